From an optimization exercise on the open Yosys and OpenROAD flow, aimed at small area; shortcuts taken in it are not production practice. Where RTL was checked, it was by simulation tests only, not by an equivalence proof against the original. The runs stand in the order in which they began. Some may have run side by side, so a run need not build on the results above it, and the first need not be the original design. Not every run is shown, and edits may drop behaviour that the tests do not exercise. No functional check of the RTL was part of runs 1, 4 and 5. The flow treats the clock pin as an ideal source, which a real chip does not have. Power is estimated from default activity; no workload was simulated.

==> flow/config.mk <==
export PLATFORM = sky130hd
export DESIGN_NAME = motionIoTop
export DESIGN_NICKNAME = motionIoTop
export VERILOG_FILES = /design/flow/design.v
export SDC_FILE = /design/flow/constraint.sdc
export NUM_CORES = 4
export LEC_CHECK = 0
export CAP_MARGIN = 20
export CORE_MARGIN = 2
export CORE_UTILIZATION = 40
export SLEW_MARGIN = 20
==> flow/constraint.sdc <==
create_clock -name core_clock -period 10.0 [get_ports {OSC_FPGA}]
set_input_delay 2.0000 -clock core_clock [delete_from_list [all_inputs] [get_ports {OSC_FPGA}]]
set_output_delay 2.0000 -clock core_clock [all_outputs]
set_load 0.01 [all_outputs]
==> flow/design.v <==
package robotCfgPkg;
	typedef logic [7:0] percent_t;
	typedef logic [31:0] pulseWidth_t;
	typedef logic [31:0] encCount_t;
	localparam logic [31:0] framePeriodCycles = 32'd1100000;
	localparam logic [31:0] pulseLowLimit = 32'd50000;
	localparam logic [31:0] pulseRangeStep = 32'd250;
	localparam logic [31:0] centerPercent = 32'd100;
	localparam pulseWidth_t pulseRestWidth = pulseLowLimit + centerPercent * pulseRangeStep;
	localparam encCount_t encResetCount = 32'h80000000;
endpackage
package robotRegPkg;
	typedef logic [31:0] regWord_t;
	typedef logic [7:0] apbAddr_t;
	typedef enum logic [7:0] {
		CTRL        = 8'h00,
		LEFT_SPEED  = 8'h04,
		RIGHT_SPEED = 8'h08,
		PAN_POS     = 8'h0C,
		TILT_POS    = 8'h10,
		ENC_LEFT    = 8'h14,
		ENC_RIGHT   = 8'h18,
		BOARD_ID    = 8'h1C
	} regAddr_e;
	localparam int ctrlBits = 3;
	localparam logic [31:0] ctrlMotorSelBit = 32'd0;
	localparam logic [31:0] ctrlCamSelBit = 32'd1;
	localparam logic [31:0] ctrlAlarmBit = 32'd2;
	localparam logic [ctrlBits-1:0] ctrlResetValue = '0;
	localparam regWord_t boardIdWord = 32'hDEADBEEF;
endpackage
`timescale 1ns/1ps
module hostRegs (
	input  logic                   OSC_FPGA,
	input  logic                   arstN_i,
	input  logic                   psel_i,
	input  logic                   penable_i,
	input  logic                   pwrite_i,
	input  robotRegPkg::apbAddr_t  paddr_i,
	input  robotRegPkg::regWord_t  pwdata_i,
	output robotRegPkg::regWord_t  prdata_o,
	output logic                   pready_o,
	output logic                   pslverr_o,
	input  robotCfgPkg::encCount_t encLeft_i,
	input  robotCfgPkg::encCount_t encRight_i,
	output robotCfgPkg::percent_t  leftSpeed_o,
	output robotCfgPkg::percent_t  rightSpeed_o,
	output robotCfgPkg::percent_t  panPos_o,
	output robotCfgPkg::percent_t  tiltPos_o,
	output logic                   motorSel_o,
	output logic                   camSel_o,
	output logic                   alarm_o
);
	logic [robotRegPkg::ctrlBits-1:0] ctrlReg;
	robotCfgPkg::percent_t leftSpeedReg;
	robotCfgPkg::percent_t rightSpeedReg;
	robotCfgPkg::percent_t panPosReg;
	robotCfgPkg::percent_t tiltPosReg;
	robotRegPkg::regAddr_e addrSel;
	robotRegPkg::regWord_t readData;
	logic accessPhase;
	logic addrKnown;
	logic addrReadOnly;
	logic writeEn;
	assign addrSel = robotRegPkg::regAddr_e'(paddr_i);
	always_comb
	begin
		addrKnown = 1'b1;
		addrReadOnly = 1'b0;
		readData = '0;
		case (addrSel)
			robotRegPkg::CTRL:
				readData = robotRegPkg::regWord_t'(ctrlReg);
			robotRegPkg::LEFT_SPEED:
				readData = robotRegPkg::regWord_t'(leftSpeedReg);
			robotRegPkg::RIGHT_SPEED:
				readData = robotRegPkg::regWord_t'(rightSpeedReg);
			robotRegPkg::PAN_POS:
				readData = robotRegPkg::regWord_t'(panPosReg);
			robotRegPkg::TILT_POS:
				readData = robotRegPkg::regWord_t'(tiltPosReg);
			robotRegPkg::ENC_LEFT:
			begin
				readData = encLeft_i;
				addrReadOnly = 1'b1;
			end
			robotRegPkg::ENC_RIGHT:
			begin
				readData = encRight_i;
				addrReadOnly = 1'b1;
			end
			robotRegPkg::BOARD_ID:
			begin
				readData = robotRegPkg::boardIdWord;
				addrReadOnly = 1'b1;
			end
			default:
				addrKnown = 1'b0;
		endcase
	end
	assign accessPhase = psel_i & penable_i;
	assign pready_o = accessPhase;
	assign prdata_o = readData;
	assign pslverr_o = accessPhase & (~addrKnown | (pwrite_i & addrReadOnly));
	assign writeEn = accessPhase & pwrite_i & addrKnown & ~addrReadOnly;
	always_ff @(posedge OSC_FPGA or negedge arstN_i)
	begin
		if (!arstN_i)
		begin
			ctrlReg <= robotRegPkg::ctrlResetValue;
			leftSpeedReg <= robotCfgPkg::percent_t'(robotCfgPkg::centerPercent);
			rightSpeedReg <= robotCfgPkg::percent_t'(robotCfgPkg::centerPercent);
			panPosReg <= robotCfgPkg::percent_t'(robotCfgPkg::centerPercent);
			tiltPosReg <= robotCfgPkg::percent_t'(robotCfgPkg::centerPercent);
		end
		else if (writeEn)
		begin
			case (addrSel)
				robotRegPkg::CTRL:
					ctrlReg <= pwdata_i[robotRegPkg::ctrlBits-1:0];
				robotRegPkg::LEFT_SPEED:
					leftSpeedReg <= robotCfgPkg::percent_t'(pwdata_i);
				robotRegPkg::RIGHT_SPEED:
					rightSpeedReg <= robotCfgPkg::percent_t'(pwdata_i);
				robotRegPkg::PAN_POS:
					panPosReg <= robotCfgPkg::percent_t'(pwdata_i);
				robotRegPkg::TILT_POS:
					tiltPosReg <= robotCfgPkg::percent_t'(pwdata_i);
				default:
					ctrlReg <= ctrlReg;
			endcase
		end
	end
	assign leftSpeed_o = leftSpeedReg;
	assign rightSpeed_o = rightSpeedReg;
	assign panPos_o = panPosReg;
	assign tiltPos_o = tiltPosReg;
	assign motorSel_o = ctrlReg[robotRegPkg::ctrlMotorSelBit];
	assign camSel_o = ctrlReg[robotRegPkg::ctrlCamSelBit];
	assign alarm_o = ctrlReg[robotRegPkg::ctrlAlarmBit];
endmodule
`timescale 1ns/1ps
module servoChannel (
	input  logic                  OSC_FPGA,
	input  logic                  arstN_i,
	input  robotCfgPkg::percent_t setpoint_i,
	input  logic                  genSel_i,
	input  logic                  rcIn_i,
	output logic                  pulse_o
);
	robotCfgPkg::pulseWidth_t convWidth;
	robotCfgPkg::pulseWidth_t activeWidth;
	robotCfgPkg::pulseWidth_t frameCount;
	logic frameEnd;
	logic genPulse;
	always_ff @(posedge OSC_FPGA or negedge arstN_i)
	begin
		if (!arstN_i)
		begin
			convWidth <= robotCfgPkg::pulseRestWidth;
		end
		else
		begin
			convWidth <= robotCfgPkg::pulseLowLimit
				+ robotCfgPkg::pulseWidth_t'(setpoint_i) * robotCfgPkg::pulseRangeStep;
		end
	end
	assign frameEnd = (frameCount == robotCfgPkg::framePeriodCycles - 1);
	always_ff @(posedge OSC_FPGA or negedge arstN_i)
	begin
		if (!arstN_i)
		begin
			frameCount <= '0;
			activeWidth <= robotCfgPkg::pulseRestWidth;
		end
		else if (frameEnd)
		begin
			frameCount <= '0;
			activeWidth <= convWidth;
		end
		else
		begin
			frameCount <= frameCount + 1;
		end
	end
	assign genPulse = (frameCount < activeWidth);
	assign pulse_o = genSel_i ? genPulse : rcIn_i;
endmodule
`timescale 1ns/1ps
module quadDecoder (
	input  logic                   OSC_FPGA,
	input  logic                   arstN_i,
	input  logic                   encA_i,
	input  logic                   encB_i,
	output robotCfgPkg::encCount_t count_o
);
	typedef enum logic [1:0] {
		STEP_NONE,
		STEP_UP,
		STEP_DOWN
	} step_e;
	logic [1:0] syncA;
	logic [1:0] syncB;
	logic [1:0] currPair;
	logic [1:0] prevPair;
	step_e step;
	robotCfgPkg::encCount_t countReg;
	always_ff @(posedge OSC_FPGA or negedge arstN_i)
	begin
		if (!arstN_i)
		begin
			syncA <= '0;
			syncB <= '0;
			prevPair <= '0;
		end
		else
		begin
			syncA <= {syncA[0], encA_i};
			syncB <= {syncB[0], encB_i};
			prevPair <= currPair;
		end
	end
	assign currPair = {syncA[1], syncB[1]};
	always_comb
	begin
		case ({prevPair, currPair})
			4'b00_10, 4'b10_11, 4'b11_01, 4'b01_00:
				step = STEP_UP;
			4'b10_00, 4'b11_10, 4'b01_11, 4'b00_01:
				step = STEP_DOWN;
			default:
				step = STEP_NONE;
		endcase
	end
	always_ff @(posedge OSC_FPGA or negedge arstN_i)
	begin
		if (!arstN_i)
			countReg <= robotCfgPkg::encResetCount;
		else if (step == STEP_UP)
			countReg <= countReg + 1;
		else if (step == STEP_DOWN)
			countReg <= countReg - 1;
	end
	assign count_o = countReg;
endmodule
`timescale 1ns/1ps
module motionIoTop (
	input  logic                  OSC_FPGA,
	input  logic                  arstN_i,
	input  logic                  psel_i,
	input  logic                  penable_i,
	input  logic                  pwrite_i,
	input  robotRegPkg::apbAddr_t paddr_i,
	input  robotRegPkg::regWord_t pwdata_i,
	output robotRegPkg::regWord_t prdata_o,
	output logic                  pready_o,
	output logic                  pslverr_o,
	input  logic                  rcLeftElev_i,
	input  logic                  rcRightAile_i,
	input  logic                  rcPanRudd_i,
	input  logic                  rcTiltThro_i,
	input  logic                  encLeftA_i,
	input  logic                  encLeftB_i,
	input  logic                  encRightA_i,
	input  logic                  encRightB_i,
	output logic                  motorLeft_o,
	output logic                  motorRight_o,
	output logic                  camPan_o,
	output logic                  camTilt_o,
	output logic                  alarm_o
);
	robotCfgPkg::percent_t leftSpeed;
	robotCfgPkg::percent_t rightSpeed;
	robotCfgPkg::percent_t panPos;
	robotCfgPkg::percent_t tiltPos;
	robotCfgPkg::encCount_t encLeftCount;
	robotCfgPkg::encCount_t encRightCount;
	logic motorSel;
	logic camSel;
	hostRegs regs (
		.OSC_FPGA     (OSC_FPGA),
		.arstN_i      (arstN_i),
		.psel_i       (psel_i),
		.penable_i    (penable_i),
		.pwrite_i     (pwrite_i),
		.paddr_i      (paddr_i),
		.pwdata_i     (pwdata_i),
		.prdata_o     (prdata_o),
		.pready_o     (pready_o),
		.pslverr_o    (pslverr_o),
		.encLeft_i    (encLeftCount),
		.encRight_i   (encRightCount),
		.leftSpeed_o  (leftSpeed),
		.rightSpeed_o (rightSpeed),
		.panPos_o     (panPos),
		.tiltPos_o    (tiltPos),
		.motorSel_o   (motorSel),
		.camSel_o     (camSel),
		.alarm_o      (alarm_o)
	);
	servoChannel servoLeft (
		.OSC_FPGA   (OSC_FPGA),
		.arstN_i    (arstN_i),
		.setpoint_i (leftSpeed),
		.genSel_i   (motorSel),
		.rcIn_i     (rcLeftElev_i),
		.pulse_o    (motorLeft_o)
	);
	servoChannel servoRight (
		.OSC_FPGA   (OSC_FPGA),
		.arstN_i    (arstN_i),
		.setpoint_i (rightSpeed),
		.genSel_i   (motorSel),
		.rcIn_i     (rcRightAile_i),
		.pulse_o    (motorRight_o)
	);
	servoChannel servoPan (
		.OSC_FPGA   (OSC_FPGA),
		.arstN_i    (arstN_i),
		.setpoint_i (panPos),
		.genSel_i   (camSel),
		.rcIn_i     (rcPanRudd_i),
		.pulse_o    (camPan_o)
	);
	servoChannel servoTilt (
		.OSC_FPGA   (OSC_FPGA),
		.arstN_i    (arstN_i),
		.setpoint_i (tiltPos),
		.genSel_i   (camSel),
		.rcIn_i     (rcTiltThro_i),
		.pulse_o    (camTilt_o)
	);
	quadDecoder decLeft (
		.OSC_FPGA (OSC_FPGA),
		.arstN_i  (arstN_i),
		.encA_i   (encLeftA_i),
		.encB_i   (encLeftB_i),
		.count_o  (encLeftCount)
	);
	quadDecoder decRight (
		.OSC_FPGA (OSC_FPGA),
		.arstN_i  (arstN_i),
		.encA_i   (encRightA_i),
		.encB_i   (encRightB_i),
		.count_o  (encRightCount)
	);
endmodule
==> flow/run.sh <==
#!/bin/bash
# synth_recipe.tcl (not shown) runs the flow's synth.tcl, then flattens the netlist and writes it again
# the make line also repeats each setting of config.mk as NAME=value (left out here)
make -C /OpenROAD-flow-scripts/flow DESIGN_CONFIG=/design/flow/config.mk WORK_HOME=/design/flow/orfs CLKGATE_MAP_FILE= SYNTH_SCRIPT=/design/flow/synth_recipe.tcl finish
==> summary.md, run 1 <==
| Metric | Value |
|---|---|
| Reg power frac | `34.6%` |
| Via count | `between 15000 and 20000` |
| Distinct cells, synth | `70` |
| Root Buffer | `clkbuf_16` |
| Core area | `just over 60000 um^2` |
| CP Capture Type | `output port` |
| Global-route wire length before repair | `between 90000 and 100000 um` |
| Clock sink total | `367` |
| Hold_buf cts | `0` |
| Slew HR | `a little over a third` |
| Clk pwr share | `roughly a third` |
| Commonest non-fill, non-tap cell in the layout | `dfrtp_1` |
| Leakage power | `12.8 nW` |
| IO Port Bufs | `67` |
| Max FO, Critical Path | `32` |
| Slew Viols, Final | `0` |
| Most frequent cells in the layout | `289 x dfrtp_1, 285 x ha_1, 273 x nand2_1, 247 x inv_1, 184 x o21ai_0` |
| GRT Total Usage | `approximately 18%` |
| Outcome | `no timing/DRC/antenna violations` |
| Syn. warnings | `3` |
| Mapped Nets | `between 3000 and 4000` |
| Final Hold Fails | `0` |
| Die area | `between 60000 and 70000 um^2` |
| Area of the mapped netlist | `25200 um^2` |
| Fraction of layout cells with a size suffix above 1 | `under 10%` |
| CP delay by family, top | `simple AND/OR/NAND/NOR gates` |
| Clock Latency Late Sink | `about 570 ps` |
| Worst hold path class | `flip-flop to flip-flop` |
| Top Ports | `between 90 and 100` |
| Setup ws final | `2830 ps` |
| Peak VDD IR | `0.195 mV` |
| Area Overhead vs Synth | `12.5%` |
| Worst path cell trace | `clkdlybuf4s50_1, nor3_1, and2_1, and4b_2, a22o_1, a221oi_1, nand3_1, clkdlybuf4s50_1` |
| Row count | `91` |
| Clk buf depth | `3` |
| Final worst path period need | `around 7200 ps` |
| Fmax | `between 100 and 150 MHz` |
| Die W | `255 um` |
| TritonCTS clock tree | `done` |
| Psw | `1.85 mW` |
| Total negative slack | `0 ps` |
| Required time of the critical path | `around 8000 ps` |
| Post-synth EDFFs | `0` |
| CP peak stage delay | `slightly below 700 ps` |
| Critical Path Source Type | `input pin` |
| Crit path buffers/inverters | `2` |
| Pre-Repair DR Iteration Count | `6` |
| Unrepaired setup endpoints after global routing | `false` |
| Max-cap viol count | `0` |
| Async set or reset register ratio after synthesis | `100%` |
| Post-Route WL | `54800 um` |
| Vias in the first global route | `roughly 19000` |
| Power Density | `between 150 and 200 nW/um^2` |
| Slowest-stage cell, CP | `and4b_2` |
| Total congestion overflow | `0` |
| Resize count post-CTS | `0` |
| Synthesis-stage register bit count | `367` |
| Combinational power share | `roughly a third` |
| CP Class | `input pin to output port` |
| Reg clk slew, reported paths | `~50 ps` |
| GPL Wtd Cong | `approximately 0.9` |
| Worst slew pin tran | `roughly 970 ps` |
| H-tree level count | `2` |
| Post-Place Worst Slack | `2600 ps` |
| Post-route ant nets | `0` |
| Drt drc | `0` |
| DR WL/cell | `approximately 16 um` |
| Nets | `around 3000` |
| Most used cell, CP | `clkdlybuf4s50_1` |
| Initial DRC count | `~990` |
| Top FF cell, synth | `dfrtp_1` |
| Largest net degree at the start of global routing | `about 150` |
| Vias per cell | `between 5 and 6` |
| Cells after synthesis | `around 2600` |
| Syn Area/Cell | `9.75 um^2` |
| Total CTS buffers | `44` |
| Critical Path AT | `5170 ps` |
| Dpl hpwl | `~41000 um` |
| Switching portion of total power | `35.0%` |
| Internal | `roughly 3.4 mW` |
| Post-CTS setup buffers | `0` |
| Clock Skew | `around 14 ps` |
| Die Ht | `between 200 and 300 um` |
| Sequential area share after synthesis | `around 37%` |
| Initial Util | `roughly two fifths` |
| Count of final setup violators | `0` |
| Final Cycle Share | `71.7%` |
| Initial antenna violation count | `10` |
==> metal layers <==
layer | vias up | wire length, um | track usage, %
li1 | 9018 | - | -
met1 | 8883 | 24900 | 22.9
met2 | 306 | 25300 | 28.8
met3 | 101 | 2950 | 4.03
met4 | 12 | 1570 | 5.61
met5 | - | 80 | 0
==> flip-flops by register name, indices dropped and copies added (netlist names), 16 cells and up <==
| name | count |
|---|---|
| servoRight.activeWidth | 16 |
| servoPan.frameCount | 32 |
| servoRight.frameCount | 32 |
| servoLeft.activeWidth | 16 |
| servoLeft.frameCount | 32 |
| decLeft.countReg | 32 |
| servoLeft.convWidth | 16 |
| servoTilt.convWidth | 16 |
| servoTilt.frameCount | 32 |
| servoTilt.activeWidth | 16 |
| servoPan.activeWidth | 16 |
| servoRight.convWidth | 16 |
| servoPan.convWidth | 16 |
| decRight.countReg | 32 |
==> cells in the mapped netlist (all sizes together), types with 5 or more instances <==
| cell | n | area, um^2 |
|---|---|---|
| dfrtp | 289 | 7230 |
| ha | 285 | 3570 |
| nand2 | 273 | 1020 |
| inv | 247 | 927 |
| o21ai | 191 | 956 |
| xnor2 | 166 | 1450 |
| nor2 | 124 | 465 |
| a21oi | 111 | 567 |
| xor2 | 95 | 832 |
| fa | 86 | 1720 |
| dfstp | 78 | 2050 |
| nand3 | 71 | 355 |
| clkbuf | 67 | 251 |
| a21o | 66 | 495 |
| nand4 | 45 | 282 |
| nor2b | 34 | 213 |
| nor3 | 30 | 150 |
| mux2 | 25 | 282 |
| and3 | 24 | 150 |
| a31oi | 23 | 165 |
| o21a | 22 | 165 |
| nand2b | 20 | 125 |
| nor4 | 20 | 125 |
| a221o | 17 | 170 |
| or3 | 13 | 81.3 |
| a211oi | 12 | 90.1 |
| and2 | 11 | 68.8 |
| o211ai | 11 | 82.6 |
| a221oi | 10 | 93.8 |
| a22o | 10 | 87.6 |
| and4 | 10 | 87.6 |
| o21bai | 10 | 75.1 |
| o31ai | 10 | 93.8 |
| nor4b | 9 | 85.1 |
| a21boi | 6 | 45.0 |
| a222oi | 6 | 60.1 |
| mux2i | 6 | 60.1 |
| nand3b | 6 | 45.0 |
| a22oi | 5 | 37.5 |
==> final cells by class <==
cell class                      count  area [um^2]
Clock inverter                     20          241
Inverter                          247          927
Fill cell                        5922        33600
Antenna cell                        2         5.00
Sequential cell                   367         9280
Timing Repair Buffer               83          812
Multi-Input combinational cell   1900        14700
Clock buffer                       62         1270
Tap cell                          837         1050
==> path summary, 6_finish.rpt <==
kind / from / end / slack (ps) / depth (start not counted)
max: paddr_i[5] / prdata_o[2] / 2830 / 8
min: decRight.syncB[0]$_DFF_PN0_ / decRight.syncB[1]$_DFF_PN0_ / 350 / 0
max reg2reg: regs.rightSpeedReg[2]$_DFFE_PN1P_ / servoRight.convWidth[11]$_DFF_PN0_ / 4960 / 16
min reg2reg: decRight.syncB[0]$_DFF_PN0_ / decRight.syncB[1]$_DFF_PN0_ / 350 / 0
max in group asynchronous: arstN_i / servoPan.frameCount[15]$_DFF_PN0_ / 6510 / 3
min in group asynchronous: arstN_i / servoLeft.frameCount[25]$_DFF_PN0_ / 1390 / 1
==> power by group through the flow <==
stage | Combinational [mW] | Clock, mW | Sequential (mW)
global placement | 1.73 | 0 | 1.86
finish | 1.80 | 1.66 | 1.83
detailed placement | 1.77 | 0 | 1.86
floorplan | 1.42 | 0 | 1.76
global route | 2.03 | 1.77 | 1.84
CTS | 1.79 | 1.72 | 1.83
==> through the flow <==
stage	cell area (um^2)	hold slack, ps	total power [mW]	instances	utilization, %
final	28300	346	5.28	3518	45.7
after global routing	28300	352	5.64	3516	45.7
after CTS	28300	346	5.34	3516	45.7
after detailed placement	26800	335	3.63	3434	43.3
after global placement	26800	335	3.59	3433	43.2
after floorplan	25200	331	3.18	2581	-
==> cells by family (layout without fill, tap and decap cells) <==
| family | Yosys count | count (layout) | synth area share (%) |
|---|---|---|---|
| muxes | 31 | 31 | 1.36 |
| DFF | 367 | 367 | 36.9 |
| buffers and inverters | 314 | 412 | 4.69 |
| other | 0 | 2 | 0 |
| adders and majority gates | 371 | 371 | 21.0 |
| AOI/OAI and AO/OA | 530 | 530 | 13.5 |
| xor gates and xnor gates | 261 | 261 | 9.09 |
| and+or+nand+nor | 707 | 707 | 13.5 |
==> inputs of run 2 (changes only) <==
--- a/flow/design.v
+++ b/flow/design.v
@@ -58,49 +58,27 @@
 	robotCfgPkg::percent_t tiltPosReg;
-	robotRegPkg::regAddr_e addrSel;
-	robotRegPkg::regWord_t readData;
+	logic [2:0] word;
 	logic accessPhase;
-	logic addrKnown;
-	logic addrReadOnly;
+	logic aligned;
+	logic readOnly;
 	logic writeEn;
-	assign addrSel = robotRegPkg::regAddr_e'(paddr_i);
+	assign word = paddr_i[4:2];
+	assign aligned = ~|{paddr_i[7:5], paddr_i[1:0]};
+	assign readOnly = word[2] & (word[1] | word[0]);
+	assign accessPhase = psel_i & penable_i;
+	assign pready_o = accessPhase;
+	assign pslverr_o = accessPhase & (~aligned | (pwrite_i & readOnly));
+	assign writeEn = accessPhase & pwrite_i & aligned & ~readOnly;
 	always_comb
 	begin
-		addrKnown = 1'b1;
-		addrReadOnly = 1'b0;
-		readData = '0;
-		case (addrSel)
-			robotRegPkg::CTRL:
-				readData = robotRegPkg::regWord_t'(ctrlReg);
-			robotRegPkg::LEFT_SPEED:
-				readData = robotRegPkg::regWord_t'(leftSpeedReg);
-			robotRegPkg::RIGHT_SPEED:
-				readData = robotRegPkg::regWord_t'(rightSpeedReg);
-			robotRegPkg::PAN_POS:
-				readData = robotRegPkg::regWord_t'(panPosReg);
-			robotRegPkg::TILT_POS:
-				readData = robotRegPkg::regWord_t'(tiltPosReg);
-			robotRegPkg::ENC_LEFT:
-			begin
-				readData = encLeft_i;
-				addrReadOnly = 1'b1;
-			end
-			robotRegPkg::ENC_RIGHT:
-			begin
-				readData = encRight_i;
-				addrReadOnly = 1'b1;
-			end
-			robotRegPkg::BOARD_ID:
-			begin
-				readData = robotRegPkg::boardIdWord;
-				addrReadOnly = 1'b1;
-			end
-			default:
-				addrKnown = 1'b0;
+		case (word)
+			3'd0: prdata_o = robotRegPkg::regWord_t'(ctrlReg);
+			3'd1: prdata_o = robotRegPkg::regWord_t'(leftSpeedReg);
+			3'd2: prdata_o = robotRegPkg::regWord_t'(rightSpeedReg);
+			3'd3: prdata_o = robotRegPkg::regWord_t'(panPosReg);
+			3'd4: prdata_o = robotRegPkg::regWord_t'(tiltPosReg);
+			3'd5: prdata_o = encLeft_i;
+			3'd6: prdata_o = encRight_i;
+			default: prdata_o = robotRegPkg::boardIdWord;
 		endcase
 	end
-	assign accessPhase = psel_i & penable_i;
-	assign pready_o = accessPhase;
-	assign prdata_o = readData;
-	assign pslverr_o = accessPhase & (~addrKnown | (pwrite_i & addrReadOnly));
-	assign writeEn = accessPhase & pwrite_i & addrKnown & ~addrReadOnly;
 	always_ff @(posedge OSC_FPGA or negedge arstN_i)
@@ -117,15 +95,9 @@
 		begin
-			case (addrSel)
-				robotRegPkg::CTRL:
-					ctrlReg <= pwdata_i[robotRegPkg::ctrlBits-1:0];
-				robotRegPkg::LEFT_SPEED:
-					leftSpeedReg <= robotCfgPkg::percent_t'(pwdata_i);
-				robotRegPkg::RIGHT_SPEED:
-					rightSpeedReg <= robotCfgPkg::percent_t'(pwdata_i);
-				robotRegPkg::PAN_POS:
-					panPosReg <= robotCfgPkg::percent_t'(pwdata_i);
-				robotRegPkg::TILT_POS:
-					tiltPosReg <= robotCfgPkg::percent_t'(pwdata_i);
-				default:
-					ctrlReg <= ctrlReg;
+			case (word)
+				3'd0: ctrlReg <= pwdata_i[robotRegPkg::ctrlBits-1:0];
+				3'd1: leftSpeedReg <= pwdata_i[7:0];
+				3'd2: rightSpeedReg <= pwdata_i[7:0];
+				3'd3: panPosReg <= pwdata_i[7:0];
+				3'd4: tiltPosReg <= pwdata_i[7:0];
+				default: ;
 			endcase
@@ -142,15 +114,18 @@
 `timescale 1ns/1ps
-module servoChannel (
-	input  logic                  OSC_FPGA,
-	input  logic                  arstN_i,
-	input  robotCfgPkg::percent_t setpoint_i,
-	input  logic                  genSel_i,
-	input  logic                  rcIn_i,
-	output logic                  pulse_o
+module servoFrame (
+	input  logic       OSC_FPGA,
+	input  logic       arstN_i,
+	output logic       early_o,
+	output logic       window_o,
+	output logic [7:0] pos_o,
+	output logic       load_o
 );
-	robotCfgPkg::pulseWidth_t convWidth;
-	robotCfgPkg::pulseWidth_t activeWidth;
-	robotCfgPkg::pulseWidth_t frameCount;
-	logic frameEnd;
-	logic genPulse;
+	logic [7:0] lowDigit;
+	logic [12:0] highDigit;
+	logic [7:0] lowNext;
+	logic lowWrap;
+	logic highEnd;
+	assign {lowWrap, lowNext} = {1'b0, lowDigit} + 9'd1;
+	assign highEnd = highDigit[12] & highDigit[8] & highDigit[6] & highDigit[5]
+		& highDigit[2] & highDigit[1] & highDigit[0];
 	always_ff @(posedge OSC_FPGA or negedge arstN_i)
@@ -159,3 +134,4 @@
 		begin
-			convWidth <= robotCfgPkg::pulseRestWidth;
+			lowDigit <= 8'd6;
+			highDigit <= 13'd56;
 		end
@@ -163,7 +139,26 @@
 		begin
-			convWidth <= robotCfgPkg::pulseLowLimit
-				+ robotCfgPkg::pulseWidth_t'(setpoint_i) * robotCfgPkg::pulseRangeStep;
+			lowDigit <= lowNext | {5'b0, lowWrap, lowWrap, 1'b0};
+			if (lowWrap)
+				highDigit <= highEnd ? 13'd56 : highDigit + 13'd1;
 		end
 	end
-	assign frameEnd = (frameCount == robotCfgPkg::framePeriodCycles - 1);
+	assign early_o = (highDigit[12:8] == 5'd0);
+	assign window_o = (highDigit[12:8] == 5'd1);
+	assign pos_o = highDigit[7:0];
+	assign load_o = highEnd & (lowDigit == 8'd254);
+endmodule
+module servoChannel (
+	input  logic                  OSC_FPGA,
+	input  logic                  arstN_i,
+	input  robotCfgPkg::percent_t setpoint_i,
+	input  logic                  early_i,
+	input  logic                  window_i,
+	input  logic [7:0]            pos_i,
+	input  logic                  load_i,
+	input  logic                  genSel_i,
+	input  logic                  rcIn_i,
+	output logic                  pulse_o
+);
+	robotCfgPkg::percent_t activeSet;
+	logic genPulse;
 	always_ff @(posedge OSC_FPGA or negedge arstN_i)
@@ -171,17 +166,7 @@
 		if (!arstN_i)
-		begin
-			frameCount <= '0;
-			activeWidth <= robotCfgPkg::pulseRestWidth;
-		end
-		else if (frameEnd)
-		begin
-			frameCount <= '0;
-			activeWidth <= convWidth;
-		end
-		else
-		begin
-			frameCount <= frameCount + 1;
-		end
+			activeSet <= robotCfgPkg::percent_t'(robotCfgPkg::centerPercent);
+		else if (load_i)
+			activeSet <= setpoint_i;
 	end
-	assign genPulse = (frameCount < activeWidth);
+	assign genPulse = early_i | (window_i & (pos_i < activeSet));
 	assign pulse_o = genSel_i ? genPulse : rcIn_i;
@@ -196,12 +181,9 @@
 );
-	typedef enum logic [1:0] {
-		STEP_NONE,
-		STEP_UP,
-		STEP_DOWN
-	} step_e;
 	logic [1:0] syncA;
 	logic [1:0] syncB;
-	logic [1:0] currPair;
-	logic [1:0] prevPair;
-	step_e step;
+	logic prevA;
+	logic prevB;
+	logic stepEn;
+	logic stepDown;
+	logic [32:0] carry;
 	robotCfgPkg::encCount_t countReg;
@@ -213,3 +195,4 @@
 			syncB <= '0;
-			prevPair <= '0;
+			prevA <= 1'b0;
+			prevB <= 1'b0;
 		end
@@ -219,16 +202,13 @@
 			syncB <= {syncB[0], encB_i};
-			prevPair <= currPair;
+			prevA <= syncA[1];
+			prevB <= syncB[1];
 		end
 	end
-	assign currPair = {syncA[1], syncB[1]};
+	assign stepEn = syncA[1] ^ prevA ^ syncB[1] ^ prevB;
+	assign stepDown = ~(syncA[1] ^ prevB);
 	always_comb
 	begin
-		case ({prevPair, currPair})
-			4'b00_10, 4'b10_11, 4'b11_01, 4'b01_00:
-				step = STEP_UP;
-			4'b10_00, 4'b11_10, 4'b01_11, 4'b00_01:
-				step = STEP_DOWN;
-			default:
-				step = STEP_NONE;
-		endcase
+		carry[0] = stepEn;
+		for (int i = 0; i < 32; i++)
+			carry[i+1] = carry[i] & (countReg[i] ^ stepDown);
 	end
@@ -238,6 +218,4 @@
 			countReg <= robotCfgPkg::encResetCount;
-		else if (step == STEP_UP)
-			countReg <= countReg + 1;
-		else if (step == STEP_DOWN)
-			countReg <= countReg - 1;
+		else
+			countReg <= countReg ^ carry[31:0];
 	end
@@ -279,2 +257,6 @@
 	logic camSel;
+	logic frameEarly;
+	logic frameWindow;
+	logic [7:0] framePos;
+	logic frameLoad;
 	hostRegs regs (
@@ -300,2 +282,10 @@
 	);
+	servoFrame frame (
+		.OSC_FPGA (OSC_FPGA),
+		.arstN_i  (arstN_i),
+		.early_o  (frameEarly),
+		.window_o (frameWindow),
+		.pos_o    (framePos),
+		.load_o   (frameLoad)
+	);
 	servoChannel servoLeft (
@@ -303,2 +293,6 @@
 		.arstN_i    (arstN_i),
+		.early_i    (frameEarly),
+		.window_i   (frameWindow),
+		.pos_i      (framePos),
+		.load_i     (frameLoad),
 		.setpoint_i (leftSpeed),
@@ -311,2 +305,6 @@
 		.arstN_i    (arstN_i),
+		.early_i    (frameEarly),
+		.window_i   (frameWindow),
+		.pos_i      (framePos),
+		.load_i     (frameLoad),
 		.setpoint_i (rightSpeed),
@@ -319,2 +317,6 @@
 		.arstN_i    (arstN_i),
+		.early_i    (frameEarly),
+		.window_i   (frameWindow),
+		.pos_i      (framePos),
+		.load_i     (frameLoad),
 		.setpoint_i (panPos),
@@ -327,2 +329,6 @@
 		.arstN_i    (arstN_i),
+		.early_i    (frameEarly),
+		.window_i   (frameWindow),
+		.pos_i      (framePos),
+		.load_i     (frameLoad),
 		.setpoint_i (tiltPos),
==> run 2 against run 1 <==
Effect of this change:
- clock skew decreased by 3.7 ps
- register-to-register slack improved by 2200 ps
- hold slack improved by 3.7 ps
- die area decreased by 63%
- worst setup slack improved by 590 ps
- core utilization increased by 1.7 points
- synthesized cell count decreased by 66%
- critical path depth decreased by 2
- clock power decreased by 57%
- largest cell class unchanged
==> summary.md, run 2 <==
| Metric | Value |
|---|---|
| Largest net degree at the start of global routing | `76` |
| Fraction of layout cells with a size suffix above 1 | `between 10% and 20%` |
| Slew HR | `37.0%` |
| Reg-to-reg endpoint | `decRight.countReg[25]$_DFF_PN0_` |
| Setup slack, reg-to-reg | `7190 ps` |
| CP delay by family, top | `buffers and inverters` |
| Initial Util | `just over 40%` |
| Critical Path Source Type | `input pin` |
| Via count | `6417` |
| Largest registers | `decLeft.countReg (32), decRight.countReg (32), frame.highDigit (13)` |
| Switching portion of total power | `~29%` |
| Synthesis-stage register bit count | `164` |
| Slowest-stage cell, CP | `nor2b_1` |
| Commonest non-fill, non-tap cell in the layout | `dfrtp_1` |
| Leakage power | `roughly 4.7 nW` |
| Post-Layout Inst Area | `~11000 um^2` |
| Post-Place Worst Slack | `3400 ps` |
| Post-Route WL | `around 21000 um` |
| Post-route ant nets | `0` |
| Outcome | `no timing/DRC/antenna violations` |
| Slew Viols, Final | `0` |
| Final Cycle Share | `between 60 and 70%` |
| Max FO, Critical Path | `42` |
| Core area | `around 22000 um^2` |
| Distinct cells, synth | `between 60 and 70` |
| Internal | `around 1.3 mW` |
| R2R Path Start | `decRight.syncA[1]$_DFF_PN0_` |
| Syn. warnings | `4` |
| WP depth | `6` |
| Global-route wire length before repair | `about 35000 um` |
| Synth top area cells | `dfrtp_1 37%, mux2_2 9.2%, dfstp_2 9.0%` |
| Critical Path AT | `4580 ps` |
| Overall power | `~1.9 mW` |
| Worst slew pin tran | `between 900 and 1000 ps` |
| Final Util | `between 40% and 50%` |
| Required time of the critical path | `around 8000 ps` |
| Dpl hpwl | `14700 um` |
| Psw | `~0.53 mW` |
| Max-cap viol count | `0` |
| Cells after synthesis | `between 800 and 900` |
| Worst hold path class | `flip-flop to flip-flop` |
| Mapped Nets | `between 900 and 1000` |
| Most frequent cells in the layout | `133 x dfrtp_1, 74 x mux2_2, 70 x nand2_1, 66 x xnor2_1, 64 x clkdlybuf4s50_1` |
| Initial antenna violation count | `0` |
| Die W | `about 150 um` |
| Async set or reset register ratio after synthesis | `100%` |
| Fillers | `2088` |
| Clock Skew | `approximately 9.8 ps` |
| Top Ports | `92` |
| Clock Latency Late Sink | `between 400 and 500 ps` |
| Power Density | `approximately 170 nW/um^2` |
| CP peak stage delay | `780 ps` |
| Final Hold Fails | `0` |
| Vias in the first global route | `around 6400` |
| GPL Wtd Cong | `0.782` |
| Worst path cell trace | `clkdlybuf4s50_1, buf_4, nor2b_1, a22oi_1, nor2b_1, clkdlybuf4s50_1` |
| Area Overhead vs Synth | `17.5%` |
| Post-CTS setup buffers | `0` |
| CP Capture Type | `output port` |
| Reg clk slew, reported paths | `70 ps` |
| Total congestion overflow | `0` |
| Fmax | `around 150 MHz` |
| Area of the mapped netlist | `9050 um^2` |
| Dpl cells | `~1200` |
| Reg2Reg Depth | `7` |
| Commonest cells post-synth | `133 x dfrtp_1, 74 x mux2_2, 70 x nand2_1` |
| Count leader, synth | `dfrtp_1` |
| Root Buffer | `clkbuf_16` |
| Crit path buffers/inverters | `3` |
| Hold WS | `roughly 350 ps` |
| CP Class | `input pin to output port` |
| Fin cells | `approximately 1200` |
| Total negative slack | `0 ps` |
| ANT cells | `0` |
| Clk pwr share | `a little under two fifths` |
| TritonCTS clock tree | `done` |
| Total CTS buffers | `17` |
| Reg power frac | `45.1%` |
| Initial DRC count | `~210` |
| Syn Area/Cell | `roughly 10 um^2` |
| Critical Path End | `prdata_o[8]` |
| Peak VDD IR | `slightly below 0.09 mV` |
| Area fraction of the dominant cell type after synthesis | `36.8%` |
| DR WL/cell | `17.1 um` |
| Top FF cell, synth | `dfrtp_1` |
| H-tree level count | `4` |
| Die area | `around 24000 um^2` |
| Setup ws final | `3420 ps` |
| Nets | `1010` |
| Sequential area share after synthesis | `a little under half` |
| Synth area leader | `dfrtp_1` |
| Critical Path Source | `paddr_i[3]` |
| Clock sink total | `164` |
| GRT Total Usage | `roughly 18%` |
| Count of final setup violators | `0` |
| Row count | `55` |
| Post-synth EDFFs | `0` |
| Resize count post-CTS | `0` |
| Drt drc | `0` |
| Combinational power share | `~17%` |
| Clk buf depth | `2` |
| Die Ht | `154 um` |
| Pre-Repair DR Iteration Count | `5` |
| Final worst path period need | `approximately 6600 ps` |
| Hold_buf cts | `0` |
| Vias per cell | `~5.2` |
| Post-DP Area | `between 9000 and 10000 um^2` |
| IO Port Bufs | `67` |
| Unrepaired setup endpoints after global routing | `false` |
run 2: cell families (layout without fill, tap and decap cells):
logic type	after synthesis	after routing	share of synthesized area, %
adders and majority gates	31	31	4.28
buffers and inverters	77	145	3.40
xor gates and xnor gates	105	105	10.2
and+or+nand+nor	275	275	15.7
DFF	164	164	45.8
muxes	86	86	10.5
AOI/OAI and AO/OA	133	133	10.1
run 2: worst min path at each step:
stage	slack, ps	to	startpoint	cells past startpoint
floorplan	330	decLeft.syncA[1]$_DFF_PN0_	decLeft.syncA[0]$_DFF_PN0_	0
global placement	340	decLeft.syncB[1]$_DFF_PN0_	decLeft.syncB[0]$_DFF_PN0_	0
detailed placement	340	decRight.syncA[1]$_DFF_PN0_	decRight.syncA[0]$_DFF_PN0_	0
CTS	350	decRight.syncA[1]$_DFF_PN0_	decRight.syncA[0]$_DFF_PN0_	0
global route	360	decLeft.syncA[1]$_DFF_PN0_	decLeft.syncA[0]$_DFF_PN0_	0
finish	350	decRight.syncA[1]$_DFF_PN0_	decRight.syncA[0]$_DFF_PN0_	0
run 2: area by class of cell:
type | instances | area, um^2 | share of cell area (%)
multi-input cells | 630 | 4630 | 43.6
inverters | 36 | 135 | 1.27
flip-flops and latches | 164 | 4140 | 38.9
clock buffers | 21 | 460 | 4.33
repair buffers | 77 | 737 | 6.93
well taps | 285 | 357 | 3.35
clock inverters | 11 | 175 | 1.65
run 2: routing by layer:
metal,vias up,part of all wire (%),global-route usage [%]
met3,23,2.9,3.73
li1,3166,-,-
met5,-,0,0
met4,0,1.6,5.42
met2,88,49,31.2
met1,3140,46,24.0
run 2: power groups by stage:
stage / clock [mW] / combinational [mW] / sequential, mW
after detailed placement: 0 / 0.310 / 0.847
after CTS: 0.725 / 0.312 / 0.836
final: 0.709 / 0.309 / 0.836
after floorplan: 0 / 0.245 / 0.796
after global routing: 0.752 / 0.346 / 0.852
after global placement: 0 / 0.307 / 0.845
==> inputs of run 3 (changes only) <==
==> flow/flow/run.sh (new file) <==
#!/bin/bash
# Standard ORFS layout, with two changes:
#  - ABC maps for area (the stock script sizes every path for a 10 ps target)
#  - port buffers use the smallest buffer cell
set -euo pipefail
W=$(pwd)
rm -rf "$W/scripts_own"
cp -r "$FLOW_HOME/scripts" "$W/scripts_own"
cp "$W/flow/abc_map.script" "$W/scripts_own/abc_speed.script"
bash "$W/standard.sh" SCRIPTS_DIR="$W/scripts_own" \
	BUFFER_PORTS_ARGS="-buffer_cell sky130_fd_sc_hd__buf_1" finish > "$W/make_finish.log" 2>&1
==> flow/flow/abc_map.script (new file) <==
strash
&get -n
&fraig -x
&put
scorr
dc2
strash
&get -n
&dch -f
&nf
&put
==> flow/standard.sh (new file) <==
#!/bin/bash
# synth_recipe.tcl (not shown) runs the flow's synth.tcl, then flattens the netlist and writes it again
# the make line also repeats each setting of config.mk as NAME=value (left out here)
make -C /OpenROAD-flow-scripts/flow DESIGN_CONFIG=/design/flow/config.mk WORK_HOME=/design/flow/orfs CLKGATE_MAP_FILE= SYNTH_SCRIPT=/design/flow/synth_recipe.tcl "${@:-finish}"
--- a/flow/config.mk
+++ b/flow/config.mk
@@ -9,3 +9,4 @@
 export CORE_MARGIN = 2
-export CORE_UTILIZATION = 40
+export CORE_UTILIZATION = 60
+export CTS_BUF_LIST = sky130_fd_sc_hd__clkbuf_8
 export SLEW_MARGIN = 20
removed: flow/run.sh
==> run 3 against run 2 <==
Effect of this change:
- cell count is 13% lower
- critical path type unchanged
- area after synthesis is 9.8% lower
- fmax is 12% higher
- still clean on timing, DRC and antenna
- register-to-register slack worse by 2000 ps
==> summary.md, run 3 <==
| Metric | Value |
|---|---|
| Dpl hpwl | `12700 um` |
| Area fraction of the dominant cell type after synthesis | `between 40 and 50%` |
| Initial antenna violation count | `0` |
| Core area | `about 13000 um^2` |
| Area of the multi-input gates | `around 4000 um^2` |
| TritonCTS clock tree | `done` |
| Total congestion overflow | `0` |
| Total CTS buffers | `17` |
| Fraction of layout cells with a size suffix above 1 | `8.48%` |
| Pre-Repair DR Iteration Count | `5` |
| GRT Total Usage | `between 20% and 30%` |
| Setup ws final | `around 4100 ps` |
| Leakage power | `~4.2 nW` |
| Sequential area share after synthesis | `about 51%` |
| Final Cycle Share | `58.8%` |
| Final Hold Fails | `0` |
| Synthesized-area fraction occupied by adder cells | `approximately 4.8%` |
| Post-DP Area | `approximately 8700 um^2` |
| Resize count post-CTS | `0` |
| CP Class | `input pin to output port` |
| Routing usage on met3 | `4.58%` |
| Top FF cell, synth | `dfrtp_1` |
| Met2 usage | `a little over two fifths` |
| Die Ht | `between 100 and 150 um` |
| Die area | `between 10000 and 15000 um^2` |
| Mapped Nets | `around 860` |
| Synth area leader | `dfrtp_1` |
| Slew Viols, Final | `0` |
| Worst hold path class | `flip-flop to flip-flop` |
| Compound-gate portion of the synthesized area | `between 10% and 20%` |
| Initial DRC count | `approximately 330` |
| Root Buffer | `clkbuf_8` |
| Worst slew pin tran | `1130 ps` |
| Largest net degree at the start of global routing | `68` |
| Xor/xnor share of the synthesized area | `about a tenth` |
| Max-cap viol count | `0` |
| Die W | `between 100 and 150 um` |
| Reg area | `4140 um^2` |
| Post-synthesis simple-gate area fraction | `14.6%` |
| Hold_buf cts | `0` |
| Post-route ant nets | `0` |
| Post-CTS setup buffers | `0` |
| Slowest-stage cell, CP | `and3b_1` |
| Area Overhead vs Synth | `12.7%` |
| Clock Skew | `12.6 ps` |
| Async set or reset register ratio after synthesis | `between 90% and 100%` |
| Post-Place Worst Slack | `approximately 4100 ps` |
| Final worst path period need | `roughly 5900 ps` |
| Fin cells | `1060` |
| Dpl cells | `between 1000 and 1500` |
| Fillers | `~1100` |
| Commonest cells post-synth | `133 x dfrtp_1, 83 x nand2_1, 55 x nor2_1` |
| Syn. warnings | `4` |
| Overall power | `approximately 1.5 mW` |
| Max FO, Critical Path | `17` |
| Initial Util | `between 60% and 70%` |
| H-tree level count | `4` |
| IO Port Bufs | `67` |
| Final Util | `between 60% and 70%` |
| Vias per cell | `approximately 5.8` |
| Via count | `around 6200` |
| Area of the mapped netlist | `slightly above 8000 um^2` |
| Post-synth EDFFs | `0` |
| Cells after synthesis | `775` |
| Most frequent cells in the layout | `133 x dfrtp_1, 83 x nand2_1, 66 x buf_1, 55 x nor2_1, 54 x xnor2_1` |
| Post-synthesis mux area share | `approximately 5.7%` |
| Hold WS | `359 ps` |
| Row count | `between 40 and 50` |
| Clock Latency Late Sink | `roughly 450 ps` |
| Vias in the first global route | `between 6000 and 7000` |
| CP peak stage delay | `430 ps` |
| Drt drc | `0` |
| Power Density | `roughly 170 nW/um^2` |
| Top Ports | `92` |
| Worst path cell trace | `buf_1, and3b_1, buf_4, a22o_1, a221oi_1, nand3_1, buf_1` |
| Layer with the highest usage | `met2` |
| Commonest non-fill, non-tap cell in the layout | `dfrtp_1` |
| Post-Route WL | `about 18000 um` |
| Peak VDD IR | `between 0.1 and 0.15 mV` |
| Global-route wire length before repair | `a little under 30000 um` |
| Synth top area cells | `dfrtp_1 41%, dfstp_2 10%, xnor2_1 5.8%` |
| Clk buf depth | `2` |
| Main combinational cell family by area after synthesis | `simple AND/OR/NAND/NOR gates` |
| Synthesis-stage register bit count | `around 160` |
| GPL Wtd Cong | `0.785` |
| DR WL/cell | `between 15 and 20 um` |
| Post-Layout Inst Area | `9200 um^2` |
| Count leader, synth | `dfrtp_1` |
| Reg clk slew, reported paths | `around 80 ps` |
| Fmax | `around 170 MHz` |
| Required time of the critical path | `around 8000 ps` |
| Syn Area/Cell | `between 10 and 15 um^2` |
| Count of final setup violators | `0` |
| Met1 Use GR | `around 37%` |
| Distinct cells, synth | `38` |
| Total negative slack | `0 ps` |
| Largest registers | `decLeft.countReg (32), decRight.countReg (32), frame.highDigit (13)` |
| Unrepaired setup endpoints after global routing | `false` |
| Outcome | `no timing/DRC/antenna violations` |
| Clock sink total | `between 150 and 200` |
| ANT cells | `0` |
| Nets | `roughly 960` |
| Critical Path Source Type | `input pin` |
| Critical Path AT | `between 3000 and 4000 ps` |
| Most used cell, CP | `buf_1` |
| Slew HR | `between 20% and 30%` |
| CP Capture Type | `output port` |
-- run 3: cells by family after synthesis --
| group | Yosys count |
|---|---|
| adders and majority gates | 31 |
| buffers and inverters | 35 |
| DFF | 164 |
| muxes | 41 |
| AOI/OAI and AO/OA | 160 |
| and+or+nand+nor | 252 |
| xor gates and xnor gates | 92 |
-- run 3: final cells by class --
class                           count  share of cell area (%)
Timing Repair Buffer               77                    3.59
Clock buffer                       19                    2.84
Tap cell                          176                    2.39
Clock inverter                     13                    2.05
Multi-Input combinational cell    576                    42.7
Inverter                           35                    1.43
Sequential cell                   164                    45.0
-- run 3: worst paths after layout --
path / slack (ps) / to / from / cells after the start
min in group asynchronous: 1530 / servoRight.activeSet[7]$_DFFE_PN0P_ / arstN_i / 1
hold reg to reg: 360 / decRight.syncB[1]$_DFF_PN0_ / decRight.syncB[0]$_DFF_PN0_ / 0
setup reg to reg: 5190 / decLeft.countReg[31]$_DFF_PN1_ / decLeft.syncA[1]$_DFF_PN0_ / 11
max in group asynchronous: 6460 / regs.leftSpeedReg[7]$_DFFE_PN0P_ / arstN_i / 3
setup / recovery: 4120 / prdata_o[1] / paddr_i[2] / 7
hold / removal: 360 / decRight.syncB[1]$_DFF_PN0_ / decRight.syncB[0]$_DFF_PN0_ / 0
-- run 3: per-layer routing --
| metal | wire length [um] | vias up |
|---|---|---|
| li1 | - | 2933 |
| met1 | 8190 | 3087 |
| met2 | 8520 | 128 |
| met3 | 777 | 17 |
| met4 | 183 | 0 |
| met5 | 0 | - |
-- run 3: worst max-delay path, delay by kind of cell --
kind	cells	cell delay [ps]
buffers and inverters	3	730
AO/OA/AOI/OAI	2	550
AND/OR/NAND/NOR	2	580
-- run 3: power by group --
group | switching [mW] | internal, mW | leakage [nW]
Clock | 0.227 | 0.306 | 0.239
Combinational | 0.115 | 0.0919 | 1.82
Sequential | 0.0738 | 0.719 | 2.10
==> inputs of run 4 (changes only) <==
--- a/flow/design.v
+++ b/flow/design.v
@@ -127,5 +127,25 @@
 	logic highEnd;
-	assign {lowWrap, lowNext} = {1'b0, lowDigit} + 9'd1;
+	logic [8:0] lowCarry;
+	logic [13:0] highCarry;
+	logic [12:0] highNext;
+	logic frameWrap;
+	always_comb
+	begin
+		lowCarry[0] = 1'b1;
+		for (int i = 0; i < 8; i++)
+		begin
+			lowNext[i] = lowDigit[i] ^ lowCarry[i];
+			lowCarry[i+1] = lowDigit[i] & lowCarry[i];
+		end
+		highCarry[0] = lowWrap;
+		for (int i = 0; i < 13; i++)
+		begin
+			highNext[i] = highDigit[i] ^ highCarry[i];
+			highCarry[i+1] = highDigit[i] & highCarry[i];
+		end
+	end
+	assign lowWrap = lowCarry[8];
 	assign highEnd = highDigit[12] & highDigit[8] & highDigit[6] & highDigit[5]
 		& highDigit[2] & highDigit[1] & highDigit[0];
+	assign frameWrap = lowWrap & highEnd;
 	always_ff @(posedge OSC_FPGA or negedge arstN_i)
@@ -140,4 +160,3 @@
 			lowDigit <= lowNext | {5'b0, lowWrap, lowWrap, 1'b0};
-			if (lowWrap)
-				highDigit <= highEnd ? 13'd56 : highDigit + 13'd1;
+			highDigit <= frameWrap ? 13'd56 : highNext;
 		end
@@ -170,3 +189,10 @@
 	end
-	assign genPulse = early_i | (window_i & (pos_i < activeSet));
+	logic [8:0] carry;
+	always_comb
+	begin
+		carry[0] = 1'b0;
+		for (int i = 0; i < 8; i++)
+			carry[i+1] = (activeSet[i] & ~pos_i[i]) | (carry[i] & (activeSet[i] | ~pos_i[i]));
+	end
+	assign genPulse = early_i | (window_i & carry[8]);
 	assign pulse_o = genSel_i ? genPulse : rcIn_i;
@@ -174,2 +200,14 @@
 `timescale 1ns/1ps
+module cntPair (
+	input  logic       tIn,
+	input  logic       dn,
+	input  logic [1:0] c,
+	output logic [1:0] cNext,
+	output logic       tOut
+);
+	logic t1N;
+	assign t1N = ~(tIn & (c[0] ^ dn));
+	assign tOut = ~(t1N | ~(c[1] ^ dn));
+	assign cNext = {~(c[1] ^ t1N), c[0] ^ tIn};
+endmodule
 module quadDecoder (
@@ -187,4 +225,5 @@
 	logic stepDown;
-	logic [32:0] carry;
+	logic [16:0] carry;
 	robotCfgPkg::encCount_t countReg;
+	robotCfgPkg::encCount_t countNext;
 	always_ff @(posedge OSC_FPGA or negedge arstN_i)
@@ -208,7 +247,11 @@
 	assign stepDown = ~(syncA[1] ^ prevB);
-	always_comb
-	begin
-		carry[0] = stepEn;
-		for (int i = 0; i < 32; i++)
-			carry[i+1] = carry[i] & (countReg[i] ^ stepDown);
+	assign carry[0] = stepEn;
+	for (genvar i = 0; i < 16; i++) begin : pairs
+		cntPair pair (
+			.tIn   (carry[i]),
+			.dn    (stepDown),
+			.c     (countReg[2*i+1:2*i]),
+			.cNext (countNext[2*i+1:2*i]),
+			.tOut  (carry[i+1])
+		);
 	end
@@ -219,3 +262,3 @@
 		else
-			countReg <= countReg ^ carry[31:0];
+			countReg <= countNext;
 	end
==> flow/flow/run.sh (replaced) <==
#!/bin/bash
# The standard ORFS layout (standard.sh), with these changes:
#  - ABC maps for area: the stock script sizes every path for a 10 ps target
#  - the two-bit counter slices (cntPair) are mapped on their own, then
#    flattened like the rest
#  - port buffers use the smallest buffer cell
#  - the clock tree uses small buffers and no dummy loads
set -euo pipefail
W=$(pwd)
rm -rf "$W/scripts_own"
cp -r "$FLOW_HOME/scripts" "$W/scripts_own"
cp "$W/flow/abc_map.script" "$W/scripts_own/abc_speed.script"
bash "$W/standard.sh" SCRIPTS_DIR="$W/scripts_own" \
	SYNTH_KEEP_MODULES=cntPair \
	BUFFER_PORTS_ARGS="-buffer_cell sky130_fd_sc_hd__buf_1" \
	CTS_ARGS="$(cat "$W/flow/cts_args.txt")" \
	finish > "$W/make_finish.log" 2>&1
==> flow/flow/abc_map.script (replaced) <==
strash
&get -n
&fraig -x
&put
scorr
dc2
strash
&get -n
&dch -f
&nf -R 1000 -p
&put
==> flow/flow/cts_args.txt (new file) <==
-sink_clustering_enable -repair_clock_nets -dont_use_dummy_load -buf_list sky130_fd_sc_hd__clkbuf_8
--- a/flow/config.mk
+++ b/flow/config.mk
@@ -9,4 +9,3 @@
 export CORE_MARGIN = 2
-export CORE_UTILIZATION = 60
-export CTS_BUF_LIST = sky130_fd_sc_hd__clkbuf_8
+export CORE_UTILIZATION = 70
 export SLEW_MARGIN = 20
==> run 4 against run 3 <==
Effect of this change:
- sequential share of layout area is 4.1 points higher
- area after synthesis down 6.0%
- synthesized cell count is 21% lower
- clock skew up 10 ps
- via count fell by 18%
- hold slack got worse by 3.6 ps
- wire length shrank 11%
- worst setup slack got worse by 430 ps
- critical path type is now flip-flop to flip-flop
- critical endpoint is now decLeft.countReg[31]$_DFF_PN1_
==> summary.md, run 4 <==
| Metric | Value |
|---|---|
| Hold depth | `0` |
| Worst slew pin tran | `about 1100 ps` |
| Vias in the first global route | `between 5000 and 6000` |
| Fraction of layout cells with a size suffix above 1 | `just under 9%` |
| CP Class | `flip-flop to flip-flop` |
| Initial antenna violation count | `0` |
| Met1 Use GR | `between 30% and 40%` |
| Slew Viols, Final | `0` |
| Fin cells | `850` |
| Required time of the critical path | `between 10000 and 15000 ps` |
| Post-DP Area | `~8200 um^2` |
| Row count | `38` |
| Count of final setup violators | `0` |
| Reg-to-reg endpoint | `decLeft.countReg[31]$_DFF_PN1_` |
| Initial DRC count | `approximately 310` |
| Die Ht | `between 100 and 150 um` |
| Commonest non-fill, non-tap cell in the layout | `dfrtp_1` |
| DR WL/cell | `18.4 um` |
| Outcome | `no timing/DRC/antenna violations` |
| Total CTS buffers | `17` |
| Top Ports | `between 90 and 100` |
| Slew HR | `a little over a quarter` |
| Setup ws final | `3690 ps` |
| Clock sink total | `about 160` |
| GRT Total Usage | `~29%` |
| Peak VDD IR | `0.145 mV` |
| Clock Latency Late Sink | `roughly 450 ps` |
| Dpl hpwl | `approximately 11000 um` |
| Initial Util | `a little under three quarters` |
| Clock Skew | `between 20 and 25 ps` |
| Clk buf depth | `2` |
| Crit path buffers/inverters | `1` |
| Overall power | `roughly 1.3 mW` |
| Core area | `roughly 11000 um^2` |
| Post-route ant nets | `0` |
| Vias per cell | `5.95` |
| Layer with the highest usage | `met2` |
| Max-cap viol count | `0` |
| CP peak stage delay | `between 400 and 500 ps` |
| Hold_buf cts | `0` |
| Global-route wire length before repair | `25500 um` |
| Drt drc | `0` |
| Final Hold Fails | `0` |
| Dpl cells | `833` |
| Syn. warnings | `4` |
| Syn Area/Cell | `~12 um^2` |
| Most frequent cells in the layout | `133 x dfrtp_1, 66 x xor2_1, 66 x buf_1, 65 x xnor2_1, 64 x mux2_1` |
| Routing usage on met3 | `about 5.9%` |
| Critical Path Source Type | `flip-flop` |
| ANT cells | `0` |
| Largest registers | `decLeft.countReg (32), decRight.countReg (32), frame.highDigit (13)` |
| Final worst path period need | `approximately 6300 ps` |
| Power Density | `roughly 150 nW/um^2` |
| CP Capture Type | `flip-flop` |
| Fmax | `approximately 160 MHz` |
| H-tree level count | `4` |
| Total congestion overflow | `0` |
| Final Cycle Share | `approximately 63%` |
| Die area | `between 10000 and 15000 um^2` |
| Max FO, Critical Path | `32` |
| Slowest-stage cell, CP | `buf_4` |
| Setup slack, reg-to-reg | `approximately 3700 ps` |
| TritonCTS clock tree | `done` |
| Leakage power | `slightly above 4 nW` |
| Largest net degree at the start of global routing | `a little under 80` |
| Die W | `~110 um` |
| Post-Place Worst Slack | `3730 ps` |
| Worst hold path class | `flip-flop to flip-flop` |
| IO Port Bufs | `67` |
| Met2 usage | `47.2%` |
| CP delay by family, top | `simple AND/OR/NAND/NOR gates` |
| Area of the mapped netlist | `between 7000 and 8000 um^2` |
| Mapped Nets | `between 600 and 700` |
| Most used cell, CP | `nand2_1` |
| Hold Startpoint | `decRight.syncB[0]$_DFF_PN0_` |
| Reg clk slew, reported paths | `roughly 90 ps` |
| Critical Path AT | `6700 ps` |
| Post-Layout Inst Area | `around 8400 um^2` |
| Area Overhead vs Synth | `9.86%` |
| Total negative slack | `0 ps` |
| R2R Path Start | `decLeft.prevB$_DFF_PN0_` |
| Reg2Reg Depth | `35` |
| Nets | `785` |
| Resize count post-CTS | `0` |
| Post-CTS setup buffers | `0` |
| Unrepaired setup endpoints after global routing | `false` |
| GPL Wtd Cong | `around 0.80` |
| Via count | `about 5000` |
| Post-Route WL | `approximately 16000 um` |
| Pre-Repair DR Iteration Count | `5` |
| Hold Path Sink | `decRight.syncB[1]$_DFF_PN0_` |
| Root Buffer | `clkbuf_8` |
| Cells after synthesis | `616` |
[run 4: cell count changes in the layout (fill, tap and decap cells not counted), moves of 13 or more]
cell and change:
nor3_1 -15, clkinv_1 -22, nor2_1 -22, o21ai_0 -41, xor2_1 +30, and3_1 -13
a21oi_1 -29, mux2_1 +23, nand3_1 -14, nand2_1 -35
[run 4: worst max-delay path by stage]
stage,slack (ps),start,endpoint,cells past startpoint
5_1_grt,2960,decRight.syncA[1]$_DFF_PN0_,decRight.countReg[31]$_DFF_PN1_,35
3_3_place_gp,3940,decLeft.prevB$_DFF_PN0_,decLeft.countReg[31]$_DFF_PN1_,35
4_1_cts,3650,decLeft.prevB$_DFF_PN0_,decLeft.countReg[31]$_DFF_PN1_,35
6_report,3690,decLeft.prevB$_DFF_PN0_,decLeft.countReg[31]$_DFF_PN1_,35
3_5_place_dp,3730,decLeft.prevB$_DFF_PN0_,decLeft.countReg[31]$_DFF_PN1_,35
2_1_floorplan,2880,decLeft.syncA[1]$_DFF_PN0_,decLeft.countReg[31]$_DFF_PN1_,34
[run 4: metrics by stage]
step / util [%] / hold WS (ps)
finish: 78.5 / 356
global route: 78.5 / 369
CTS: 78.5 / 361
detailed placement: 76.3 / 336
global placement: 76.3 / 337
floorplan: - / 331
[run 4: layout make-up]
cell class                 instances  area [um^2]
timing repair buffer              77          330
sequential                       164         4140
inverter                          13         48.8
fill                             688         2310
clock buffer                      17          234
multi-input combinational        439         3500
tap                              140          175
[run 4: power breakdown]
group / total [mW] / internal [mW] / switching (mW)
logic: 0.180 / 0.0855 / 0.0947
clock network: 0.356 / 0.150 / 0.206
registers: 0.765 / 0.711 / 0.0540
[run 4: layer usage]
metal | wire length, um | vias up
li1 | - | 2362
met1 | 6970 | 2554
met2 | 7710 | 112
met3 | 668 | 26
met4 | 304 | 0
met5 | 0 | -
==> inputs of run 5 (changes only) <==
--- a/flow/design.v
+++ b/flow/design.v
@@ -32,2 +32,15 @@
 `timescale 1ns/1ps
+module regDecode (
+	input  logic       writeEn_i,
+	input  logic [2:0] word_i,
+	output logic [4:0] take_o,
+	output logic [4:0] hold_o
+);
+	always_comb
+	begin
+		for (int i = 0; i < 5; i++)
+			take_o[i] = writeEn_i & (word_i == 3'(i));
+		hold_o = ~take_o;
+	end
+endmodule
 module hostRegs (
@@ -83,2 +96,10 @@
 	end
+	logic [4:0] take;
+	logic [4:0] hold;
+	regDecode decode (
+		.writeEn_i (writeEn),
+		.word_i    (word),
+		.take_o    (take),
+		.hold_o    (hold)
+	);
 	always_ff @(posedge OSC_FPGA or negedge arstN_i)
@@ -93,12 +114,9 @@
 		end
-		else if (writeEn)
+		else
 		begin
-			case (word)
-				3'd0: ctrlReg <= pwdata_i[robotRegPkg::ctrlBits-1:0];
-				3'd1: leftSpeedReg <= pwdata_i[7:0];
-				3'd2: rightSpeedReg <= pwdata_i[7:0];
-				3'd3: panPosReg <= pwdata_i[7:0];
-				3'd4: tiltPosReg <= pwdata_i[7:0];
-				default: ;
-			endcase
+			ctrlReg <= ({3{take[0]}} & pwdata_i[robotRegPkg::ctrlBits-1:0]) | ({3{hold[0]}} & ctrlReg);
+			leftSpeedReg <= ({8{take[1]}} & pwdata_i[7:0]) | ({8{hold[1]}} & leftSpeedReg);
+			rightSpeedReg <= ({8{take[2]}} & pwdata_i[7:0]) | ({8{hold[2]}} & rightSpeedReg);
+			panPosReg <= ({8{take[3]}} & pwdata_i[7:0]) | ({8{hold[3]}} & panPosReg);
+			tiltPosReg <= ({8{take[4]}} & pwdata_i[7:0]) | ({8{hold[4]}} & tiltPosReg);
 		end
@@ -114,2 +132,11 @@
 `timescale 1ns/1ps
+module frameLoad (
+	input  logic highEnd_i,
+	input  logic lowLast_i,
+	output logic load_o,
+	output logic hold_o
+);
+	assign load_o = highEnd_i & lowLast_i;
+	assign hold_o = ~load_o;
+endmodule
 module servoFrame (
@@ -120,3 +147,4 @@
 	output logic [7:0] pos_o,
-	output logic       load_o
+	output logic       load_o,
+	output logic       hold_o
 );
@@ -127,3 +155,2 @@
 	logic highEnd;
-	logic [8:0] lowCarry;
 	logic [13:0] highCarry;
@@ -131,10 +158,7 @@
 	logic frameWrap;
+	assign lowWrap = (lowDigit == 8'd25);
+	assign lowNext = {lowDigit[6], lowDigit[5] | lowWrap, lowDigit[4:0],
+		lowDigit[7] ^ lowDigit[3] ^ lowDigit[2] ^ lowDigit[1]};
 	always_comb
 	begin
-		lowCarry[0] = 1'b1;
-		for (int i = 0; i < 8; i++)
-		begin
-			lowNext[i] = lowDigit[i] ^ lowCarry[i];
-			lowCarry[i+1] = lowDigit[i] & lowCarry[i];
-		end
 		highCarry[0] = lowWrap;
@@ -146,3 +170,2 @@
 	end
-	assign lowWrap = lowCarry[8];
 	assign highEnd = highDigit[12] & highDigit[8] & highDigit[6] & highDigit[5]
@@ -154,3 +177,3 @@
 		begin
-			lowDigit <= 8'd6;
+			lowDigit <= 8'd115;
 			highDigit <= 13'd56;
@@ -159,4 +182,6 @@
 		begin
-			lowDigit <= lowNext | {5'b0, lowWrap, lowWrap, 1'b0};
-			highDigit <= frameWrap ? 13'd56 : highNext;
+			lowDigit <= lowNext;
+			highDigit <= {highNext[12] & ~frameWrap, highNext[11:9],
+				highNext[8] & ~frameWrap, highNext[7], highNext[6] & ~frameWrap,
+				highNext[5], highNext[4] | frameWrap, highNext[3:0]};
 		end
@@ -166,3 +191,8 @@
 	assign pos_o = highDigit[7:0];
-	assign load_o = highEnd & (lowDigit == 8'd254);
+	frameLoad loadGate (
+		.highEnd_i  (highEnd),
+		.lowLast_i  (lowDigit == 8'd140),
+		.load_o     (load_o),
+		.hold_o     (hold_o)
+	);
 endmodule
@@ -176,2 +206,3 @@
 	input  logic                  load_i,
+	input  logic                  hold_i,
 	input  logic                  genSel_i,
@@ -186,4 +217,4 @@
 			activeSet <= robotCfgPkg::percent_t'(robotCfgPkg::centerPercent);
-		else if (load_i)
-			activeSet <= setpoint_i;
+		else
+			activeSet <= ({8{load_i}} & setpoint_i) | ({8{hold_i}} & activeSet);
 	end
@@ -304,2 +335,3 @@
 	logic frameLoad;
+	logic frameHold;
 	hostRegs regs (
@@ -331,3 +363,4 @@
 		.pos_o    (framePos),
-		.load_o   (frameLoad)
+		.load_o   (frameLoad),
+		.hold_o   (frameHold)
 	);
@@ -340,2 +373,3 @@
 		.load_i     (frameLoad),
+		.hold_i     (frameHold),
 		.setpoint_i (leftSpeed),
@@ -352,2 +386,3 @@
 		.load_i     (frameLoad),
+		.hold_i     (frameHold),
 		.setpoint_i (rightSpeed),
@@ -364,2 +399,3 @@
 		.load_i     (frameLoad),
+		.hold_i     (frameHold),
 		.setpoint_i (panPos),
@@ -376,2 +412,3 @@
 		.load_i     (frameLoad),
+		.hold_i     (frameHold),
 		.setpoint_i (tiltPos),
--- a/flow/flow/run.sh
+++ b/flow/flow/run.sh
@@ -3,3 +3,4 @@
 #  - ABC maps for area: the stock script sizes every path for a 10 ps target
-#  - the two-bit counter slices (cntPair) are mapped on their own, then
+#  - the two-bit counter slices (cntPair) and the write strobe makers
+#    (regDecode, frameLoad) are mapped on their own, then
 #    flattened like the rest
@@ -13,3 +14,3 @@
 bash "$W/standard.sh" SCRIPTS_DIR="$W/scripts_own" \
-	SYNTH_KEEP_MODULES=cntPair \
+	"SYNTH_KEEP_MODULES=cntPair regDecode frameLoad" \
 	BUFFER_PORTS_ARGS="-buffer_cell sky130_fd_sc_hd__buf_1" \
==> flow/flow/cts_args.txt (replaced) <==
-sink_clustering_enable -repair_clock_nets -dont_use_dummy_load -buf_list sky130_fd_sc_hd__clkbuf_8 -sink_clustering_size 30 -sink_clustering_max_diameter 100
==> run 5 against run 4 <==
Effect of this change:
- cell area down 2.7%
- fmax fell by 0.20%
- total power shrank 0.40%
- largest cell class unchanged
==> summary.md, run 5 <==
| Metric | Value |
|---|---|
| Outcome | `no timing/DRC/antenna violations` |
| Dpl hpwl | `between 10000 and 15000 um` |
| Initial DRC count | `469` |
| Pre-Repair DR Iteration Count | `5` |
| Clock sink total | `164` |
| Die W | `between 100 and 150 um` |
| Row count | `37` |
| Final Hold Fails | `0` |
| Final Cycle Share | `between 60% and 70%` |
| Hold_buf cts | `0` |
| Total negative slack | `0 ps` |
| GRT Total Usage | `30.8%` |
| CP Capture Type | `flip-flop` |
| Count of final setup violators | `0` |
| GPL Wtd Cong | `about 0.9` |
| Largest net degree at the start of global routing | `between 80 and 90` |
| Initial Util | `72.1%` |
| CP peak stage delay | `460 ps` |
| Resize count post-CTS | `0` |
| Slowest-stage cell, CP | `buf_4` |
| Area of the mapped netlist | `~7400 um^2` |
| Area of the multi-input gates | `about 3300 um^2` |
| TritonCTS clock tree | `done` |
| Die area | `roughly 11000 um^2` |
| Most used cell, CP | `nand2_1` |
| Clock Skew | `16.8 ps` |
| Fillers | `647` |
| Die Ht | `about 110 um` |
| Final worst path period need | `~6300 ps` |
| Post-Layout Inst Area | `8200 um^2` |
| Power Density | `~160 nW/um^2` |
| Vias per cell | `approximately 6.3` |
| Commonest non-fill, non-tap cell in the layout | `dfrtp_1` |
| Post-DP Area | `between 7000 and 8000 um^2` |
| Unrepaired setup endpoints after global routing | `false` |
| Nets | `around 770` |
| Vias in the first global route | `between 5000 and 6000` |
| Reg area | `about 4100 um^2` |
| Worst slew pin tran | `between 1000 and 1500 ps` |
| Total CTS buffers | `17` |
| H-tree level count | `4` |
| Cells after synthesis | `610` |
| Total congestion overflow | `0` |
| Fraction of layout cells with a size suffix above 1 | `9.13%` |
| Max-cap viol count | `0` |
| Largest registers | `decLeft.countReg (32), decRight.countReg (32), frame.highDigit (13)` |
| Initial antenna violation count | `0` |
| IO Port Bufs | `between 60 and 70` |
| Slew Viols, Final | `0` |
| Slew HR | `about a quarter` |
| CP Class | `flip-flop to flip-flop` |
| Top Ports | `92` |
| Max FO, Critical Path | `32` |
| Mapped Nets | `around 680` |
| Area Overhead vs Synth | `10.2%` |
| Reg clk slew, reported paths | `around 70 ps` |
| Most frequent cells in the layout | `130 x dfrtp_1, 77 x a22o_1, 67 x xor2_1, 67 x xnor2_1, 66 x buf_1` |
| Required time of the critical path | `10370 ps` |
| DR WL/cell | `19.4 um` |
| Post-route ant nets | `0` |
| Global-route wire length before repair | `between 20000 and 30000 um` |
| Via count | `approximately 5200` |
| Syn. warnings | `5` |
| Final Util | `79.5%` |
| Clk buf depth | `2` |
| Root Buffer | `clkbuf_8` |
| Critical Path AT | `~6700 ps` |
| Post-Route WL | `about 16000 um` |
| Leakage power | `around 3.7 nW` |
| Clock Latency Late Sink | `450 ps` |
| Core area | `between 10000 and 15000 um^2` |
| Syn Area/Cell | `12.2 um^2` |
| Critical Path Source Type | `flip-flop` |
| Drt drc | `0` |
| Worst hold path class | `flip-flop to flip-flop` |
| Fmax | `about 160 MHz` |
| ANT cells | `0` |
| Peak VDD IR | `0.152 mV` |
| Post-CTS setup buffers | `0` |
## run 5: through the flow
stage | std cells | hold slack, ps | total power [mW] | setup slack [ps]
floorplan | 610 | 331 | 0.895 | 2880
global placement | 820 | 332 | 0.947 | 3760
detailed placement | 820 | 337 | 0.960 | 3490
CTS | 837 | 354 | 1.30 | 3420
global route | 837 | 358 | 1.36 | 2800
finish | 837 | 353 | 1.30 | 3670
## run 5: report_power, final
part           internal, mW  switching, mW  leakage, nW
Sequential            0.712         0.0564         2.11
Clock                 0.150          0.197        0.122
Combinational        0.0865         0.0956         1.51
## run 5: per-layer routing
metal	share of wire [%]	vias up	routed length [um]	track usage [%]
met3	5.5	21	896	7.72
met4	2.0	0	331	11.6
li1	-	2392	-	-
met1	43	2661	6960	40.9
met5	0	-	0	0
met2	50	173	8060	49.3
## run 5: final timing paths
kind	depth (start not counted)	slack [ps]	from	to
worst max register to register	35	3670	decLeft.prevB$_DFF_PN0_	decLeft.countReg[31]$_DFF_PN1_
worst max-delay path	35	3670	decLeft.prevB$_DFF_PN0_	decLeft.countReg[31]$_DFF_PN1_
max in group asynchronous	3	7120	arstN_i	regs.ctrlReg[2]$_DFF_PN0_
worst min-delay path	0	350	decRight.syncA[0]$_DFF_PN0_	decRight.syncA[1]$_DFF_PN0_
min in group asynchronous	2	1700	arstN_i	decLeft.countReg[14]$_DFF_PN0_
worst min register to register	0	350	decRight.syncA[0]$_DFF_PN0_	decRight.syncA[1]$_DFF_PN0_
## run 5: final cells by class
type | count | area share [%]
clock buffers | 17 | 2.85
multi-input cells | 431 | 40.0
flip-flops and latches | 164 | 50.5
repair buffers | 74 | 3.84
well taps | 136 | 2.07
inverters | 15 | 0.686
## run 5: worst max-delay path, delay by kind of cell, from the launching register on
kind	cells	cell delay [ps]
buf+inv	1	460
flops	1	400
simple gates	31	4850
xor+xnor	3	540
==> inputs of run 6 (changes only) <==
--- a/flow/design.v
+++ b/flow/design.v
@@ -32,15 +32,2 @@
 `timescale 1ns/1ps
-module regDecode (
-	input  logic       writeEn_i,
-	input  logic [2:0] word_i,
-	output logic [4:0] take_o,
-	output logic [4:0] hold_o
-);
-	always_comb
-	begin
-		for (int i = 0; i < 5; i++)
-			take_o[i] = writeEn_i & (word_i == 3'(i));
-		hold_o = ~take_o;
-	end
-endmodule
 module hostRegs (
@@ -96,10 +83,2 @@
 	end
-	logic [4:0] take;
-	logic [4:0] hold;
-	regDecode decode (
-		.writeEn_i (writeEn),
-		.word_i    (word),
-		.take_o    (take),
-		.hold_o    (hold)
-	);
 	always_ff @(posedge OSC_FPGA or negedge arstN_i)
@@ -114,9 +93,12 @@
 		end
-		else
+		else if (writeEn)
 		begin
-			ctrlReg <= ({3{take[0]}} & pwdata_i[robotRegPkg::ctrlBits-1:0]) | ({3{hold[0]}} & ctrlReg);
-			leftSpeedReg <= ({8{take[1]}} & pwdata_i[7:0]) | ({8{hold[1]}} & leftSpeedReg);
-			rightSpeedReg <= ({8{take[2]}} & pwdata_i[7:0]) | ({8{hold[2]}} & rightSpeedReg);
-			panPosReg <= ({8{take[3]}} & pwdata_i[7:0]) | ({8{hold[3]}} & panPosReg);
-			tiltPosReg <= ({8{take[4]}} & pwdata_i[7:0]) | ({8{hold[4]}} & tiltPosReg);
+			case (word)
+				3'd0: ctrlReg <= pwdata_i[robotRegPkg::ctrlBits-1:0];
+				3'd1: leftSpeedReg <= pwdata_i[7:0];
+				3'd2: rightSpeedReg <= pwdata_i[7:0];
+				3'd3: panPosReg <= pwdata_i[7:0];
+				3'd4: tiltPosReg <= pwdata_i[7:0];
+				default: ;
+			endcase
 		end
@@ -132,11 +114,2 @@
 `timescale 1ns/1ps
-module frameLoad (
-	input  logic highEnd_i,
-	input  logic lowLast_i,
-	output logic load_o,
-	output logic hold_o
-);
-	assign load_o = highEnd_i & lowLast_i;
-	assign hold_o = ~load_o;
-endmodule
 module servoFrame (
@@ -147,4 +120,3 @@
 	output logic [7:0] pos_o,
-	output logic       load_o,
-	output logic       hold_o
+	output logic       load_o
 );
@@ -191,8 +163,3 @@
 	assign pos_o = highDigit[7:0];
-	frameLoad loadGate (
-		.highEnd_i  (highEnd),
-		.lowLast_i  (lowDigit == 8'd140),
-		.load_o     (load_o),
-		.hold_o     (hold_o)
-	);
+	assign load_o = highEnd & (lowDigit == 8'd140);
 endmodule
@@ -206,3 +173,2 @@
 	input  logic                  load_i,
-	input  logic                  hold_i,
 	input  logic                  genSel_i,
@@ -217,4 +183,4 @@
 			activeSet <= robotCfgPkg::percent_t'(robotCfgPkg::centerPercent);
-		else
-			activeSet <= ({8{load_i}} & setpoint_i) | ({8{hold_i}} & activeSet);
+		else if (load_i)
+			activeSet <= setpoint_i;
 	end
@@ -335,3 +301,2 @@
 	logic frameLoad;
-	logic frameHold;
 	hostRegs regs (
@@ -363,4 +328,3 @@
 		.pos_o    (framePos),
-		.load_o   (frameLoad),
-		.hold_o   (frameHold)
+		.load_o   (frameLoad)
 	);
@@ -373,3 +337,2 @@
 		.load_i     (frameLoad),
-		.hold_i     (frameHold),
 		.setpoint_i (leftSpeed),
@@ -386,3 +349,2 @@
 		.load_i     (frameLoad),
-		.hold_i     (frameHold),
 		.setpoint_i (rightSpeed),
@@ -399,3 +361,2 @@
 		.load_i     (frameLoad),
-		.hold_i     (frameHold),
 		.setpoint_i (panPos),
@@ -412,3 +373,2 @@
 		.load_i     (frameLoad),
-		.hold_i     (frameHold),
 		.setpoint_i (tiltPos),
==> flow/flow/run.sh (replaced) <==
#!/bin/bash
# The standard ORFS layout (standard.sh), with these changes:
#  - ABC maps for area: the stock script sizes every path for a 10 ps target
#  - the two-bit counter slices (cntPair) are mapped on their own, then
#    flattened like the rest
#  - port buffers use the smallest buffer cell
#  - the clock tree uses clkbuf_8 and no dummy loads
set -euo pipefail
W=$(pwd)
rm -rf "$W/scripts_own"
cp -r "$FLOW_HOME/scripts" "$W/scripts_own"
cp "$W/flow/abc_map.script" "$W/scripts_own/abc_speed.script"
bash "$W/standard.sh" SCRIPTS_DIR="$W/scripts_own" \
	SYNTH_KEEP_MODULES=cntPair \
	BUFFER_PORTS_ARGS="-buffer_cell sky130_fd_sc_hd__buf_1" \
	CTS_ARGS="$(cat "$W/flow/cts_args.txt")" \
	finish > "$W/make_finish.log" 2>&1
==> flow/flow/cts_args.txt (replaced) <==
-sink_clustering_enable -repair_clock_nets -dont_use_dummy_load -buf_list sky130_fd_sc_hd__clkbuf_8
==> run 6 against run 5 <==
Effect of this change:
- still clean
- fmax decreased by 1.1%
- sequential cell count is the same
- area after synthesis increased by 1.7%
- critical path depth fell by 1
- wire length is 3.2% lower
- synthesized cell count down 0.33%
- highest routed layer unchanged
==> summary.md, run 6 <==
| Metric | Value |
|---|---|
| Unrepaired setup endpoints after global routing | `false` |
| Setup ws final | `about 3600 ps` |
| Syn Area/Cell | `about 12 um^2` |
| Critical Path AT | `a little under 7000 ps` |
| Via count | `between 5000 and 6000` |
| Clock sink total | `~160` |
| Fraction of layout cells with a size suffix above 1 | `approximately a tenth` |
| Drt drc | `0` |
| Post-Route WL | `about 16000 um` |
| Worst slew pin tran | `1090 ps` |
| Most used cell, CP | `nand2_1` |
| Psw | `0.350 mW` |
| Resize count post-CTS | `0` |
| Clock Latency Late Sink | `450 ps` |
| Leakage power | `~4 nW` |
| Max FO, Critical Path | `12` |
| Hold WS | `approximately 350 ps` |
| ANT cells | `0` |
| Worst hold path class | `flip-flop to flip-flop` |
| Slew HR | `roughly 27%` |
| Fillers | `~650` |
| Vias in the first global route | `approximately 5200` |
| DR WL/cell | `around 19 um` |
| Largest registers | `decLeft.countReg (32), decRight.countReg (32), frame.highDigit (13)` |
| GRT Total Usage | `29.5%` |
| CP peak stage delay | `700 ps` |
| Cells after synthesis | `just over 600` |
| H-tree level count | `4` |
| Total CTS buffers | `17` |
| CP Capture Type | `flip-flop` |
| Area of the multi-input gates | `roughly 3400 um^2` |
| Clk pwr share | `approximately 27%` |
| Slowest-stage cell, CP | `xnor2_2` |
| Post-Place Worst Slack | `about 3700 ps` |
| Nets | `769` |
| Critical Path Source Type | `flip-flop` |
| Post-CTS setup buffers | `0` |
| Final worst path period need | `about 6400 ps` |
| Overall power | `around 1.3 mW` |
| Root Buffer | `clkbuf_8` |
| Slew Viols, Final | `0` |
| Final Cycle Share | `~64%` |
| Most frequent cells in the layout | `130 x dfrtp_1, 67 x xor2_1, 67 x xnor2_1, 66 x buf_1, 65 x mux2_1` |
| Largest net degree at the start of global routing | `66` |
| Peak VDD IR | `around 0.11 mV` |
| Reg power frac | `~59%` |
| Area of the mapped netlist | `roughly 7600 um^2` |
| Commonest non-fill, non-tap cell in the layout | `dfrtp_1` |
| Reg area | `between 4000 and 5000 um^2` |
| Die area | `11700 um^2` |
| Row count | `37` |
| Count of final setup violators | `0` |
| Dpl hpwl | `between 10000 and 15000 um` |
| Pre-Repair DR Iteration Count | `4` |
| Clk buf depth | `2` |
| Required time of the critical path | `just over 10000 ps` |
| TritonCTS clock tree | `done` |
| Post-route ant nets | `0` |
| Outcome | `no timing/DRC/antenna violations` |
| IO Port Bufs | `67` |
| Die W | `108 um` |
| Power Density | `156 nW/um^2` |
| Vias per cell | `about 6` |
| GPL Wtd Cong | `about 0.83` |
| Top Ports | `between 90 and 100` |
| Dpl cells | `821` |
| Initial DRC count | `around 370` |
| Total negative slack | `0 ps` |
| Die Ht | `108 um` |
| Fin cells | `~840` |
| Final Hold Fails | `0` |
| Combinational power share | `13.9%` |
| Global-route wire length before repair | `between 20000 and 30000 um` |
| Hold_buf cts | `0` |
| Internal | `roughly 0.95 mW` |
| Total congestion overflow | `0` |
| Initial Util | `between 70% and 80%` |
| Area Overhead vs Synth | `10.1%` |
| Fmax | `roughly 160 MHz` |
| Mapped Nets | `a little under 700` |
| Clock Skew | `roughly 19 ps` |
| Syn. warnings | `4` |
| Max-cap viol count | `0` |
| Initial antenna violation count | `0` |
| CP Class | `flip-flop to flip-flop` |
| Reg clk slew, reported paths | `about 80 ps` |
| Core area | `approximately 10000 um^2` |
| Switching portion of total power | `a little over a quarter` |
-- run 6: per-layer routing --
metal	wire length (um)	GRT usage, %	part of all wire, %
met1	7130	41.1	45
met5	0	0	0
met2	7600	47.4	48
met4	196	8.33	1.2
met3	808	6.57	5.1
-- run 6: final timing paths --
check                                            start                                end  slack [ps]  cells past startpoint
hold / removal             decRight.syncB[0]$_DFF_PN0_        decRight.syncB[1]$_DFF_PN0_         350                      0
hold reg to reg            decRight.syncB[0]$_DFF_PN0_        decRight.syncB[1]$_DFF_PN0_         350                      0
setup reg to reg               decLeft.prevB$_DFF_PN0_     decLeft.countReg[31]$_DFF_PN1_        3610                     34
min in group asynchronous                      arstN_i  servoPan.activeSet[7]$_DFFE_PN0P_        1550                      1
setup / recovery               decLeft.prevB$_DFF_PN0_     decLeft.countReg[31]$_DFF_PN1_        3610                     34
max in group asynchronous                      arstN_i    decRight.countReg[13]$_DFF_PN0_        6510                      3
-- run 6: worst max-delay path, delay by kind of cell (launching register included) --
family / cells / cell delay, ps
DFF: 1 / 410
and+or+nand+nor: 31 / 4830
xor gates and xnor gates: 3 / 1090
-- run 6: cell type report --
cell class                 instances  share of cell area, %
sequential                       164                   49.7
multi-input combinational        434                   41.0
timing repair buffer              77                   4.01
clock buffer                      17                   2.81
tap                              136                   2.04
inverter                          10                  0.450
-- run 6: power by group through the flow --
stage | Sequential (mW) | Clock, mW | Combinational, mW
3_3_place_gp | 0.774 | 0 | 0.170
6_report | 0.766 | 0.351 | 0.180
5_1_grt | 0.772 | 0.384 | 0.201
4_1_cts | 0.766 | 0.358 | 0.182
2_1_floorplan | 0.764 | 0 | 0.130
3_5_place_dp | 0.777 | 0 | 0.180
-- run 6: per-stage QoR --
stage / util (%) / instance area, um^2
2_1_floorplan: - / 7570
3_3_place_gp: 77.7 / 8090
3_5_place_dp: 77.8 / 8100
4_1_cts: 80.0 / 8330
5_1_grt: 80.1 / 8340
6_report: 80.1 / 8340
==> inputs of run 7 (changes only) <==
--- a/flow/config.mk
+++ b/flow/config.mk
@@ -7,5 +7,5 @@
 export LEC_CHECK = 0
-export CAP_MARGIN = 20
+export CAP_MARGIN = 0
 export CORE_MARGIN = 2
 export CORE_UTILIZATION = 70
-export SLEW_MARGIN = 20
+export SLEW_MARGIN = 0
==> run 7 against run 6 <==
Effect of this change:
- clock-buffer cell count unchanged
- fmax decreased by 5.1%
- sequential power barely moved
- non-clock buffer count down 1
- sequential cell count unchanged
- area after synthesis did not move
- clock skew fell by 4.1 ps
- clock power is essentially flat
- synthesized cell count is the same
- still clean on timing, DRC and antenna
- sequential share of layout area rose by 0.097 points
- combinational power about the same
==> summary.md, run 7 <==
| Metric | Value |
|---|---|
| Fillers | `657` |
| TritonCTS clock tree | `done` |
| GPL Wtd Cong | `0.832` |
| Outcome | `no timing/DRC/antenna violations` |
| Reg-to-reg endpoint | `decRight.countReg[31]$_DFF_PN1_` |
| Drt drc | `0` |
| Internal | `0.946 mW` |
| Worst hold path class | `flip-flop to flip-flop` |
| Vias in the first global route | `roughly 5300` |
| Area of the mapped netlist | `between 7000 and 8000 um^2` |
| Vias per cell | `approximately 6` |
| Post-route ant nets | `0` |
| Post-Place Worst Slack | `around 3400 ps` |
| Clk buf depth | `2` |
| Final Hold Fails | `0` |
| Initial Util | `between 70 and 80%` |
| Area of the multi-input gates | `roughly 3400 um^2` |
| Clock Latency Late Sink | `about 460 ps` |
| Row count | `37` |
| Unrepaired setup endpoints after global routing | `false` |
| Combinational power share | `13.8%` |
| Die Ht | `roughly 110 um` |
| Die area | `between 10000 and 15000 um^2` |
| Power Density | `approximately 160 nW/um^2` |
| Post-CTS setup buffers | `0` |
| Syn Area/Cell | `about 12 um^2` |
| Global-route wire length before repair | `25900 um` |
| Pre-Repair DR Iteration Count | `5` |
| Hold WS | `354 ps` |
| Max FO, Critical Path | `16` |
| Hold Path Sink | `decRight.syncB[1]$_DFF_PN0_` |
| Reg clk slew, reported paths | `roughly 80 ps` |
| Largest registers | `decLeft.countReg (32), decRight.countReg (32), frame.highDigit (13)` |
| Hold_buf cts | `0` |
| Root Buffer | `clkbuf_8` |
| GRT Total Usage | `between 20% and 30%` |
| Fin cells | `~840` |
| Critical Path Source | `decRight.prevB$_DFF_PN0_` |
| Psw | `between 0.3 and 0.4 mW` |
| Fraction of layout cells with a size suffix above 1 | `roughly 9.1%` |
| Switching portion of total power | `27.1%` |
| Syn. warnings | `4` |
| Total negative slack | `0 ps` |
| Max-cap viol count | `0` |
| Top Ports | `approximately 90` |
| DR WL/cell | `18.6 um` |
| Count of final setup violators | `0` |
| Reg power frac | `between 50% and 60%` |
| Final Util | `~80%` |
| Slew Viols, Final | `0` |
| Initial DRC count | `408` |
| Final worst path period need | `around 6700 ps` |
| Reg area | `between 4000 and 5000 um^2` |
| Slowest-stage cell, CP | `xnor2_2` |
| IO Port Bufs | `67` |
| Nets | `768` |
| Clock sink total | `around 160` |
| R2R Path Start | `decRight.prevB$_DFF_PN0_` |
| Setup slack, reg-to-reg | `around 3300 ps` |
| Hold Startpoint | `decRight.syncB[0]$_DFF_PN0_` |
| Hold depth | `0` |
| Required time of the critical path | `between 10000 and 15000 ps` |
| Cells after synthesis | `slightly above 600` |
| Critical Path Source Type | `flip-flop` |
| Mapped Nets | `around 670` |
| CP peak stage delay | `approximately 990 ps` |
| Total congestion overflow | `0` |
| ANT cells | `0` |
| Fmax | `about 150 MHz` |
| Resize count post-CTS | `0` |
| Initial antenna violation count | `0` |
| Critical Path AT | `approximately 7100 ps` |
| Via count | `a little over 5000` |
| Dpl hpwl | `about 11000 um` |
| Most frequent cells in the layout | `130 x dfrtp_1, 67 x xor2_1, 67 x xnor2_1, 66 x buf_1, 65 x mux2_1` |
| Commonest non-fill, non-tap cell in the layout | `dfrtp_1` |
| Area Overhead vs Synth | `9.88%` |
| Final Cycle Share | `slightly below 70%` |
| H-tree level count | `4` |
| Most used cell, CP | `nand2_1` |
| CP Class | `flip-flop to flip-flop` |
| Setup ws final | `about 3300 ps` |
| Clock Skew | `between 10 and 15 ps` |
| Dpl cells | `820` |
| Post-Route WL | `15600 um` |
| Leakage power | `3.98 nW` |
| Total CTS buffers | `17` |
| Clk pwr share | `between 20 and 30%` |
| Reg2Reg Depth | `34` |
| Largest net degree at the start of global routing | `66` |
| Worst slew pin tran | `between 1000 and 1500 ps` |
| Core area | `~10000 um^2` |
| Slew HR | `14.3%` |
| Peak VDD IR | `about 0.12 mV` |
| Die W | `roughly 110 um` |
| CP Capture Type | `flip-flop` |
-- run 7: final cells by class --
| cell class | instances | area share, % |
|---|---|---|
| multi-input combinational | 434 | 41.0 |
| clock buffer | 17 | 2.81 |
| sequential | 164 | 49.8 |
| inverter | 10 | 0.451 |
| tap | 136 | 2.04 |
| timing repair buffer | 76 | 3.88 |
-- run 7: worst max-delay path by stage --
stage | cells after the start | endpoint
detailed placement | 34 | decRight.countReg[31]$_DFF_PN1_
global placement | 34 | decRight.countReg[31]$_DFF_PN1_
global route | 34 | decRight.countReg[31]$_DFF_PN1_
floorplan | 34 | decLeft.countReg[31]$_DFF_PN1_
finish | 34 | decRight.countReg[31]$_DFF_PN1_
CTS | 34 | decRight.countReg[31]$_DFF_PN1_
-- run 7: metal layers --
layer / up-vias / GRT usage, % / part of all wire [%]
met2: 147 / 46.2 / 47
met4: 0 / 12.5 / 1.8
met5: - / 0 / 0
met3: 27 / 6.21 / 5.1
li1: 2318 / - / -
met1: 2543 / 40.3 / 46
-- run 7: stage by stage --
stage / power, mW / area [um^2]
finish: 1.30 / 8320
global route: 1.36 / 8320
CTS: 1.31 / 8320
detailed placement: 0.957 / 8090
global placement: 0.944 / 8090
floorplan: 0.894 / 7570
-- run 7: power groups by stage --
stage	logic (mW)	registers [mW]	clock network (mW)
after floorplan	0.130	0.764	0
after global placement	0.170	0.774	0
after detailed placement	0.179	0.778	0
after CTS	0.181	0.766	0.361
after global routing	0.200	0.772	0.385
final	0.179	0.766	0.353
-- run 7: critical path, delay by kind of cell (launching register included) --
family	cells	cell delay [ps]
xor gates and xnor gates	3	1370
and+or+nand+nor	31	4880
DFF	1	400
==> inputs of run 8 (changes only) <==
--- a/flow/flow/run.sh
+++ b/flow/flow/run.sh
@@ -6,3 +6,4 @@
 #  - port buffers use the smallest buffer cell
-#  - the clock tree uses clkbuf_8 and no dummy loads
+#  - the clock tree uses clkbuf_8 and no dummy loads, then each of its
+#    buffers that can drive its flip-flops well enough becomes a clkbuf_4
 set -euo pipefail
@@ -12,2 +13,5 @@
 cp "$W/flow/abc_map.script" "$W/scripts_own/abc_speed.script"
+# after the clock tree is built, shrink the buffers that can be shrunk
+sed -i "s|^log_cmd clock_tree_synthesis {\*}\$cts_args\$|&\nsource $W/flow/shrink_clk.tcl|" "$W/scripts_own/cts.tcl"
+grep -q "shrink_clk.tcl" "$W/scripts_own/cts.tcl"
 bash "$W/standard.sh" SCRIPTS_DIR="$W/scripts_own" \
==> flow/flow/shrink_clk.tcl (new file) <==
# After TritonCTS: swap each clock buffer for a smaller one when every
# flip-flop clock pin keeps its estimated slew under the limit (in ns).
proc shrink_clock_buffers { small limit } {
  set block [ord::get_db_block]
  set n 0
  foreach inst [$block getInsts] {
    set name [$inst getName]
    if { ![string match clkbuf_* $name] } { continue }
    set old [[$inst getMaster] getName]
    if { $old eq $small } { continue }
    replace_cell $name $small
    estimate_parasitics -placement
    set worst 0
    foreach pin [get_pins -hierarchical */CLK] {
      set s [get_property $pin slew_max]
      if { $s > $worst } { set worst $s }
    }
    if { $worst > $limit } {
      replace_cell $name $old
      estimate_parasitics -placement
    } else {
      incr n
    }
  }
  puts "shrink_clock_buffers: $n clock buffers now $small"
}
set_propagated_clock [all_clocks]
estimate_parasitics -placement
shrink_clock_buffers sky130_fd_sc_hd__clkbuf_4 0.095
--- a/flow/config.mk
+++ b/flow/config.mk
@@ -7,5 +7,5 @@
 export LEC_CHECK = 0
-export CAP_MARGIN = 0
+export CAP_MARGIN = 20
 export CORE_MARGIN = 2
 export CORE_UTILIZATION = 70
-export SLEW_MARGIN = 0
+export SLEW_MARGIN = 20
==> run 8 against run 7 <==
Effect of this change:
- worst setup slack improved by 360 ps
- sequential power about the same
- synthesized cell count unchanged
- via count shrank 0.48%
- wire length grew 0.49%
- die area unchanged
- first-iteration DRC count down 2.0%
- hold slack gained 1.5 ps
- area after synthesis stayed put
- total power fell by 1.3%
- still clean on timing, DRC and antenna
==> summary.md, run 8 <==
| Metric | Value |
|---|---|
| Critical Path Source Type | `flip-flop` |
| GPL Wtd Cong | `roughly 0.83` |
| Area of the multi-input gates | `around 3400 um^2` |
| Die W | `between 100 and 150 um` |
| Global-route wire length before repair | `26000 um` |
| Die Ht | `roughly 110 um` |
| Most frequent cells in the layout | `130 x dfrtp_1, 67 x xor2_1, 67 x xnor2_1, 66 x buf_1, 65 x mux2_1` |
| Nets | `between 700 and 800` |
| Switching portion of total power | `approximately 27%` |
| Mapped Nets | `just under 700` |
| Required time of the critical path | `10500 ps` |
| Count of final setup violators | `0` |
| Slew Viols, Final | `0` |
| DR WL/cell | `roughly 19 um` |
| CP peak stage delay | `700 ps` |
| Fillers | `roughly 650` |
| Peak VDD IR | `between 0.1 and 0.15 mV` |
| Reg2Reg Depth | `34` |
| Max-cap viol count | `0` |
| Power Density | `approximately 150 nW/um^2` |
| Pre-Repair DR Iteration Count | `5` |
| Post-CTS setup buffers | `0` |
| Syn. warnings | `4` |
| Max FO, Critical Path | `12` |
| Hold_buf cts | `0` |
| Critical Path AT | `slightly below 7000 ps` |
| CP Class | `flip-flop to flip-flop` |
| Reg area | `roughly 4100 um^2` |
| Fin cells | `~840` |
| Syn Area/Cell | `12.5 um^2` |
| GRT Total Usage | `between 20 and 30%` |
| Clock sink total | `around 160` |
| Psw | `about 0.35 mW` |
| Final Cycle Share | `63.8%` |
| Initial DRC count | `400` |
| Die area | `11700 um^2` |
| Area Overhead vs Synth | `9.84%` |
| Largest net degree at the start of global routing | `66` |
| Final worst path period need | `~6400 ps` |
| Combinational power share | `between 10% and 20%` |
| Top Ports | `between 90 and 100` |
| Hold WS | `~360 ps` |
| Routed length on met3 | `slightly below 900 um` |
| Most used cell, CP | `nand2_1` |
| Clk pwr share | `26.2%` |
| Post-Place Worst Slack | `~3700 ps` |
| Initial antenna violation count | `0` |
| Total congestion overflow | `0` |
| Dpl cells | `821` |
| Post-DP Area | `8100 um^2` |
| Cells after synthesis | `slightly above 600` |
| Worst hold path class | `flip-flop to flip-flop` |
| Top sig layer | `met4` |
| Post-route ant nets | `0` |
| Reg clk slew, reported paths | `approximately 80 ps` |
| Internal | `0.933 mW` |
| Area of the mapped netlist | `between 7000 and 8000 um^2` |
| Row count | `37` |
| Slowest-stage cell, CP | `xnor2_2` |
| Worst slew pin tran | `1070 ps` |
| Total CTS buffers | `17` |
| Vias per cell | `about 6.0` |
| Final Hold Fails | `0` |
| TritonCTS clock tree | `done` |
| Reg power frac | `roughly three fifths` |
| Dpl hpwl | `10900 um` |
| Total negative slack | `0 ps` |
| Commonest non-fill, non-tap cell in the layout | `dfrtp_1` |
| Fmax | `around 160 MHz` |
| CP Capture Type | `flip-flop` |
| Fraction of layout cells with a size suffix above 1 | `approximately a tenth` |
| Resize count post-CTS | `0` |
| Largest registers | `decLeft.countReg (32), decRight.countReg (32), frame.highDigit (13)` |
| Metal-1 WL | `roughly 7000 um` |
| Hold depth | `0` |
| Core area | `approximately 10000 um^2` |
| Drt drc | `0` |
| Setup ws final | `between 3000 and 4000 ps` |
| Slew HR | `around 28%` |
| Vias in the first global route | `about 5200` |
| Post-Layout Inst Area | `roughly 8300 um^2` |
| Post-Route WL | `around 16000 um` |
| Leakage power | `about 4.0 nW` |
| Via count | `around 5000` |
| Initial Util | `between 70% and 80%` |
| Clock Latency Late Sink | `~600 ps` |
| Clock Skew | `25.6 ps` |
| Outcome | `no timing/DRC/antenna violations` |
| Met2 routed wirelength | `between 7000 and 8000 um` |
| Unrepaired setup endpoints after global routing | `false` |
| ANT cells | `0` |
| IO Port Bufs | `between 60 and 70` |
run 8: changes by cell type in the layout (fill, tap and decap cells not counted), sizes merged:
| cell | before | now |
|---|---|---|
| buf | 75 | 76 |
run 8: critical path, delay by kind of cell (launching register included):
family,cells,cell delay [ps]
xor gates and xnor gates,3,1090
and+or+nand+nor,31,4820
DFF,1,410
run 8: layout make-up:
type                            count  share of cell area [%]
Sequential cell                   164                    49.8
Multi-Input combinational cell    434                    41.1
Timing Repair Buffer               77                    4.02
Clock buffer                       17                    2.59
Tap cell                          136                    2.05
Inverter                           10                   0.451
run 8: through the flow:
stage	util (%)	power, mW
floorplan	-	0.894
global placement	77.7	0.944
detailed placement	77.8	0.957
CTS	79.8	1.29
global route	79.9	1.34
finish	79.9	1.28
run 8: worst paths after layout:
path / start / to / slack [ps]
max: decLeft.prevB$_DFF_PN0_ / decLeft.countReg[31]$_DFF_PN1_ / 3620
min: decRight.syncB[0]$_DFF_PN0_ / decRight.syncB[1]$_DFF_PN0_ / 360
max reg2reg: decLeft.prevB$_DFF_PN0_ / decLeft.countReg[31]$_DFF_PN1_ / 3620
min reg2reg: decRight.syncB[0]$_DFF_PN0_ / decRight.syncB[1]$_DFF_PN0_ / 360
max in group asynchronous: arstN_i / decRight.countReg[13]$_DFF_PN0_ / 6640
min in group asynchronous: arstN_i / frame.highDigit[9]$_DFF_PN0_ / 1390
run 8: layer usage:
metal	vias to the layer above	track usage, %
li1	2331	-
met1	2496	41.1
met2	163	47.3
met3	21	6.63
met4	0	8.52
met5	-	0
run 8: power by group through the flow:
stage	combinational [mW]	sequential [mW]	clock (mW)
6_report	0.180	0.765	0.336
4_1_cts	0.182	0.766	0.343
3_5_place_dp	0.180	0.777	0
3_3_place_gp	0.170	0.774	0
5_1_grt	0.201	0.772	0.370
2_1_floorplan	0.130	0.764	0
==> inputs of run 9 (changes only) <==
--- a/flow/flow/shrink_clk.tcl
+++ b/flow/flow/shrink_clk.tcl
@@ -28,2 +28,2 @@
 estimate_parasitics -placement
-shrink_clock_buffers sky130_fd_sc_hd__clkbuf_4 0.095
+shrink_clock_buffers sky130_fd_sc_hd__clkbuf_4 0.112
==> run 9 against run 8 <==
Effect of this change:
- still clean on timing, DRC and antenna
- worst setup slack improved by 120 ps
- via count about the same
- sequential cell count stayed put
- area after synthesis unchanged
- wire length decreased by 1.0%
- cell count unchanged
==> summary.md, run 9 <==
| Metric | Value |
|---|---|
| Final Hold Fails | `0` |
| Hold WS | `about 360 ps` |
| GPL Wtd Cong | `0.832` |
| Post-DP Area | `8100 um^2` |
| Post-Layout Inst Area | `between 8000 and 9000 um^2` |
| Core area | `around 10000 um^2` |
| Final Cycle Share | `between 60% and 70%` |
| Post-route ant nets | `0` |
| Required time of the critical path | `10500 ps` |
| Die W | `~110 um` |
| Row count | `37` |
| Pre-Repair DR Iteration Count | `5` |
| Fraction of layout cells with a size suffix above 1 | `under 10%` |
| Area of the mapped netlist | `around 7600 um^2` |
| Peak VDD IR | `0.112 mV` |
| Mapped Nets | `approximately 670` |
| GRT Total Usage | `29.2%` |
| Drt drc | `0` |
| Vias in the first global route | `~5200` |
| Most frequent cells in the layout | `130 x dfrtp_1, 67 x xor2_1, 67 x xnor2_1, 66 x buf_1, 65 x mux2_1` |
| IO Port Bufs | `67` |
| CP peak stage delay | `about 700 ps` |
| Initial Util | `roughly 73%` |
| Dpl hpwl | `between 10000 and 15000 um` |
| Clock Latency Late Sink | `~560 ps` |
| Resize count post-CTS | `0` |
| Top sig layer | `met4` |
| Routed length on met3 | `864 um` |
| Final worst path period need | `6260 ps` |
| Post-CTS setup buffers | `0` |
| Slew HR | `between 20 and 30%` |
| Initial DRC count | `384` |
| Die area | `around 12000 um^2` |
| Leakage power | `a little under 4 nW` |
| CP Capture Type | `flip-flop` |
| TritonCTS clock tree | `done` |
| Worst hold path class | `flip-flop to flip-flop` |
| Die Ht | `about 110 um` |
| Vias per cell | `approximately 6` |
| Max-cap viol count | `0` |
| Largest net degree at the start of global routing | `66` |
| Total CTS buffers | `17` |
| ANT cells | `0` |
| CP Class | `flip-flop to flip-flop` |
| Hold_buf cts | `0` |
| Clock Skew | `a little under 40 ps` |
| Slew Viols, Final | `0` |
| Max FO, Critical Path | `12` |
| Largest registers | `decLeft.countReg (32), decRight.countReg (32), frame.highDigit (13)` |
| Total congestion overflow | `0` |
| Most used cell, CP | `nand2_1` |
| Outcome | `no timing/DRC/antenna violations` |
| Commonest non-fill, non-tap cell in the layout | `dfrtp_1` |
| Met2 routed wirelength | `7480 um` |
| Final Util | `79.4%` |
| DR WL/cell | `around 19 um` |
| Power Density | `approximately 150 nW/um^2` |
| Via count | `around 5000` |
| Post-Route WL | `about 16000 um` |
| Total negative slack | `0 ps` |
| Count of final setup violators | `0` |
| Syn Area/Cell | `about 12 um^2` |
| Global-route wire length before repair | `between 20000 and 30000 um` |
| Overall power | `about 1.2 mW` |
| Area Overhead vs Synth | `9.18%` |
| Unrepaired setup endpoints after global routing | `false` |
| Nets | `between 700 and 800` |
| Syn. warnings | `4` |
| Metal-1 WL | `about 7000 um` |
| Slowest-stage cell, CP | `xnor2_2` |
| Worst slew pin tran | `around 1100 ps` |
| Critical Path AT | `about 6800 ps` |
| Reg clk slew, reported paths | `between 100 and 150 ps` |
| Initial antenna violation count | `0` |
| Cells after synthesis | `slightly above 600` |
| Clock sink total | `between 150 and 200` |
| Fmax | `around 160 MHz` |
| Critical Path Source Type | `flip-flop` |
| Top Ports | `approximately 90` |
## run 9: report_power, final
group / switching (mW) / internal [mW]
logic: 0.0943 / 0.0858
clock network: 0.192 / 0.103
registers: 0.0535 / 0.711
## run 9: critical path: cells and delay by family, from the launching register on
kind	cells	cell delay (ps)
and+or+nand+nor	31	4750
DFF	1	410
xor gates and xnor gates	3	1070
## run 9: worst paths after layout
path	slack [ps]	cells past startpoint	start	endpoint
setup reg to reg	3740	34	decLeft.prevB$_DFF_PN0_	decLeft.countReg[31]$_DFF_PN1_
setup / recovery	3740	34	decLeft.prevB$_DFF_PN0_	decLeft.countReg[31]$_DFF_PN1_
min in group asynchronous	1430	1	arstN_i	servoPan.activeSet[7]$_DFFE_PN0P_
hold reg to reg	360	0	decRight.syncB[0]$_DFF_PN0_	decRight.syncB[1]$_DFF_PN0_
max in group asynchronous	6600	3	arstN_i	decLeft.countReg[13]$_DFF_PN0_
hold / removal	360	0	decRight.syncB[0]$_DFF_PN0_	decRight.syncB[1]$_DFF_PN0_
## run 9: final cells by class
| class | instances | area, um^2 |
|---|---|---|
| Inverter | 10 | 37.5 |
| Timing Repair Buffer | 77 | 334 |
| Clock buffer | 17 | 165 |
| Fill cell | 653 | 2150 |
| Multi-Input combinational cell | 434 | 3420 |
| Sequential cell | 164 | 4150 |
| Tap cell | 136 | 170 |
## run 9: routing by layer
| metal | track usage [%] | vias up |
|---|---|---|
| li1 | - | 2328 |
| met1 | 41.3 | 2507 |
| met2 | 46.4 | 156 |
| met3 | 6.39 | 15 |
| met4 | 8.24 | 0 |
| met5 | 0 | - |
## run 9: stage by stage
step / instances / worst slack [ps]
final: 838 / 3740
after global routing: 838 / 2890
after CTS: 838 / 3700
after detailed placement: 821 / 3720
after global placement: 820 / 3680
after floorplan: 608 / 2880
==> inputs of run 10 (changes only) <==
--- a/flow/flow/run.sh
+++ b/flow/flow/run.sh
@@ -5,2 +5,4 @@
 #    flattened like the rest
+#  - the muxes that feed flip-flop enables get a shared inverted select,
+#    so ABC can use AND-OR cells for them
 #  - port buffers use the smallest buffer cell
@@ -16,2 +18,5 @@
 grep -q "shrink_clk.tcl" "$W/scripts_own/cts.tcl"
+# before ABC, split the flip-flop enable muxes (ffmux_split.tcl)
+sed -i "s|^  log_cmd abc {\*}\$abc_args\$|  source $W/flow/ffmux_split.tcl\n&|" "$W/scripts_own/synth.tcl"
+grep -q "ffmux_split.tcl" "$W/scripts_own/synth.tcl"
 bash "$W/standard.sh" SCRIPTS_DIR="$W/scripts_own" \
==> flow/flow/ffmux_split.tcl (new file) <==
# Sourced by synth.tcl just before ABC maps the logic. The enable of each
# flip-flop reaches its D pin as a mux; give each such mux an explicit
# inverted select, one inverter per select after merging, so that ABC can
# build the hold path from AND-OR cells that share it.
set ffmux_map [file join [file dirname [info script]] mux_split.v]
select -set ffmux {t:sky130_fd_sc_hd__df*} {%ci2:+[D,Y]} {t:$_MUX_} %i
if { [llength [tee -q -s result.string select -list @ffmux]] > 0 } {
  techmap -map $ffmux_map @ffmux
  techmap
  opt_merge -share_all
}
select -clear
==> flow/flow/mux_split.v (new file) <==
module \$_MUX_ (A, B, S, Y);
	input A, B, S;
	output Y;
	wire SN;
	sky130_fd_sc_hd__inv_1 _TECHMAP_REPLACE_.sel_inv (.A(S), .Y(SN));
	assign Y = (S & B) | (SN & A);
endmodule
==> run 10 against run 9 <==
Effect of this change:
- clock skew rose by 7.1 ps
- register-to-register slack better by 180 ps
- hold slack got worse by 19 ps
- sequential cell count did not move
- clock-buffer cell count unchanged
- synthesized cell count shrank 0.66%
- first-iteration DRC count is 18% lower
- highest routed layer unchanged
==> summary.md, run 10 <==
| Metric | Value |
|---|---|
| Initial DRC count | `between 300 and 400` |
| Total congestion overflow | `0` |
| Worst hold path class | `flip-flop to flip-flop` |
| Nets | `roughly 760` |
| Post-DP Area | `approximately 7900 um^2` |
| Syn. warnings | `4` |
| IO Port Bufs | `67` |
| Largest net degree at the start of global routing | `between 80 and 90` |
| GRT Total Usage | `between 20% and 30%` |
| Post-route ant nets | `0` |
| R2R Path Start | `decRight.prevB$_DFF_PN0_` |
| Top Ports | `92` |
| CP peak stage delay | `about 450 ps` |
| Area of the multi-input gates | `about 3300 um^2` |
| Largest registers | `decLeft.countReg (32), decRight.countReg (32), frame.highDigit (13)` |
| Clock Skew | `about 47 ps` |
| Fillers | `about 660` |
| Max-cap viol count | `0` |
| Via count | `5109` |
| Most frequent cells in the layout | `130 x dfrtp_1, 77 x a22o_1, 68 x xor2_1, 66 x xnor2_1, 66 x buf_1` |
| Post-Layout Inst Area | `around 8100 um^2` |
| Final Cycle Share | `between 60% and 70%` |
| Count of final setup violators | `0` |
| Slowest-stage cell, CP | `buf_4` |
| Pre-Repair DR Iteration Count | `6` |
| Fin cells | `~830` |
| Final Hold Fails | `0` |
| Critical Path Source Type | `flip-flop` |
| Global-route wire length before repair | `24800 um` |
| ANT cells | `0` |
| Clock sink total | `roughly 160` |
| Slew HR | `between 20% and 30%` |
| Total CTS buffers | `17` |
| Total negative slack | `0 ps` |
| TritonCTS clock tree | `done` |
| Critical Path Source | `decRight.prevB$_DFF_PN0_` |
| Dpl cells | `between 800 and 900` |
| Slew Viols, Final | `0` |
| Most used cell, CP | `nand2_1` |
| Unrepaired setup endpoints after global routing | `false` |
| Leakage power | `between 3 and 4 nW` |
| Dpl hpwl | `between 10000 and 15000 um` |
| Critical Path AT | `~6600 ps` |
| DR WL/cell | `18.2 um` |
| Die Ht | `107 um` |
| Area Overhead vs Synth | `8.95%` |
| Setup slack, reg-to-reg | `about 3900 ps` |
| Drt drc | `0` |
| Post-CTS setup buffers | `0` |
| CP Capture Type | `flip-flop` |
| Power Density | `150 nW/um^2` |
| Post-Route WL | `between 15000 and 20000 um` |
| Peak VDD IR | `around 0.1 mV` |
| Fmax | `roughly 160 MHz` |
| Vias per cell | `~6.1` |
| Area of the mapped netlist | `7430 um^2` |
| Outcome | `no timing/DRC/antenna violations` |
| Max FO, Critical Path | `32` |
| Commonest non-fill, non-tap cell in the layout | `dfrtp_1` |
| CP Class | `flip-flop to flip-flop` |
| Hold Startpoint | `decLeft.syncA[0]$_DFF_PN0_` |
| Reg area | `4150 um^2` |
| GPL Wtd Cong | `0.945` |
| Clock Latency Late Sink | `approximately 550 ps` |
| Required time of the critical path | `10480 ps` |
| Worst slew pin tran | `between 1000 and 1500 ps` |
| Mapped Nets | `between 600 and 700` |
| Cells after synthesis | `roughly 600` |
| Initial antenna violation count | `0` |
| Core area | `roughly 10000 um^2` |
| Fraction of layout cells with a size suffix above 1 | `a little under a tenth` |
| Syn Area/Cell | `12.3 um^2` |
| Final Util | `78.5%` |
| Vias in the first global route | `around 5300` |
| Initial Util | `72.0%` |
| Final worst path period need | `a little over 6000 ps` |
| Row count | `37` |
| Die W | `between 100 and 150 um` |
| Die area | `11500 um^2` |
| Reg clk slew, reported paths | `about 110 ps` |
| Hold_buf cts | `0` |
| Resize count post-CTS | `0` |
[run 10: worst paths after layout]
check                                                     end  cells after the start
setup / recovery              decRight.countReg[31]$_DFF_PN1_                     35
hold / removal                     decLeft.syncA[1]$_DFF_PN0_                      0
setup reg to reg              decRight.countReg[31]$_DFF_PN1_                     35
hold reg to reg                    decLeft.syncA[1]$_DFF_PN0_                      0
max in group asynchronous            decRight.prevB$_DFF_PN0_                      3
min in group asynchronous  servoTilt.activeSet[0]$_DFFE_PN0P_                      2
[run 10: layout make-up]
cell class              instances  share of cell area (%)
inverters                      14                   0.649
multi-input cells             426                    40.3
well taps                     136                    2.10
clock buffers                  17                    1.81
repair buffers                 75                    3.94
flip-flops and latches        164                    51.2
[run 10: power breakdown]
part           internal, mW  leakage [nW]  total (mW)  switching (mW)
logic                0.0845          1.52       0.177          0.0926
clock network        0.0903        0.0860       0.278           0.188
registers             0.711          2.11       0.763          0.0522
[run 10: stage by stage]
| stage | hold WS [ps] | setup WS (ps) | power, mW |
|---|---|---|---|
| CTS | 339 | 3860 | 1.23 |
| floorplan | 331 | 2880 | 0.894 |
| global placement | 333 | 4050 | 0.942 |
| detailed placement | 335 | 3860 | 0.952 |
| global route | 357 | 3180 | 1.28 |
| finish | 336 | 3920 | 1.22 |
[run 10: worst max-delay path: cells and delay by family, from the launching register on]
| kind | cells | cell delay (ps) |
|---|---|---|
| and+or+nand+nor | 31 | 4690 |
| buffers and inverters | 1 | 450 |
| xor gates and xnor gates | 3 | 510 |
| DFF | 1 | 400 |
[run 10: layer usage]
metal	up-vias	part of all wire, %	GRT usage (%)
met5	-	0	0
met3	21	5.1	7.90
li1	2377	-	-
met2	158	52	47.9
met1	2553	41	33.9
met4	0	1.3	11.8
==> inputs of run 11 (changes only) <==
--- a/flow/flow/shrink_clk.tcl
+++ b/flow/flow/shrink_clk.tcl
@@ -28,2 +28,2 @@
 estimate_parasitics -placement
-shrink_clock_buffers sky130_fd_sc_hd__clkbuf_4 0.112
+shrink_clock_buffers sky130_fd_sc_hd__clkbuf_4 0.100
==> run 11 against run 10 <==
Effect of this change:
- sequential power about the same
- global-route usage increased by 0.25 points
- critical path type unchanged
- critical path depth unchanged
- highest routed layer unchanged
- combinational power about the same
==> summary.md, run 11 <==
| Metric | Value |
|---|---|
| Die area | `about 11000 um^2` |
| Initial antenna violation count | `0` |
| Setup ws final | `between 3000 and 4000 ps` |
| Clk pwr share | `between 20% and 30%` |
| CP Capture Type | `flip-flop` |
| CP Class | `flip-flop to flip-flop` |
| Critical Path Source | `decRight.prevB$_DFF_PN0_` |
| Dpl hpwl | `10500 um` |
| Hold depth | `0` |
| Die W | `107 um` |
| CP peak stage delay | `approximately 450 ps` |
| GRT Total Usage | `roughly 28%` |
| Hold_buf cts | `0` |
| Commonest non-fill, non-tap cell in the layout | `dfrtp_1` |
| Cells after synthesis | `~600` |
| Fmax | `between 150 and 200 MHz` |
| Resize count post-CTS | `0` |
| Fillers | `between 600 and 700` |
| Via count | `5158` |
| Power Density | `between 150 and 200 nW/um^2` |
| Initial DRC count | `320` |
| Nets | `~760` |
| Final worst path period need | `~6100 ps` |
| Core area | `~10000 um^2` |
| Slew Viols, Final | `0` |
| Hold Startpoint | `decLeft.syncA[0]$_DFF_PN0_` |
| Final Cycle Share | `around 61%` |
| Internal | `0.919 mW` |
| Post-CTS setup buffers | `0` |
| Area Overhead vs Synth | `9.63%` |
| Worst hold path class | `flip-flop to flip-flop` |
| Top Ports | `92` |
| Most used cell, CP | `nand2_1` |
| Drt drc | `0` |
| Overall power | `roughly 1.3 mW` |
| Reg clk slew, reported paths | `around 90 ps` |
| Global-route wire length before repair | `between 20000 and 30000 um` |
| Clock sink total | `between 150 and 200` |
| Initial Util | `72.0%` |
| Critical Path Source Type | `flip-flop` |
| Pre-Repair DR Iteration Count | `5` |
| GPL Wtd Cong | `between 0.9 and 1` |
| Reg2Reg Depth | `35` |
| Fin cells | `~830` |
| Critical Path AT | `around 6600 ps` |
| R2R Path Start | `decRight.prevB$_DFF_PN0_` |
| Post-Place Worst Slack | `3860 ps` |
| Mapped Nets | `approximately 670` |
| Syn. warnings | `4` |
| Final Hold Fails | `0` |
| Post-route ant nets | `0` |
| Total congestion overflow | `0` |
| Reg power frac | `approximately three fifths` |
| Combinational power share | `14.1%` |
| Vias in the first global route | `approximately 5300` |
| Row count | `37` |
| Dpl cells | `roughly 800` |
| Switching portion of total power | `between 20% and 30%` |
| Vias per cell | `around 6.2` |
| Post-Route WL | `15300 um` |
| Fraction of layout cells with a size suffix above 1 | `under 10%` |
| Outcome | `no timing/DRC/antenna violations` |
| Most frequent cells in the layout | `130 x dfrtp_1, 77 x a22o_1, 68 x xor2_1, 66 x xnor2_1, 66 x buf_1` |
| Unrepaired setup endpoints after global routing | `false` |
| Max FO, Critical Path | `32` |
| DR WL/cell | `18.4 um` |
| Area of the mapped netlist | `about 7400 um^2` |
| Slew HR | `between 20% and 30%` |
| Psw | `0.339 mW` |
| Total negative slack | `0 ps` |
| Clock Latency Late Sink | `just under 600 ps` |
| Leakage power | `~3.7 nW` |
| Worst slew pin tran | `1190 ps` |
| Largest registers | `decLeft.countReg (32), decRight.countReg (32), frame.highDigit (13)` |
| Peak VDD IR | `0.0985 mV` |
| Slowest-stage cell, CP | `buf_4` |
| IO Port Bufs | `67` |
| Largest net degree at the start of global routing | `89` |
| ANT cells | `0` |
| Max-cap viol count | `0` |
| Syn Area/Cell | `approximately 12 um^2` |
| Clock Skew | `~33 ps` |
| Die Ht | `between 100 and 150 um` |
| Required time of the critical path | `10480 ps` |
| TritonCTS clock tree | `done` |
| Total CTS buffers | `17` |
| Count of final setup violators | `0` |
==> run 11: power by group through the flow <==
stage          registers, mW  clock network (mW)  logic (mW)
3_5_place_dp           0.776                   0       0.176
4_1_cts                0.764               0.322       0.177
6_report               0.764               0.317       0.177
3_3_place_gp           0.772                   0       0.171
5_1_grt                0.772               0.351       0.196
2_1_floorplan          0.764                   0       0.129
==> run 11: final timing paths <==
check,to,slack [ps]
setup / recovery,decRight.countReg[31]$_DFF_PN1_,3860
min in group asynchronous,frame.lowDigit[7]$_DFF_PN0_,1580
hold reg to reg,decLeft.syncA[1]$_DFF_PN0_,330
setup reg to reg,decRight.countReg[31]$_DFF_PN1_,3860
max in group asynchronous,decRight.countReg[30]$_DFF_PN0_,7000
hold / removal,decLeft.syncA[1]$_DFF_PN0_,330
==> run 11: worst max-delay path, delay by kind of cell (launching register included) <==
family / cells / cell delay (ps)
simple gates: 31 / 4680
xor+xnor: 3 / 510
buf+inv: 1 / 450
flops: 1 / 400
==> run 11: metal layers <==
layer  up-vias  global-route usage [%]  part of all wire [%]
li1       2368                       -                     -
met1      2553                    34.6                    41
met2       200                    48.3                    52
met3        37                    7.54                   5.7
met4         0                    11.8                   1.8
met5         -                       0                     0
==> run 11: cell type report <==
| cell class | count | area (um^2) | share of cell area, % |
|---|---|---|---|
| flip-flops and latches | 164 | 4150 | 50.9 |
| multi-input cells | 426 | 3260 | 40.1 |
| repair buffers | 75 | 319 | 3.92 |
| clock buffers | 17 | 196 | 2.41 |
| well taps | 136 | 170 | 2.09 |
| inverters | 14 | 52.6 | 0.645 |
==> run 11: per-stage QoR <==
step           cell area (um^2)  utilization (%)  hold slack [ps]
6_report                   8150             78.9              334
5_1_grt                    8150             78.9              356
4_1_cts                    8140             78.8              338
3_5_place_dp               7940             76.9              335
3_3_place_gp               7940             76.9              333
2_1_floorplan              7430                -              331
==> inputs of run 12 (changes only) <==
--- a/flow/config.mk
+++ b/flow/config.mk
@@ -9,3 +9,3 @@
 export CORE_MARGIN = 2
-export CORE_UTILIZATION = 70
+export CORE_UTILIZATION = 80
 export SLEW_MARGIN = 20
==> run 12 against run 11 <==
Effect of this change:
- sequential power grew 0.5%
- still clean on timing, DRC and antenna
- core utilization grew 9.9 points
- die area shrank 12%
- combinational power grew 4%
- critical path depth is the same
- non-clock buffer count is the same
==> summary.md, run 12 <==
| Metric | Value |
|---|---|
| Post-route ant nets | `0` |
| Pre-Repair DR Iteration Count | `6` |
| Fin cells | `around 810` |
| Total CTS buffers | `17` |
| Critical Path End | `decRight.countReg[31]$_DFF_PN1_` |
| Post-Route WL | `around 17000 um` |
| Via count | `5324` |
| Critical Path Source Type | `flip-flop` |
| Peak VDD IR | `0.0995 mV` |
| Final Cycle Share | `66.4%` |
| Unrepaired setup endpoints after global routing | `false` |
| Clock Latency Late Sink | `550 ps` |
| Die Ht | `100 um` |
| R2R Path Start | `decRight.prevB$_DFF_PN0_` |
| Resize count post-CTS | `0` |
| Most frequent cells in the layout | `130 x dfrtp_1, 77 x a22o_1, 68 x xor2_1, 66 x xnor2_1, 66 x buf_1` |
| Met2 routed wirelength | `8560 um` |
| Vias in the first global route | `between 5000 and 6000` |
| Required time of the critical path | `between 10000 and 15000 ps` |
| Final Util | `88.9%` |
| CP peak stage delay | `roughly 490 ps` |
| Mapped Nets | `approximately 670` |
| Setup slack, reg-to-reg | `between 3000 and 4000 ps` |
| Initial antenna violation count | `0` |
| CP Capture Type | `flip-flop` |
| Area of the mapped netlist | `~7400 um^2` |
| Max-cap viol count | `0` |
| Commonest non-fill, non-tap cell in the layout | `dfrtp_1` |
| Most used cell, CP | `nand2_1` |
| Drt drc | `0` |
| Area Overhead vs Synth | `8.90%` |
| Initial Util | `around four fifths` |
| Syn. warnings | `4` |
| Hold Startpoint | `decLeft.syncA[0]$_DFF_PN0_` |
| CP delay by family, top | `simple AND/OR/NAND/NOR gates` |
| Die area | `between 10000 and 15000 um^2` |
| IO Port Bufs | `67` |
| WP depth | `35` |
| Worst slew pin tran | `around 1100 ps` |
| Crit path buffers/inverters | `1` |
| Final Hold Fails | `0` |
| Slew Viols, Final | `0` |
| Outcome | `no timing/DRC/antenna violations` |
| Critical Path Source | `decRight.prevB$_DFF_PN0_` |
| ANT cells | `0` |
| Largest net degree at the start of global routing | `between 70 and 80` |
| Top sig layer | `met4` |
| Count of final setup violators | `0` |
| Cells after synthesis | `approximately 600` |
| Largest registers | `decLeft.countReg (32), decRight.countReg (32), frame.highDigit (13)` |
| Slew HR | `27.2%` |
| Die W | `between 100 and 150 um` |
| Max FO, Critical Path | `32` |
| Total congestion overflow | `0` |
| GPL Wtd Cong | `0.917` |
| Vias per cell | `approximately 6.6` |
| TritonCTS clock tree | `done` |
| Syn Area/Cell | `12.3 um^2` |
| Nets | `around 760` |
| Total negative slack | `0 ps` |
| GRT Total Usage | `35.2%` |
| Clock sink total | `164` |
| Metal-1 WL | `between 6000 and 7000 um` |
| Clock Skew | `27.2 ps` |
| Initial DRC count | `roughly 420` |
| Global-route wire length before repair | `between 20000 and 30000 um` |
| Leakage power | `around 3.7 nW` |
| Fmax | `approximately 150 MHz` |
| Routed length on met3 | `~940 um` |
| Slowest-stage cell, CP | `buf_4` |
| Worst hold path class | `flip-flop to flip-flop` |
| Core area | `slightly above 9000 um^2` |
| Final worst path period need | `between 6000 and 7000 ps` |
| Reg-to-reg endpoint | `decRight.countReg[31]$_DFF_PN1_` |
| Critical Path AT | `approximately 7100 ps` |
| Row count | `35` |
| Power Density | `roughly 150 nW/um^2` |
| CP Class | `flip-flop to flip-flop` |
| Top Ports | `between 90 and 100` |
| DR WL/cell | `slightly above 20 um` |
| Hold_buf cts | `0` |
| Dpl hpwl | `around 11000 um` |
| Dpl cells | `790` |
| Reg clk slew, reported paths | `roughly 90 ps` |
| Fraction of layout cells with a size suffix above 1 | `9.34%` |
| Reg2Reg Depth | `35` |
| Post-CTS setup buffers | `0` |
[run 12: final cells by class]
type	count	area (um^2)
Fill cell	424	1010
Clock buffer	17	178
Multi-Input combinational cell	426	3260
Timing Repair Buffer	75	315
Sequential cell	164	4150
Inverter	14	52.6
Tap cell	111	139
[run 12: worst min path at each step]
stage                     cells past startpoint  slack, ps                          end
after floorplan                               0        330   decLeft.syncA[1]$_DFF_PN0_
after global placement                        0        330   decLeft.syncA[1]$_DFF_PN0_
after detailed placement                      0        340   decLeft.syncA[1]$_DFF_PN0_
after CTS                                     0        360   decLeft.syncA[1]$_DFF_PN0_
after global routing                          0        370  decRight.syncA[1]$_DFF_PN0_
final                                         0        350   decLeft.syncA[1]$_DFF_PN0_
[run 12: where the power goes]
group / internal, mW / switching [mW] / total, mW
logic: 0.0845 / 0.0996 / 0.184
clock network: 0.111 / 0.192 / 0.303
registers: 0.711 / 0.0565 / 0.768
[run 12: metal layers]
layer  track usage, %  vias up
li1                 -     2379
met1             40.8     2632
met4             17.8        0
met2             60.2      250
met5                0        -
met3             9.75       63
[run 12: per-stage QoR]
stage / setup WS, ps / total power, mW / hold WS [ps] / instance area, um^2
floorplan: 2880 / 0.894 / 331 / 7430
global placement: 4080 / 0.941 / 333 / 7910
detailed placement: 3750 / 0.956 / 336 / 7910
CTS: 3410 / 1.26 / 356 / 8090
global route: 2750 / 1.31 / 371 / 8100
finish: 3360 / 1.25 / 353 / 8100
==> inputs of run 13 (changes only) <==
--- a/flow/config.mk
+++ b/flow/config.mk
@@ -9,3 +9,3 @@
 export CORE_MARGIN = 2
-export CORE_UTILIZATION = 80
+export CORE_UTILIZATION = 88
 export SLEW_MARGIN = 20
==> run 13 against run 12 <==
Effect of this change:
- the run now fails in global placement
- area after synthesis is the same
- synthesized cell count is the same
==> summary.md, run 13 <==
| Metric | Value |
|---|---|
| Syn. warnings | `4` |
| Stop err | `[ERROR GPL-0301] Utilization 101.060 % exceeds 100%.` |
| Mapped Nets | `between 600 and 700` |
| Syn Area/Cell | `between 10 and 15 um^2` |
| Area of the mapped netlist | `7430 um^2` |
| Die Ht | `95.9 um` |
| Outcome | `aborted with a tool error` |
| Top Ports | `92` |
| Die W | `~96 um` |
| IO Port Bufs | `67` |
| Cells after synthesis | `between 600 and 700` |
| Initial Util | `around nine tenths` |
| Halt Stage | `global placement` |
| Row count | `33` |
==> inputs of run 14 (changes only) <==
--- a/flow/flow/shrink_clk.tcl
+++ b/flow/flow/shrink_clk.tcl
@@ -28,2 +28,2 @@
 estimate_parasitics -placement
-shrink_clock_buffers sky130_fd_sc_hd__clkbuf_4 0.100
+shrink_clock_buffers sky130_fd_sc_hd__clkbuf_4 0.106
--- a/flow/config.mk
+++ b/flow/config.mk
@@ -9,3 +9,3 @@
 export CORE_MARGIN = 2
-export CORE_UTILIZATION = 88
+export CORE_UTILIZATION = 80
 export SLEW_MARGIN = 20
==> run 14 against run 13 <==
Effect of this change:
- the run now finishes clean
- area after synthesis did not move
- synthesized cell count unchanged
==> summary.md, run 14 <==
| Metric | Value |
|---|---|
| Power Density | `roughly 150 nW/um^2` |
| CP peak stage delay | `between 400 and 500 ps` |
| Setup ws final | `3560 ps` |
| Final Hold Fails | `0` |
| Slew Viols, Final | `0` |
| Syn Area/Cell | `12.3 um^2` |
| Core area | `just over 9000 um^2` |
| Reg-to-reg endpoint | `decLeft.countReg[31]$_DFF_PN1_` |
| Final Cycle Share | `64.4%` |
| Post-route ant nets | `0` |
| Internal | `~0.9 mW` |
| Clock Skew | `roughly 33 ps` |
| Metal-1 WL | `between 6000 and 7000 um` |
| Initial DRC count | `424` |
| Count of final setup violators | `0` |
| Max-cap viol count | `0` |
| Most used cell, CP | `nand2_1` |
| Mapped Nets | `~670` |
| Commonest non-fill, non-tap cell in the layout | `dfrtp_1` |
| Post-CTS setup buffers | `0` |
| Fin cells | `between 800 and 900` |
| GPL Wtd Cong | `slightly above 0.9` |
| IO Port Bufs | `67` |
| Hold Path Sink | `decLeft.syncA[1]$_DFF_PN0_` |
| Unrepaired setup endpoints after global routing | `false` |
| Max FO, Critical Path | `31` |
| Top sig layer | `met4` |
| Hold depth | `0` |
| Total congestion overflow | `0` |
| Dpl hpwl | `11100 um` |
| Vias per cell | `6.47` |
| Most frequent cells in the layout | `130 x dfrtp_1, 77 x a22o_1, 68 x xor2_1, 66 x xnor2_1, 66 x buf_1` |
| Resize count post-CTS | `0` |
| Total negative slack | `0 ps` |
| Fraction of layout cells with a size suffix above 1 | `a little under a tenth` |
| Final Util | `between 80% and 90%` |
| Top Ports | `92` |
| Post-Route WL | `around 16000 um` |
| Vias in the first global route | `5541` |
| Switching portion of total power | `27.5%` |
| Dpl cells | `between 700 and 800` |
| Die Ht | `~100 um` |
| Clk pwr share | `between 20% and 30%` |
| Hold WS | `about 350 ps` |
| Post-Place Worst Slack | `~3700 ps` |
| Via count | `between 5000 and 6000` |
| Fmax | `approximately 160 MHz` |
| Psw | `approximately 0.34 mW` |
| Area of the mapped netlist | `approximately 7400 um^2` |
| Hold_buf cts | `0` |
| Critical Path Source Type | `flip-flop` |
| Hold Startpoint | `decLeft.syncA[0]$_DFF_PN0_` |
| Peak VDD IR | `~0.1 mV` |
| Nets | `about 760` |
| Global-route wire length before repair | `26700 um` |
| Largest registers | `decLeft.countReg (32), decRight.countReg (32), frame.highDigit (13)` |
| Worst slew pin tran | `approximately 1100 ps` |
| Met2 routed wirelength | `8350 um` |
| Initial Util | `81.6%` |
| Setup slack, reg-to-reg | `3560 ps` |
| Clock sink total | `around 160` |
| Initial antenna violation count | `0` |
| Drt drc | `0` |
| CP Capture Type | `flip-flop` |
| Reg power frac | `around three fifths` |
| Syn. warnings | `4` |
| Clock Latency Late Sink | `between 500 and 600 ps` |
| Required time of the critical path | `roughly 10000 ps` |
| ANT cells | `0` |
| Final worst path period need | `approximately 6400 ps` |
| Reg2Reg Depth | `35` |
| Die W | `around 100 um` |
| Reg clk slew, reported paths | `about 90 ps` |
| Routed length on met3 | `988 um` |
| Leakage power | `between 3 and 4 nW` |
| TritonCTS clock tree | `done` |
| DR WL/cell | `~20 um` |
| Die area | `a little over 10000 um^2` |
| Cells after synthesis | `604` |
| Worst hold path class | `flip-flop to flip-flop` |
| R2R Path Start | `decLeft.prevB$_DFF_PN0_` |
| Largest net degree at the start of global routing | `74` |
| Pre-Repair DR Iteration Count | `6` |
| Combinational power share | `14.7%` |
| Outcome | `no timing/DRC/antenna violations` |
| GRT Total Usage | `between 30% and 40%` |
| Slowest-stage cell, CP | `buf_4` |
| CP Class | `flip-flop to flip-flop` |
| Slew HR | `28.4%` |
| Area Overhead vs Synth | `8.74%` |
| Total CTS buffers | `17` |
| Row count | `35` |
| Critical Path AT | `6890 ps` |
[run 14: power by group through the flow]
stage               combinational (mW)  sequential [mW]  clock, mW
floorplan                        0.129            0.764          0
global placement                 0.170            0.772          0
detailed placement               0.179            0.777          0
CTS                              0.182            0.765      0.294
global route                     0.201            0.774      0.317
finish                           0.183            0.766      0.290
[run 14: routing by layer]
metal | up-vias | GRT usage (%)
li1 | 2383 | -
met1 | 2575 | 40.6
met2 | 212 | 59.2
met3 | 50 | 9.40
met4 | 0 | 17.9
met5 | - | 0
[run 14: critical path, delay by kind of cell, from the launching register on]
| kind | cells | cell delay, ps |
|---|---|---|
| simple gates | 31 | 4970 |
| xor+xnor | 3 | 520 |
| buf+inv | 1 | 480 |
| flops | 1 | 410 |
[run 14: area by class of cell]
cell class                      instances  area (um^2)
Sequential cell                       164         4150
Multi-Input combinational cell        426         3260
Fill cell                             424         1030
Timing Repair Buffer                   75          315
Clock buffer                           17          165
Tap cell                              111          139
Inverter                               14         52.6
[run 14: worst max-delay path by stage]
stage                     slack (ps)  depth (start not counted)                              end                        from
after floorplan                 2880                         34   decLeft.countReg[31]$_DFF_PN1_  decLeft.syncA[1]$_DFF_PN0_
after global placement          4080                         35   decLeft.countReg[31]$_DFF_PN1_     decLeft.prevB$_DFF_PN0_
after detailed placement        3750                         35  decRight.countReg[31]$_DFF_PN1_    decRight.prevB$_DFF_PN0_
after CTS                       3620                         35   decLeft.countReg[31]$_DFF_PN1_     decLeft.prevB$_DFF_PN0_
after global routing            2840                         35   decLeft.countReg[31]$_DFF_PN1_     decLeft.prevB$_DFF_PN0_
final                           3560                         35   decLeft.countReg[31]$_DFF_PN1_     decLeft.prevB$_DFF_PN0_
[run 14: stage by stage]
stage / total power [mW] / area, um^2
after global routing: 1.29 / 8080
final: 1.24 / 8080
after CTS: 1.24 / 8070
after detailed placement: 0.956 / 7910
after global placement: 0.941 / 7910
after floorplan: 0.894 / 7430
==> inputs of run 15 (changes only) <==
--- a/flow/config.mk
+++ b/flow/config.mk
@@ -10,2 +10,3 @@
 export CORE_UTILIZATION = 80
+export GPL_TIMING_DRIVEN = 0
 export SLEW_MARGIN = 20
==> run 15 against run 14 <==
Effect of this change:
- critical path depth fell by 1
- area after synthesis unchanged
- clock power grew 3%
- fmax grew 1.4%
- highest routed layer unchanged
==> summary.md, run 15 <==
| Metric | Value |
|---|---|
| Outcome | `no timing/DRC/antenna violations` |
| Clk pwr share | `between 20% and 30%` |
| Fillers | `about 390` |
| Clock sink total | `approximately 160` |
| Final Cycle Share | `63.5%` |
| CP Capture Type | `flip-flop` |
| CP Class | `flip-flop to flip-flop` |
| Reg clk slew, reported paths | `approximately 100 ps` |
| Max FO, Critical Path | `10` |
| Total CTS buffers | `17` |
| Pre-Repair DR Iteration Count | `10` |
| Commonest non-fill, non-tap cell in the layout | `dfrtp_1` |
| Reg power frac | `about three fifths` |
| Hold depth | `0` |
| DR WL/cell | `about 21 um` |
| ANT cells | `0` |
| Worst hold path class | `flip-flop to flip-flop` |
| Area Overhead vs Synth | `10.6%` |
| Hold Path Sink | `decRight.syncA[1]$_DFF_PN0_` |
| Setup slack, reg-to-reg | `~3700 ps` |
| Internal | `slightly above 0.9 mW` |
| CP peak stage delay | `between 600 and 700 ps` |
| Core area | `between 9000 and 10000 um^2` |
| Reg-to-reg endpoint | `decLeft.countReg[31]$_DFF_PN1_` |
| Fmax | `~160 MHz` |
| Mapped Nets | `669` |
| Vias in the first global route | `~5700` |
| Most frequent cells in the layout | `130 x dfrtp_1, 77 x a22o_1, 68 x xor2_1, 66 x xnor2_1, 66 x buf_1` |
| Post-Route WL | `17400 um` |
| Largest registers | `decLeft.countReg (32), decRight.countReg (32), frame.highDigit (13)` |
| Post-route ant nets | `0` |
| Initial DRC count | `approximately 300` |
| Post-Layout Inst Area | `between 8000 and 9000 um^2` |
| Leakage power | `between 3 and 4 nW` |
| Largest net degree at the start of global routing | `37` |
| Nets | `~770` |
| Power Density | `153 nW/um^2` |
| Clock Latency Late Sink | `between 500 and 600 ps` |
| Post-DP Area | `approximately 8000 um^2` |
| Vias per cell | `6.80` |
| Total negative slack | `0 ps` |
| Fraction of layout cells with a size suffix above 1 | `about a tenth` |
| Initial Util | `just over 80%` |
| Hold_buf cts | `0` |
| Die W | `100 um` |
| Via count | `~5500` |
| Top Ports | `between 90 and 100` |
| Max-cap viol count | `0` |
| Total congestion overflow | `0` |
| Hold Startpoint | `decRight.syncA[0]$_DFF_PN0_` |
| Cells after synthesis | `between 600 and 700` |
| Required time of the critical path | `10450 ps` |
| Most used cell, CP | `nand2_1` |
| Post-CTS setup buffers | `0` |
| Critical Path Source Type | `flip-flop` |
| Global-route wire length before repair | `28000 um` |
| Row count | `35` |
| Slew Viols, Final | `0` |
| Combinational power share | `between 10% and 20%` |
| Slowest-stage cell, CP | `xnor2_2` |
| GPL Wtd Cong | `approximately 0.89` |
| Worst slew pin tran | `approximately 1100 ps` |
| Peak VDD IR | `between 0.1 and 0.15 mV` |
| Clock Skew | `about 33 ps` |
| Final Hold Fails | `0` |
| Reg2Reg Depth | `34` |
| Switching portion of total power | `between 20% and 30%` |
| Die area | `a little over 10000 um^2` |
| R2R Path Start | `decLeft.prevB$_DFF_PN0_` |
| Dpl hpwl | `roughly 12000 um` |
| TritonCTS clock tree | `done` |
| Resize count post-CTS | `0` |
| Psw | `0.354 mW` |
| Area of the mapped netlist | `approximately 7400 um^2` |
| Syn. warnings | `4` |
| Slew HR | `about a quarter` |
| Critical Path AT | `6800 ps` |
| Final worst path period need | `around 6300 ps` |
| GRT Total Usage | `about 36%` |
| Drt drc | `0` |
| Unrepaired setup endpoints after global routing | `false` |
| IO Port Bufs | `67` |
| Initial antenna violation count | `0` |
| Die Ht | `roughly 100 um` |
| Count of final setup violators | `0` |
| Syn Area/Cell | `between 10 and 15 um^2` |
run 15: cell types whose count changed in the layout (fill, tap and decap cells not counted), sizes merged:
cell and delta:
clkbuf -1, buf +7
run 15: layout make-up:
cell class              count  area [um^2]  area share (%)
inverters                  14         52.6           0.639
multi-input cells         426         3270            39.8
well taps                 111          139            1.69
flip-flops and latches    164         4150            50.5
repair buffers             81          448            5.45
clock buffers              17          165            2.01
run 15: worst max-delay path by stage:
stage                                from  slack (ps)                              to
3_3_place_gp                      arstN_i         120   decLeft.countReg[8]$_DFF_PN0_
2_1_floorplan  decLeft.syncA[1]$_DFF_PN0_        2880  decLeft.countReg[31]$_DFF_PN1_
3_5_place_dp      decLeft.prevB$_DFF_PN0_        3750  decLeft.countReg[31]$_DFF_PN1_
4_1_cts           decLeft.prevB$_DFF_PN0_        3670  decLeft.countReg[31]$_DFF_PN1_
6_report          decLeft.prevB$_DFF_PN0_        3650  decLeft.countReg[31]$_DFF_PN1_
5_1_grt           decLeft.prevB$_DFF_PN0_        2910  decLeft.countReg[31]$_DFF_PN1_
run 15: metal layers:
| metal | global-route usage [%] | share of wire (%) | up-vias |
|---|---|---|---|
| li1 | - | - | 2394 |
| met1 | 42.5 | 36 | 2745 |
| met2 | 62.4 | 51 | 304 |
| met3 | 9.19 | 7.4 | 84 |
| met4 | 19.5 | 5.5 | 0 |
| met5 | 0 | 0 | - |
run 15: metrics by stage:
step | hold slack, ps | utilization (%) | total power [mW] | setup WS (ps) | cells
6_report | 361 | 90.2 | 1.26 | 3650 | 813
5_1_grt | 372 | 90.2 | 1.31 | 2910 | 813
4_1_cts | 359 | 90.1 | 1.26 | 3670 | 812
3_5_place_dp | 339 | 88.2 | 0.966 | 3750 | 795
3_3_place_gp | 333 | 85.9 | 0.940 | 121 | 782
2_1_floorplan | 331 | - | 0.894 | 2880 | 604
run 15: power by group through the flow:
stage	Clock [mW]	Sequential, mW	Combinational, mW
after floorplan	0	0.764	0.129
final	0.299	0.766	0.194
after global placement	0	0.771	0.168
after global routing	0.325	0.773	0.212
after detailed placement	0	0.777	0.189
after CTS	0.300	0.765	0.193
run 15: worst max-delay path, delay by kind of cell (launching register included):
family / cells / cell delay [ps]
flip-flops: 1 / 410
AND/OR/NAND/NOR: 31 / 4800
XOR/XNOR: 3 / 1060
==> inputs of run 16 (changes only) <==
--- a/flow/config.mk
+++ b/flow/config.mk
@@ -9,4 +9,3 @@
 export CORE_MARGIN = 2
-export CORE_UTILIZATION = 80
-export GPL_TIMING_DRIVEN = 0
+export CORE_UTILIZATION = 84
 export SLEW_MARGIN = 20
==> run 16 against run 15 <==
Effect of this change:
- core utilization up 3.1 points
- clock skew down 7.1 ps
- still clean on timing, DRC and antenna
- combinational power up 2%
- cell area down 1.9%
==> summary.md, run 16 <==
| Metric | Value |
|---|---|
| Outcome | `no timing/DRC/antenna violations` |
| Global-route wire length before repair | `roughly 32000 um` |
| Unrepaired setup endpoints after global routing | `false` |
| ANT cells | `0` |
| CP Capture Type | `flip-flop` |
| Syn. warnings | `4` |
| GPL Wtd Cong | `roughly 0.85` |
| Total CTS buffers | `17` |
| GRT Total Usage | `44.1%` |
| Largest registers | `decLeft.countReg (32), decRight.countReg (32), frame.highDigit (13)` |
| Area Overhead vs Synth | `8.42%` |
| Critical Path AT | `approximately 7700 ps` |
| Area of the mapped netlist | `7430 um^2` |
| Worst slew pin tran | `between 1000 and 1500 ps` |
| Max FO, Critical Path | `32` |
| TritonCTS clock tree | `done` |
| Largest net degree at the start of global routing | `70` |
| Peak VDD IR | `0.103 mV` |
| IO Port Bufs | `67` |
| Die W | `slightly below 100 um` |
| Total congestion overflow | `0` |
| Commonest non-fill, non-tap cell in the layout | `dfrtp_1` |
| Reg-to-reg endpoint | `decRight.countReg[31]$_DFF_PN1_` |
| Fillers | `about 280` |
| Clock Latency Late Sink | `between 500 and 600 ps` |
| Mapped Nets | `669` |
| Fraction of layout cells with a size suffix above 1 | `9.21%` |
| Slew HR | `23.6%` |
| Top Ports | `just over 90` |
| Worst hold path class | `flip-flop to flip-flop` |
| Initial antenna violation count | `0` |
| Count of final setup violators | `0` |
| CP Class | `flip-flop to flip-flop` |
| Initial Util | `86.1%` |
| Hold depth | `0` |
| Hold Startpoint | `decRight.syncA[0]$_DFF_PN0_` |
| Final Cycle Share | `between 70% and 80%` |
| Die area | `roughly 9600 um^2` |
| Vias in the first global route | `6109` |
| Syn Area/Cell | `12.3 um^2` |
| Max-cap viol count | `0` |
| Dpl hpwl | `roughly 12000 um` |
| Setup slack, reg-to-reg | `about 2800 ps` |
| Pre-Repair DR Iteration Count | `9` |
| Slowest-stage cell, CP | `buf_4` |
| Fmax | `138 MHz` |
| Reg2Reg Depth | `35` |
| CP peak stage delay | `470 ps` |
| Vias per cell | `slightly above 7` |
| Most used cell, CP | `nand2_1` |
| Hold Path Sink | `decRight.syncA[1]$_DFF_PN0_` |
| DR WL/cell | `about 25 um` |
| Power Density | `156 nW/um^2` |
| Slew Viols, Final | `0` |
| Final Util | `between 90% and 100%` |
| Cells after synthesis | `between 600 and 700` |
| Post-CTS setup buffers | `0` |
| Total negative slack | `0 ps` |
| Row count | `34` |
| Final Hold Fails | `0` |
| Via count | `5801` |
| R2R Path Start | `decRight.prevB$_DFF_PN0_` |
| Reg clk slew, reported paths | `approximately 90 ps` |
| Final worst path period need | `between 7000 and 8000 ps` |
| Nets | `between 700 and 800` |
| Leakage power | `approximately 3.7 nW` |
| Drt drc | `0` |
| Most frequent cells in the layout | `130 x dfrtp_1, 77 x a22o_1, 68 x xor2_1, 66 x xnor2_1, 66 x buf_1` |
| Resize count post-CTS | `0` |
| Post-route ant nets | `0` |
| Required time of the critical path | `10430 ps` |
| Initial DRC count | `around 650` |
| Critical Path Source Type | `flip-flop` |
| Post-Route WL | `between 15000 and 20000 um` |
| Clock sink total | `~160` |
| Core area | `roughly 8600 um^2` |
| Die Ht | `approximately 98 um` |
| Hold_buf cts | `0` |
| Clock Skew | `between 20 and 30 ps` |
-- run 16: changes by cell type in the layout (fill, tap and decap cells not counted), sizes merged --
cell,delta
clkbuf,+1
buf,-8
-- run 16: worst max-delay path by stage --
stage                               startpoint                              end  slack (ps)  cells past startpoint
finish                decRight.prevB$_DFF_PN0_  decRight.countReg[31]$_DFF_PN1_        2760                     35
global route          decRight.prevB$_DFF_PN0_  decRight.countReg[31]$_DFF_PN1_        2470                     35
CTS                   decRight.prevB$_DFF_PN0_  decRight.countReg[31]$_DFF_PN1_        3010                     35
detailed placement     decLeft.prevB$_DFF_PN0_   decLeft.countReg[31]$_DFF_PN1_        3430                     35
global placement       decLeft.prevB$_DFF_PN0_   decLeft.countReg[31]$_DFF_PN1_        4100                     35
floorplan           decLeft.syncA[1]$_DFF_PN0_   decLeft.countReg[31]$_DFF_PN1_        2880                     34
-- run 16: routing by layer --
layer / track usage, % / up-vias / wire length, um
met5: 0 / - / 0
met4: 23.4 / 0 / 1110
met3: 9.81 / 129 / 1680
met2: 74.0 / 449 / 10200
met1: 54.0 / 2844 / 6920
li1: - / 2379 / -
-- run 16: where the power goes --
group / total (mW) / internal [mW] / switching (mW)
registers: 0.770 / 0.711 / 0.0592
clock network: 0.292 / 0.0948 / 0.197
logic: 0.198 / 0.0844 / 0.114
-- run 16: worst max-delay path, delay by kind of cell (launching register included) --
kind,cells,cell delay [ps]
xor gates and xnor gates,3,570
buffers and inverters,1,470
and+or+nand+nor,31,5700
DFF,1,420
-- run 16: layout make-up --
class | count | area, um^2 | share of cell area, %
Timing Repair Buffer | 74 | 308 | 3.82
Sequential cell | 164 | 4150 | 51.5
Clock buffer | 17 | 153 | 1.89
Inverter | 14 | 52.6 | 0.652
Multi-Input combinational cell | 426 | 3260 | 40.5
Tap cell | 108 | 135 | 1.68
-- run 16: through the flow --
step	instances	setup slack (ps)	power, mW	area [um^2]	hold WS [ps]
global placement	786	4100	0.940	7900	333
CTS	803	3010	1.25	8050	361
global route	803	2470	1.30	8060	366
floorplan	604	2880	0.894	7430	331
finish	803	2760	1.26	8060	357
detailed placement	786	3430	0.962	7900	338

## what the ideal ports hide
No port has a modelled driver above. Below, the same layouts with a new extraction and two added sets of constraints.
Step 1, drivers: a clkbuf_16 drives OSC_FPGA and a buf_2 each remaining input, both assumed.
Step 2 adds t to the input delays and takes it off the output delays; t is the mean of the earliest and latest rising clock arrival at the registers after step 1. Input paths then give back, and output paths get back, about the clock's delay inside the block.
a / b / c = ideal ports / drivers / drivers and shift; a / b = the first two.
| run | shift t [ns] | slack for setup (ns) | worst register clock-pin slew, ns | worst slew at a driven data input, ns |
|---|---|---|---|---|
| run 1 | 0.627 | 2.828 / 2.805 / 2.805 | 0.06 / 0.06 | 0.15 |
| run 2 | 0.474 | 3.418 / 3.388 / 3.388 | 0.07 / 0.07 | 0.07 |
| run 3 | 0.477 | 4.120 / 4.099 / 4.099 | 0.09 / 0.09 | 0.05 |
| run 4 | 0.477 | 3.687 / 3.687 / 3.687 | 0.09 / 0.09 | 0.05 |
| run 5 | 0.475 | 3.674 / 3.674 / 3.674 | 0.08 / 0.08 | 0.06 |
| run 6 | 0.474 | 3.605 / 3.605 / 3.605 | 0.08 / 0.08 | 0.05 |
| run 7 | 0.488 | 3.259 / 3.259 / 3.259 | 0.08 / 0.08 | 0.05 |
| run 8 | 0.615 | 3.615 / 3.615 / 3.615 | 0.09 / 0.09 | 0.05 |
| run 9 | 0.580 | 3.736 / 3.736 / 3.736 | 0.11 / 0.11 | 0.05 |
| run 10 | 0.559 | 3.920 / 3.920 / 3.920 | 0.12 / 0.12 | 0.06 |
| run 11 | 0.593 | 3.863 / 3.863 / 3.863 | 0.10 / 0.10 | 0.06 |
| run 12 | 0.569 | 3.357 / 3.357 / 3.357 | 0.09 / 0.09 | 0.06 |
| run 14 | 0.556 | 3.565 / 3.565 / 3.565 | 0.10 / 0.10 | 0.06 |
| run 15 | 0.564 | 3.654 / 3.654 / 3.654 | 0.11 / 0.11 | 0.05 |
| run 16 | 0.555 | 2.763 / 2.763 / 2.763 | 0.11 / 0.11 | 0.06 |
After both steps setup and hold are still met in every run listed. The setup slack of run 2, which loses most, moves by -0.030 ns with the drivers and by -0.030 ns with both steps.
